What follows belongs to an exercise in optimizing a design on an open flow for small area, a short achievable clock period and few clock cycles per item; a production flow would make more cautious choices.
In this exercise RTL edits were held to simulation tests only and were not proved equivalent to the original.
Order is by start time. A run may have started before the one above it ended, and the first run may already hold edits.
Not every run is shown, and edits may drop behaviour that the tests do not exercise.
Power is estimated from default activity; no workload was simulated.

`config.mk`:
```
export PLATFORM = sky130hd
export DESIGN_NAME = mesm6_alu
export DESIGN_NICKNAME = mesm6_alu
export VERILOG_FILES = /design/flow/design.v
export SDC_FILE = /design/flow/constraint.sdc
export NUM_CORES = 4
export LEC_CHECK = 0
export CAP_MARGIN = 20
export CORE_MARGIN = 2
export CORE_UTILIZATION = 40
export SLEW_MARGIN = 20
```
`constraint.sdc`:
```
create_clock -name core_clock -period 7.5 [get_ports {clk}]
set_input_delay 1.5000 -clock core_clock [delete_from_list [all_inputs] [get_ports {clk}]]
set_output_delay 1.5000 -clock core_clock [all_outputs]
set_load 0.01 [all_outputs]
```
`design.v`:
```
module alu_sequencer (
    input  logic        clk,
    input  logic        rst_n,
    input  logic [3:0]  op,
    input  logic        wy,
    input  logic [47:0] a,
    input  logic [47:0] b,
    output logic [47:0] acc,
    output logic [47:0] y,
    output logic        done,
    output logic [1:0]  count_mode,
    output logic        cnt_start,
    input  logic [47:0] cnt_result,
    input  logic [47:0] cnt_y_res,
    input  logic        cnt_done,
    output logic        shf_start,
    input  logic [47:0] shf_result,
    input  logic [47:0] shf_y_res,
    input  logic        shf_done,
    output logic        bit_start,
    input  logic [47:0] bit_result,
    input  logic [47:0] bit_y_res,
    input  logic        bit_done,
    output logic        bitfield_unpack
);
    localparam logic [3:0] OP_NOP    = 4'd0;
    localparam logic [3:0] OP_YTA    = 4'd1;
    localparam logic [3:0] OP_AND    = 4'd2;
    localparam logic [3:0] OP_OR     = 4'd3;
    localparam logic [3:0] OP_XOR    = 4'd4;
    localparam logic [3:0] OP_ARX    = 4'd5;
    localparam logic [3:0] OP_ACX    = 4'd6;
    localparam logic [3:0] OP_ANX    = 4'd7;
    localparam logic [3:0] OP_SHIFT  = 4'd8;
    localparam logic [3:0] OP_PACK   = 4'd9;
    localparam logic [3:0] OP_UNPACK = 4'd10;
    localparam logic [1:0] ARX = 2'd0;
    localparam logic [1:0] ACX = 2'd1;
    localparam logic [1:0] ANX = 2'd2;
    localparam logic [1:0] S_IDLE     = 2'd0;
    localparam logic [1:0] S_WAIT     = 2'd1;
    localparam logic [1:0] S_FINISHED = 2'd2;
    logic [1:0]  state;
    logic        is_count;
    logic        is_shift;
    logic        is_field;
    logic        unit_done;
    logic [47:0] unit_result;
    logic [47:0] unit_y;
    assign is_count = (op == OP_ARX) || (op == OP_ACX) || (op == OP_ANX);
    assign is_shift = (op == OP_SHIFT);
    assign is_field = (op == OP_PACK) || (op == OP_UNPACK);
    assign cnt_start = (state == S_IDLE) && is_count;
    assign shf_start = (state == S_IDLE) && is_shift;
    assign bit_start = (state == S_IDLE) && is_field;
    assign bitfield_unpack = (op == OP_UNPACK);
    always_comb begin
        case (op)
            OP_ACX:  count_mode = ACX;
            OP_ANX:  count_mode = ANX;
            default: count_mode = ARX;
        endcase
    end
    always_comb begin
        if (is_count) begin
            unit_done   = cnt_done;
            unit_result = cnt_result;
            unit_y      = cnt_y_res;
        end else if (is_shift) begin
            unit_done   = shf_done;
            unit_result = shf_result;
            unit_y      = shf_y_res;
        end else begin
            unit_done   = bit_done;
            unit_result = bit_result;
            unit_y      = bit_y_res;
        end
    end
    always_ff @(posedge clk or negedge rst_n) begin
        if (!rst_n) begin
            state <= S_IDLE;
            acc   <= '0;
            y     <= '0;
            done  <= 1'b0;
        end else if (op == OP_NOP) begin
            state <= S_IDLE;
            done  <= 1'b0;
            if (wy) begin
                y <= a;
            end
        end else begin
            case (state)
                S_IDLE: begin
                    case (op)
                        OP_YTA: begin
                            acc   <= y;
                            done  <= 1'b1;
                            state <= S_FINISHED;
                        end
                        OP_AND: begin
                            acc   <= a & b;
                            y     <= '0;
                            done  <= 1'b1;
                            state <= S_FINISHED;
                        end
                        OP_OR: begin
                            acc   <= a | b;
                            y     <= '0;
                            done  <= 1'b1;
                            state <= S_FINISHED;
                        end
                        OP_XOR: begin
                            acc   <= a ^ b;
                            y     <= a;
                            done  <= 1'b1;
                            state <= S_FINISHED;
                        end
                        default: begin
                            if (is_count || is_shift || is_field) begin
                                state <= S_WAIT;
                            end
                        end
                    endcase
                end
                S_WAIT: begin
                    if (unit_done) begin
                        acc   <= unit_result;
                        y     <= unit_y;
                        done  <= 1'b1;
                        state <= S_FINISHED;
                    end
                end
                default: begin
                end
            endcase
        end
    end
endmodule
module alu_count_add (
    input  logic        clk,
    input  logic        rst_n,
    input  logic [1:0]  mode,
    input  logic        start,
    input  logic [47:0] a,
    input  logic [47:0] b,
    output logic [47:0] result,
    output logic [47:0] y_res,
    output logic        done
);
    localparam int WORD_WIDTH = 48;
    localparam logic [1:0] ARX = 2'd0;
    localparam logic [1:0] ACX = 2'd1;
    localparam logic [1:0] ANX = 2'd2;
    localparam logic [1:0] S_IDLE      = 2'd0;
    localparam logic [1:0] S_ADD_B     = 2'd1;
    localparam logic [1:0] S_ADD_CARRY = 2'd2;
    logic [1:0]          state;
    logic [WORD_WIDTH:0] sum_q;
    logic [47:0]         b_q;
    logic [47:0]         y_q;
    logic [5:0]          ones;
    logic [5:0]          lzc;
    function automatic logic [5:0] count_ones(logic [47:0] w);
        logic [5:0] n;
        n = '0;
        for (int i = 0; i < WORD_WIDTH; i++) begin
            n = n + {5'd0, w[i]};
        end
        count_ones = n;
    endfunction
    function automatic logic [5:0] count_lz(logic [47:0] w);
        logic [5:0] n;
        n = 6'(WORD_WIDTH);
        for (int i = 0; i < WORD_WIDTH; i++) begin
            if (w[i]) begin
                n = 6'(WORD_WIDTH - 1 - i);
            end
        end
        count_lz = n;
    endfunction
    assign ones = count_ones(a);
    assign lzc  = count_lz(a);
    always_ff @(posedge clk or negedge rst_n) begin
        if (!rst_n) begin
            state <= S_IDLE;
        end else begin
            case (state)
                S_IDLE: begin
                    if (start) begin
                        state <= (mode == ARX) ? S_ADD_CARRY : S_ADD_B;
                    end
                end
                S_ADD_B:     state <= S_ADD_CARRY;
                default:     state <= S_IDLE;
            endcase
        end
    end
    always_ff @(posedge clk) begin
        if (state == S_IDLE && start) begin
            b_q <= b;
            case (mode)
                ACX: begin
                    sum_q <= {1'b0, 42'd0, ones};
                    y_q   <= '0;
                end
                ANX: begin
                    sum_q <= (a == '0) ? '0 : {1'b0, 42'd0, lzc + 6'd1};
                    y_q   <= a << lzc;
                end
                default: begin
                    sum_q <= {1'b0, a} + {1'b0, b};
                    y_q   <= '0;
                end
            endcase
        end else if (state == S_ADD_B) begin
            sum_q <= {1'b0, sum_q[WORD_WIDTH-1:0]} + {1'b0, b_q};
        end
    end
    assign result = sum_q[WORD_WIDTH-1:0] + {47'd0, sum_q[WORD_WIDTH]};
    assign y_res  = y_q;
    assign done   = (state == S_ADD_CARRY);
endmodule
module alu_shifter (
    input  logic        clk,
    input  logic        rst_n,
    input  logic        start,
    input  logic [47:0] a,
    input  logic [47:0] b,
    output logic [47:0] result,
    output logic [47:0] y_res,
    output logic        done
);
    localparam int         SHIFT_CODE_LSB = 41;
    localparam logic [6:0] SHIFT_ZERO     = 7'd64;
    localparam logic [2:0] SHIFT_STEP     = 3'd4;
    localparam logic S_IDLE  = 1'b0;
    localparam logic S_SHIFT = 1'b1;
    logic        state;
    logic [47:0] hi;
    logic [47:0] lo;
    logic [6:0]  code;
    logic        at_zero;
    logic        go_right;
    logic [2:0]  step;
    assign at_zero  = (code == SHIFT_ZERO);
    assign go_right = (code > SHIFT_ZERO);
    always_comb begin
        if (code[1:0] == 2'd0) begin
            step = SHIFT_STEP;
        end else if (go_right) begin
            step = {1'b0, code[1:0]};
        end else begin
            step = SHIFT_STEP - {1'b0, code[1:0]};
        end
    end
    always_ff @(posedge clk or negedge rst_n) begin
        if (!rst_n) begin
            state <= S_IDLE;
        end else if (state == S_IDLE) begin
            if (start) begin
                state <= S_SHIFT;
            end
        end else if (at_zero) begin
            state <= S_IDLE;
        end
    end
    always_ff @(posedge clk) begin
        if (state == S_IDLE) begin
            if (start) begin
                hi   <= a;
                lo   <= '0;
                code <= b[47:SHIFT_CODE_LSB];
            end
        end else if (!at_zero) begin
            if (go_right) begin
                {hi, lo} <= {hi, lo} >> step;
                code     <= code - {4'd0, step};
            end else begin
                {lo, hi} <= {lo, hi} << step;
                code     <= code + {4'd0, step};
            end
        end
    end
    assign done   = (state == S_SHIFT) && at_zero;
    assign result = hi;
    assign y_res  = lo;
endmodule
module alu_bitfield (
    input  logic        clk,
    input  logic        rst_n,
    input  logic        unpack,
    input  logic        start,
    input  logic [47:0] a,
    input  logic [47:0] b,
    output logic [47:0] result,
    output logic [47:0] y_res,
    output logic        done
);
    localparam int WORD_WIDTH = 48;
    localparam logic [1:0] S_IDLE   = 2'd0;
    localparam logic [1:0] S_PACK   = 2'd1;
    localparam logic [1:0] S_UNPACK = 2'd2;
    logic [1:0]  state;
    logic [47:0] acc_q;
    logic [47:0] src_q;
    logic [47:0] mask_q;
    logic [5:0]  steps;
    logic        finish;
    assign finish = ((state == S_PACK) && (mask_q == '0)) ||
                    ((state == S_UNPACK) && (steps == '0));
    always_ff @(posedge clk or negedge rst_n) begin
        if (!rst_n) begin
            state <= S_IDLE;
        end else if (state == S_IDLE) begin
            if (start) begin
                state <= unpack ? S_UNPACK : S_PACK;
            end
        end else if (finish) begin
            state <= S_IDLE;
        end
    end
    always_ff @(posedge clk) begin
        if (state == S_IDLE) begin
            if (start) begin
                acc_q  <= '0;
                src_q  <= a;
                mask_q <= b;
                steps  <= 6'(WORD_WIDTH);
            end
        end else if (!finish) begin
            if (state == S_PACK) begin
                if (mask_q[0]) begin
                    acc_q <= {src_q[0], acc_q[WORD_WIDTH-1:1]};
                end
                mask_q <= mask_q >> 1;
                src_q  <= src_q >> 1;
            end else begin
                acc_q  <= {acc_q[WORD_WIDTH-2:0], src_q[WORD_WIDTH-1] & mask_q[WORD_WIDTH-1]};
                mask_q <= mask_q << 1;
                steps  <= steps - 6'd1;
                if (mask_q[WORD_WIDTH-1]) begin
                    src_q <= src_q << 1;
                end
            end
        end
    end
    assign done   = finish;
    assign result = acc_q;
    assign y_res  = '0;
endmodule
module mesm6_alu (
    input  logic        clk,
    input  logic        rst_n,
    input  logic [3:0]  op,
    input  logic        wy,
    input  logic [47:0] a,
    input  logic [47:0] b,
    output logic [47:0] acc,
    output logic [47:0] y,
    output logic        done
);
    logic [1:0]  count_mode;
    logic        bitfield_unpack;
    logic        cnt_start, shf_start, bit_start;
    logic [47:0] cnt_result, shf_result, bit_result;
    logic [47:0] cnt_y_res, shf_y_res, bit_y_res;
    logic        cnt_done, shf_done, bit_done;
    alu_sequencer u_sequencer (
        .clk             (clk),
        .rst_n           (rst_n),
        .op              (op),
        .wy              (wy),
        .a               (a),
        .b               (b),
        .acc             (acc),
        .y               (y),
        .done            (done),
        .count_mode      (count_mode),
        .cnt_start       (cnt_start),
        .cnt_result      (cnt_result),
        .cnt_y_res       (cnt_y_res),
        .cnt_done        (cnt_done),
        .shf_start       (shf_start),
        .shf_result      (shf_result),
        .shf_y_res       (shf_y_res),
        .shf_done        (shf_done),
        .bit_start       (bit_start),
        .bit_result      (bit_result),
        .bit_y_res       (bit_y_res),
        .bit_done        (bit_done),
        .bitfield_unpack (bitfield_unpack)
    );
    alu_count_add u_count_add (
        .clk    (clk),
        .rst_n  (rst_n),
        .mode   (count_mode),
        .start  (cnt_start),
        .a      (a),
        .b      (b),
        .result (cnt_result),
        .y_res  (cnt_y_res),
        .done   (cnt_done)
    );
    alu_shifter u_shifter (
        .clk    (clk),
        .rst_n  (rst_n),
        .start  (shf_start),
        .a      (a),
        .b      (b),
        .result (shf_result),
        .y_res  (shf_y_res),
        .done   (shf_done)
    );
    alu_bitfield u_bitfield (
        .clk    (clk),
        .rst_n  (rst_n),
        .unpack (bitfield_unpack),
        .start  (bit_start),
        .a      (a),
        .b      (b),
        .result (bit_result),
        .y_res  (bit_y_res),
        .done   (bit_done)
    );
endmodule
```
`run.sh`:
```
#!/bin/bash
# synth_recipe.tcl (not shown) runs the flow's synth.tcl, then flattens the netlist and writes it again
# the make line also repeats each setting of config.mk as NAME=value (left out here)
make -C /OpenROAD-flow-scripts/flow DESIGN_CONFIG=/design/flow/config.mk WORK_HOME=/design/flow/orfs CLKGATE_MAP_FILE= SYNTH_SCRIPT=/design/flow/synth_recipe.tcl finish
```
==> results of run 1 <==
[cells in the final DEF (no fill, tap or decap), drive strengths merged, types with 24 or more instances in the layout]
cell type      synthesis  layout
inv                  170     168
a21oi                284     284
a21o                  44      44
nand3                107     107
fa                    41      41
nor2                 557     557
buf                  104     136
nor2b                 24      24
xnor2                 80      80
xor2                  67      67
o211ai                67      67
and3                  35      35
o21ai                480     480
o21a                  40      40
a22oi                 99      99
edfxtp               398     398
nand2                585     585
clkbuf               263      95
nand2b                45      45
nor3                 283     283
a211oi                85      85
o2111ai               38      38
ha                   171     171
mux2i                258     258
o22ai                 32      32
dfrtp                104     104
nor4                  26      26
clkdlybuf4s50          0     198
[layer usage]
metal	GRT usage	share of wire	vias to the layer above
li1	-	-	17475
met5	0	0.00037	-
met4	0.145	0.052	10
met3	0.0621	0.11	411
met1	0.462	0.42	18989
met2	0.475	0.42	2357
[flip-flops by register name (all words and copies together), names as in the netlist, 7 cells and up]
signal,cells
u_bitfield.acc_q,48
u_bitfield.mask_q,48
u_bitfield.src_q,48
u_count_add.b_q,48
u_count_add.sum_q,49
u_count_add.y_q,48
u_sequencer.acc,48
u_sequencer.y,48
u_shifter.code,7
u_shifter.hi,48
u_shifter.lo,48
[how the worst min path moves through the flow]
| stage | start | end |
|---|---|---|
| after floorplan | u_count_add.state[1] | u_count_add.state[1] |
| after global placement | u_sequencer.acc[22] | u_sequencer.acc[22] |
| after detailed placement | u_sequencer.done | u_sequencer.done |
| after CTS | u_sequencer.acc[27] | u_sequencer.acc[27] |
| after global routing | u_sequencer.acc[15] | u_sequencer.acc[15] |
| final | u_sequencer.acc[33] | u_sequencer.acc[33] |
[kinds of logic (layout without fill, tap and decap cells)]
| kind of cell | count (synthesis) | after routing | synth area share |
|---|---|---|---|
| AOI/OAI and AO/OA | 1361 | 1361 | 0.213 |
| xor gates and xnor gates | 147 | 147 | 0.0320 |
| adders and majority gates | 212 | 212 | 0.0735 |
| buffers and inverters | 537 | 619 | 0.0552 |
| DFF | 502 | 502 | 0.362 |
| muxes | 279 | 279 | 0.0726 |
| other | 0 | 4 | 0 |
| and+or+nand+nor | 1756 | 1756 | 0.192 |
[metrics by stage]
step	power (mW)	hold slack [ns]	setup slack [ns]
after floorplan	11.5	0.441	0.459
after global placement	15.0	0.462	-0.347
after detailed placement	15.1	0.467	-0.421
after CTS	18.2	0.486	0.328
after global routing	19.6	0.515	0.0764
final	18.6	0.478	0.282
[power by group through the flow]
stage | combinational (mW) | sequential (mW) | clock (mW)
3_5_place_dp | 9.52 | 5.56 | 0
5_1_grt | 10.7 | 5.63 | 3.25
6_report | 9.88 | 5.58 | 3.11
2_1_floorplan | 6.44 | 5.06 | 0
4_1_cts | 9.59 | 5.51 | 3.14
3_3_place_gp | 9.46 | 5.54 | 0
[cell type report]
type	instances	area, um2	share of cell area
inverters	170	647	0.0142
multi-input cells	3755	23600	0.518
clock buffers	95	1840	0.0403
repair buffers	334	3070	0.0674
well taps	1298	1620	0.0356
flip-flops and latches	502	14600	0.319
diodes	4	10.0	0.000219
clock inverters	20	229	0.00502
[worst register-to-register path: cells and delay by family, from the launching register on]
family,cells,cell delay [ns]
flops,1,0.46
compound gates,3,0.91
buf+inv,2,0.63
fa+ha+maj,1,0.51
simple gates,6,2.41
mux,1,0.23
==> summary.txt, run 1 <==
# TYPE chip_impl_metric gauge
chip_impl_info{name="outcome",value="timing/DRC/antenna clean"} 1
chip_impl_metric{name="ys.warnings.count",unit=""} 4
chip_impl_metric{name="gp_congestion",unit=""} 1.02
chip_impl_metric{name="p_int",unit="mW"} 9.78
chip_impl_metric{name="ys_ff_latch",unit=""} 502
chip_impl_metric{name="flop2flop_setup_slack",unit="ns"} 2.10
chip_impl_info{name="rr_endpoint",value="u_shifter.hi[23]"} 1
chip_impl_info{name="rsz_0062_raised_after_global_routing",value="false"} 1
chip_impl_metric{name="post_cts.repair.setup_buffers",unit=""} 0
chip_impl_metric{name="place.port_buffers",unit=""} 199
chip_impl_metric{name="slew_headroom",unit=""} 0.199
chip_impl_metric{name="ctsLongestPathBuffers",unit=""} 3
chip_impl_metric{name="final-setup-viol-count",unit=""} 0
chip_impl_metric{name="layout-drive-gt1-share",unit=""} 0.0671
chip_impl_info{name="cp_delay_by_family_top",value="adder cells"} 1
chip_impl_metric{name="postLayoutCoreUtil",unit=""} 0.457
chip_impl_metric{name="drt-pass1-iter-count",unit=""} 8
chip_impl_metric{name="synth.distinct_cells",unit=""} 101
chip_impl_metric{name="clk_transition_reported_paths",unit="ns"} 0.06
chip_impl_metric{name="num-fill-cells",unit=""} 9903
chip_impl_metric{name="net_count_of_the_mapped_netlist",unit=""} 5109
chip_impl_metric{name="drt_wl_total",unit="um"} 172000
chip_impl_metric{name="fin_setup_tns",unit="ns"} 0
chip_impl_info{name="synth_area_leaders",value="sky130_fd_sc_hd__edfxtp_1 30%, sky130_fd_sc_hd__dfrtp_1 6.5%, sky130_fd_sc_hd__mux2i_1 6.4%"} 1
chip_impl_metric{name="critical_path_buf_inv_count",unit=""} 4
chip_impl_metric{name="die_y",unit="um"} 321
chip_impl_metric{name="place_area",unit="um2"} 43500
chip_impl_metric{name="synth_edf_count",unit=""} 398
chip_impl_info{name="classification_of_the_worst_slack_hold_path",value="register to register"} 1
chip_impl_metric{name="p_comb_frac",unit=""} 0.532
chip_impl_metric{name="largest_fanout_on_the_critical_path",unit=""} 2
chip_impl_metric{name="grt_first_pass_wirelength",unit="um"} 248000
chip_impl_metric{name="cpPeakStageDelay",unit="ns"} 0.57
chip_impl_metric{name="area_of_the_die",unit="um2"} 103000
chip_impl_metric{name="vias",unit=""} 39242
chip_impl_metric{name="first_global_vias",unit=""} 36133
chip_impl_metric{name="timing.final.hold_violations",unit=""} 0
chip_impl_metric{name="global_route.overflow_total",unit=""} 0
chip_impl_metric{name="cp_num_cells",unit=""} 19
chip_impl_metric{name="dp_hpwl",unit="um"} 129000
chip_impl_info{name="dominantRegCellSynth",value="sky130_fd_sc_hd__edfxtp_1"} 1
chip_impl_info{name="synth_largest_area_cell",value="sky130_fd_sc_hd__edfxtp_1"} 1
chip_impl_metric{name="power.density_cell_area",unit="nW/um2"} 407
chip_impl_metric{name="final_antenna_net_count",unit=""} 0
chip_impl_metric{name="critical_path_data_required_time",unit="ns"} 7.94
chip_impl_metric{name="seq_area_frac_synth",unit=""} 0.362
chip_impl_metric{name="rows",unit=""} 116
chip_impl_info{name="critical_path_endpoint",value="u_count_add.sum_q[4]"} 1
chip_impl_metric{name="htree_levels",unit=""} 2
chip_impl_info{name="critPathLaunchType",value="input pin"} 1
chip_impl_metric{name="timing_worst_slew_pin_value",unit="ns"} 1.19
chip_impl_metric{name="timing.clock.skew",unit="ns"} 0.0539
chip_impl_metric{name="maxSlewViolCount",unit=""} 0
chip_impl_metric{name="vias_per_cell",unit=""} 6.35
chip_impl_metric{name="synthesis.area",unit="um2"} 40200
chip_impl_metric{name="synthDominantCellAreaShare",unit=""} 0.297
chip_impl_metric{name="fp.coreArea",unit="um2"} 99900
chip_impl_metric{name="p_leak",unit="nW"} 16.9
chip_impl_metric{name="detailedRoute.firstIterationViolations",unit=""} 5417
chip_impl_metric{name="worst-endpoint-arrival",unit="ns"} 7.66
chip_impl_metric{name="dieWidth",unit="um"} 321
chip_impl_metric{name="syn_inst",unit=""} 4794
chip_impl_metric{name="grt_start_max_net_pins",unit=""} 121
chip_impl_metric{name="finish.net_count",unit=""} 5139
chip_impl_metric{name="netSwitchingFraction",unit=""} 0.473
chip_impl_metric{name="clock_period_minus_worst_slack",unit="ns"} 7.22
chip_impl_info{name="synth.top_cells.by_count",value="585 x sky130_fd_sc_hd__nand2_1, 556 x sky130_fd_sc_hd__nor2_1, 472 x sky130_fd_sc_hd__o21ai_0"} 1
chip_impl_metric{name="synth_async_sr_flop_share",unit=""} 0.207
chip_impl_metric{name="final_design_area_no_fill",unit="um2"} 45600
chip_impl_metric{name="cts_sinks",unit=""} 502
chip_impl_info{name="clk_root_buffer_cell",value="sky130_fd_sc_hd__clkbuf_16"} 1
chip_impl_metric{name="mean_instance_size_in_the_synthesized_netlist",unit="um2"} 8.40
chip_impl_info{name="cp-end-kind",value="register"} 1
chip_impl_metric{name="initial_core_util",unit=""} 0.403
chip_impl_info{name="yosysMostFrequentCell",value="sky130_fd_sc_hd__nand2_1"} 1
chip_impl_metric{name="antenna_found_initial",unit=""} 10
chip_impl_metric{name="post-route-period-util",unit=""} 0.962
chip_impl_metric{name="reg2regPathDepth",unit=""} 13
chip_impl_metric{name="dpl.cell_count",unit=""} 6058
chip_impl_metric{name="cts_resized",unit=""} 0
chip_impl_info{name="crit_path_start",value="a[1]"} 1
chip_impl_metric{name="maxCapViolations",unit=""} 0
chip_impl_metric{name="grt_util_all_layers",unit=""} 0.324
chip_impl_info{name="slowest_stage",value="sky130_fd_sc_hd__fa_1"} 1
chip_impl_info{name="crit_path_frequent_cell",value="sky130_fd_sc_hd__fa_1"} 1
chip_impl_metric{name="netSwitchingPower",unit="mW"} 8.79
chip_impl_metric{name="worstHoldPathCells",unit=""} 2
chip_impl_info{name="r2r-start",value="u_shifter.code[0]"} 1
chip_impl_info{name="tritoncts",value="done"} 1
chip_impl_metric{name="clk_latency",unit="ns"} 0.71
chip_impl_metric{name="stdcell_count",unit=""} 6178
chip_impl_metric{name="ctsHoldBuffers",unit=""} 0
chip_impl_metric{name="drt_drc_violations_left",unit=""} 0
chip_impl_info{name="critical_path.cell_chain",value="clkdlybuf4s50_1 -> inv_1 -> ha_1 -> inv_1 -> fa_1 -> fa_1 -> fa_1 -> fa_1 -> fa_1 -> fa_1 -> fa_1 -> fa_1 -> fa_1 -> inv_1 -> a21o_1 -> a21oi_1 -> xnor2_1 -> a221oi_1 -> o31ai_1"} 1
chip_impl_metric{name="vdd_ir_drop_max",unit="mV"} 0.335
chip_impl_metric{name="design.portCount",unit=""} 200
chip_impl_metric{name="areaGrowthSynthToFinish",unit="%"} 13.3
chip_impl_metric{name="max_freq",unit="GHz"} 0.139
chip_impl_metric{name="share_clk_of_total_power",unit=""} 0.168
chip_impl_info{name="timing_worst_setup_path_type",value="input pin to register"} 1
chip_impl_metric{name="wire_per_inst",unit="um"} 27.8
chip_impl_metric{name="part_of_the_total_power_dissipated_in_sequential_elements",unit=""} 0.300
chip_impl_metric{name="numCtsBuffers",unit=""} 61
Testbench counts, summed over its fixed seeds: cycles 87,625, ops 4,800.
==> inputs of run 2 (changes only) <==
==> design.v (replaced) <==
module alu_sequencer (
    input  logic        clk,
    input  logic        rst_n,
    input  logic [3:0]  op,
    input  logic        wy,
    input  logic [47:0] a,
    input  logic [47:0] b,
    output logic [47:0] aq,
    output logic [47:0] bq,
    output logic [3:0]  mode,      
    output logic        yta,       
    output logic        done
);
    localparam logic [3:0] OP_NOP = 4'd0;
    localparam logic [3:0] OP_YTA = 4'd1;
    localparam logic [3:0] OP_AND = 4'd2;
    logic is_nop, is_yta, load_op, load_y;
    assign is_nop  = (op == OP_NOP);
    assign is_yta  = (op == OP_YTA);
    assign load_op = !is_nop && !is_yta;
    assign load_y  = is_nop && wy;
    always_ff @(posedge clk or negedge rst_n) begin
        if (!rst_n) begin
            mode <= OP_AND;        
            yta  <= 1'b0;
            done <= 1'b0;
        end else begin
            done <= !is_nop;
            yta  <= is_yta;
            if (load_op)     mode <= op;
            else if (load_y) mode <= OP_NOP;
        end
    end
    always_ff @(posedge clk) begin
        if (load_op || load_y) aq <= a;
        if (load_op)           bq <= b;
    end
endmodule
module alu_count_add (
    input  logic [47:0] a,
    input  logic [47:0] b,
    input  logic        acx,       
    input  logic        anx,       
    output logic [5:0]  lzc,       
    output logic [47:0] sum
);
    logic [5:0]  ones;
    logic [5:0]  n;
    logic [47:0] x;
    always_comb begin
        ones = '0;
        for (int i = 0; i < 48; i++) ones = ones + {5'd0, a[i]};
    end
    always_comb begin
        lzc = 6'd48;
        for (int i = 0; i < 48; i++) if (a[i]) lzc = 6'(47 - i);
    end
    always_comb begin
        if (acx)      n = ones;
        else          n = (a == '0) ? 6'd0 : lzc + 6'd1;
        x = (acx || anx) ? {42'd0, n} : a;
    end
    logic [47:0] g, pr;
    logic [6:0][47:0] gg;
    logic [6:0][47:0] pp;
    logic [47:0] cin;
    assign g  = x & b;
    assign pr = x ^ b;
    always_comb begin
        gg[0] = g;
        pp[0] = pr;
        for (int l = 0; l < 6; l++) begin
            for (int i = 0; i < 48; i++) begin
                if (i >= (1 << l)) begin
                    gg[l+1][i] = gg[l][i] | (pp[l][i] & gg[l][i-(1<<l)]);
                    pp[l+1][i] = pp[l][i] & pp[l][i-(1<<l)];
                end else begin
                    gg[l+1][i] = gg[l][i];
                    pp[l+1][i] = pp[l][i];
                end
            end
        end
        cin[0] = gg[6][47];
        for (int i = 1; i < 48; i++) cin[i] = gg[6][i-1] | (pp[6][i-1] & gg[6][47]);
    end
    assign sum = pr ^ cin;
endmodule
module alu_shifter (
    input  logic [47:0] a,
    input  logic [6:0]  c,
    output logic [47:0] rot,
    output logic [47:0] acc_mask,
    output logic [47:0] y_mask
);
    logic [47:0] r1, r2, r4, r8;
    logic [1:0]  k;
    assign r1 = c[0] ? {a[0],     a[47:1]}  : a;
    assign r2 = c[1] ? {r1[1:0],  r1[47:2]} : r1;
    assign r4 = c[2] ? {r2[3:0],  r2[47:4]} : r2;
    assign r8 = c[3] ? {r4[7:0],  r4[47:8]} : r4;
    always_comb begin
        case (c[6:4])
            3'd0: k = 2'd2;
            3'd1: k = 2'd0;
            3'd2: k = 2'd1;
            3'd3: k = 2'd2;
            3'd4: k = 2'd0;
            3'd5: k = 2'd1;
            3'd6: k = 2'd2;
            default: k = 2'd0;
        endcase
    end
    always_comb begin
        case (k)
            2'd1:    rot = {r8[15:0], r8[47:16]};
            2'd2:    rot = {r8[31:0], r8[47:32]};
            default: rot = r8;
        endcase
    end
    logic [5:0]  t;
    logic [47:0] low;
    logic        lo_to_acc, hi_to_acc, lo_to_y, hi_to_y;
    always_comb begin
        if (c >= 7'd64) begin
            if (c <= 7'd112) begin
                t = 6'(7'd112 - c);
                lo_to_acc = 1'b1; hi_to_acc = 1'b0; lo_to_y = 1'b0; hi_to_y = 1'b1;
            end else begin
                t = 6'(8'd160 - {1'b0, c});
                lo_to_acc = 1'b0; hi_to_acc = 1'b0; lo_to_y = 1'b1; hi_to_y = 1'b0;
            end
        end else begin
            if (c >= 7'd16) begin
                t = 6'(7'd64 - c);
                lo_to_acc = 1'b0; hi_to_acc = 1'b1; lo_to_y = 1'b1; hi_to_y = 1'b0;
            end else begin
                t = 6'(7'd16 - c);
                lo_to_acc = 1'b0; hi_to_acc = 1'b0; lo_to_y = 1'b0; hi_to_y = 1'b1;
            end
        end
        for (int i = 0; i < 48; i++) low[i] = (6'(i) < t);
    end
    assign acc_mask = (low & {48{lo_to_acc}}) | (~low & {48{hi_to_acc}});
    assign y_mask   = (low & {48{lo_to_y}})   | (~low & {48{hi_to_y}});
endmodule
module alu_bitfield (
    input  logic [47:0] a,
    input  logic [47:0] m,
    output logic [47:0] packed_w,
    output logic [47:0] unpacked_w
);
    logic [6:0][6*48-1:0] s;
    logic [5:0][47:0] c;
    genvar l, r, i, p;
    generate
        for (r = 0; r < 48; r++) begin : g_s0
            assign s[0][6*r +: 6] = {5'd0, ~m[47-r]};
        end
        for (l = 1; l <= 6; l++) begin : g_lvl
            for (r = 0; r < 48; r++) begin : g_r
                if ((r >> (l-1)) & 1) begin : g_add
                    localparam int Q = ((r >> (l-1)) << (l-1)) - 1;
                    assign s[l][6*r +: 6] = s[l-1][6*r +: 6] + s[l-1][6*Q +: 6];
                end else begin : g_pass
                    assign s[l][6*r +: 6] = s[l-1][6*r +: 6];
                end
            end
        end
        for (i = 0; i < 6; i++) begin : g_c
            assign c[i][47] = 1'b0;
            for (p = 0; p < 47; p++) begin : g_cp
                assign c[i][p] = s[6][6*(46-p) + i];
            end
        end
    endgenerate
    logic [6:0][47:0] x;
    logic [6:0][47:0] mm;
    logic [5:0][47:0] mv;
    logic [6:0][47:0] u;
    assign x[0]  = a & m;
    assign mm[0] = m;
    assign u[6]  = a;
    generate
        for (i = 0; i < 6; i++) begin : g_st
            localparam int S = 1 << i;
            for (p = 0; p < 48; p++) begin : g_p
                if (p >= S) begin : g_in
                    assign x[i+1][p]  = (x[i][p] & ~c[i][p]) | (x[i][p-S] & c[i][p-S]);
                    assign mm[i+1][p] = (mm[i][p] & ~c[i][p]) | (mm[i][p-S] & c[i][p-S]);
                end else begin : g_low
                    assign x[i+1][p]  = x[i][p] & ~c[i][p];
                    assign mm[i+1][p] = mm[i][p] & ~c[i][p];
                end
                if (p + S < 48) begin : g_u
                    assign u[i][p] = mv[i][p] ? u[i+1][p+S] : u[i+1][p];
                end else begin : g_uk
                    assign u[i][p] = u[i+1][p];
                end
            end
            assign mv[i] = mm[i] & c[i];
        end
    endgenerate
    assign packed_w   = x[6];
    assign unpacked_w = u[0] & m;
endmodule
module mesm6_alu (
    input  logic        clk,
    input  logic        rst_n,
    input  logic [3:0]  op,
    input  logic        wy,
    input  logic [47:0] a,
    input  logic [47:0] b,
    output logic [47:0] acc,
    output logic [47:0] y,
    output logic        done
);
    localparam logic [3:0] OP_NOP    = 4'd0;
    localparam logic [3:0] OP_AND    = 4'd2;
    localparam logic [3:0] OP_OR     = 4'd3;
    localparam logic [3:0] OP_XOR    = 4'd4;
    localparam logic [3:0] OP_ARX    = 4'd5;
    localparam logic [3:0] OP_ACX    = 4'd6;
    localparam logic [3:0] OP_ANX    = 4'd7;
    localparam logic [3:0] OP_SHIFT  = 4'd8;
    localparam logic [3:0] OP_PACK   = 4'd9;
    localparam logic [3:0] OP_UNPACK = 4'd10;
    logic [47:0] aq, bq;
    logic [3:0]  mode;
    logic        yta;
    alu_sequencer u_sequencer (
        .clk   (clk),
        .rst_n (rst_n),
        .op    (op),
        .wy    (wy),
        .a     (a),
        .b     (b),
        .aq    (aq),
        .bq    (bq),
        .mode  (mode),
        .yta   (yta),
        .done  (done)
    );
    logic [5:0]  lzc;
    logic [47:0] sum;
    alu_count_add u_count_add (
        .a   (aq),
        .b   (bq),
        .acx (mode == OP_ACX),
        .anx (mode == OP_ANX),
        .lzc (lzc),
        .sum (sum)
    );
    logic [6:0]  code;
    logic [47:0] rot, acc_mask, y_mask;
    assign code = (mode == OP_ANX) ? 7'd64 - {1'b0, lzc} : bq[47:41];
    alu_shifter u_shifter (
        .a        (aq),
        .c        (code),
        .rot      (rot),
        .acc_mask (acc_mask),
        .y_mask   (y_mask)
    );
    logic [47:0] packed_w, unpacked_w;
    alu_bitfield u_bitfield (
        .a          (aq),
        .m          (bq),
        .packed_w   (packed_w),
        .unpacked_w (unpacked_w)
    );
    logic [47:0] y_w, acc_w;
    always_comb begin
        case (mode)
            OP_NOP, OP_XOR: y_w = aq;
            OP_ANX:         y_w = rot;
            OP_SHIFT:       y_w = rot & y_mask;
            default:        y_w = '0;
        endcase
        case (mode)
            OP_AND:    acc_w = aq & bq;
            OP_OR:     acc_w = aq | bq;
            OP_XOR:    acc_w = aq ^ bq;
            OP_SHIFT:  acc_w = rot & acc_mask;
            OP_PACK:   acc_w = packed_w;
            OP_UNPACK: acc_w = unpacked_w;
            default:   acc_w = sum;
        endcase
    end
    assign y   = y_w;
    assign acc = yta ? y_w : acc_w;
endmodule
==> summary.txt, run 2 <==
# TYPE chip_impl_metric gauge
chip_impl_info{name="outcome",value="finished with violations"} 1
chip_impl_info{name="failed_layout_checks",value="negative setup slack"} 1
chip_impl_metric{name="grt.met3_usage",unit=""} 0.258
chip_impl_metric{name="drt_drc_violations_left",unit=""} 0
chip_impl_metric{name="timing_worst_slew_pin_value",unit="ns"} 1.23
chip_impl_metric{name="mean_instance_size_in_the_synthesized_netlist",unit="um2"} 7.37
chip_impl_info{name="cp_delay_by_family_top",value="adder cells"} 1
chip_impl_info{name="slowest_stage",value="sky130_fd_sc_hd__fa_2"} 1
chip_impl_metric{name="grt_first_pass_wirelength",unit="um"} 358000
chip_impl_metric{name="worstHoldPathCells",unit=""} 2
chip_impl_metric{name="clk_latency",unit="ns"} 0.45
chip_impl_metric{name="finish.net_count",unit=""} 7269
chip_impl_info{name="largest_registers",value="u_sequencer.aq: 48 flops, u_sequencer.bq: 48 flops, u_sequencer.mode: 4 flops"} 1
chip_impl_metric{name="vias_per_cell",unit=""} 6.68
chip_impl_metric{name="vias",unit=""} 52648
chip_impl_metric{name="synthesis.area",unit="um2"} 35200
chip_impl_info{name="yosysMostFrequentCell",value="sky130_fd_sc_hd__inv_1"} 1
chip_impl_info{name="commonest_non_fill_non_tap_cells_in_the_layout",value="1819 x sky130_fd_sc_hd__buf_4, 409 x sky130_fd_sc_hd__inv_1, 338 x sky130_fd_sc_hd__nand2_1, 330 x sky130_fd_sc_hd__a21oi_1, 292 x sky130_fd_sc_hd__ha_1"} 1
chip_impl_metric{name="max_freq",unit="GHz"} 0.0845
chip_impl_metric{name="clock_period_minus_worst_slack",unit="ns"} 11.84
chip_impl_metric{name="syn_inst",unit=""} 4778
chip_impl_metric{name="gp_congestion",unit=""} 1.15
chip_impl_metric{name="num-fill-cells",unit=""} 7469
chip_impl_metric{name="grt_start_max_net_pins",unit=""} 64
chip_impl_info{name="synth_area_leaders",value="sky130_fd_sc_hd__ha_1 11%, sky130_fd_sc_hd__fa_1 8.9%, sky130_fd_sc_hd__edfxtp_1 8.2%"} 1
chip_impl_metric{name="seq_area_frac_synth",unit=""} 0.0861
chip_impl_metric{name="reg2regPathDepth",unit=""} 2
chip_impl_metric{name="drt-pass1-iter-count",unit=""} 12
chip_impl_info{name="layout.cells.most_common",value="sky130_fd_sc_hd__buf_4"} 1
chip_impl_metric{name="maxCapViolations",unit=""} 0
chip_impl_metric{name="synth_edf_count",unit=""} 96
chip_impl_info{name="rsz_0062_raised_after_global_routing",value="true"} 1
chip_impl_info{name="synth_largest_area_cell",value="sky130_fd_sc_hd__ha_1"} 1
chip_impl_metric{name="die_y",unit="um"} 301
chip_impl_info{name="dominantRegCellSynth",value="sky130_fd_sc_hd__edfxtp_1"} 1
chip_impl_metric{name="rows",unit=""} 108
chip_impl_metric{name="timing.clock.skew",unit="ns"} 0
chip_impl_metric{name="ys_ff_latch",unit=""} 102
chip_impl_metric{name="place.port_buffers",unit=""} 199
chip_impl_info{name="grt_busiest_layer",value="met2"} 1
chip_impl_metric{name="critical_path_data_required_time",unit="ns"} 6.00
chip_impl_metric{name="net_count_of_the_mapped_netlist",unit=""} 5351
chip_impl_metric{name="final-setup-viol-count",unit=""} 96
chip_impl_metric{name="pre_cts_ws",unit="ns"} -4.61
chip_impl_metric{name="synth.area.mux_share",unit=""} 0.0590
chip_impl_info{name="hold-path-endpoint",value="u_sequencer.mode[3]"} 1
chip_impl_metric{name="cpPeakStageDelay",unit="ns"} 0.69
chip_impl_metric{name="clk_transition_reported_paths",unit="ns"} 0.10
chip_impl_metric{name="fin_setup_tns",unit="ns"} -212.26
chip_impl_info{name="crit_path_frequent_cell",value="sky130_fd_sc_hd__fa_1"} 1
chip_impl_metric{name="use_met1",unit=""} 0.661
chip_impl_metric{name="synth_compound_gate_area_share",unit=""} 0.336
chip_impl_info{name="cp-end-kind",value="primary output"} 1
chip_impl_metric{name="numCtsBuffers",unit=""} 9
chip_impl_info{name="synth_comb_area_leader",value="compound AO/OA/AOI/OAI gates"} 1
chip_impl_info{name="tritoncts",value="done"} 1
chip_impl_info{name="hp-start",value="u_sequencer.mode[3]"} 1
chip_impl_metric{name="dp_hpwl",unit="um"} 212000
chip_impl_metric{name="first_global_vias",unit=""} 49205
chip_impl_metric{name="drt_wl_total",unit="um"} 268000
chip_impl_metric{name="initial_core_util",unit=""} 0.405
chip_impl_info{name="r2r-start",value="u_sequencer.mode[0]"} 1
chip_impl_metric{name="synth-xor-area-share",unit=""} 0.0639
chip_impl_metric{name="cts_sinks",unit=""} 102
chip_impl_metric{name="setup_ws",unit="ns"} -4.34
chip_impl_info{name="critPathLaunchType",value="register"} 1
chip_impl_metric{name="wire_per_inst",unit="um"} 34.0
chip_impl_metric{name="area_of_the_die",unit="um2"} 90500
chip_impl_metric{name="synth_simple_gate_area_share",unit=""} 0.177
chip_impl_info{name="timing_worst_setup_path_type",value="register to primary output"} 1
chip_impl_metric{name="synthDominantCellAreaShare",unit=""} 0.111
chip_impl_info{name="synth.top_cells.by_count",value="441 x sky130_fd_sc_hd__inv_1, 404 x sky130_fd_sc_hd__a21oi_1, 366 x sky130_fd_sc_hd__nand2_1"} 1
chip_impl_metric{name="design.portCount",unit=""} 200
chip_impl_metric{name="post-route-period-util",unit=""} 1.58
chip_impl_metric{name="synth.distinct_cells",unit=""} 104
chip_impl_metric{name="maxSlewViolCount",unit=""} 0
chip_impl_metric{name="dieWidth",unit="um"} 301
chip_impl_info{name="rr_endpoint",value="u_sequencer.mode[0]"} 1
chip_impl_metric{name="grtUsageMet2",unit=""} 0.754
chip_impl_metric{name="synth-adder-area-share",unit=""} 0.200
chip_impl_metric{name="antenna_found_initial",unit=""} 17
chip_impl_metric{name="fp.coreArea",unit="um2"} 87000
chip_impl_metric{name="synth_async_sr_flop_share",unit=""} 0.0588
chip_impl_metric{name="layout-drive-gt1-share",unit=""} 0.417
chip_impl_metric{name="slew_headroom",unit=""} 0.179
chip_impl_metric{name="htree_levels",unit=""} 3
chip_impl_metric{name="areaGrowthSynthToFinish",unit="%"} 64.6
chip_impl_info{name="classification_of_the_worst_slack_hold_path",value="register to register"} 1
chip_impl_metric{name="flop2flop_setup_slack",unit="ns"} 6.34
chip_impl_metric{name="worst-endpoint-arrival",unit="ns"} 10.34
chip_impl_metric{name="critical_path_buf_inv_count",unit=""} 12
chip_impl_metric{name="final_antenna_net_count",unit=""} 0
chip_impl_metric{name="largest_fanout_on_the_critical_path",unit=""} 3
chip_impl_metric{name="grt_util_all_layers",unit=""} 0.560
chip_impl_metric{name="ys.warnings.count",unit=""} 4
chip_impl_metric{name="timing.final.hold_violations",unit=""} 0
chip_impl_metric{name="detailedRoute.firstIterationViolations",unit=""} 8403
chip_impl_metric{name="ctsLongestPathBuffers",unit=""} 2
chip_impl_metric{name="global_route.overflow_total",unit=""} 0
chip_impl_info{name="clk_root_buffer_cell",value="sky130_fd_sc_hd__clkbuf_16"} 1
## run 2: layer usage
metal,share of wire,vias to the layer above
met1,0.35,24844
met2,0.37,4665
met5,0.0015,-
met3,0.16,1565
met4,0.12,18
li1,-,21556
## run 2: logic make-up (layout without fill, tap and decap cells)
family | Yosys count | in the layout
DFF | 102 | 102
and+or+nand+nor | 1298 | 1298
buffers and inverters | 710 | 2633
AOI/OAI and AO/OA | 1761 | 1761
adders and majority gates | 470 | 470
other | 0 | 20
xor gates and xnor gates | 233 | 233
muxes | 204 | 204
## run 2: worst max path at each step
stage | start | end | slack [ns] | cells past startpoint
6_report | u_sequencer.bq[47] | acc[5] | -4.34 | 37
3_3_place_gp | u_sequencer.bq[47] | acc[0] | -4.51 | 38
2_1_floorplan | u_sequencer.bq[47] | acc[7] | -3.64 | 32
4_1_cts | u_sequencer.bq[47] | acc[0] | -4.35 | 38
5_1_grt | u_sequencer.bq[47] | acc[5] | -4.46 | 37
3_5_place_dp | u_sequencer.bq[47] | acc[0] | -4.61 | 38
## run 2: stage by stage
step           instance area (um2)  instances   util  hold WS [ns]
3_3_place_gp                 51900       7660  0.596         0.708
6_report                     58000       7876  0.667         0.769
4_1_cts                      55300       7771  0.635         0.743
5_1_grt                      58000       7857  0.666         0.774
2_1_floorplan                35600       4778      -         0.598
3_5_place_dp                 51900       7660  0.596         0.721
## run 2: timing repair
item	CTS	global route
resized for setup	879	504
setup endpoints to repair	96	96
cloned	1	2
setup buffers	99	102
pin swaps	225	280
hold buffers	0	0
## run 2: worst reg2reg max path, stage by stage, from the launching register on
cell                      delay (ns)
sky130_fd_sc_hd__dfrtp_1        0.45
sky130_fd_sc_hd__buf_4          0.43
sky130_fd_sc_hd__o22a_1         0.22
## run 2: final cells by class
class	count	area, um2	share of cell area
multi-input cells	3966	33900	0.585
repair buffers	2169	17500	0.302
flip-flops and latches	102	3040	0.0523
inverters	448	1720	0.0296
well taps	1155	1450	0.0249
clock buffers	9	225	0.00388
clock inverters	7	66.3	0.00114
diodes	20	50.0	0.000863
Testbench counts for the RTL of run 2, summed over its fixed seeds: cycles 9,600, ops 4,800.
Power of run 2 is not shown: default switching activity piles up to over one toggle a cycle in this logic, so the estimate is an artifact.
==> inputs of run 3 (changes only) <==
==> design.v (replaced) <==
module alu_sequencer (
    input  logic       clk,
    input  logic       rst_n,
    input  logic [3:0] op,
    input  logic       wy,
    output logic       first,      
    output logic       second,     
    output logic       pack_q,     
    output logic       ysel,       
    output logic       addn,       
    output logic       yta,        
    output logic       done
);
    localparam logic [3:0] OP_NOP    = 4'd0;
    localparam logic [3:0] OP_YTA    = 4'd1;
    localparam logic [3:0] OP_XOR    = 4'd4;
    localparam logic [3:0] OP_ACX    = 4'd6;
    localparam logic [3:0] OP_ANX    = 4'd7;
    localparam logic [3:0] OP_SHIFT  = 4'd8;
    localparam logic [3:0] OP_PACK   = 4'd9;
    localparam logic [3:0] OP_UNPACK = 4'd10;
    logic is_nop, is_yta, is_bf;
    assign is_nop = (op == OP_NOP);
    assign is_yta = (op == OP_YTA);
    assign is_bf  = (op == OP_PACK) || (op == OP_UNPACK);
    assign first  = !second && !is_nop && !is_yta;
    always_ff @(posedge clk or negedge rst_n) begin
        if (!rst_n) begin
            second <= 1'b0;
            pack_q <= 1'b0;
            ysel   <= 1'b0;
            addn   <= 1'b0;
            yta    <= 1'b0;
            done   <= 1'b0;
        end else if (second) begin
            second <= 1'b0;
            done   <= 1'b1;
        end else begin
            second <= is_bf;
            done   <= !is_nop && !is_bf;
            yta    <= is_yta;
            if (is_nop) begin
                if (wy) ysel <= 1'b1;
            end else if (!is_yta) begin
                pack_q <= (op == OP_PACK);
                ysel   <= (op == OP_XOR) || (op == OP_ANX) || (op == OP_SHIFT);
                addn   <= (op == OP_ACX) || (op == OP_ANX);
            end
        end
    end
endmodule
module alu_ones16 (
    input  logic [15:0] w,
    output logic [4:0]  n
);
    logic [7:0][1:0] s1;
    logic [3:0][2:0] s2;
    logic [1:0][3:0] s3;
    genvar k;
    generate
        for (k = 0; k < 8; k++) begin : g1
            assign s1[k] = {1'b0, w[2*k]} + {1'b0, w[2*k+1]};
        end
        for (k = 0; k < 4; k++) begin : g2
            assign s2[k] = {1'b0, s1[2*k]} + {1'b0, s1[2*k+1]};
        end
        for (k = 0; k < 2; k++) begin : g3
            assign s3[k] = {1'b0, s2[2*k]} + {1'b0, s2[2*k+1]};
        end
    endgenerate
    assign n = {1'b0, s3[0]} + {1'b0, s3[1]};
endmodule
module alu_counts (
    input  logic [47:0] x,
    output logic [4:0]  top,       
    output logic [5:0]  top2,      
    output logic [5:0]  all        
);
    logic [4:0] p2, p1, p0;
    alu_ones16 u_p2 (.w(x[47:32]), .n(p2));
    alu_ones16 u_p1 (.w(x[31:16]), .n(p1));
    alu_ones16 u_p0 (.w(x[15:0]),  .n(p0));
    assign top  = p2;
    assign top2 = {1'b0, p2} + {1'b0, p1};
    assign all  = top2 + {1'b0, p0};
endmodule
module alu_lead (
    input  logic [47:0] a,
    output logic [5:0]  idx,
    output logic [5:0]  n
);
    always_comb begin
        idx = 6'd0;
        n   = 6'd0;
        for (int i = 0; i < 48; i++) begin
            if (a[i]) begin
                idx = 6'(i);
                n   = 6'(48 - i);
            end
        end
    end
endmodule
module alu_eac_add (
    input  logic [47:0] x,
    input  logic [47:0] z,
    output logic [47:0] s
);
    logic [6:0][47:0] gg;
    logic [6:0][47:0] pp;
    logic [47:0]      cin;
    assign gg[0] = x & z;
    assign pp[0] = x ^ z;
    genvar l, i;
    generate
        for (l = 0; l < 6; l++) begin : g_l
            for (i = 0; i < 48; i++) begin : g_i
                if ((i >> l) & 1) begin : g_m
                    localparam int Q = ((i >> l) << l) - 1;
                    assign gg[l+1][i] = gg[l][i] | (pp[l][i] & gg[l][Q]);
                    assign pp[l+1][i] = pp[l][i] & pp[l][Q];
                end else begin : g_p
                    assign gg[l+1][i] = gg[l][i];
                    assign pp[l+1][i] = pp[l][i];
                end
            end
        end
    endgenerate
    assign cin[0] = gg[6][47];
    generate
        for (i = 1; i < 48; i++) begin : g_c
            assign cin[i] = gg[6][i-1] | (pp[6][i-1] & gg[6][47]);
        end
    endgenerate
    assign s = pp[0] ^ cin;
endmodule
module alu_eac_inc (
    input  logic [47:0] z,
    input  logic [5:0]  n,
    output logic [47:0] s
);
    logic [6:0]  lo;
    logic        hi_ones;
    logic        wrap;
    logic [6:0]  lo2;
    logic [41:0] run;         
    assign lo      = {1'b0, z[5:0]} + {1'b0, n};
    assign hi_ones = &z[47:6];
    assign wrap    = lo[6] & hi_ones;
    assign lo2     = {1'b0, z[5:0]} + {1'b0, n} + {6'd0, wrap};
    always_comb begin
        run[0] = 1'b1;
        for (int k = 1; k < 42; k++) run[k] = run[k-1] & z[6+k-1];
    end
    assign s[5:0]  = lo2[5:0];
    assign s[47:6] = z[47:6] ^ (run & {42{lo2[6]}});
endmodule
module alu_shifter (
    input  logic [47:0] a,
    input  logic [6:0]  c,
    input  logic        anx,
    input  logic [5:0]  idx,
    output logic [47:0] rot,
    output logic [47:0] acc_mask,
    output logic [47:0] y_mask
);
    logic [47:0] r0, r1, r2, r4, r8;
    logic [3:0]  d;
    logic [1:0]  k;
    always_comb begin
        case (c[6:4])
            3'd0:    k = 2'd2;
            3'd1:    k = 2'd0;
            3'd2:    k = 2'd1;
            3'd3:    k = 2'd2;
            3'd4:    k = 2'd0;
            3'd5:    k = 2'd1;
            3'd6:    k = 2'd2;
            default: k = 2'd0;
        endcase
        if (anx) k = idx[5:4];
    end
    assign d  = anx ? idx[3:0] : c[3:0];
    assign r0 = anx ? {a[0], a[47:1]} : a;
    assign r1 = d[0] ? {r0[0],    r0[47:1]} : r0;
    assign r2 = d[1] ? {r1[1:0],  r1[47:2]} : r1;
    assign r4 = d[2] ? {r2[3:0],  r2[47:4]} : r2;
    assign r8 = d[3] ? {r4[7:0],  r4[47:8]} : r4;
    always_comb begin
        case (k)
            2'd1:    rot = {r8[15:0], r8[47:16]};
            2'd2:    rot = {r8[31:0], r8[47:32]};
            default: rot = r8;
        endcase
    end
    logic [5:0]  t;
    logic [47:0] low;
    logic        lo_to_acc, hi_to_acc, lo_to_y, hi_to_y;
    always_comb begin
        if (c >= 7'd64) begin
            if (c <= 7'd112) begin
                t = 6'(7'd112 - c);
                lo_to_acc = 1'b1; hi_to_acc = 1'b0; lo_to_y = 1'b0; hi_to_y = 1'b1;
            end else begin
                t = 6'(8'd160 - {1'b0, c});
                lo_to_acc = 1'b0; hi_to_acc = 1'b0; lo_to_y = 1'b1; hi_to_y = 1'b0;
            end
        end else begin
            if (c >= 7'd16) begin
                t = 6'(7'd64 - c);
                lo_to_acc = 1'b0; hi_to_acc = 1'b1; lo_to_y = 1'b1; hi_to_y = 1'b0;
            end else begin
                t = 6'(7'd16 - c);
                lo_to_acc = 1'b0; hi_to_acc = 1'b0; lo_to_y = 1'b0; hi_to_y = 1'b1;
            end
        end
        for (int i = 0; i < 48; i++) low[i] = (6'(i) < t);
    end
    assign acc_mask = (low & {48{lo_to_acc}}) | (~low & {48{hi_to_acc}});
    assign y_mask   = (low & {48{lo_to_y}})   | (~low & {48{hi_to_y}});
endmodule
module alu_zeros16 (
    input  logic [15:0]       m,
    output logic [3:0][15:0]  c
);
    logic [4:0][5*16-1:0] s;
    genvar l, r, i, p;
    generate
        for (r = 0; r < 16; r++) begin : g_s0
            assign s[0][5*r +: 5] = {4'd0, ~m[15-r]};
        end
        for (l = 1; l <= 4; l++) begin : g_lvl
            for (r = 0; r < 16; r++) begin : g_r
                localparam int V = (r % (1 << l)) + 2;
                localparam int W = (V <= 2) ? 1 : (V <= 4) ? 2 : (V <= 8) ? 3 : (V <= 16) ? 4 : 5;
                if ((r >> (l-1)) & 1) begin : g_add
                    localparam int Q = ((r >> (l-1)) << (l-1)) - 1;
                    assign s[l][5*r +: W] = s[l-1][5*r +: W] + s[l-1][5*Q +: W];
                end else begin : g_pass
                    assign s[l][5*r +: W] = s[l-1][5*r +: W];
                end
                if (W < 5) begin : g_hi
                    assign s[l][5*r+W +: 5-W] = '0;
                end
            end
        end
        for (i = 0; i < 4; i++) begin : g_c
            assign c[i][15] = 1'b0;
            for (p = 0; p < 15; p++) begin : g_cp
                assign c[i][p] = s[4][5*(14-p) + i];
            end
        end
    endgenerate
endmodule
module alu_field16 (
    input  logic [15:0] a,
    input  logic [15:0] m,
    input  logic        unpack,
    input  logic [15:0] w,
    output logic [15:0] g,
    output logic [15:0] s
);
    logic [3:0][15:0] c;
    alu_zeros16 u_z (.m(m), .c(c));
    logic [4:0][15:0] x;
    logic [3:0][15:0] mv;
    logic [4:0][15:0] u;
    assign x[0] = m & (a | {16{unpack}});
    assign u[4] = w;
    genvar i, p;
    generate
        for (i = 0; i < 4; i++) begin : g_st
            localparam int S = 1 << i;
            for (p = 0; p < 16; p++) begin : g_p
                if (p >= S) begin : g_in
                    assign x[i+1][p] = (x[i][p] & ~c[i][p]) | (x[i][p-S] & c[i][p-S]);
                end else begin : g_low
                    assign x[i+1][p] = x[i][p] & ~c[i][p];
                end
                if (p + S < 16) begin : g_u
                    assign u[i][p] = mv[i][p] ? u[i+1][p+S] : u[i+1][p];
                end else begin : g_uk
                    assign u[i][p] = u[i+1][p];
                end
            end
            assign mv[i] = x[i] & c[i];
        end
    endgenerate
    assign g = x[4];
    assign s = u[0] & m;
endmodule
module alu_bitfield (
    input  logic [47:0] aq,        
    input  logic [47:0] bq,        
    input  logic        unpack,
    input  logic [4:0]  n2,        
    input  logic [5:0]  n21,       
    output logic [47:0] result
);
    logic [47:0] g, s, w;
    assign w[47:32] = aq[47:32];
    assign w[31:16] = 16'((aq << n2) >> 32);
    assign w[15:0]  = 16'((aq << n21) >> 32);
    genvar j;
    generate
        for (j = 0; j < 3; j++) begin : g_blk
            alu_field16 u_f (
                .a      (aq[16*j +: 16]),
                .m      (bq[16*j +: 16]),
                .unpack (unpack),
                .w      (w[16*j +: 16]),
                .g      (g[16*j +: 16]),
                .s      (s[16*j +: 16])
            );
        end
    endgenerate
    logic [47:0] v1, v0, packed_w;
    assign v1 = {16'd0, g[31:16], 16'd0} << n2;
    assign v0 = {32'd0, g[15:0]} << n21;
    assign packed_w = {g[47:32], 32'd0} | v1 | v0;
    assign result = unpack ? s : packed_w;
endmodule
module mesm6_alu (
    input  logic        clk,
    input  logic        rst_n,
    input  logic [3:0]  op,
    input  logic        wy,
    input  logic [47:0] a,
    input  logic [47:0] b,
    output logic [47:0] acc,
    output logic [47:0] y,
    output logic        done
);
    localparam logic [3:0] OP_NOP    = 4'd0;
    localparam logic [3:0] OP_AND    = 4'd2;
    localparam logic [3:0] OP_OR     = 4'd3;
    localparam logic [3:0] OP_XOR    = 4'd4;
    localparam logic [3:0] OP_ARX    = 4'd5;
    localparam logic [3:0] OP_ACX    = 4'd6;
    localparam logic [3:0] OP_ANX    = 4'd7;
    localparam logic [3:0] OP_SHIFT  = 4'd8;
    localparam logic [3:0] OP_PACK   = 4'd9;
    localparam logic [3:0] OP_UNPACK = 4'd10;
    logic first, second, pack_q, ysel, addn, yta;
    alu_sequencer u_sequencer (
        .clk    (clk),
        .rst_n  (rst_n),
        .op     (op),
        .wy     (wy),
        .first  (first),
        .second (second),
        .pack_q (pack_q),
        .ysel   (ysel),
        .addn   (addn),
        .yta    (yta),
        .done   (done)
    );
    logic [47:0] aq, bq;
    logic [5:0]  nq;       
    logic [4:0]  n2q;      
    logic [4:0]  top;
    logic [5:0]  top2, all;
    logic [5:0]  idx, n_anx;
    logic [47:0] sum;
    logic [47:0] rot, acc_mask, y_mask;
    logic [47:0] field;
    logic [4:0]  unused_top;
    logic [5:0]  unused_top2, unused_all;
    alu_counts u_count_a (
        .x    (a),
        .top  (unused_top),
        .top2 (unused_top2),
        .all  (all)
    );
    alu_counts u_count_b (
        .x    (b ^ {48{op == OP_PACK}}),
        .top  (top),
        .top2 (top2),
        .all  (unused_all)
    );
    alu_lead u_lead (.a(a), .idx(idx), .n(n_anx));
    alu_eac_add u_add (.x(a), .z(b), .s(sum));
    alu_shifter u_shifter (
        .a        (a),
        .c        (b[47:41]),
        .anx      (op == OP_ANX),
        .idx      (idx),
        .rot      (rot),
        .acc_mask (acc_mask),
        .y_mask   (y_mask)
    );
    alu_bitfield u_bitfield (
        .aq     (aq),
        .bq     (bq),
        .unpack (!pack_q),
        .n2     (n2q),
        .n21    (nq),
        .result (field)
    );
    always_ff @(posedge clk) begin
        if (second) begin
            bq <= field;
        end else if (first) begin
            case (op)
                OP_AND:   bq <= a & b;
                OP_OR:    bq <= a | b;
                OP_XOR:   bq <= a ^ b;
                OP_ARX:   bq <= sum;
                OP_SHIFT: bq <= rot & acc_mask;
                default:  bq <= b;
            endcase
            case (op)
                OP_ANX:   aq <= rot;
                OP_SHIFT: aq <= rot & y_mask;
                default:  aq <= a;
            endcase
            nq  <= (op == OP_ACX) ? all : (op == OP_ANX) ? n_anx : top2;
            n2q <= top;
        end else if (op == OP_NOP && wy) begin
            aq <= a;
        end
    end
    logic [47:0] inc;
    alu_eac_inc u_inc (.z(bq), .n(nq), .s(inc));
    assign y   = ysel ? aq : '0;
    assign acc = yta ? y : (addn ? inc : bq);
endmodule
==> flow/run.sh (new file) <==
#!/bin/bash
# The standard layout (standard.sh), with one change: synthesis maps
# adders to plain gates, which ABC sizes for speed, instead of extracting
# them into the library's full- and half-adder cells.
# ORFS keeps each step's log under orfs/logs/; make's own output goes to
# flow_make.log in this folder.
set -euo pipefail
bash standard.sh ADDER_MAP_FILE= finish > flow_make.log 2>&1
==> standard.sh (new file) <==
#!/bin/bash
# synth_recipe.tcl (not shown) runs the flow's synth.tcl, then flattens the netlist and writes it again
# the make line also repeats each setting of config.mk as NAME=value (left out here)
make -C /OpenROAD-flow-scripts/flow DESIGN_CONFIG=/design/flow/config.mk WORK_HOME=/design/flow/orfs CLKGATE_MAP_FILE= SYNTH_SCRIPT=/design/flow/synth_recipe.tcl "${@:-finish}"
--- a/config.mk
+++ b/config.mk
@@ -5,7 +5,9 @@
 export SDC_FILE = /design/flow/constraint.sdc
 export NUM_CORES = 4
 export LEC_CHECK = 0
+export ABC_AREA = 1
 export CAP_MARGIN = 20
 export CORE_MARGIN = 2
-export CORE_UTILIZATION = 40
+export CORE_UTILIZATION = 60
+export SETUP_SLACK_MARGIN = 1.5
 export SLEW_MARGIN = 20
removed: run.sh
==> summary.txt, run 3 <==
# TYPE chip_impl_metric gauge
chip_impl_metric{name="ys_ff_latch",unit=""} 113
chip_impl_metric{name="finalPower",unit="mW"} 14.6
chip_impl_metric{name="netSwitchingFraction",unit=""} 0.653
chip_impl_metric{name="p_comb_frac",unit=""} 0.864
chip_impl_metric{name="first_global_vias",unit=""} 44462
chip_impl_metric{name="global_route.overflow_total",unit=""} 0
chip_impl_metric{name="cpPeakStageDelay",unit="ns"} 0.46
chip_impl_metric{name="max_freq",unit="GHz"} 0.155
chip_impl_metric{name="multi_input_gate_area_in_the_final_layout",unit="um2"} 27100
chip_impl_metric{name="ctsLongestPathBuffers",unit=""} 2
chip_impl_info{name="classification_of_the_worst_slack_hold_path",value="register to register"} 1
chip_impl_info{name="crit_path_frequent_cell",value="sky130_fd_sc_hd__nor2_4"} 1
chip_impl_metric{name="critical_path_data_required_time",unit="ns"} 6.00
chip_impl_info{name="yosysMostFrequentCell",value="sky130_fd_sc_hd__nand2_1"} 1
chip_impl_metric{name="vias",unit=""} 51034
chip_impl_metric{name="htree_levels",unit=""} 4
chip_impl_info{name="synth.top_cells.by_count",value="1988 x sky130_fd_sc_hd__nand2_1, 779 x sky130_fd_sc_hd__nand3_1, 759 x sky130_fd_sc_hd__inv_1"} 1
chip_impl_metric{name="timing_worst_slew_pin_value",unit="ns"} 1.29
chip_impl_metric{name="syn_inst",unit=""} 6714
chip_impl_metric{name="finish.net_count",unit=""} 6888
chip_impl_info{name="commonest_non_fill_non_tap_cells_in_the_layout",value="1949 x sky130_fd_sc_hd__nand2_1, 757 x sky130_fd_sc_hd__nand3_1, 744 x sky130_fd_sc_hd__inv_1, 671 x sky130_fd_sc_hd__nor2_1, 606 x sky130_fd_sc_hd__o21ai_0"} 1
chip_impl_metric{name="synthDominantCellAreaShare",unit=""} 0.217
chip_impl_metric{name="num-fill-cells",unit=""} 5402
chip_impl_metric{name="drt-pass1-iter-count",unit=""} 17
chip_impl_metric{name="fin_setup_tns",unit="ns"} 0
chip_impl_metric{name="clk_transition_reported_paths",unit="ns"} 0.06
chip_impl_metric{name="synthesis.area",unit="um2"} 34300
chip_impl_info{name="synth_largest_area_cell",value="sky130_fd_sc_hd__nand2_1"} 1
chip_impl_metric{name="place_area",unit="um2"} 36700
chip_impl_metric{name="maxCapViolations",unit=""} 0
chip_impl_metric{name="rows",unit=""} 87
chip_impl_metric{name="area_of_the_die",unit="um2"} 59200
chip_impl_metric{name="final-setup-viol-count",unit=""} 0
chip_impl_metric{name="gp_congestion",unit=""} 1.22
chip_impl_metric{name="areaGrowthSynthToFinish",unit="%"} 12.4
chip_impl_metric{name="p_int",unit="mW"} 5.07
chip_impl_metric{name="layout-drive-gt1-share",unit=""} 0.0896
chip_impl_metric{name="ys.warnings.count",unit=""} 5
chip_impl_metric{name="detailedRoute.firstIterationViolations",unit=""} 10942
chip_impl_metric{name="worst-endpoint-arrival",unit="ns"} 4.97
chip_impl_info{name="rsz_0062_raised_after_global_routing",value="true"} 1
chip_impl_metric{name="net_count_of_the_mapped_netlist",unit=""} 6817
chip_impl_metric{name="ctsHoldBuffers",unit=""} 0
chip_impl_metric{name="initial_core_util",unit=""} 0.608
chip_impl_info{name="layout.cells.most_common",value="sky130_fd_sc_hd__nand2_1"} 1
chip_impl_metric{name="clk_latency",unit="ns"} 0.45
chip_impl_metric{name="numCtsBuffers",unit=""} 17
chip_impl_metric{name="slew_headroom",unit=""} 0.133
chip_impl_metric{name="dieWidth",unit="um"} 243
chip_impl_metric{name="synth_edf_count",unit=""} 107
chip_impl_info{name="tritoncts",value="done"} 1
chip_impl_metric{name="clock_period_minus_worst_slack",unit="ns"} 6.47
chip_impl_info{name="slowest_stage",value="sky130_fd_sc_hd__edfxtp_1"} 1
chip_impl_metric{name="part_of_the_total_power_dissipated_in_sequential_elements",unit=""} 0.080
chip_impl_metric{name="seq_area_frac_synth",unit=""} 0.0980
chip_impl_metric{name="vdd_ir_drop_max",unit="mV"} 0.429
chip_impl_metric{name="pre_cts_ws",unit="ns"} 0.471
chip_impl_metric{name="vias_per_cell",unit=""} 6.75
chip_impl_info{name="outcome",value="timing/DRC/antenna clean"} 1
chip_impl_metric{name="drt_wl_total",unit="um"} 188000
chip_impl_metric{name="netSwitchingPower",unit="mW"} 9.54
chip_impl_metric{name="drt_drc_violations_left",unit=""} 0
chip_impl_metric{name="grt_util_all_layers",unit=""} 0.600
chip_impl_metric{name="timing.final.hold_violations",unit=""} 0
chip_impl_metric{name="cts_sinks",unit=""} 113
chip_impl_metric{name="post-route-period-util",unit=""} 0.862
chip_impl_info{name="dominantRegCellSynth",value="sky130_fd_sc_hd__edfxtp_1"} 1
chip_impl_metric{name="grt_first_pass_wirelength",unit="um"} 270000
chip_impl_metric{name="maxSlewViolCount",unit=""} 0
chip_impl_info{name="critPathLaunchType",value="register"} 1
chip_impl_info{name="synth_area_leaders",value="sky130_fd_sc_hd__nand2_1 22%, sky130_fd_sc_hd__nand3_1 11%, sky130_fd_sc_hd__edfxtp_1 9.4%"} 1
chip_impl_metric{name="mean_instance_size_in_the_synthesized_netlist",unit="um2"} 5.11
chip_impl_metric{name="grt_start_max_net_pins",unit=""} 109
chip_impl_metric{name="share_clk_of_total_power",unit=""} 0.056
chip_impl_metric{name="place.port_buffers",unit=""} 199
chip_impl_metric{name="fp.coreArea",unit="um2"} 56500
chip_impl_metric{name="synth.distinct_cells",unit=""} 83
chip_impl_metric{name="die_y",unit="um"} 243
chip_impl_metric{name="setup_ws",unit="ns"} 1.03
chip_impl_metric{name="wire_per_inst",unit="um"} 24.8
chip_impl_info{name="largest_registers",value="aq: 48 flops, bq: 48 flops, nq: 6 flops"} 1
chip_impl_info{name="timing_worst_setup_path_type",value="register to primary output"} 1
chip_impl_info{name="cp-end-kind",value="primary output"} 1
chip_impl_metric{name="timing.clock.skew",unit="ns"} 0.0218
chip_impl_metric{name="final_design_area_no_fill",unit="um2"} 38600
chip_impl_metric{name="dp_hpwl",unit="um"} 142000
chip_impl_metric{name="register_area",unit="um2"} 3370
chip_impl_metric{name="antenna_found_initial",unit=""} 11
chip_impl_metric{name="synth_async_sr_flop_share",unit=""} 0.0531
chip_impl_info{name="clk_root_buffer_cell",value="sky130_fd_sc_hd__clkbuf_16"} 1
chip_impl_metric{name="final_antenna_net_count",unit=""} 0
chip_impl_metric{name="design.portCount",unit=""} 200
chip_impl_metric{name="p_leak",unit="nW"} 19.6
chip_impl_metric{name="largest_fanout_on_the_critical_path",unit=""} 4
chip_impl_metric{name="power.density_cell_area",unit="nW/um2"} 379
-- run 3: repair_timing --
action,CTS,global route
resized for setup,88,208
gates cloned,1,1
setup buffers,37,47
hold endpoints to repair,0,0
endpoints found under the setup margin,42,134
pin swaps,25,44
-- run 3: power groups by stage --
stage          clock network, mW  logic [mW]  registers, mW
6_report                   0.813        12.6           1.17
5_1_grt                    0.823        13.5           1.15
4_1_cts                    0.792        11.7           1.13
3_5_place_dp                   0        11.6           1.15
3_3_place_gp                   0        11.5           1.15
2_1_floorplan                  0        8.53          0.947
-- run 3: cell type report --
type                    count  area share
clock inverters             9     0.00214
flip-flops and latches    113      0.0872
inverters                 832      0.0818
clock buffers              23      0.0126
repair buffers            371      0.0875
well taps                 756      0.0245
diodes                     11    0.000713
multi-input cells        5450       0.703
-- run 3: through the flow --
stage	hold slack (ns)	utilization	instances
detailed placement	0.624	0.650	7435
global route	0.758	0.683	7554
finish	0.718	0.683	7565
global placement	0.583	0.650	7435
floorplan	0.526	-	6714
CTS	0.674	0.665	7505
-- run 3: path summary, 6_finish.rpt --
| kind | depth (start not counted) | slack, ns | from | endpoint |
|---|---|---|---|---|
| max in group asynchronous | 1 | 5.95 | rst_n | u_sequencer.ysel |
| min in group asynchronous | 1 | 1.29 | rst_n | u_sequencer.second |
| worst max-delay path | 35 | 1.03 | nq[2] | acc[46] |
| worst min-delay path | 2 | 0.72 | u_sequencer.addn | u_sequencer.addn |
| worst min register to register | 2 | 0.72 | u_sequencer.addn | u_sequencer.addn |
| worst max register to register | 32 | 1.82 | bq[27] | bq[29] |
-- run 3: metal layers --
metal | GRT usage | up-vias | wire length, um
li1 | - | 22411 | -
met5 | 0 | - | 78
met3 | 0.261 | 1691 | 32600
met4 | 0.601 | 8 | 25700
met1 | 0.664 | 22012 | 58200
met2 | 0.838 | 4912 | 71000
-- run 3: kinds of logic (layout without fill, tap and decap cells) --
family	Yosys count	after routing	share of synthesized area
fa+ha+maj	1	1	0.000328
buf+inv	1152	1235	0.129
flops	113	113	0.0980
compound gates	1349	1349	0.220
xor+xnor	132	132	0.0353
simple gates	3865	3866	0.487
other cells	0	11	0
mux	102	102	0.0299
-- run 3: critical path: cells and delay by family, from the launching register on --
| kind | cells | cell delay, ns |
|---|---|---|
| AOI/OAI and AO/OA | 3 | 0.34 |
| and+or+nand+nor | 27 | 3.18 |
| buffers and inverters | 4 | 0.35 |
| xor gates and xnor gates | 1 | 0.18 |
| DFF | 1 | 0.46 |
Testbench counts for the RTL of run 3, summed over its fixed seeds: cycles 11,064, ops 4,800.
==> inputs of run 4 (changes only) <==
--- a/design.v
+++ b/design.v
@@ -19,10 +19,10 @@
     localparam logic [3:0] OP_SHIFT  = 4'd8;
     localparam logic [3:0] OP_PACK   = 4'd9;
     localparam logic [3:0] OP_UNPACK = 4'd10;
-    logic is_nop, is_yta, is_bf;
+    logic is_nop, is_yta, is_bf;    
     assign is_nop = (op == OP_NOP);
     assign is_yta = (op == OP_YTA);
-    assign is_bf  = (op == OP_PACK) || (op == OP_UNPACK);
+    assign is_bf  = (op == OP_UNPACK);
     assign first  = !second && !is_nop && !is_yta;
     always_ff @(posedge clk or negedge rst_n) begin
         if (!rst_n) begin
@@ -86,19 +86,34 @@
 endmodule
 module alu_lead (
     input  logic [47:0] a,
-    output logic [5:0]  idx,
+    output logic [5:0]  lzc,
     output logic [5:0]  n
 );
-    always_comb begin
-        idx = 6'd0;
-        n   = 6'd0;
-        for (int i = 0; i < 48; i++) begin
-            if (a[i]) begin
-                idx = 6'(i);
-                n   = 6'(48 - i);
+    logic [6:0][63:0]    v;
+    logic [6:0][6*64-1:0] z;
+    assign v[0] = {a, 16'hffff};
+    assign z[0] = '0;
+    genvar l, g;
+    generate
+        for (l = 1; l <= 6; l++) begin : g_l
+            for (g = 0; g < (64 >> l); g++) begin : g_g
+                assign v[l][g] = v[l-1][2*g+1] | v[l-1][2*g];
+                if (l == 1) begin : g_b
+                    assign z[l][6*g +: 6] = {5'd0, ~v[0][2*g+1]};
+                end else begin : g_m
+                    assign z[l][6*g +: 6] = v[l-1][2*g+1]
+                        ? z[l-1][6*(2*g+1) +: 6]
+                        : (6'd1 << (l-1)) | z[l-1][6*(2*g) +: 6];
+                end
+            end
+            for (g = (64 >> l); g < 64; g++) begin : g_pad
+                assign v[l][g] = 1'b0;
+                assign z[l][6*g +: 6] = '0;
             end
         end
-    end
+    endgenerate
+    assign lzc = z[6][5:0];
+    assign n   = (lzc == 6'd48) ? 6'd0 : lzc + 6'd1;
 endmodule
 module alu_eac_add (
     input  logic [47:0] x,
@@ -139,18 +154,28 @@
     output logic [47:0] s
 );
     logic [6:0]  lo;
-    logic        hi_ones;
     logic        wrap;
     logic [6:0]  lo2;
-    logic [41:0] run;         
-    assign lo      = {1'b0, z[5:0]} + {1'b0, n};
-    assign hi_ones = &z[47:6];
-    assign wrap    = lo[6] & hi_ones;
-    assign lo2     = {1'b0, z[5:0]} + {1'b0, n} + {6'd0, wrap};
-    always_comb begin
-        run[0] = 1'b1;
-        for (int k = 1; k < 42; k++) run[k] = run[k-1] & z[6+k-1];
-    end
+    logic [6:0][41:0] pa;
+    logic [41:0]      run;
+    assign pa[0] = z[47:6];
+    genvar l, i;
+    generate
+        for (l = 0; l < 6; l++) begin : g_l
+            for (i = 0; i < 42; i++) begin : g_i
+                if ((i >> l) & 1) begin : g_m
+                    localparam int Q = ((i >> l) << l) - 1;
+                    assign pa[l+1][i] = pa[l][i] & pa[l][Q];
+                end else begin : g_p
+                    assign pa[l+1][i] = pa[l][i];
+                end
+            end
+        end
+    endgenerate
+    assign run  = {pa[6][40:0], 1'b1};
+    assign lo   = {1'b0, z[5:0]} + {1'b0, n};
+    assign wrap = lo[6] & pa[6][41];
+    assign lo2  = {1'b0, z[5:0]} + {1'b0, n} + {6'd0, wrap};
     assign s[5:0]  = lo2[5:0];
     assign s[47:6] = z[47:6] ^ (run & {42{lo2[6]}});
 endmodule
@@ -158,7 +183,7 @@
     input  logic [47:0] a,
     input  logic [6:0]  c,
     input  logic        anx,
-    input  logic [5:0]  idx,
+    input  logic [5:0]  lzc,
     output logic [47:0] rot,
     output logic [47:0] acc_mask,
     output logic [47:0] y_mask
@@ -177,9 +202,9 @@
             3'd6:    k = 2'd2;
             default: k = 2'd0;
         endcase
-        if (anx) k = idx[5:4];
+        if (anx) k = (lzc[5:4] == 2'd0) ? 2'd2 : (lzc[5:4] == 2'd1) ? 2'd1 : 2'd0;
     end
-    assign d  = anx ? idx[3:0] : c[3:0];
+    assign d  = anx ? ~lzc[3:0] : c[3:0];
     assign r0 = anx ? {a[0], a[47:1]} : a;
     assign r1 = d[0] ? {r0[0],    r0[47:1]} : r0;
     assign r2 = d[1] ? {r1[1:0],  r1[47:2]} : r1;
@@ -216,67 +241,92 @@
         for (int i = 0; i < 48; i++) low[i] = (6'(i) < t);
     end
     assign acc_mask = (low & {48{lo_to_acc}}) | (~low & {48{hi_to_acc}});
-    assign y_mask   = (low & {48{lo_to_y}})   | (~low & {48{hi_to_y}});
+    assign y_mask   = (low & {48{lo_to_y}})   | (~low & {48{hi_to_y}}) | {48{anx}};
 endmodule
-module alu_zeros16 (
-    input  logic [15:0]       m,
-    output logic [3:0][15:0]  c
+module alu_group_zeros (
+    input  logic [47:0] m,
+    output logic [25:0] zg         
 );
-    logic [4:0][5*16-1:0] s;
-    genvar l, r, i, p;
+    logic [5:0][3:0] n;            
+    function automatic logic [3:0] zeros8(logic [7:0] w);
+        logic [1:0] p0, p1, p2, p3;
+        p0 = {1'b0, ~w[0]} + {1'b0, ~w[1]};
+        p1 = {1'b0, ~w[2]} + {1'b0, ~w[3]};
+        p2 = {1'b0, ~w[4]} + {1'b0, ~w[5]};
+        p3 = {1'b0, ~w[6]} + {1'b0, ~w[7]};
+        zeros8 = ({2'b0, p0} + {2'b0, p1}) + ({2'b0, p2} + {2'b0, p3});
+    endfunction
+    genvar g;
     generate
-        for (r = 0; r < 16; r++) begin : g_s0
-            assign s[0][5*r +: 5] = {4'd0, ~m[15-r]};
-        end
-        for (l = 1; l <= 4; l++) begin : g_lvl
-            for (r = 0; r < 16; r++) begin : g_r
-                localparam int V = (r % (1 << l)) + 2;
-                localparam int W = (V <= 2) ? 1 : (V <= 4) ? 2 : (V <= 8) ? 3 : (V <= 16) ? 4 : 5;
-                if ((r >> (l-1)) & 1) begin : g_add
-                    localparam int Q = ((r >> (l-1)) << (l-1)) - 1;
-                    assign s[l][5*r +: W] = s[l-1][5*r +: W] + s[l-1][5*Q +: W];
-                end else begin : g_pass
-                    assign s[l][5*r +: W] = s[l-1][5*r +: W];
-                end
-                if (W < 5) begin : g_hi
-                    assign s[l][5*r+W +: 5-W] = '0;
-                end
-            end
-        end
-        for (i = 0; i < 4; i++) begin : g_c
-            assign c[i][15] = 1'b0;
-            for (p = 0; p < 15; p++) begin : g_cp
-                assign c[i][p] = s[4][5*(14-p) + i];
-            end
+        for (g = 0; g < 6; g++) begin : g_n
+            assign n[g] = zeros8(m[8*g +: 8]);
         end
     endgenerate
+    logic [3:0] z4;
+    logic [4:0] z3, z2;
+    logic [5:0] z1, z0;
+    assign z4 = n[5];
+    assign z3 = {1'b0, z4} + {1'b0, n[4]};
+    assign z2 = z3 + {1'b0, n[3]};
+    assign z1 = {1'b0, z2} + {2'b0, n[2]};
+    assign z0 = z1 + {2'b0, n[1]};
+    assign zg = {z0, z1, z2, z3, z4};
 endmodule
-module alu_field16 (
-    input  logic [15:0] a,
-    input  logic [15:0] m,
+module alu_bitfield (
+    input  logic [47:0] aq,        
+    input  logic [47:0] bq,        
+    input  logic [25:0] zg,        
     input  logic        unpack,
-    input  logic [15:0] w,
-    output logic [15:0] g,
-    output logic [15:0] s
+    output logic [47:0] packed_w,
+    output logic [47:0] unpacked_w
 );
-    logic [3:0][15:0] c;
-    alu_zeros16 u_z (.m(m), .c(c));
-    logic [4:0][15:0] x;
-    logic [3:0][15:0] mv;
-    logic [4:0][15:0] u;
-    assign x[0] = m & (a | {16{unpack}});
-    assign u[4] = w;
+    logic [5:0][5:0] base;         
+    assign base[5] = 6'd0;
+    assign base[4] = {2'd0, zg[3:0]};
+    assign base[3] = {1'd0, zg[8:4]};
+    assign base[2] = {1'd0, zg[13:9]};
+    assign base[1] = zg[19:14];
+    assign base[0] = zg[25:20];
+    function automatic logic [2:0] zeros_above(logic [7:0] w, logic [2:0] k);
+        logic [2:0] n;
+        n = 3'd0;
+        for (int j = 0; j < 8; j++) begin
+            if (j > k) n = n + {2'd0, ~w[j]};
+        end
+        zeros_above = n;
+    endfunction
+    logic [5:0][47:0] c;
+    genvar g, k;
+    generate
+        for (g = 0; g < 6; g++) begin : g_grp
+            for (k = 0; k < 8; k++) begin : g_k
+                logic [5:0] z;
+                assign z = base[g] + {3'd0, zeros_above(bq[8*g +: 8], 3'(k))};
+                assign c[0][8*g+k] = z[0];
+                assign c[1][8*g+k] = z[1];
+                assign c[2][8*g+k] = z[2];
+                assign c[3][8*g+k] = z[3];
+                assign c[4][8*g+k] = z[4];
+                assign c[5][8*g+k] = z[5];
+            end
+        end
+    endgenerate
+    logic [6:0][47:0] x;
+    logic [5:0][47:0] mv;
+    logic [6:0][47:0] u;
+    assign x[0] = bq & (aq | {48{unpack}});
+    assign u[6] = aq;
     genvar i, p;
     generate
-        for (i = 0; i < 4; i++) begin : g_st
+        for (i = 0; i < 6; i++) begin : g_st
             localparam int S = 1 << i;
-            for (p = 0; p < 16; p++) begin : g_p
+            for (p = 0; p < 48; p++) begin : g_p
                 if (p >= S) begin : g_in
                     assign x[i+1][p] = (x[i][p] & ~c[i][p]) | (x[i][p-S] & c[i][p-S]);
                 end else begin : g_low
                     assign x[i+1][p] = x[i][p] & ~c[i][p];
                 end
-                if (p + S < 16) begin : g_u
+                if (p + S < 48) begin : g_u
                     assign u[i][p] = mv[i][p] ? u[i+1][p+S] : u[i+1][p];
                 end else begin : g_uk
                     assign u[i][p] = u[i+1][p];
@@ -285,39 +335,8 @@
             assign mv[i] = x[i] & c[i];
         end
     endgenerate
-    assign g = x[4];
-    assign s = u[0] & m;
-endmodule
-module alu_bitfield (
-    input  logic [47:0] aq,        
-    input  logic [47:0] bq,        
-    input  logic        unpack,
-    input  logic [4:0]  n2,        
-    input  logic [5:0]  n21,       
-    output logic [47:0] result
-);
-    logic [47:0] g, s, w;
-    assign w[47:32] = aq[47:32];
-    assign w[31:16] = 16'((aq << n2) >> 32);
-    assign w[15:0]  = 16'((aq << n21) >> 32);
-    genvar j;
-    generate
-        for (j = 0; j < 3; j++) begin : g_blk
-            alu_field16 u_f (
-                .a      (aq[16*j +: 16]),
-                .m      (bq[16*j +: 16]),
-                .unpack (unpack),
-                .w      (w[16*j +: 16]),
-                .g      (g[16*j +: 16]),
-                .s      (s[16*j +: 16])
-            );
-        end
-    endgenerate
-    logic [47:0] v1, v0, packed_w;
-    assign v1 = {16'd0, g[31:16], 16'd0} << n2;
-    assign v0 = {32'd0, g[15:0]} << n21;
-    assign packed_w = {g[47:32], 32'd0} | v1 | v0;
-    assign result = unpack ? s : packed_w;
+    assign packed_w   = x[6];
+    assign unpacked_w = u[0] & bq;
 endmodule
 module mesm6_alu (
     input  logic        clk,
@@ -356,50 +375,44 @@
     );
     logic [47:0] aq, bq;
     logic [5:0]  nq;       
-    logic [4:0]  n2q;      
-    logic [4:0]  top;
-    logic [5:0]  top2, all;
-    logic [5:0]  idx, n_anx;
+    logic [5:0]  all;
+    logic [5:0]  lzc, n_anx;
     logic [47:0] sum;
     logic [47:0] rot, acc_mask, y_mask;
-    logic [47:0] field;
+    logic [47:0] packed_w, unpacked_w;
     logic [4:0]  unused_top;
-    logic [5:0]  unused_top2, unused_all;
+    logic [5:0]  unused_top2;
     alu_counts u_count_a (
         .x    (a),
         .top  (unused_top),
         .top2 (unused_top2),
         .all  (all)
     );
-    alu_counts u_count_b (
-        .x    (b ^ {48{op == OP_PACK}}),
-        .top  (top),
-        .top2 (top2),
-        .all  (unused_all)
-    );
-    alu_lead u_lead (.a(a), .idx(idx), .n(n_anx));
+    alu_lead u_lead (.a(a), .lzc(lzc), .n(n_anx));
     alu_eac_add u_add (.x(a), .z(b), .s(sum));
     alu_shifter u_shifter (
         .a        (a),
         .c        (b[47:41]),
         .anx      (op == OP_ANX),
-        .idx      (idx),
+        .lzc      (lzc),
         .rot      (rot),
         .acc_mask (acc_mask),
         .y_mask   (y_mask)
     );
+    logic [25:0] zg, zq;
+    alu_group_zeros u_group_zeros (.m(b), .zg(zg));
     alu_bitfield u_bitfield (
-        .aq     (aq),
-        .bq     (bq),
-        .unpack (!pack_q),
-        .n2     (n2q),
-        .n21    (nq),
-        .result (field)
+        .aq         (aq),
+        .bq         (bq),
+        .zg         (zq),
+        .unpack     (!pack_q),
+        .packed_w   (packed_w),
+        .unpacked_w (unpacked_w)
     );
     always_ff @(posedge clk) begin
         if (second) begin
-            bq <= field;
-        end else if (first) begin
+            bq <= unpacked_w;
+        end else begin
             case (op)
                 OP_AND:   bq <= a & b;
                 OP_OR:    bq <= a | b;
@@ -408,13 +421,12 @@
                 OP_SHIFT: bq <= rot & acc_mask;
                 default:  bq <= b;
             endcase
-            case (op)
-                OP_ANX:   aq <= rot;
-                OP_SHIFT: aq <= rot & y_mask;
-                default:  aq <= a;
-            endcase
-            nq  <= (op == OP_ACX) ? all : (op == OP_ANX) ? n_anx : top2;
-            n2q <= top;
+        end
+        nq <= (op == OP_ACX) ? all : n_anx;
+        zq <= zg;
+        if (first) begin
+            if (op == OP_ANX || op == OP_SHIFT) aq <= rot & y_mask;
+            else                                aq <= a;
         end else if (op == OP_NOP && wy) begin
             aq <= a;
         end
@@ -422,5 +434,5 @@
     logic [47:0] inc;
     alu_eac_inc u_inc (.z(bq), .n(nq), .s(inc));
     assign y   = ysel ? aq : '0;
-    assign acc = yta ? y : (addn ? inc : bq);
+    assign acc = yta ? y : addn ? inc : pack_q ? packed_w : bq;
 endmodule
--- a/config.mk
+++ b/config.mk
@@ -8,6 +8,6 @@
 export ABC_AREA = 1
 export CAP_MARGIN = 20
 export CORE_MARGIN = 2
-export CORE_UTILIZATION = 60
+export CORE_UTILIZATION = 70
 export SETUP_SLACK_MARGIN = 1.5
 export SLEW_MARGIN = 20
==> summary.txt, run 4 <==
# TYPE chip_impl_metric gauge
chip_impl_metric{name="synth.distinct_cells",unit=""} 76
chip_impl_info{name="dominantRegCellSynth",value="sky130_fd_sc_hd__dfxtp_1"} 1
chip_impl_metric{name="rows",unit=""} 79
chip_impl_metric{name="synthDominantCellAreaShare",unit=""} 0.264
chip_impl_metric{name="place_area",unit="um2"} 35400
chip_impl_metric{name="design.portCount",unit=""} 200
chip_impl_metric{name="mean_instance_size_in_the_synthesized_netlist",unit="um2"} 4.92
chip_impl_metric{name="ys_ff_latch",unit=""} 134
chip_impl_metric{name="numCtsBuffers",unit=""} 17
chip_impl_metric{name="grt_start_max_net_pins",unit=""} 99
chip_impl_metric{name="ctsLongestPathBuffers",unit=""} 2
chip_impl_metric{name="place.port_buffers",unit=""} 199
chip_impl_info{name="synth_area_leaders",value="sky130_fd_sc_hd__nand2_1 26%, sky130_fd_sc_hd__nand3_1 13%, sky130_fd_sc_hd__inv_1 10%"} 1
chip_impl_info{name="synth.top_cells.by_count",value="2347 x sky130_fd_sc_hd__nand2_1, 912 x sky130_fd_sc_hd__inv_1, 850 x sky130_fd_sc_hd__nand3_1"} 1
chip_impl_metric{name="ys.warnings.count",unit=""} 5
chip_impl_info{name="error",value="[ERROR GRT-0232] Routing congestion too high. Check the congestion heatmap in the GUI."} 1
chip_impl_info{name="postGrtWorstEndpoint",value="acc[40]"} 1
chip_impl_metric{name="syn_inst",unit=""} 6782
chip_impl_info{name="yosysMostFrequentCell",value="sky130_fd_sc_hd__nand2_1"} 1
chip_impl_metric{name="die_y",unit="um"} 222
chip_impl_info{name="synth_largest_area_cell",value="sky130_fd_sc_hd__nand2_1"} 1
chip_impl_info{name="outcome",value="aborted with a tool error"} 1
chip_impl_metric{name="seq_area_frac_synth",unit=""} 0.0957
chip_impl_metric{name="dieWidth",unit="um"} 222
chip_impl_info{name="timing.repair.worst_endpoint_type",value="output port"} 1
chip_impl_metric{name="grt_util_all_layers",unit=""} 0.672
chip_impl_metric{name="synth_edf_count",unit=""} 48
chip_impl_metric{name="initial_core_util",unit=""} 0.713
chip_impl_info{name="clk_root_buffer_cell",value="sky130_fd_sc_hd__clkbuf_16"} 1
chip_impl_metric{name="cts_sinks",unit=""} 134
chip_impl_metric{name="htree_levels",unit=""} 4
chip_impl_metric{name="gp_congestion",unit=""} 1.39
chip_impl_metric{name="ctsHoldBuffers",unit=""} 0
chip_impl_metric{name="synth_async_sr_flop_share",unit=""} 0.0448
chip_impl_metric{name="synthesis.area",unit="um2"} 33400
chip_impl_metric{name="pre_cts_ws",unit="ns"} 1.01
chip_impl_info{name="failed_stage",value="5_1_grt"} 1
chip_impl_metric{name="net_count_of_the_mapped_netlist",unit=""} 6885
chip_impl_metric{name="dp_hpwl",unit="um"} 127000
chip_impl_metric{name="global_route.overflow_total",unit=""} 7
-- run 4: changes by cell type after synthesis, moves of 31 or more --
cell and delta:
sky130_fd_sc_hd__dfxtp_1 +80, sky130_fd_sc_hd__o211ai_1 +34, sky130_fd_sc_hd__nor2_1 -94, sky130_fd_sc_hd__edfxtp_1 -59, sky130_fd_sc_hd__o21ai_0 -228, sky130_fd_sc_hd__nand2_1 +359
sky130_fd_sc_hd__nand3_1 +71, sky130_fd_sc_hd__clkbuf_1 -76, sky130_fd_sc_hd__inv_1 +153, sky130_fd_sc_hd__nand3b_1 +54, sky130_fd_sc_hd__mux2i_1 -79, sky130_fd_sc_hd__nand2_2 -31
sky130_fd_sc_hd__xor2_1 -47, sky130_fd_sc_hd__o21ai_1 +41
-- run 4: layer usage --
layer  global-route usage  GRT overflow
met2                0.875             5
met3                0.453             0
met5                0.174             0
met1                0.704             0
met4                0.619             2
-- run 4: worst max path at each step --
stage               to  slack, ns  depth (start not counted)    from
2_1_floorplan  acc[46]       3.10                         22   bq[2]
3_3_place_gp    aq[39]       0.89                         23   b[42]
3_5_place_dp     aq[5]       1.01                         26   b[42]
4_1_cts        acc[47]       1.43                         31  bq[37]
-- run 4: kinds of logic after synthesis --
group           Yosys count  synth area share
buf+inv                1218             0.141
fa+ha+maj                 2          0.000600
compound gates         1167             0.199
simple gates           4159             0.534
flops                   134            0.0957
xor+xnor                 81            0.0219
mux                      21           0.00653
-- run 4: repair_timing --
action	CTS
pin swaps	3
gates resized for setup	42
setup buffers	4
cloned	0
endpoints found under the setup margin	32
-- run 4: through the flow --
| step | utilization | instances |
|---|---|---|
| after floorplan | - | 6782 |
| after global placement | 0.758 | 7392 |
| after detailed placement | 0.758 | 7392 |
| after CTS | 0.774 | 7428 |
Testbench counts for the RTL of run 4, summed over its fixed seeds: cycles 10,309, ops 4,800.
==> inputs of run 5 (changes only) <==
--- a/design.v
+++ b/design.v
@@ -4,11 +4,8 @@
     input  logic [3:0] op,
     input  logic       wy,
     output logic       first,      
-    output logic       second,     
-    output logic       pack_q,     
     output logic       ysel,       
-    output logic       addn,       
-    output logic       yta,        
+    output logic [4:0] asel,       
     output logic       done
 );
     localparam logic [3:0] OP_NOP    = 4'd0;
@@ -19,32 +16,27 @@
     localparam logic [3:0] OP_SHIFT  = 4'd8;
     localparam logic [3:0] OP_PACK   = 4'd9;
     localparam logic [3:0] OP_UNPACK = 4'd10;
-    logic is_nop, is_yta, is_bf;    
+    logic is_nop, is_yta;
     assign is_nop = (op == OP_NOP);
     assign is_yta = (op == OP_YTA);
-    assign is_bf  = (op == OP_UNPACK);
-    assign first  = !second && !is_nop && !is_yta;
+    assign first  = !is_nop && !is_yta;
+    logic sel_y, sel_n, sel_p, sel_u;
+    assign sel_y = is_yta;
+    assign sel_n = (op == OP_ACX) || (op == OP_ANX);
+    assign sel_p = (op == OP_PACK);
+    assign sel_u = (op == OP_UNPACK);
     always_ff @(posedge clk or negedge rst_n) begin
         if (!rst_n) begin
-            second <= 1'b0;
-            pack_q <= 1'b0;
-            ysel   <= 1'b0;
-            addn   <= 1'b0;
-            yta    <= 1'b0;
-            done   <= 1'b0;
-        end else if (second) begin
-            second <= 1'b0;
-            done   <= 1'b1;
+            ysel <= 1'b0;
+            asel <= 5'd0;
+            done <= 1'b0;
         end else begin
-            second <= is_bf;
-            done   <= !is_nop && !is_bf;
-            yta    <= is_yta;
+            done <= !is_nop;
+            asel <= {sel_y, sel_n, sel_p, sel_u, !(sel_y || sel_n || sel_p || sel_u)};
             if (is_nop) begin
                 if (wy) ysel <= 1'b1;
             end else if (!is_yta) begin
-                pack_q <= (op == OP_PACK);
-                ysel   <= (op == OP_XOR) || (op == OP_ANX) || (op == OP_SHIFT);
-                addn   <= (op == OP_ACX) || (op == OP_ANX);
+                ysel <= (op == OP_XOR) || (op == OP_ANX) || (op == OP_SHIFT);
             end
         end
     end
@@ -150,31 +142,25 @@
 endmodule
 module alu_eac_inc (
     input  logic [47:0] z,
+    input  logic [5:0]  tz,
     input  logic [5:0]  n,
     output logic [47:0] s
 );
     logic [6:0]  lo;
     logic        wrap;
     logic [6:0]  lo2;
-    logic [6:0][41:0] pa;
-    logic [41:0]      run;
-    assign pa[0] = z[47:6];
-    genvar l, i;
-    generate
-        for (l = 0; l < 6; l++) begin : g_l
-            for (i = 0; i < 42; i++) begin : g_i
-                if ((i >> l) & 1) begin : g_m
-                    localparam int Q = ((i >> l) << l) - 1;
-                    assign pa[l+1][i] = pa[l][i] & pa[l][Q];
-                end else begin : g_p
-                    assign pa[l+1][i] = pa[l][i];
-                end
-            end
+    logic [41:0] run;           
+    logic [7:0]  hi_eq, hi_gt, lo_ge;
+    always_comb begin
+        for (int h = 0; h < 8; h++) begin
+            hi_eq[h] = (tz[5:3] == 3'(h));
+            hi_gt[h] = (tz[5:3] > 3'(h));
+            lo_ge[h] = (tz[2:0] >= 3'(h));
         end
-    endgenerate
-    assign run  = {pa[6][40:0], 1'b1};
+        for (int k = 0; k < 42; k++) run[k] = hi_gt[k >> 3] | (hi_eq[k >> 3] & lo_ge[k & 7]);
+    end
     assign lo   = {1'b0, z[5:0]} + {1'b0, n};
-    assign wrap = lo[6] & pa[6][41];
+    assign wrap = lo[6] & (tz == 6'd42);
     assign lo2  = {1'b0, z[5:0]} + {1'b0, n} + {6'd0, wrap};
     assign s[5:0]  = lo2[5:0];
     assign s[47:6] = z[47:6] ^ (run & {42{lo2[6]}});
@@ -191,6 +177,8 @@
     logic [47:0] r0, r1, r2, r4, r8;
     logic [3:0]  d;
     logic [1:0]  k;
+    logic [5:0]  amt;
+    assign amt = (lzc == 6'd0 || lzc >= 6'd48) ? 6'd0 : 6'd48 - lzc;
     always_comb begin
         case (c[6:4])
             3'd0:    k = 2'd2;
@@ -202,10 +190,10 @@
             3'd6:    k = 2'd2;
             default: k = 2'd0;
         endcase
-        if (anx) k = (lzc[5:4] == 2'd0) ? 2'd2 : (lzc[5:4] == 2'd1) ? 2'd1 : 2'd0;
+        if (anx) k = amt[5:4];
     end
-    assign d  = anx ? ~lzc[3:0] : c[3:0];
-    assign r0 = anx ? {a[0], a[47:1]} : a;
+    assign d  = anx ? amt[3:0] : c[3:0];
+    assign r0 = a;
     assign r1 = d[0] ? {r0[0],    r0[47:1]} : r0;
     assign r2 = d[1] ? {r1[1:0],  r1[47:2]} : r1;
     assign r4 = d[2] ? {r2[3:0],  r2[47:4]} : r2;
@@ -276,7 +264,6 @@
     input  logic [47:0] aq,        
     input  logic [47:0] bq,        
     input  logic [25:0] zg,        
-    input  logic        unpack,
     output logic [47:0] packed_w,
     output logic [47:0] unpacked_w
 );
@@ -312,9 +299,8 @@
         end
     endgenerate
     logic [6:0][47:0] x;
-    logic [5:0][47:0] mv;
     logic [6:0][47:0] u;
-    assign x[0] = bq & (aq | {48{unpack}});
+    assign x[0] = bq & aq;
     assign u[6] = aq;
     genvar i, p;
     generate
@@ -327,12 +313,11 @@
                     assign x[i+1][p] = x[i][p] & ~c[i][p];
                 end
                 if (p + S < 48) begin : g_u
-                    assign u[i][p] = mv[i][p] ? u[i+1][p+S] : u[i+1][p];
+                    assign u[i][p] = c[i][p] ? u[i+1][p+S] : u[i+1][p];
                 end else begin : g_uk
                     assign u[i][p] = u[i+1][p];
                 end
             end
-            assign mv[i] = x[i] & c[i];
         end
     endgenerate
     assign packed_w   = x[6];
@@ -359,22 +344,21 @@
     localparam logic [3:0] OP_SHIFT  = 4'd8;
     localparam logic [3:0] OP_PACK   = 4'd9;
     localparam logic [3:0] OP_UNPACK = 4'd10;
-    logic first, second, pack_q, ysel, addn, yta;
+    logic       first, ysel;
+    logic [4:0] asel;
     alu_sequencer u_sequencer (
         .clk    (clk),
         .rst_n  (rst_n),
         .op     (op),
         .wy     (wy),
         .first  (first),
-        .second (second),
-        .pack_q (pack_q),
         .ysel   (ysel),
-        .addn   (addn),
-        .yta    (yta),
+        .asel   (asel),
         .done   (done)
     );
     logic [47:0] aq, bq;
     logic [5:0]  nq;       
+    logic [5:0]  tq;       
     logic [5:0]  all;
     logic [5:0]  lzc, n_anx;
     logic [47:0] sum;
@@ -389,6 +373,13 @@
         .all  (all)
     );
     alu_lead u_lead (.a(a), .lzc(lzc), .n(n_anx));
+    logic [5:0]  tz, unused_tn;
+    logic [47:0] b_rev;
+    always_comb begin
+        for (int i = 0; i < 42; i++) b_rev[47-i] = ~b[6+i];
+        b_rev[5:0] = 6'h3f;
+    end
+    alu_lead u_trail (.a(b_rev), .lzc(tz), .n(unused_tn));
     alu_eac_add u_add (.x(a), .z(b), .s(sum));
     alu_shifter u_shifter (
         .a        (a),
@@ -405,25 +396,21 @@
         .aq         (aq),
         .bq         (bq),
         .zg         (zq),
-        .unpack     (!pack_q),
         .packed_w   (packed_w),
         .unpacked_w (unpacked_w)
     );
     always_ff @(posedge clk) begin
-        if (second) begin
-            bq <= unpacked_w;
-        end else begin
-            case (op)
-                OP_AND:   bq <= a & b;
-                OP_OR:    bq <= a | b;
-                OP_XOR:   bq <= a ^ b;
-                OP_ARX:   bq <= sum;
-                OP_SHIFT: bq <= rot & acc_mask;
-                default:  bq <= b;
-            endcase
-        end
+        case (op)
+            OP_AND:   bq <= a & b;
+            OP_OR:    bq <= a | b;
+            OP_XOR:   bq <= a ^ b;
+            OP_ARX:   bq <= sum;
+            OP_SHIFT: bq <= rot & acc_mask;
+            default:  bq <= b;
+        endcase
         nq <= (op == OP_ACX) ? all : n_anx;
         zq <= zg;
+        tq <= tz;
         if (first) begin
             if (op == OP_ANX || op == OP_SHIFT) aq <= rot & y_mask;
             else                                aq <= a;
@@ -432,7 +419,9 @@
         end
     end
     logic [47:0] inc;
-    alu_eac_inc u_inc (.z(bq), .n(nq), .s(inc));
+    alu_eac_inc u_inc (.z(bq), .tz(tq), .n(nq), .s(inc));
     assign y   = ysel ? aq : '0;
-    assign acc = yta ? y : addn ? inc : pack_q ? packed_w : bq;
+    assign acc = (y          & {48{asel[4]}}) | (inc & {48{asel[3]}}) |
+                 (packed_w   & {48{asel[2]}}) |
+                 (unpacked_w & {48{asel[1]}}) | (bq  & {48{asel[0]}});
 endmodule
==> flow/run.sh (replaced) <==
#!/bin/bash
# The standard layout (standard.sh), with two changes:
#  - synthesis maps adders to plain gates, which ABC maps with the rest of
#    the logic, instead of extracting them into the library's full- and
#    half-adder cells;
#  - the buffer on each input and output port is a buf_4 rather than the
#    flow's default choice of a delay buffer.
# ORFS keeps each step's log under orfs/logs/; make's own output goes to
# flow_make.log in this folder.
set -euo pipefail
bash standard.sh ADDER_MAP_FILE= "BUFFER_PORTS_ARGS=-buffer_cell sky130_fd_sc_hd__buf_4" finish > flow_make.log 2>&1
--- a/config.mk
+++ b/config.mk
@@ -8,6 +8,6 @@
 export ABC_AREA = 1
 export CAP_MARGIN = 20
 export CORE_MARGIN = 2
-export CORE_UTILIZATION = 70
+export CORE_UTILIZATION = 60
 export SETUP_SLACK_MARGIN = 1.5
 export SLEW_MARGIN = 20
==> summary.txt, run 5 <==
# TYPE chip_impl_metric gauge
chip_impl_metric{name="ys_ff_latch",unit=""} 141
chip_impl_metric{name="seq_area_frac_synth",unit=""} 0.102
chip_impl_info{name="critPathLaunchType",value="register"} 1
chip_impl_metric{name="syn_inst",unit=""} 6420
chip_impl_metric{name="areaGrowthSynthToFinish",unit="%"} 8.18
chip_impl_metric{name="slew_headroom",unit=""} 0.148
chip_impl_metric{name="mean_instance_size_in_the_synthesized_netlist",unit="um2"} 5.07
chip_impl_metric{name="fin_setup_tns",unit="ns"} 0
chip_impl_info{name="largest_registers",value="aq: 48 flops, bq: 48 flops, zq: 26 flops"} 1
chip_impl_metric{name="largest_fanout_on_the_critical_path",unit=""} 10
chip_impl_info{name="synth.top_cells.by_count",value="2140 x sky130_fd_sc_hd__nand2_1, 864 x sky130_fd_sc_hd__inv_1, 716 x sky130_fd_sc_hd__nand3_1"} 1
chip_impl_metric{name="timing.final.hold_violations",unit=""} 0
chip_impl_metric{name="global_route.overflow_total",unit=""} 0
chip_impl_metric{name="grt_start_max_net_pins",unit=""} 73
chip_impl_info{name="classification_of_the_worst_slack_hold_path",value="input pin to async pin"} 1
chip_impl_metric{name="net_count_of_the_mapped_netlist",unit=""} 6523
chip_impl_metric{name="final-setup-viol-count",unit=""} 0
chip_impl_metric{name="p_comb_frac",unit=""} 0.795
chip_impl_metric{name="timing_worst_slew_pin_value",unit="ns"} 1.27
chip_impl_info{name="synth_largest_area_cell",value="sky130_fd_sc_hd__nand2_1"} 1
chip_impl_metric{name="grt.met3_usage",unit=""} 0.238
chip_impl_metric{name="vdd_ir_drop_max",unit="mV"} 0.253
chip_impl_metric{name="synth.distinct_cells",unit=""} 82
chip_impl_info{name="synth_area_leaders",value="sky130_fd_sc_hd__nand2_1 25%, sky130_fd_sc_hd__nand3_1 11%, sky130_fd_sc_hd__inv_1 10%"} 1
chip_impl_metric{name="antenna_found_initial",unit=""} 16
chip_impl_metric{name="max_freq",unit="GHz"} 0.168
chip_impl_metric{name="final_antenna_net_count",unit=""} 0
chip_impl_metric{name="maxCapViolations",unit=""} 0
chip_impl_metric{name="drt-pass1-iter-count",unit=""} 13
chip_impl_metric{name="netSwitchingFraction",unit=""} 0.638
chip_impl_metric{name="synth.area.mux_share",unit=""} 0.00465
chip_impl_metric{name="synth_edf_count",unit=""} 48
chip_impl_metric{name="postLayoutCoreUtil",unit=""} 0.656
chip_impl_metric{name="gp_congestion",unit=""} 1.22
chip_impl_metric{name="vias",unit=""} 46604
chip_impl_metric{name="worst-endpoint-arrival",unit="ns"} 4.45
chip_impl_metric{name="timing.clock.skew",unit="ns"} 0
chip_impl_metric{name="drt_drc_violations_left",unit=""} 0
chip_impl_metric{name="layout-drive-gt1-share",unit=""} 0.104
chip_impl_info{name="tritoncts",value="done"} 1
chip_impl_metric{name="synthDominantCellAreaShare",unit=""} 0.247
chip_impl_metric{name="ctsHoldBuffers",unit=""} 0
chip_impl_metric{name="dpl.cell_count",unit=""} 7131
chip_impl_metric{name="post-route-period-util",unit=""} 0.793
chip_impl_metric{name="htree_levels",unit=""} 4
chip_impl_metric{name="synth-xor-area-share",unit=""} 0.0339
chip_impl_metric{name="part_of_the_total_power_dissipated_in_sequential_elements",unit=""} 0.124
chip_impl_metric{name="place.port_buffers",unit=""} 199
chip_impl_info{name="yosysMostFrequentCell",value="sky130_fd_sc_hd__nand2_1"} 1
chip_impl_metric{name="clock_period_minus_worst_slack",unit="ns"} 5.95
chip_impl_info{name="synth_comb_area_leader",value="simple AND/OR/NAND/NOR gates"} 1
chip_impl_info{name="dominantRegCellSynth",value="sky130_fd_sc_hd__dfxtp_1"} 1
chip_impl_metric{name="p_leak",unit="nW"} 18.8
chip_impl_info{name="layout.cells.most_common",value="sky130_fd_sc_hd__nand2_1"} 1
chip_impl_metric{name="critical_path_data_required_time",unit="ns"} 6.00
chip_impl_metric{name="use_met1",unit=""} 0.642
chip_impl_metric{name="initial_core_util",unit=""} 0.607
chip_impl_info{name="commonest_non_fill_non_tap_cells_in_the_layout",value="2133 x sky130_fd_sc_hd__nand2_1, 858 x sky130_fd_sc_hd__inv_1, 713 x sky130_fd_sc_hd__nand3_1, 627 x sky130_fd_sc_hd__nor2_1, 316 x sky130_fd_sc_hd__o21ai_0"} 1
chip_impl_info{name="r2r-start",value="u_sequencer.ysel"} 1
chip_impl_metric{name="synthesis.area",unit="um2"} 32600
chip_impl_metric{name="maxSlewViolCount",unit=""} 0
chip_impl_metric{name="synth_compound_gate_area_share",unit=""} 0.207
chip_impl_metric{name="cts_sinks",unit=""} 141
chip_impl_metric{name="grtUsageMet2",unit=""} 0.826
chip_impl_metric{name="ctsLongestPathBuffers",unit=""} 2
chip_impl_info{name="cp-end-kind",value="primary output"} 1
chip_impl_metric{name="rows",unit=""} 85
chip_impl_metric{name="design.portCount",unit=""} 200
chip_impl_metric{name="dieWidth",unit="um"} 237
chip_impl_metric{name="setup_ws",unit="ns"} 1.55
chip_impl_metric{name="flop2flop_setup_slack",unit="ns"} 6.22
chip_impl_info{name="rsz_0062_raised_after_global_routing",value="false"} 1
chip_impl_metric{name="numCtsBuffers",unit=""} 17
chip_impl_metric{name="first_global_vias",unit=""} 41737
chip_impl_info{name="rr_endpoint",value="u_sequencer.ysel"} 1
chip_impl_metric{name="netSwitchingPower",unit="mW"} 7.05
chip_impl_metric{name="synth_async_sr_flop_share",unit=""} 0.0496
chip_impl_metric{name="finish.net_count",unit=""} 6569
chip_impl_metric{name="reg2regPathDepth",unit=""} 3
chip_impl_metric{name="p_int",unit="mW"} 4.00
chip_impl_metric{name="ys.warnings.count",unit=""} 6
chip_impl_metric{name="clk_latency",unit="ns"} 0.45
chip_impl_metric{name="wire_per_inst",unit="um"} 23.4
chip_impl_metric{name="clk_transition_reported_paths",unit="ns"} 0.06
chip_impl_metric{name="stdcell_count",unit=""} 7187
chip_impl_info{name="grt_busiest_layer",value="met2"} 1
chip_impl_metric{name="drt_wl_total",unit="um"} 169000
chip_impl_info{name="outcome",value="timing/DRC/antenna clean"} 1
chip_impl_metric{name="fp.coreArea",unit="um2"} 53700
chip_impl_metric{name="vias_per_cell",unit=""} 6.48
chip_impl_info{name="clk_root_buffer_cell",value="sky130_fd_sc_hd__clkbuf_16"} 1
chip_impl_metric{name="dp_hpwl",unit="um"} 132000
chip_impl_metric{name="synth_simple_gate_area_share",unit=""} 0.509
chip_impl_metric{name="area_of_the_die",unit="um2"} 56200
chip_impl_metric{name="pre_cts_ws",unit="ns"} 1.24
chip_impl_metric{name="share_clk_of_total_power",unit=""} 0.081
chip_impl_metric{name="power.density_cell_area",unit="nW/um2"} 313
chip_impl_info{name="timing_worst_setup_path_type",value="register to primary output"} 1
chip_impl_metric{name="detailedRoute.firstIterationViolations",unit=""} 8257
chip_impl_metric{name="grt_util_all_layers",unit=""} 0.577
chip_impl_metric{name="synth-adder-area-share",unit=""} 0.000307
chip_impl_metric{name="grt_first_pass_wirelength",unit="um"} 246000
chip_impl_metric{name="die_y",unit="um"} 237
-- run 5: worst max path at each step --
stage / start / end / slack, ns / cells after the start
floorplan: bq[37] / acc[30] / 3.12 / 25
global placement: a[11] / bq[31] / 1.27 / 25
detailed placement: a[11] / bq[31] / 1.24 / 25
CTS: bq[11] / acc[46] / 1.54 / 21
global route: bq[26] / acc[17] / 1.40 / 27
finish: zq[5] / acc[29] / 1.55 / 20
-- run 5: through the flow --
step	power, mW	hold WS, ns	cell area, um2
final	11.0	0.843	35200
after CTS	10.3	0.845	34800
after global routing	11.7	0.850	35200
after global placement	9.25	0.953	34200
after detailed placement	9.37	0.982	34200
after floorplan	6.96	0.973	32600
-- run 5: worst max-delay path, stage by stage (launching register included) --
cell	delay (ns)
sky130_fd_sc_hd__dfxtp_1	0.72
sky130_fd_sc_hd__clkinvlp_4	0.45
sky130_fd_sc_hd__nor2_1	0.22
sky130_fd_sc_hd__inv_1	0.09
sky130_fd_sc_hd__nor2_1	0.19
sky130_fd_sc_hd__inv_1	0.14
sky130_fd_sc_hd__nor2_1	0.19
sky130_fd_sc_hd__nor2_1	0.07
sky130_fd_sc_hd__nor2_1	0.20
sky130_fd_sc_hd__inv_1	0.08
sky130_fd_sc_hd__nand2_1	0.08
sky130_fd_sc_hd__nand2_1	0.08
sky130_fd_sc_hd__o21ai_0	0.45
sky130_fd_sc_hd__nand2_1	0.19
sky130_fd_sc_hd__nand3_1	0.15
sky130_fd_sc_hd__nand3_1	0.11
sky130_fd_sc_hd__nand3_1	0.08
sky130_fd_sc_hd__o211ai_1	0.10
sky130_fd_sc_hd__nand2_1	0.16
sky130_fd_sc_hd__nand2_1	0.07
sky130_fd_sc_hd__buf_4	0.15
-- run 5: cells by family after synthesis --
kind of cell | Yosys count
simple gates | 3850
buf+inv | 1176
compound gates | 1116
flops | 141
xor+xnor | 121
mux | 15
fa+ha+maj | 1
-- run 5: area by class of cell --
type | instances | area [um2]
Antenna cell | 12 | 30.0
Tap cell | 696 | 871
Multi-Input combinational cell | 5103 | 24900
Clock inverter | 12 | 120
Fill cell | 5488 | 18500
Clock buffer | 20 | 478
Inverter | 956 | 3620
Timing Repair Buffer | 247 | 1850
Sequential cell | 141 | 3410
-- run 5: routing by layer --
metal	share of wire	wire length [um]	vias up
li1	-	-	20978
met1	0.32	54000	20056
met2	0.38	64600	4162
met3	0.17	28500	1396
met4	0.13	21300	12
met5	0.00091	154	-
-- run 5: repair_timing --
action	in CTS	in global routing
endpoints found under the hold margin	0	0
setup buffers	0	12
resized for setup	15	111
pin swaps	0	4
endpoints found under the setup margin	20	50
-- run 5: power by group through the flow --
stage               Clock (mW)  Sequential (mW)  Combinational, mW
finish                   0.892             1.37               8.78
floorplan                    0             1.03               5.94
detailed placement           0             1.31               8.06
CTS                      0.878             1.29               8.11
global placement             0             1.31               7.94
global route             0.907             1.34               9.42
Testbench counts for the RTL of run 5, summed over its fixed seeds: cycles 9,600, ops 4,800.
==> inputs of run 6 (changes only) <==
==> flow/run.sh (replaced) <==
#!/bin/bash
# The standard layout (standard.sh), with three changes:
#  - synthesis maps adders to plain gates, which ABC maps with the rest of
#    the logic, instead of extracting them into the library's full- and
#    half-adder cells;
#  - ABC maps the logic with flow/abc_map.script (structural choices, then
#    mapping for a 2.5 ns target with area recovery) instead of the flow's
#    area script; the synthesis is otherwise synth_recipe.tcl unchanged;
#  - the buffer on each input and output port is a buf_4 rather than the
#    flow's default choice of a delay buffer.
# ORFS keeps each step's log under orfs/logs/; make's own output goes to
# flow_make.log in this folder.
set -euo pipefail
here=$(pwd)
{
    echo "proc abc {args} {"
    echo "    set i [lsearch -exact \$args -script]"
    echo "    if {\$i >= 0} { lset args [expr {\$i + 1}] $here/flow/abc_map.script }"
    echo "    yosys abc {*}\$args"
    echo "}"
    cat synth_recipe.tcl
} > synth_abc.tcl
bash standard.sh ADDER_MAP_FILE= "BUFFER_PORTS_ARGS=-buffer_cell sky130_fd_sc_hd__buf_4" \
    SYNTH_SCRIPT="$here/synth_abc.tcl" finish > flow_make.log 2>&1
==> flow/abc_map.script (new file) <==
strash
dch
map -D 2500
topo
stime -c
buffer -c
upsize -c
dnsize -c
--- a/config.mk
+++ b/config.mk
@@ -9,5 +9,5 @@
 export CAP_MARGIN = 20
 export CORE_MARGIN = 2
 export CORE_UTILIZATION = 60
-export SETUP_SLACK_MARGIN = 1.5
+export SETUP_SLACK_MARGIN = 2.0
 export SLEW_MARGIN = 20
==> summary.txt, run 6 <==
# TYPE chip_impl_metric gauge
chip_impl_info{name="outcome",value="aborted with a tool error"} 1
chip_impl_info{name="failed_stage",value="5_1_grt"} 1
chip_impl_info{name="error",value="[ERROR GRT-0232] Routing congestion too high. Check the congestion heatmap in the GUI."} 1
chip_impl_metric{name="synth_edf_count",unit=""} 48
chip_impl_metric{name="grt_start_max_net_pins",unit=""} 91
chip_impl_metric{name="global_route.overflow_total",unit=""} 158
chip_impl_metric{name="net_count_of_the_mapped_netlist",unit=""} 5759
chip_impl_metric{name="synthDominantCellAreaShare",unit=""} 0.153
chip_impl_metric{name="htree_levels",unit=""} 4
chip_impl_metric{name="numCtsBuffers",unit=""} 17
chip_impl_info{name="synth_area_leaders",value="sky130_fd_sc_hd__nand2_1 15%, sky130_fd_sc_hd__nor2_1 12%, sky130_fd_sc_hd__inv_1 8.6%"} 1
chip_impl_metric{name="synth.distinct_cells",unit=""} 78
chip_impl_metric{name="mean_instance_size_in_the_synthesized_netlist",unit="um2"} 5.36
chip_impl_metric{name="syn_inst",unit=""} 5656
chip_impl_metric{name="place.port_buffers",unit=""} 199
chip_impl_info{name="dominantRegCellSynth",value="sky130_fd_sc_hd__dfxtp_1"} 1
chip_impl_metric{name="die_y",unit="um"} 229
chip_impl_info{name="synth.top_cells.by_count",value="1235 x sky130_fd_sc_hd__nand2_1, 931 x sky130_fd_sc_hd__nor2_1, 694 x sky130_fd_sc_hd__inv_1"} 1
chip_impl_info{name="postGrtWorstEndpoint",value="acc[40]"} 1
chip_impl_info{name="yosysMostFrequentCell",value="sky130_fd_sc_hd__nand2_1"} 1
chip_impl_metric{name="dieWidth",unit="um"} 229
chip_impl_info{name="synth_largest_area_cell",value="sky130_fd_sc_hd__nand2_1"} 1
chip_impl_info{name="clk_root_buffer_cell",value="sky130_fd_sc_hd__clkbuf_16"} 1
chip_impl_metric{name="seq_area_frac_synth",unit=""} 0.110
chip_impl_info{name="timing.repair.worst_endpoint_type",value="output port"} 1
chip_impl_metric{name="synthesis.area",unit="um2"} 30300
chip_impl_metric{name="ctsLongestPathBuffers",unit=""} 2
chip_impl_metric{name="design.portCount",unit=""} 200
chip_impl_metric{name="cts_sinks",unit=""} 141
chip_impl_metric{name="synth_async_sr_flop_share",unit=""} 0.0496
chip_impl_metric{name="initial_core_util",unit=""} 0.606
chip_impl_metric{name="ctsHoldBuffers",unit=""} 0
chip_impl_metric{name="rows",unit=""} 82
chip_impl_metric{name="gp_congestion",unit=""} 1.25
chip_impl_metric{name="grt_util_all_layers",unit=""} 0.809
chip_impl_metric{name="dp_hpwl",unit="um"} 131000
chip_impl_metric{name="ys_ff_latch",unit=""} 141
chip_impl_metric{name="place_area",unit="um2"} 32200
chip_impl_metric{name="ys.warnings.count",unit=""} 6
-- run 6: cell count changes after synthesis, moves of 37 or more --
cell / delta
sky130_fd_sc_hd__a21oi_1: +144
sky130_fd_sc_hd__a22oi_1: +62
sky130_fd_sc_hd__inv_1: -170
sky130_fd_sc_hd__inv_2: -55
sky130_fd_sc_hd__nand2_1: -905
sky130_fd_sc_hd__nand2_2: -59
sky130_fd_sc_hd__nand3_1: -312
sky130_fd_sc_hd__nor2_1: +293
sky130_fd_sc_hd__o211ai_1: +37
sky130_fd_sc_hd__o21ai_0: +137
sky130_fd_sc_hd__o22ai_1: -49
sky130_fd_sc_hd__xor2_1: +66
-- run 6: how the worst max path moves through the flow --
stage	end	depth (start not counted)	slack, ns	startpoint
2_1_floorplan	acc[24]	24	2.76	bq[27]
3_3_place_gp	aq[2]	19	0.88	b[42]
3_5_place_dp	aq[2]	19	1.12	b[42]
4_1_cts	acc[36]	19	1.96	bq[14]
-- run 6: kinds of logic after synthesis --
group                      after synthesis  synth area share
AOI/OAI and AO/OA                     1566             0.316
xor gates and xnor gates               199            0.0635
adders and majority gates                3          0.000991
buffers and inverters                  926             0.117
DFF                                    141             0.110
muxes                                   34            0.0114
and+or+nand+nor                       2787             0.381
-- run 6: stage by stage --
stage / cells / setup slack, ns
detailed placement: 6368 / 1.12
CTS: 6483 / 1.96
global placement: 6368 / 0.885
floorplan: 5656 / 2.76
-- run 6: metal layers --
metal | track usage | overflow
met1 | 0.815 | 1
met5 | 0.311 | 0
met3 | 0.665 | 2
met4 | 0.821 | 75
met2 | 0.959 | 80
-- run 6: repair_timing --
| action | in CTS |
|---|---|
| pin swaps | 77 |
| endpoints found under the setup margin | 66 |
| cloned | 2 |
| gates resized for setup | 340 |
| endpoints found under the hold margin | 0 |
| setup buffers | 81 |
==> inputs of run 7 (changes only) <==
--- a/config.mk
+++ b/config.mk
@@ -8,6 +8,6 @@
 export ABC_AREA = 1
 export CAP_MARGIN = 20
 export CORE_MARGIN = 2
-export CORE_UTILIZATION = 60
-export SETUP_SLACK_MARGIN = 2.0
+export CORE_UTILIZATION = 55
+export SETUP_SLACK_MARGIN = 1.5
 export SLEW_MARGIN = 20
==> summary.txt, run 7 <==
# TYPE chip_impl_metric gauge
chip_impl_info{name="outcome",value="timing/DRC/antenna clean"} 1
chip_impl_metric{name="area_of_the_die",unit="um2"} 57000
chip_impl_metric{name="final_antenna_net_count",unit=""} 0
chip_impl_info{name="largest_registers",value="aq: 48 flops, bq: 48 flops, zq: 26 flops"} 1
chip_impl_metric{name="pre_cts_ws",unit="ns"} 1.10
chip_impl_metric{name="hold-worst-slack",unit="ns"} 0.843
chip_impl_info{name="cp-end-kind",value="primary output"} 1
chip_impl_metric{name="detailedRoute.firstIterationViolations",unit=""} 8144
chip_impl_metric{name="grtUsageMet2",unit=""} 0.845
chip_impl_info{name="critical_path.cell_chain",value="clkinvlp_4 -> nor2_2 -> o21ai_0 -> nand2_2 -> xor2_2 -> xor2_1 -> xor2_1 -> xor2_1 -> or2_2 -> nand2_1 -> o22ai_1 -> o21a_1 -> a32o_2 -> nand2_1 -> o211ai_1 -> nand2_1 -> o211ai_1 -> buf_4"} 1
chip_impl_info{name="grt_busiest_layer",value="met2"} 1
chip_impl_info{name="classification_of_the_worst_slack_hold_path",value="input pin to async pin"} 1
chip_impl_metric{name="critical_path_data_required_time",unit="ns"} 6.00
chip_impl_metric{name="timing.final.hold_violations",unit=""} 0
chip_impl_metric{name="setup_ws",unit="ns"} 1.10
chip_impl_metric{name="vias",unit=""} 45310
chip_impl_metric{name="use_met1",unit=""} 0.650
chip_impl_info{name="synth.top_cells.by_count",value="1235 x sky130_fd_sc_hd__nand2_1, 931 x sky130_fd_sc_hd__nor2_1, 694 x sky130_fd_sc_hd__inv_1"} 1
chip_impl_metric{name="finalPower",unit="mW"} 12.2
chip_impl_metric{name="vias_per_cell",unit=""} 6.98
chip_impl_metric{name="drt_drc_violations_left",unit=""} 0
chip_impl_metric{name="post-route-period-util",unit=""} 0.853
chip_impl_metric{name="fin_setup_tns",unit="ns"} 0
chip_impl_info{name="clk_root_buffer_cell",value="sky130_fd_sc_hd__clkbuf_16"} 1
chip_impl_metric{name="clk_latency",unit="ns"} 0.46
chip_impl_info{name="yosysMostFrequentCell",value="sky130_fd_sc_hd__nand2_1"} 1
chip_impl_metric{name="grt.met3_usage",unit=""} 0.238
chip_impl_info{name="critPathLaunchType",value="register"} 1
chip_impl_metric{name="fp.coreArea",unit="um2"} 54800
chip_impl_metric{name="power.density_cell_area",unit="nW/um2"} 354
chip_impl_metric{name="numCtsBuffers",unit=""} 17
chip_impl_info{name="tritoncts",value="done"} 1
chip_impl_metric{name="areaGrowthSynthToFinish",unit="%"} 13.4
chip_impl_metric{name="synth_async_sr_flop_share",unit=""} 0.0496
chip_impl_metric{name="synthDominantCellAreaShare",unit=""} 0.153
chip_impl_metric{name="synth_edf_count",unit=""} 48
chip_impl_metric{name="first_global_vias",unit=""} 39975
chip_impl_metric{name="ctsHoldBuffers",unit=""} 0
chip_impl_metric{name="max_freq",unit="GHz"} 0.156
chip_impl_metric{name="wire_per_inst",unit="um"} 27.4
chip_impl_metric{name="htree_levels",unit=""} 4
chip_impl_metric{name="clock_period_minus_worst_slack",unit="ns"} 6.40
chip_impl_metric{name="clk_transition_reported_paths",unit="ns"} 0.07
chip_impl_metric{name="place.port_buffers",unit=""} 199
chip_impl_metric{name="cpPeakStageDelay",unit="ns"} 0.80
chip_impl_info{name="slowest_stage",value="sky130_fd_sc_hd__o211ai_1"} 1
chip_impl_metric{name="syn_inst",unit=""} 5656
chip_impl_metric{name="vdd_ir_drop_max",unit="mV"} 0.279
chip_impl_metric{name="slew_headroom",unit=""} 0.238
chip_impl_metric{name="initial_core_util",unit=""} 0.553
chip_impl_metric{name="drt-pass1-iter-count",unit=""} 14
chip_impl_metric{name="mean_instance_size_in_the_synthesized_netlist",unit="um2"} 5.36
chip_impl_metric{name="ys.warnings.count",unit=""} 6
chip_impl_metric{name="layout-drive-gt1-share",unit=""} 0.113
chip_impl_metric{name="net_count_of_the_mapped_netlist",unit=""} 5759
chip_impl_metric{name="timing_worst_slew_pin_value",unit="ns"} 1.14
chip_impl_metric{name="dpl.cell_count",unit=""} 6405
chip_impl_metric{name="timing.clock.skew",unit="ns"} 0
chip_impl_metric{name="final-setup-viol-count",unit=""} 0
chip_impl_info{name="synth_area_leaders",value="sky130_fd_sc_hd__nand2_1 15%, sky130_fd_sc_hd__nor2_1 12%, sky130_fd_sc_hd__inv_1 8.6%"} 1
chip_impl_info{name="layout.cells.most_common",value="sky130_fd_sc_hd__nand2_1"} 1
chip_impl_metric{name="rows",unit=""} 86
chip_impl_metric{name="gp_congestion",unit=""} 1.18
chip_impl_metric{name="synth.distinct_cells",unit=""} 78
chip_impl_metric{name="stdcell_count",unit=""} 6496
chip_impl_metric{name="synthesis.area",unit="um2"} 30300
chip_impl_info{name="timing_worst_setup_path_type",value="register to primary output"} 1
chip_impl_metric{name="finish.net_count",unit=""} 5875
chip_impl_info{name="commonest_non_fill_non_tap_cells_in_the_layout",value="1216 x sky130_fd_sc_hd__nand2_1, 899 x sky130_fd_sc_hd__nor2_1, 683 x sky130_fd_sc_hd__inv_1, 428 x sky130_fd_sc_hd__o21ai_0, 386 x sky130_fd_sc_hd__nand3_1"} 1
chip_impl_metric{name="design.portCount",unit=""} 200
chip_impl_metric{name="seq_area_frac_synth",unit=""} 0.110
chip_impl_info{name="rsz_0062_raised_after_global_routing",value="true"} 1
chip_impl_metric{name="dp_hpwl",unit="um"} 139000
chip_impl_metric{name="antenna_found_initial",unit=""} 10
chip_impl_metric{name="ctsLongestPathBuffers",unit=""} 2
chip_impl_metric{name="grt_start_max_net_pins",unit=""} 71
chip_impl_metric{name="grt_first_pass_wirelength",unit="um"} 250000
chip_impl_metric{name="global_route.overflow_total",unit=""} 0
chip_impl_metric{name="dieWidth",unit="um"} 239
chip_impl_metric{name="drt_wl_total",unit="um"} 178000
chip_impl_metric{name="worst-endpoint-arrival",unit="ns"} 4.90
chip_impl_metric{name="largest_fanout_on_the_critical_path",unit=""} 6
chip_impl_metric{name="die_y",unit="um"} 239
chip_impl_metric{name="p_leak",unit="nW"} 16.2
chip_impl_metric{name="ys_ff_latch",unit=""} 141
chip_impl_metric{name="cts_sinks",unit=""} 141
chip_impl_metric{name="maxCapViolations",unit=""} 0
chip_impl_info{name="synth_largest_area_cell",value="sky130_fd_sc_hd__nand2_1"} 1
chip_impl_metric{name="grt_util_all_layers",unit=""} 0.591
chip_impl_info{name="dominantRegCellSynth",value="sky130_fd_sc_hd__dfxtp_1"} 1
chip_impl_metric{name="maxSlewViolCount",unit=""} 0
## run 7: cell counts after synthesis
No cell type changed its count.
## run 7: routing by layer
metal | wire (um) | up-vias
li1 | - | 19536
met1 | 56200 | 19762
met2 | 68700 | 4461
met3 | 29100 | 1545
met4 | 24100 | 6
met5 | 73 | -
## run 7: repair_timing
item,in CTS,in global routing
endpoints found under the setup margin,48,94
pin swaps,5,39
setup buffers,7,44
gates cloned,0,1
resized for setup,65,253
## run 7: cells by family after synthesis
| kind of cell | after synthesis | share of synthesized area |
|---|---|---|
| muxes | 34 | 0.0114 |
| AOI/OAI and AO/OA | 1566 | 0.316 |
| adders and majority gates | 3 | 0.000991 |
| DFF | 141 | 0.110 |
| and+or+nand+nor | 2787 | 0.381 |
| buffers and inverters | 926 | 0.117 |
| xor gates and xnor gates | 199 | 0.0635 |
## run 7: through the flow
step | instance area [um2] | util
finish | 34300 | 0.627
global route | 34300 | 0.627
CTS | 33100 | 0.604
detailed placement | 32300 | 0.589
global placement | 32300 | 0.589
floorplan | 30300 | -
## run 7: path summary, 6_finish.rpt
| check | startpoint | endpoint | slack, ns | cells after the start |
|---|---|---|---|---|
| max | bq[2] | acc[41] | 1.10 | 18 |
| min | rst_n | u_sequencer.ysel | 0.84 | 1 |
| max in group asynchronous | rst_n | u_sequencer.asel[4] | 6.52 | 1 |
| min reg2reg | u_sequencer.ysel | u_sequencer.ysel | 1.00 | 3 |
| min in group core_clock | u_sequencer.ysel | u_sequencer.ysel | 1.00 | 3 |
| max reg2reg | u_sequencer.ysel | u_sequencer.ysel | 6.13 | 3 |
## run 7: cell type report
cell class                 instances  area, um2
inverter                         721       2750
tap                              704        881
sequential                       141       3450
multi-input combinational       4590      24400
fill                            5424      20400
clock inverter                    13        130
clock buffer                      19        454
antenna                            7       17.5
timing repair buffer             301       2280
## run 7: power by group
group	internal (mW)	switching, mW	total [mW]
registers	0.941	0.518	1.46
logic	2.95	6.87	9.83
clock network	0.484	0.403	0.887
## run 7: worst max-delay path, delay by kind of cell, from the launching register on
kind / cells / cell delay, ns
buffers and inverters: 2 / 0.33
and+or+nand+nor: 6 / 0.89
DFF: 1 / 0.43
AOI/OAI and AO/OA: 6 / 1.83
xor gates and xnor gates: 4 / 0.95
==> inputs of run 8 (changes only) <==
--- a/design.v
+++ b/design.v
@@ -5,7 +5,7 @@
     input  logic       wy,
     output logic       first,      
     output logic       ysel,       
-    output logic [4:0] asel,       
+    output logic [3:0] asel,       
     output logic       done
 );
     localparam logic [3:0] OP_NOP    = 4'd0;
@@ -20,19 +20,18 @@
     assign is_nop = (op == OP_NOP);
     assign is_yta = (op == OP_YTA);
     assign first  = !is_nop && !is_yta;
-    logic sel_y, sel_n, sel_p, sel_u;
-    assign sel_y = is_yta;
+    logic sel_n, sel_p, sel_u;
     assign sel_n = (op == OP_ACX) || (op == OP_ANX);
     assign sel_p = (op == OP_PACK);
     assign sel_u = (op == OP_UNPACK);
     always_ff @(posedge clk or negedge rst_n) begin
         if (!rst_n) begin
             ysel <= 1'b0;
-            asel <= 5'd0;
+            asel <= 4'd0;
             done <= 1'b0;
         end else begin
             done <= !is_nop;
-            asel <= {sel_y, sel_n, sel_p, sel_u, !(sel_y || sel_n || sel_p || sel_u)};
+            asel <= {sel_n, sel_p, sel_u, !(sel_n || sel_p || sel_u)};
             if (is_nop) begin
                 if (wy) ysel <= 1'b1;
             end else if (!is_yta) begin
@@ -251,13 +250,14 @@
         end
     endgenerate
     logic [3:0] z4;
-    logic [4:0] z3, z2;
+    logic [4:0] z3, z2, n32;
     logic [5:0] z1, z0;
-    assign z4 = n[5];
-    assign z3 = {1'b0, z4} + {1'b0, n[4]};
-    assign z2 = z3 + {1'b0, n[3]};
-    assign z1 = {1'b0, z2} + {2'b0, n[2]};
-    assign z0 = z1 + {2'b0, n[1]};
+    assign z4  = n[5];
+    assign z3  = {1'b0, n[5]} + {1'b0, n[4]};
+    assign n32 = {1'b0, n[3]} + {1'b0, n[2]};
+    assign z2  = z3 + {1'b0, n[3]};
+    assign z1  = {1'b0, z3} + {1'b0, n32};
+    assign z0  = z1 + {2'b0, n[1]};
     assign zg = {z0, z1, z2, z3, z4};
 endmodule
 module alu_bitfield (
@@ -335,6 +335,7 @@
     output logic        done
 );
     localparam logic [3:0] OP_NOP    = 4'd0;
+    localparam logic [3:0] OP_YTA    = 4'd1;
     localparam logic [3:0] OP_AND    = 4'd2;
     localparam logic [3:0] OP_OR     = 4'd3;
     localparam logic [3:0] OP_XOR    = 4'd4;
@@ -345,7 +346,7 @@
     localparam logic [3:0] OP_PACK   = 4'd9;
     localparam logic [3:0] OP_UNPACK = 4'd10;
     logic       first, ysel;
-    logic [4:0] asel;
+    logic [3:0] asel;
     alu_sequencer u_sequencer (
         .clk    (clk),
         .rst_n  (rst_n),
@@ -406,6 +407,7 @@
             OP_XOR:   bq <= a ^ b;
             OP_ARX:   bq <= sum;
             OP_SHIFT: bq <= rot & acc_mask;
+            OP_YTA:   bq <= y;
             default:  bq <= b;
         endcase
         nq <= (op == OP_ACX) ? all : n_anx;
@@ -421,7 +423,6 @@
     logic [47:0] inc;
     alu_eac_inc u_inc (.z(bq), .tz(tq), .n(nq), .s(inc));
     assign y   = ysel ? aq : '0;
-    assign acc = (y          & {48{asel[4]}}) | (inc & {48{asel[3]}}) |
-                 (packed_w   & {48{asel[2]}}) |
-                 (unpacked_w & {48{asel[1]}}) | (bq  & {48{asel[0]}});
+    assign acc = (inc        & {48{asel[3]}}) | (packed_w & {48{asel[2]}}) |
+                 (unpacked_w & {48{asel[1]}}) | (bq       & {48{asel[0]}});
 endmodule
==> summary.txt, run 8 <==
# TYPE chip_impl_metric gauge
chip_impl_metric{name="dp_hpwl",unit="um"} 140000
chip_impl_info{name="dominantRegCellSynth",value="sky130_fd_sc_hd__dfxtp_1"} 1
chip_impl_metric{name="htree_levels",unit=""} 4
chip_impl_metric{name="flop2flop_setup_slack",unit="ns"} 5.31
chip_impl_metric{name="layout-drive-gt1-share",unit=""} 0.127
chip_impl_metric{name="net_count_of_the_mapped_netlist",unit=""} 5757
chip_impl_metric{name="initial_core_util",unit=""} 0.554
chip_impl_metric{name="vias",unit=""} 45380
chip_impl_metric{name="drt-pass1-iter-count",unit=""} 22
chip_impl_metric{name="finish.net_count",unit=""} 5899
chip_impl_metric{name="finalPower",unit="mW"} 12.2
chip_impl_metric{name="synthesis.area",unit="um2"} 30400
chip_impl_metric{name="max_freq",unit="GHz"} 0.161
chip_impl_metric{name="vias_per_cell",unit=""} 6.96
chip_impl_metric{name="grt_start_max_net_pins",unit=""} 67
chip_impl_info{name="layout.cells.most_common",value="sky130_fd_sc_hd__nand2_1"} 1
chip_impl_metric{name="cts_sinks",unit=""} 140
chip_impl_metric{name="critical_path_buf_inv_count",unit=""} 2
chip_impl_metric{name="synth_edf_count",unit=""} 48
chip_impl_info{name="cp-end-kind",value="primary output"} 1
chip_impl_metric{name="design.portCount",unit=""} 200
chip_impl_metric{name="final_antenna_net_count",unit=""} 0
chip_impl_metric{name="slew_headroom",unit=""} 0.0962
chip_impl_metric{name="area_of_the_die",unit="um2"} 57100
chip_impl_metric{name="fp.coreArea",unit="um2"} 54900
chip_impl_info{name="synth.top_cells.by_count",value="1268 x sky130_fd_sc_hd__nand2_1, 911 x sky130_fd_sc_hd__nor2_1, 671 x sky130_fd_sc_hd__inv_1"} 1
chip_impl_metric{name="detailedRoute.firstIterationViolations",unit=""} 8634
chip_impl_info{name="crit_path_frequent_cell",value="sky130_fd_sc_hd__o21ai_0"} 1
chip_impl_info{name="largest_registers",value="aq: 48 flops, bq: 48 flops, zq: 26 flops"} 1
chip_impl_metric{name="grt_util_all_layers",unit=""} 0.591
chip_impl_info{name="clk_root_buffer_cell",value="sky130_fd_sc_hd__clkbuf_16"} 1
chip_impl_info{name="commonest_non_fill_non_tap_cells_in_the_layout",value="1237 x sky130_fd_sc_hd__nand2_1, 880 x sky130_fd_sc_hd__nor2_1, 660 x sky130_fd_sc_hd__inv_1, 419 x sky130_fd_sc_hd__o21ai_0, 373 x sky130_fd_sc_hd__nand3_1"} 1
chip_impl_info{name="rr_endpoint",value="bq[6]"} 1
chip_impl_metric{name="worst-endpoint-arrival",unit="ns"} 4.71
chip_impl_metric{name="cpPeakStageDelay",unit="ns"} 0.81
chip_impl_info{name="synth_largest_area_cell",value="sky130_fd_sc_hd__nand2_1"} 1
chip_impl_metric{name="synthDominantCellAreaShare",unit=""} 0.157
chip_impl_metric{name="clk_latency",unit="ns"} 0.47
chip_impl_metric{name="grt_first_pass_wirelength",unit="um"} 250000
chip_impl_metric{name="num-fill-cells",unit=""} 5418
chip_impl_metric{name="drt_drc_violations_left",unit=""} 0
chip_impl_metric{name="wire_per_inst",unit="um"} 27.6
chip_impl_metric{name="post-route-period-util",unit=""} 0.829
chip_impl_metric{name="maxCapViolations",unit=""} 0
chip_impl_info{name="rsz_0062_raised_after_global_routing",value="true"} 1
chip_impl_metric{name="timing_worst_slew_pin_value",unit="ns"} 1.35
chip_impl_metric{name="global_route.overflow_total",unit=""} 0
chip_impl_metric{name="timing.final.hold_violations",unit=""} 0
chip_impl_info{name="cp_delay_by_family_top",value="compound AO/OA/AOI/OAI gates"} 1
chip_impl_info{name="r2r-start",value="u_sequencer.ysel"} 1
chip_impl_metric{name="largest_fanout_on_the_critical_path",unit=""} 13
chip_impl_metric{name="mean_instance_size_in_the_synthesized_netlist",unit="um2"} 5.37
chip_impl_info{name="outcome",value="timing/DRC/antenna clean"} 1
chip_impl_metric{name="critical_path_data_required_time",unit="ns"} 6.00
chip_impl_metric{name="final-setup-viol-count",unit=""} 0
chip_impl_info{name="timing_worst_setup_path_type",value="register to primary output"} 1
chip_impl_metric{name="pre_cts_ws",unit="ns"} 1.12
chip_impl_metric{name="ys.warnings.count",unit=""} 6
chip_impl_info{name="critical_path.cell_chain",value="inv_1 -> nor2_1 -> nand2_1 -> xor2_2 -> a21oi_1 -> o21ai_0 -> o21ai_0 -> nand2_1 -> o21ai_0 -> o21ai_0 -> a21oi_1 -> o21ai_0 -> nand3_1 -> o21bai_1 -> buf_4"} 1
chip_impl_info{name="tritoncts",value="done"} 1
chip_impl_metric{name="reg2regPathDepth",unit=""} 7
chip_impl_metric{name="drt_wl_total",unit="um"} 180000
chip_impl_metric{name="maxSlewViolCount",unit=""} 0
chip_impl_metric{name="areaGrowthSynthToFinish",unit="%"} 14.0
chip_impl_metric{name="gp_congestion",unit=""} 1.23
chip_impl_metric{name="synth.distinct_cells",unit=""} 89
chip_impl_metric{name="rows",unit=""} 86
chip_impl_metric{name="first_global_vias",unit=""} 39393
chip_impl_metric{name="ys_ff_latch",unit=""} 140
chip_impl_metric{name="seq_area_frac_synth",unit=""} 0.109
chip_impl_metric{name="clock_period_minus_worst_slack",unit="ns"} 6.21
chip_impl_metric{name="antenna_found_initial",unit=""} 13
chip_impl_metric{name="syn_inst",unit=""} 5654
chip_impl_info{name="yosysMostFrequentCell",value="sky130_fd_sc_hd__nand2_1"} 1
chip_impl_metric{name="fin_setup_tns",unit="ns"} 0
chip_impl_metric{name="place.port_buffers",unit=""} 199
chip_impl_metric{name="timing.clock.skew",unit="ns"} 0.0180
chip_impl_metric{name="power.density_cell_area",unit="nW/um2"} 351
chip_impl_metric{name="clk_transition_reported_paths",unit="ns"} 0.07
chip_impl_metric{name="synth_async_sr_flop_share",unit=""} 0.0429
chip_impl_metric{name="p_leak",unit="nW"} 16.3
chip_impl_metric{name="vdd_ir_drop_max",unit="mV"} 0.300
chip_impl_metric{name="setup_ws",unit="ns"} 1.29
chip_impl_info{name="slowest_stage",value="sky130_fd_sc_hd__xor2_2"} 1
chip_impl_metric{name="die_y",unit="um"} 239
chip_impl_info{name="critPathLaunchType",value="register"} 1
chip_impl_info{name="classification_of_the_worst_slack_hold_path",value="input pin to async pin"} 1
chip_impl_metric{name="dieWidth",unit="um"} 239
chip_impl_info{name="synth_area_leaders",value="sky130_fd_sc_hd__nand2_1 16%, sky130_fd_sc_hd__nor2_1 11%, sky130_fd_sc_hd__inv_1 8.3%"} 1
chip_impl_metric{name="ctsLongestPathBuffers",unit=""} 2
chip_impl_metric{name="numCtsBuffers",unit=""} 17
[run 8: logic make-up (layout without fill, tap and decap cells)]
kind of cell	count (synthesis)	count (layout)	synth area share
simple gates	2823	2823	0.389
xor+xnor	170	170	0.0540
buf+inv	911	1063	0.117
mux	42	42	0.0140
compound gates	1562	1565	0.315
other cells	0	7	0
fa+ha+maj	6	6	0.00198
flops	140	140	0.109
[run 8: per-stage QoR]
stage,utilization,cell area (um2),instances,hold slack [ns]
finish,0.631,34600,6520,0.840
global route,0.631,34600,6513,0.845
CTS,0.604,33100,6451,0.839
detailed placement,0.590,32400,6418,0.962
global placement,0.590,32400,6418,0.922
floorplan,-,30400,5654,0.746
[run 8: power breakdown]
group          total, mW  switching [mW]  leakage (nW)  internal [mW]
Combinational       9.92            6.92          14.7           3.00
Clock              0.895           0.425         0.287          0.470
Sequential          1.34           0.404          1.31          0.936
Total               12.2            7.75          16.3           4.40
[run 8: how the worst max path moves through the flow]
stage	start	endpoint	slack [ns]	cells after the start
finish	zq[17]	acc[0]	1.29	15
global route	bq[15]	acc[0]	1.23	21
CTS	bq[11]	acc[10]	1.48	24
detailed placement	a[36]	aq[8]	1.12	24
global placement	a[35]	aq[8]	1.08	22
floorplan	bq[13]	acc[0]	2.80	24
[run 8: what timing repair did]
action,4_1_cts,5_1_grt
pin swaps,5,60
gates cloned,0,3
setup buffers,1,59
endpoints found under the setup margin,47,138
gates resized for setup,78,274
hold buffers,0,0
[run 8: worst register-to-register path: cells and delay by family, from the launching register on]
| kind | cells | cell delay, ns |
|---|---|---|
| flip-flops | 1 | 0.38 |
| AO/OA/AOI/OAI | 3 | 0.68 |
| AND/OR/NAND/NOR | 2 | 0.37 |
| buffers and inverters | 2 | 0.59 |
[run 8: final cells by class]
class / instances / area (um2) / share of cell area
clock buffer: 17 / 425 / 0.0123
multi-input combinational: 4606 / 24600 / 0.710
tap: 704 / 881 / 0.0254
antenna: 7 / 17.5 / 0.000506
timing repair buffer: 315 / 2410 / 0.0696
sequential: 140 / 3410 / 0.0984
clock inverter: 15 / 151 / 0.00437
inverter: 716 / 2740 / 0.0791
[run 8: per-layer routing]
layer  global-route usage  routed length [um]  up-vias
met5                    0                  77        -
met1                0.665               58000    19862
met4                0.543               22800        6
li1                     -                   -    19549
met2                0.830               67800     4478
met3                0.267               31000     1485
Testbench counts for the RTL of run 8, summed over its fixed seeds: cycles 9,600, ops 4,800.
==> inputs of run 9 (changes only) <==
==> design.v: back to that of run 5 <==
==> flow/run.sh (replaced) <==
#!/bin/bash
# The standard layout (standard.sh), with two changes:
#  - synthesis maps adders to plain gates, which ABC maps with the rest of
#    the logic, instead of extracting them into the library's full- and
#    half-adder cells;
#  - the buffer on each input and output port is a buf_4 rather than the
#    flow's default choice of a delay buffer.
# ORFS keeps each step's log under orfs/logs/; make's own output goes to
# flow_make.log in this folder.
set -euo pipefail
bash standard.sh ADDER_MAP_FILE= "BUFFER_PORTS_ARGS=-buffer_cell sky130_fd_sc_hd__buf_4" finish > flow_make.log 2>&1
--- a/config.mk
+++ b/config.mk
@@ -9,5 +9,5 @@
 export CAP_MARGIN = 20
 export CORE_MARGIN = 2
 export CORE_UTILIZATION = 55
-export SETUP_SLACK_MARGIN = 1.5
+export SETUP_SLACK_MARGIN = 1.75
 export SLEW_MARGIN = 20
removed: flow/abc_map.script
==> summary.txt, run 9 <==
# TYPE chip_impl_metric gauge
chip_impl_metric{name="mean_instance_size_in_the_synthesized_netlist",unit="um2"} 5.07
chip_impl_metric{name="layout-drive-gt1-share",unit=""} 0.129
chip_impl_metric{name="vias_per_cell",unit=""} 6.41
chip_impl_info{name="synth_largest_area_cell",value="sky130_fd_sc_hd__nand2_1"} 1
chip_impl_metric{name="gp_congestion",unit=""} 1.16
chip_impl_metric{name="power.density_cell_area",unit="nW/um2"} 317
chip_impl_metric{name="grt_first_pass_wirelength",unit="um"} 249000
chip_impl_metric{name="place.port_buffers",unit=""} 199
chip_impl_metric{name="cts_sinks",unit=""} 141
chip_impl_metric{name="area_of_the_die",unit="um2"} 61200
chip_impl_metric{name="htree_levels",unit=""} 4
chip_impl_metric{name="max_freq",unit="GHz"} 0.172
chip_impl_info{name="outcome",value="timing/DRC/antenna clean"} 1
chip_impl_metric{name="finalPower",unit="mW"} 11.5
chip_impl_metric{name="finish.net_count",unit=""} 6609
chip_impl_metric{name="initial_core_util",unit=""} 0.554
chip_impl_metric{name="net_count_of_the_mapped_netlist",unit=""} 6523
chip_impl_metric{name="synthesis.area",unit="um2"} 32600
chip_impl_metric{name="synth_async_sr_flop_share",unit=""} 0.0496
chip_impl_info{name="rr_endpoint",value="u_sequencer.ysel"} 1
chip_impl_info{name="largest_registers",value="aq: 48 flops, bq: 48 flops, zq: 26 flops"} 1
chip_impl_info{name="yosysMostFrequentCell",value="sky130_fd_sc_hd__nand2_1"} 1
chip_impl_metric{name="drt-pass1-iter-count",unit=""} 10
chip_impl_metric{name="largest_fanout_on_the_critical_path",unit=""} 5
chip_impl_metric{name="die_y",unit="um"} 247
chip_impl_metric{name="seq_area_frac_synth",unit=""} 0.102
chip_impl_metric{name="dieWidth",unit="um"} 247
chip_impl_metric{name="slew_headroom",unit=""} 0.279
chip_impl_metric{name="timing.clock.skew",unit="ns"} 0
chip_impl_metric{name="multi_input_gate_area_in_the_final_layout",unit="um2"} 25500
chip_impl_metric{name="clk_latency",unit="ns"} 0.45
chip_impl_info{name="cp-end-kind",value="primary output"} 1
chip_impl_metric{name="design.portCount",unit=""} 200
chip_impl_metric{name="maxSlewViolCount",unit=""} 0
chip_impl_metric{name="wire_per_inst",unit="um"} 24.1
chip_impl_info{name="dominantRegCellSynth",value="sky130_fd_sc_hd__dfxtp_1"} 1
chip_impl_info{name="classification_of_the_worst_slack_hold_path",value="input pin to async pin"} 1
chip_impl_info{name="commonest_non_fill_non_tap_cells_in_the_layout",value="2103 x sky130_fd_sc_hd__nand2_1, 848 x sky130_fd_sc_hd__inv_1, 679 x sky130_fd_sc_hd__nand3_1, 610 x sky130_fd_sc_hd__nor2_1, 303 x sky130_fd_sc_hd__o21ai_0"} 1
chip_impl_metric{name="global_route.overflow_total",unit=""} 0
chip_impl_metric{name="dpl.cell_count",unit=""} 7212
chip_impl_metric{name="postLayoutCoreUtil",unit=""} 0.618
chip_impl_metric{name="clock_period_minus_worst_slack",unit="ns"} 5.81
chip_impl_metric{name="reg2regPathDepth",unit=""} 3
chip_impl_metric{name="ys_ff_latch",unit=""} 141
chip_impl_metric{name="areaGrowthSynthToFinish",unit="%"} 11.6
chip_impl_info{name="synth_area_leaders",value="sky130_fd_sc_hd__nand2_1 25%, sky130_fd_sc_hd__nand3_1 11%, sky130_fd_sc_hd__inv_1 10%"} 1
chip_impl_metric{name="flop2flop_setup_slack",unit="ns"} 6.22
chip_impl_metric{name="ctsLongestPathBuffers",unit=""} 2
chip_impl_info{name="rsz_0062_raised_after_global_routing",value="true"} 1
chip_impl_metric{name="timing.final.hold_violations",unit=""} 0
chip_impl_metric{name="grt_start_max_net_pins",unit=""} 79
chip_impl_metric{name="final_antenna_net_count",unit=""} 0
chip_impl_info{name="synth.top_cells.by_count",value="2140 x sky130_fd_sc_hd__nand2_1, 864 x sky130_fd_sc_hd__inv_1, 716 x sky130_fd_sc_hd__nand3_1"} 1
chip_impl_metric{name="timing_worst_slew_pin_value",unit="ns"} 1.08
chip_impl_metric{name="first_global_vias",unit=""} 40906
chip_impl_metric{name="ctsHoldBuffers",unit=""} 0
chip_impl_metric{name="pre_cts_ws",unit="ns"} 1.39
chip_impl_metric{name="antenna_found_initial",unit=""} 9
chip_impl_info{name="r2r-start",value="u_sequencer.ysel"} 1
chip_impl_metric{name="worst-endpoint-arrival",unit="ns"} 4.31
chip_impl_metric{name="setup_ws",unit="ns"} 1.69
chip_impl_metric{name="register_area",unit="um2"} 3440
chip_impl_metric{name="ys.warnings.count",unit=""} 6
chip_impl_metric{name="synth_edf_count",unit=""} 48
chip_impl_metric{name="drt_drc_violations_left",unit=""} 0
chip_impl_metric{name="p_leak",unit="nW"} 19.2
chip_impl_metric{name="synth.distinct_cells",unit=""} 82
chip_impl_info{name="layout.cells.most_common",value="sky130_fd_sc_hd__nand2_1"} 1
chip_impl_info{name="tritoncts",value="done"} 1
chip_impl_metric{name="detailedRoute.firstIterationViolations",unit=""} 7364
chip_impl_metric{name="vdd_ir_drop_max",unit="mV"} 0.288
chip_impl_metric{name="fp.coreArea",unit="um2"} 58800
chip_impl_metric{name="syn_inst",unit=""} 6420
chip_impl_metric{name="drt_wl_total",unit="um"} 176000
chip_impl_metric{name="stdcell_count",unit=""} 7298
chip_impl_metric{name="rows",unit=""} 89
chip_impl_metric{name="dp_hpwl",unit="um"} 139000
chip_impl_metric{name="synthDominantCellAreaShare",unit=""} 0.247
chip_impl_metric{name="grt_util_all_layers",unit=""} 0.545
chip_impl_metric{name="maxCapViolations",unit=""} 0
chip_impl_metric{name="post-route-period-util",unit=""} 0.775
chip_impl_metric{name="critical_path_data_required_time",unit="ns"} 6.00
chip_impl_info{name="critPathLaunchType",value="register"} 1
chip_impl_metric{name="final-setup-viol-count",unit=""} 0
chip_impl_info{name="clk_root_buffer_cell",value="sky130_fd_sc_hd__clkbuf_16"} 1
chip_impl_info{name="timing_worst_setup_path_type",value="register to primary output"} 1
chip_impl_metric{name="clk_transition_reported_paths",unit="ns"} 0.09
chip_impl_metric{name="numCtsBuffers",unit=""} 17
chip_impl_metric{name="fin_setup_tns",unit="ns"} 0
chip_impl_metric{name="vias",unit=""} 46747
chip_impl_metric{name="num-fill-cells",unit=""} 6063
-- run 9: cell count changes in the layout (fill, tap and decap cells not counted), sizes merged, moves of 61 or more --
cell	delta
nand3	+360
inv	+239
nor2	-254
a21oi	-167
nand2	+933
o21ai	-119
a22oi	-61
-- run 9: metal layers --
layer,wire length [um],up-vias,global-route usage,part of all wire
met4,21800,2,0.516,0.12
met1,57500,20354,0.619,0.33
met5,13,-,0,0.000074
met3,27500,1284,0.193,0.16
met2,68800,4025,0.793,0.39
li1,-,21082,-,-
-- run 9: kinds of logic (layout without fill, tap and decap cells) --
group	after synthesis	after routing	share of synthesized area
xor gates and xnor gates	121	121	0.0339
buffers and inverters	1176	1274	0.143
other	0	6	0
and+or+nand+nor	3850	3850	0.509
adders and majority gates	1	1	0.000307
AOI/OAI and AO/OA	1116	1117	0.207
muxes	15	15	0.00465
DFF	141	141	0.102
-- run 9: how the worst max path moves through the flow --
stage / end / slack [ns] / startpoint
2_1_floorplan: acc[30] / 3.12 / bq[37]
3_3_place_gp: bq[31] / 1.39 / a[37]
3_5_place_dp: bq[31] / 1.39 / a[37]
4_1_cts: acc[28] / 1.76 / bq[17]
5_1_grt: acc[27] / 1.30 / bq[26]
6_report: acc[29] / 1.69 / zq[4]
-- run 9: area by class of cell --
type,instances,area share
antenna,6,0.000413
multi-input combinational,5104,0.702
timing repair buffer,286,0.0598
clock inverter,11,0.00251
inverter,956,0.100
tap,773,0.0266
clock buffer,21,0.0138
sequential,141,0.0946
-- run 9: what timing repair did --
action,CTS,global route
gates cloned,0,1
pin swaps,0,44
setup buffers,1,46
resized for setup,44,267
setup endpoints to repair,48,97
-- run 9: critical path: stages (launching register included) --
cell and delay, ns:
sky130_fd_sc_hd__dfxtp_1 0.58, sky130_fd_sc_hd__clkinvlp_4 0.25, sky130_fd_sc_hd__nor2_1 0.20, sky130_fd_sc_hd__inv_1 0.06
sky130_fd_sc_hd__nor2_1 0.17, sky130_fd_sc_hd__inv_1 0.09, sky130_fd_sc_hd__nor2_1 0.16, sky130_fd_sc_hd__inv_1 0.12
sky130_fd_sc_hd__nor2_1 0.17, sky130_fd_sc_hd__nor2_1 0.07, sky130_fd_sc_hd__nor2_1 0.27, sky130_fd_sc_hd__inv_1 0.09
sky130_fd_sc_hd__nand2_1 0.08, sky130_fd_sc_hd__nand2_1 0.11, sky130_fd_sc_hd__o21ai_0 0.40, sky130_fd_sc_hd__nand2_1 0.14
sky130_fd_sc_hd__nand3_1 0.13, sky130_fd_sc_hd__nand3_1 0.09, sky130_fd_sc_hd__nand3_1 0.09, sky130_fd_sc_hd__o211ai_1 0.14
sky130_fd_sc_hd__nand2_1 0.19, sky130_fd_sc_hd__nand2_1 0.08, sky130_fd_sc_hd__buf_4 0.16
-- run 9: power breakdown --
part	internal (mW)	switching [mW]
Combinational	2.77	6.51
Clock	0.489	0.387
Sequential	0.936	0.446
-- run 9: stage by stage --
stage / hold WS (ns) / cell area (um2)
2_1_floorplan: 0.973 / 32600
3_3_place_gp: 0.959 / 34300
3_5_place_dp: 0.982 / 34300
4_1_cts: 0.855 / 35000
5_1_grt: 0.852 / 36300
6_report: 0.851 / 36400
Testbench counts for the RTL of run 9, summed over its fixed seeds: cycles 9,600, ops 4,800.
==> inputs of run 10 (changes only) <==
==> design.v: back to that of run 8 <==
--- a/config.mk
+++ b/config.mk
@@ -8,6 +8,6 @@
 export ABC_AREA = 1
 export CAP_MARGIN = 20
 export CORE_MARGIN = 2
-export CORE_UTILIZATION = 55
-export SETUP_SLACK_MARGIN = 1.75
+export CORE_UTILIZATION = 60
+export SETUP_SLACK_MARGIN = 1.5
 export SLEW_MARGIN = 20
==> summary.txt, run 10 <==
# TYPE chip_impl_metric gauge
chip_impl_metric{name="ys_ff_latch",unit=""} 140
chip_impl_metric{name="layout-drive-gt1-share",unit=""} 0.0907
chip_impl_metric{name="area_of_the_die",unit="um2"} 55400
chip_impl_metric{name="maxCapViolations",unit=""} 0
chip_impl_info{name="synth_area_leaders",value="sky130_fd_sc_hd__nand2_1 25%, sky130_fd_sc_hd__nand3_1 11%, sky130_fd_sc_hd__inv_1 10%"} 1
chip_impl_info{name="outcome",value="timing/DRC/antenna clean"} 1
chip_impl_metric{name="antenna_found_initial",unit=""} 14
chip_impl_info{name="r2r-start",value="u_sequencer.ysel"} 1
chip_impl_metric{name="ctsHoldBuffers",unit=""} 0
chip_impl_metric{name="die_y",unit="um"} 235
chip_impl_metric{name="grt_start_max_net_pins",unit=""} 85
chip_impl_metric{name="dieWidth",unit="um"} 235
chip_impl_metric{name="critical_path_buf_inv_count",unit=""} 4
chip_impl_metric{name="timing.clock.skew",unit="ns"} 0.0151
chip_impl_info{name="tritoncts",value="done"} 1
chip_impl_metric{name="finish.net_count",unit=""} 6541
chip_impl_metric{name="clk_transition_reported_paths",unit="ns"} 0.07
chip_impl_metric{name="ys.warnings.count",unit=""} 6
chip_impl_metric{name="hold-worst-slack",unit="ns"} 0.845
chip_impl_metric{name="synthesis.area",unit="um2"} 32100
chip_impl_metric{name="synthDominantCellAreaShare",unit=""} 0.252
chip_impl_metric{name="maxSlewViolCount",unit=""} 0
chip_impl_info{name="cp_delay_by_family_top",value="simple AND/OR/NAND/NOR gates"} 1
chip_impl_metric{name="vias",unit=""} 47299
chip_impl_metric{name="detailedRoute.firstIterationViolations",unit=""} 9511
chip_impl_metric{name="place.port_buffers",unit=""} 199
chip_impl_metric{name="timing_worst_slew_pin_value",unit="ns"} 1.22
chip_impl_metric{name="grt_util_all_layers",unit=""} 0.598
chip_impl_metric{name="vias_per_cell",unit=""} 6.61
chip_impl_metric{name="synth_edf_count",unit=""} 48
chip_impl_metric{name="numCtsBuffers",unit=""} 17
chip_impl_metric{name="drt_drc_violations_left",unit=""} 0
chip_impl_metric{name="areaGrowthSynthToFinish",unit="%"} 8.48
chip_impl_metric{name="timing.final.hold_violations",unit=""} 0
chip_impl_metric{name="setup_ws",unit="ns"} 1.52
chip_impl_info{name="synth_largest_area_cell",value="sky130_fd_sc_hd__nand2_1"} 1
chip_impl_metric{name="initial_core_util",unit=""} 0.609
chip_impl_metric{name="flop2flop_setup_slack",unit="ns"} 4.54
chip_impl_metric{name="worst-endpoint-arrival",unit="ns"} 4.48
chip_impl_metric{name="cts_sinks",unit=""} 140
chip_impl_metric{name="dp_hpwl",unit="um"} 136000
chip_impl_metric{name="rows",unit=""} 84
chip_impl_metric{name="design.portCount",unit=""} 200
chip_impl_info{name="critPathLaunchType",value="register"} 1
chip_impl_info{name="synth.top_cells.by_count",value="2157 x sky130_fd_sc_hd__nand2_1, 877 x sky130_fd_sc_hd__inv_1, 706 x sky130_fd_sc_hd__nand3_1"} 1
chip_impl_metric{name="post-route-period-util",unit=""} 0.797
chip_impl_metric{name="largest_fanout_on_the_critical_path",unit=""} 12
chip_impl_metric{name="htree_levels",unit=""} 4
chip_impl_info{name="timing_worst_setup_path_type",value="register to primary output"} 1
chip_impl_info{name="crit_path_frequent_cell",value="sky130_fd_sc_hd__nand3_1"} 1
chip_impl_info{name="clk_root_buffer_cell",value="sky130_fd_sc_hd__clkbuf_16"} 1
chip_impl_metric{name="p_int",unit="mW"} 4.05
chip_impl_info{name="critical_path.cell_chain",value="inv_1 -> nand3_1 -> nand3_1 -> or2_1 -> nand3_1 -> nand3_1 -> nand2_1 -> a21oi_1 -> nor2_2 -> inv_1 -> nor2_2 -> inv_1 -> nand2_1 -> nand2_1 -> nand2_1 -> o211ai_1 -> o211ai_1 -> nand3_1 -> nand3_1 -> nand3_1 -> o21ai_2 -> buf_4"} 1
chip_impl_metric{name="first_global_vias",unit=""} 41741
chip_impl_metric{name="final-setup-viol-count",unit=""} 0
chip_impl_metric{name="seq_area_frac_synth",unit=""} 0.103
chip_impl_metric{name="wire_per_inst",unit="um"} 24.4
chip_impl_metric{name="part_of_the_total_power_dissipated_in_sequential_elements",unit=""} 0.127
chip_impl_info{name="largest_registers",value="aq: 48 flops, bq: 48 flops, zq: 26 flops"} 1
chip_impl_metric{name="fin_setup_tns",unit="ns"} 0
chip_impl_metric{name="clk_latency",unit="ns"} 0.48
chip_impl_metric{name="synth.distinct_cells",unit=""} 84
chip_impl_metric{name="final_antenna_net_count",unit=""} 0
chip_impl_metric{name="drt_wl_total",unit="um"} 175000
chip_impl_metric{name="netSwitchingFraction",unit=""} 0.640
chip_impl_metric{name="net_count_of_the_mapped_netlist",unit=""} 6488
chip_impl_metric{name="critical_path_data_required_time",unit="ns"} 6.00
chip_impl_info{name="layout.cells.most_common",value="sky130_fd_sc_hd__nand2_1"} 1
chip_impl_metric{name="power.density_cell_area",unit="nW/um2"} 323
chip_impl_info{name="rsz_0062_raised_after_global_routing",value="true"} 1
chip_impl_metric{name="ctsLongestPathBuffers",unit=""} 2
chip_impl_metric{name="share_clk_of_total_power",unit=""} 0.078
chip_impl_metric{name="mean_instance_size_in_the_synthesized_netlist",unit="um2"} 5.03
chip_impl_info{name="yosysMostFrequentCell",value="sky130_fd_sc_hd__nand2_1"} 1
chip_impl_metric{name="slew_headroom",unit=""} 0.186
chip_impl_metric{name="synth_async_sr_flop_share",unit=""} 0.0429
chip_impl_info{name="cp-end-kind",value="primary output"} 1
chip_impl_metric{name="syn_inst",unit=""} 6385
chip_impl_metric{name="p_leak",unit="nW"} 18.8
chip_impl_metric{name="fp.coreArea",unit="um2"} 52800
chip_impl_metric{name="max_freq",unit="GHz"} 0.167
chip_impl_metric{name="drt-pass1-iter-count",unit=""} 22
chip_impl_metric{name="global_route.overflow_total",unit=""} 0
chip_impl_metric{name="pre_cts_ws",unit="ns"} 1.37
chip_impl_metric{name="p_comb_frac",unit=""} 0.795
chip_impl_metric{name="grt_first_pass_wirelength",unit="um"} 251000
chip_impl_metric{name="cpPeakStageDelay",unit="ns"} 0.62
chip_impl_metric{name="reg2regPathDepth",unit=""} 7
chip_impl_metric{name="netSwitchingPower",unit="mW"} 7.21
chip_impl_metric{name="postLayoutCoreUtil",unit=""} 0.660
chip_impl_info{name="commonest_non_fill_non_tap_cells_in_the_layout",value="2155 x sky130_fd_sc_hd__nand2_1, 867 x sky130_fd_sc_hd__inv_1, 701 x sky130_fd_sc_hd__nand3_1, 603 x sky130_fd_sc_hd__nor2_1, 315 x sky130_fd_sc_hd__o21ai_0"} 1
chip_impl_info{name="classification_of_the_worst_slack_hold_path",value="input pin to async pin"} 1
chip_impl_info{name="slowest_stage",value="sky130_fd_sc_hd__dfxtp_2"} 1
chip_impl_metric{name="gp_congestion",unit=""} 1.20
chip_impl_metric{name="clock_period_minus_worst_slack",unit="ns"} 5.98
chip_impl_metric{name="vdd_ir_drop_max",unit="mV"} 0.296
chip_impl_info{name="rr_endpoint",value="bq[27]"} 1
chip_impl_info{name="dominantRegCellSynth",value="sky130_fd_sc_hd__dfxtp_1"} 1
run 10: cell types whose count changed after synthesis, moves of 19 or more:
cell and change:
sky130_fd_sc_hd__o21ai_2 -22, sky130_fd_sc_hd__a21oi_1 -32, sky130_fd_sc_hd__nor2_1 -24, sky130_fd_sc_hd__nand2_2 -41, sky130_fd_sc_hd__o21ai_1 +27, sky130_fd_sc_hd__o22ai_1 +35
sky130_fd_sc_hd__nor3_1 +19
run 10: cells by family (layout without fill, tap and decap cells):
group	count (synthesis)	count (layout)	synth area share
flip-flops	140	140	0.103
other	0	12	0
multiplexers	13	13	0.00413
AO/OA/AOI/OAI	1148	1149	0.217
AND/OR/NAND/NOR	3771	3771	0.496
buffers and inverters	1180	1245	0.143
adder cells (fa/ha/maj)	2	2	0.000623
XOR/XNOR	131	131	0.0364
run 10: layout make-up:
class	count	area, um2
multi-input combinational	5066	24500
fill	5283	17900
antenna	12	30.0
clock buffer	19	464
inverter	966	3650
sequential	140	3390
clock inverter	13	128
tap	688	861
timing repair buffer	247	1870
run 10: worst max path at each step:
stage | from | to | slack (ns) | cells past startpoint
floorplan | bq[35] | acc[33] | 3.14 | 22
global placement | a[39] | aq[32] | 1.36 | 23
detailed placement | a[39] | aq[32] | 1.37 | 23
CTS | bq[37] | acc[36] | 1.48 | 25
global route | bq[37] | acc[36] | 1.43 | 25
finish | bq[31] | acc[19] | 1.52 | 22
run 10: worst register-to-register path: stages (launching register included):
cell and delay, ns:
sky130_fd_sc_hd__dfrtp_1 0.56, sky130_fd_sc_hd__buf_4 0.39, sky130_fd_sc_hd__nand2_1 0.46, sky130_fd_sc_hd__o22ai_1 0.15, sky130_fd_sc_hd__a2111oi_0 0.93, sky130_fd_sc_hd__nand3_1 0.23
sky130_fd_sc_hd__nand2_1 0.12, sky130_fd_sc_hd__inv_1 0.04
run 10: power groups by stage:
stage | registers, mW | clock network, mW | logic [mW]
6_report | 1.43 | 0.882 | 8.96
5_1_grt | 1.39 | 0.897 | 9.65
4_1_cts | 1.34 | 0.866 | 8.28
3_5_place_dp | 1.36 | 0 | 8.23
3_3_place_gp | 1.36 | 0 | 8.10
2_1_floorplan | 1.01 | 0 | 6.12
run 10: timing repair:
item                       4_1_cts  5_1_grt
setup endpoints to repair       15      143
gates resized for setup         13       99
pin swaps                        0        9
cloned                           0        1
setup buffers                    0       10
run 10: per-stage QoR:
step                      std cells  total power [mW]  cell area, um2
after floorplan                6385              7.13           32100
after global placement         7096              9.46           33800
after detailed placement       7096              9.59           33800
after CTS                      7128              10.5           34500
after global routing           7140              11.9           34800
final                          7151              11.3           34800
run 10: metal layers:
metal  routed length [um]  track usage  part of all wire
met1                54500        0.642              0.31
met3                32200        0.318              0.18
met4                22500        0.557              0.13
met5                  349       0.0277            0.0020
met2                65000        0.834              0.37
Testbench counts for the RTL of run 10, summed over its fixed seeds: cycles 9,600, ops 4,800.

afterwards: timing with drivers on the ports:
No port has a modelled driver above. Below, the same layouts with a new extraction and two added sets of constraints.
Step 1 assumes that a clkbuf_16 drives the clock port and a buf_2 every other input.
Step 2 also shifts input and output timing later by t, the mid clock arrival at the registers, as if the neighbouring blocks saw the same clock.
Slacks: ideal ports / drivers / drivers and shift; pairs: ideal ports / drivers.
| run | shift t [ns] | slack for setup (ns) | hold WS [ns] | worst setup path at the end | clock arrival spread, ns |
|---|---|---|---|---|---|
| run 1 | 0.753 | 0.282 / 0.283 / -0.470 | 0.478 / 0.478 / 0.478 | input to register | 0.058 / 0.058 |
| run 2 | 0.527 | -4.339 / -4.417 / -3.890 | 0.769 / 0.769 / 0.769 | register to output | 0.037 / 0.036 |
| run 3 | 0.499 | 1.034 / 0.975 / 0.964 | 0.718 / 0.718 / 0.718 | input to register | 0.022 / 0.022 |
| run 5 | 0.510 | 1.554 / 1.502 / 1.162 | 0.843 / 0.840 / 1.020 | input to register | 0.022 / 0.021 |
| run 7 | 0.522 | 1.104 / 1.047 / 0.913 | 0.843 / 0.810 / 1.002 | input to register | 0.035 / 0.035 |
| run 8 | 0.515 | 1.285 / 1.229 / 0.961 | 0.840 / 0.810 / 1.005 | input to register | 0.028 / 0.028 |
| run 9 | 0.522 | 1.687 / 1.624 / 1.382 | 0.851 / 0.825 / 1.021 | input to register | 0.033 / 0.034 |
| run 10 | 0.517 | 1.521 / 1.468 / 1.076 | 0.845 / 0.818 / 1.064 | input to register | 0.022 / 0.022 |
With both steps, setup timing fails in run 1, where it was met with ideal ports. The setup slack of run 1, which loses most, moves by +0.001 ns with the drivers and by -0.752 ns with both steps.
